What follows belongs to an exercise in optimizing a design on an open flow for small area, a short achievable clock period and few clock cycles per item; a production flow would make more cautious choices.
RTL that was checked went through simulation tests only; none was proved equivalent to the original.
Runs are listed by start time; runs that overlapped did not see each other's results, and the first one shown may already differ from the original design.
Not every run is shown, and edits may drop behaviour that the tests do not exercise.
Function not checked in runs 4 and 5: the RTL went through the layout flow alone.
No activity file was given, so power comes from the tool's default toggle rates.

[flow/run.sh]
#!/bin/bash
# synth_recipe.tcl (not shown) runs the flow's synth.tcl, then flattens the netlist and writes it again
# the make line also repeats each setting of config.mk as NAME=value (left out here)
make -C /OpenROAD-flow-scripts/flow DESIGN_CONFIG=/design/flow/config.mk WORK_HOME=/design/flow/orfs CLKGATE_MAP_FILE= SYNTH_SCRIPT=/design/flow/synth_recipe.tcl finish
[flow/config.mk]
export PLATFORM = sky130hd
export DESIGN_NAME = nvme_admin
export DESIGN_NICKNAME = nvme_admin
export VERILOG_FILES = /design/flow/design.v
export SDC_FILE = /design/flow/constraint.sdc
export NUM_CORES = 4
export LEC_CHECK = 0
export CAP_MARGIN = 20
export CORE_MARGIN = 2
export CORE_UTILIZATION = 40
export SLEW_MARGIN = 20
[flow/constraint.sdc]
create_clock -name core_clock -period 5.0 [get_ports {clk}]
set_input_delay 1.0000 -clock core_clock [delete_from_list [all_inputs] [get_ports {clk}]]
set_output_delay 1.0000 -clock core_clock [all_outputs]
set_load 0.01 [all_outputs]
[flow/design.v]
`default_nettype none
module admin_fifo #(
    parameter int WIDTH = 8,
    parameter int DEPTH = 8
) (
    input  wire logic             clk,
    input  wire logic             rst_n,
    input  wire logic             wr_en,
    input  wire logic [WIDTH-1:0] wr_data,
    input  wire logic             rd_en,
    output logic      [WIDTH-1:0] rd_data,
    output logic                  full,
    output logic                  empty
);
    localparam int AW = $clog2(DEPTH);
    logic [WIDTH-1:0] mem [DEPTH];
    logic [AW-1:0]    wr_ptr;
    logic [AW-1:0]    rd_ptr;
    logic [AW:0]      count;
    always_ff @(posedge clk) begin
        if (!rst_n) begin
            wr_ptr <= '0;
            rd_ptr <= '0;
            count  <= '0;
        end else begin
            if (wr_en) begin
                wr_ptr <= wr_ptr + 1'b1;
            end
            if (rd_en) begin
                rd_ptr <= rd_ptr + 1'b1;
            end
            case ({wr_en, rd_en})
                2'b10:   count <= count + 1'b1;
                2'b01:   count <= count - 1'b1;
                default: count <= count;
            endcase
        end
    end
    always_ff @(posedge clk) begin
        if (wr_en) begin
            mem[wr_ptr] <= wr_data;
        end
        if (rd_en) begin
            rd_data <= mem[rd_ptr];
        end
    end
    assign full  = (count == (AW+1)'(DEPTH));
    assign empty = (count == '0);
endmodule
`default_nettype wire
`default_nettype none
module rq_ingress #(
    parameter int FE_CH = 4,
    parameter int MW    = 63
) (
    input  wire logic                clk,
    input  wire logic                rst_n,
    input  wire logic [FE_CH*MW-1:0] fe_rq,
    output logic      [FE_CH-1:0]    fe_rq_ready,
    input  wire logic                full,
    output logic                     wr_en,
    output logic      [MW-1:0]       wr_data
);
    localparam int FE_IDX = $clog2(FE_CH);
    localparam logic [1:0] ST_IDLE    = 2'd0;
    localparam logic [1:0] ST_ENQUEUE = 2'd1;
    logic [1:0]        state;
    logic [1:0]        next_state;
    logic [FE_IDX-1:0] sel;
    logic              any_valid;
    logic              accept;
    logic [MW-1:0]     win;
    always_comb begin
        sel       = '0;
        any_valid = 1'b0;
        for (int i = FE_CH-1; i >= 0; i--) begin
            if (fe_rq[i*MW + MW-1]) begin
                sel       = FE_IDX'(i);
                any_valid = 1'b1;
            end
        end
    end
    assign win = fe_rq[sel*MW +: MW];
    assign accept = (state == ST_IDLE) && !full && any_valid;
    always_comb begin
        fe_rq_ready = '0;
        if (accept) begin
            fe_rq_ready[sel] = 1'b1;
        end
    end
    always_comb begin
        case (state)
            ST_IDLE:    next_state = accept ? ST_ENQUEUE : ST_IDLE;
            ST_ENQUEUE: next_state = ST_IDLE;
            default:    next_state = ST_IDLE;
        endcase
    end
    always_ff @(posedge clk) begin
        if (!rst_n) begin
            state <= ST_IDLE;
        end else begin
            state <= next_state;
        end
    end
    always_ff @(posedge clk) begin
        if (accept) begin
            wr_data <= {1'b1, win[MW-2:FE_IDX], sel};
        end
    end
    assign wr_en = (state == ST_ENQUEUE);
endmodule
`default_nettype wire
`default_nettype none
module rq_egress #(
    parameter int BE_CH = 2,
    parameter int MW    = 63
) (
    input  wire logic                clk,
    input  wire logic                rst_n,
    input  wire logic                empty,
    output logic                     rd_en,
    input  wire logic [MW-1:0]       rd_data,
    output logic      [BE_CH*MW-1:0] be_rq,
    input  wire logic [BE_CH-1:0]    be_rq_ready
);
    localparam int BE_IDX = (BE_CH > 1) ? $clog2(BE_CH) : 1;
    localparam logic [1:0] ST_IDLE    = 2'd0;
    localparam logic [1:0] ST_DEQUEUE = 2'd2;
    logic [1:0]        state;
    logic [1:0]        next_state;
    logic [BE_IDX-1:0] sel;
    logic              any_ready;
    always_comb begin
        sel       = '0;
        any_ready = 1'b0;
        for (int i = BE_CH-1; i >= 0; i--) begin
            if (be_rq_ready[i]) begin
                sel       = BE_IDX'(i);
                any_ready = 1'b1;
            end
        end
    end
    always_comb begin
        case (state)
            ST_IDLE:    next_state = empty ? ST_IDLE : ST_DEQUEUE;
            ST_DEQUEUE: next_state = any_ready ? ST_IDLE : ST_DEQUEUE;
            default:    next_state = ST_IDLE;
        endcase
    end
    always_ff @(posedge clk) begin
        if (!rst_n) begin
            state <= ST_IDLE;
        end else begin
            state <= next_state;
        end
    end
    assign rd_en = (state == ST_IDLE) && !empty;
    always_comb begin
        be_rq = '0;
        if (state == ST_DEQUEUE && any_ready) begin
            be_rq[sel*MW +: MW] = {1'b1, rd_data[MW-2:0]};
        end
    end
endmodule
`default_nettype wire
`default_nettype none
module cp_ingress #(
    parameter int BE_CH = 2,
    parameter int MW    = 57,
    parameter int ID_W  = 12
) (
    input  wire logic                clk,
    input  wire logic                rst_n,
    input  wire logic [BE_CH*MW-1:0] be_cp,
    output logic      [BE_CH-1:0]    be_cp_ready,
    input  wire logic                full,
    output logic                     wr_en,
    output logic      [MW-1:0]       wr_data
);
    localparam int BE_IDX = (BE_CH > 1) ? $clog2(BE_CH) : 1;
    localparam logic [1:0] ST_IDLE    = 2'd0;
    localparam logic [1:0] ST_ENQUEUE = 2'd1;
    logic [1:0]        state;
    logic [1:0]        next_state;
    logic [BE_IDX-1:0] sel;
    logic              any_valid;
    logic              accept;
    logic [MW-1:0]     win;
    always_comb begin
        sel       = '0;
        any_valid = 1'b0;
        for (int i = BE_CH-1; i >= 0; i--) begin
            if (be_cp[i*MW + MW-1]) begin
                sel       = BE_IDX'(i);
                any_valid = 1'b1;
            end
        end
    end
    assign win = be_cp[sel*MW +: MW];
    assign accept = (state == ST_IDLE) && !full && any_valid;
    always_comb begin
        be_cp_ready = '0;
        if (accept) begin
            be_cp_ready[sel] = 1'b1;
        end
    end
    always_comb begin
        case (state)
            ST_IDLE:    next_state = accept ? ST_ENQUEUE : ST_IDLE;
            ST_ENQUEUE: next_state = ST_IDLE;
            default:    next_state = ST_IDLE;
        endcase
    end
    always_ff @(posedge clk) begin
        if (!rst_n) begin
            state <= ST_IDLE;
        end else begin
            state <= next_state;
        end
    end
    always_ff @(posedge clk) begin
        if (accept) begin
            wr_data <= {1'b1, win[MW-2:ID_W], ID_W'(sel)};
        end
    end
    assign wr_en = (state == ST_ENQUEUE);
endmodule
`default_nettype wire
`default_nettype none
module cp_egress #(
    parameter int FE_CH = 4,
    parameter int MW    = 57,
    parameter int ID_W  = 12
) (
    input  wire logic                clk,
    input  wire logic                rst_n,
    input  wire logic                empty,
    output logic                     rd_en,
    input  wire logic [MW-1:0]       rd_data,
    output logic      [FE_CH*MW-1:0] fe_cp,
    input  wire logic [FE_CH-1:0]    fe_cp_ready
);
    localparam int FE_IDX = $clog2(FE_CH);
    localparam logic [1:0] ST_IDLE    = 2'd0;
    localparam logic [1:0] ST_DEQUEUE = 2'd2;
    logic [1:0]        state;
    logic [1:0]        next_state;
    logic [FE_IDX-1:0] target;
    logic              target_ready;
    assign target       = rd_data[ID_W +: FE_IDX];
    assign target_ready = fe_cp_ready[target];
    always_comb begin
        case (state)
            ST_IDLE:    next_state = empty ? ST_IDLE : ST_DEQUEUE;
            ST_DEQUEUE: next_state = target_ready ? ST_IDLE : ST_DEQUEUE;
            default:    next_state = ST_IDLE;
        endcase
    end
    always_ff @(posedge clk) begin
        if (!rst_n) begin
            state <= ST_IDLE;
        end else begin
            state <= next_state;
        end
    end
    assign rd_en = (state == ST_IDLE) && !empty;
    always_comb begin
        fe_cp = '0;
        if (state == ST_DEQUEUE && target_ready) begin
            fe_cp[target*MW +: MW] = {1'b1, rd_data[MW-2:0]};
        end
    end
endmodule
`default_nettype wire
`default_nettype none
module nvme_admin (
    input  wire logic         clk,
    input  wire logic         rst_n,
    input  wire logic [251:0] fe_rq,
    output logic      [3:0]   fe_rq_ready,
    output logic      [227:0] fe_cp,
    input  wire logic [3:0]   fe_cp_ready,
    output logic      [125:0] be_rq,
    input  wire logic [1:0]   be_rq_ready,
    input  wire logic [113:0] be_cp,
    output logic      [1:0]   be_cp_ready
);
    localparam int FE_CH      = 4;
    localparam int BE_CH      = 2;
    localparam int RQ_W       = 63;
    localparam int CP_W       = 57;
    localparam int ID_W       = 12;
    localparam int FIFO_DEPTH = 8;
    logic            rq_wr_en;
    logic [RQ_W-1:0] rq_wr_data;
    logic            rq_full;
    logic            rq_rd_en;
    logic [RQ_W-1:0] rq_rd_data;
    logic            rq_empty;
    logic            cp_wr_en;
    logic [CP_W-1:0] cp_wr_data;
    logic            cp_full;
    logic            cp_rd_en;
    logic [CP_W-1:0] cp_rd_data;
    logic            cp_empty;
    rq_ingress #(
        .FE_CH (FE_CH),
        .MW    (RQ_W)
    ) rq_ingress_inst (
        .clk         (clk),
        .rst_n       (rst_n),
        .fe_rq       (fe_rq),
        .fe_rq_ready (fe_rq_ready),
        .full        (rq_full),
        .wr_en       (rq_wr_en),
        .wr_data     (rq_wr_data)
    );
    admin_fifo #(
        .WIDTH (RQ_W),
        .DEPTH (FIFO_DEPTH)
    ) rq_fifo_inst (
        .clk     (clk),
        .rst_n   (rst_n),
        .wr_en   (rq_wr_en),
        .wr_data (rq_wr_data),
        .rd_en   (rq_rd_en),
        .rd_data (rq_rd_data),
        .full    (rq_full),
        .empty   (rq_empty)
    );
    rq_egress #(
        .BE_CH (BE_CH),
        .MW    (RQ_W)
    ) rq_egress_inst (
        .clk         (clk),
        .rst_n       (rst_n),
        .empty       (rq_empty),
        .rd_en       (rq_rd_en),
        .rd_data     (rq_rd_data),
        .be_rq       (be_rq),
        .be_rq_ready (be_rq_ready)
    );
    cp_ingress #(
        .BE_CH (BE_CH),
        .MW    (CP_W),
        .ID_W  (ID_W)
    ) cp_ingress_inst (
        .clk         (clk),
        .rst_n       (rst_n),
        .be_cp       (be_cp),
        .be_cp_ready (be_cp_ready),
        .full        (cp_full),
        .wr_en       (cp_wr_en),
        .wr_data     (cp_wr_data)
    );
    admin_fifo #(
        .WIDTH (CP_W),
        .DEPTH (FIFO_DEPTH)
    ) cp_fifo_inst (
        .clk     (clk),
        .rst_n   (rst_n),
        .wr_en   (cp_wr_en),
        .wr_data (cp_wr_data),
        .rd_en   (cp_rd_en),
        .rd_data (cp_rd_data),
        .full    (cp_full),
        .empty   (cp_empty)
    );
    cp_egress #(
        .FE_CH (FE_CH),
        .MW    (CP_W),
        .ID_W  (ID_W)
    ) cp_egress_inst (
        .clk         (clk),
        .rst_n       (rst_n),
        .empty       (cp_empty),
        .rd_en       (cp_rd_en),
        .rd_data     (cp_rd_data),
        .fe_cp       (fe_cp),
        .fe_cp_ready (fe_cp_ready)
    );
endmodule
`default_nettype wire
==> impl_metrics.py, run 1 <==
metrics = {
    "synth": {
        "synthArstFlopShare_pct": 0,
        "syn-cell-area_um2": 44900,
        "ys_ff_latch": 1094,
        "syn_avg_cell_area_um2": 18.5,
        "synth_edf_count": 1070,
        "ys_dominant_reg_cell": "edfxtp_1",
        "ys_warn_count": 6,
        "yosysUniqueCellTypes": 42,
        "synthCells": 2429,
        "synth.yosys.seq_area_share_pct": 72.6,
    },
    "global_route": {
        "grt_use_total_pct": 20.9,
        "grt_max_degree": 93,
        "antenna_found_initial": 3,
        "overflow": 0,
        "grt_pass1_wl_um": 177000,
        "grt_pass1_vias": 26000,
    },
    "pwr": {
        "power.leakage_nw": 18.7,
        "p_per_area_nw_per_um2": 483,
        "p_sw_mw": 7.67,
        "pwr-share-comb_pct": 21.4,
        "swShare_pct": 27.9,
        "irDropWorstVdd_uv": 247,
        "p_seq_share_pct": 48.7,
        "clockPowerShare_pct": 29.9,
        "intPower_mw": 19.8,
    },
    "routing": {
        "drt-initial-drc-count": 2165,
        "vias": 24900,
        "totalWireLength_um": 123000,
        "route.detailed.drc": 0,
        "firstDrtPassIters": 5,
        "via_per_inst": 5.31,
        "wl_per_cell_um": 26.2,
        "final_antenna_net_count": 0,
    },
    "setup_path": {
        "crit_fanout": 44,
        "worstSetupStartpointType": "primary input",
        "r2r_start": "cp_fifo_inst.count[1]$_SDFFE_PN0P_",
        "cp.required_ns": 4.00,
        "cp.depth": 6,
        "regToRegSetupSlack_ns": 1.96,
        "path_buf_inv": 2,
        "crit_chain": "clkdlybuf4s50_1 > mux4_2 > and2_4 > and4b_2 > and2_4 > clkdlybuf4s50_1",
        "endpoint_kind": "output pin",
        "critical_path.startpoint": "fe_cp_ready[0]",
        "rr_endpoint": "cp_fifo_inst.count[2]$_SDFFE_PN0P_",
        "endpoint": "fe_cp[31]",
        "reg2reg_depth": 9,
        "max_stage_delay_ns": 0.94,
        "cp_top_family": "simple AND/OR/NAND/NOR gates",
        "cp.arrival_ns": 3.71,
        "cpMaxStageDelayCell": "and4b_2",
        "worst-setup-path-type": "in2out",
    },
    "placed_design": {
        "place.detailed.hpwl_um": 77700,
        "postPlaceCellArea_um2": 53200,
        "place.gp.congestion": 0.929,
        "port_buffers": 655,
    },
    "sta": {
        "hold_viol_final": 0,
        "post-route-period-util_pct": 94.3,
        "clock.fmax_mhz": 212,
        "slew_headroom_pct": 30.3,
        "final_max_slew_viol_count": 0,
        "worstMarginPinSlew_ns": 1.05,
        "setup_viol": 0,
        "rsz0062_at_grt": "false",
        "fin_tns_setup_ns": 0,
        "fin_skew_ns": 0.0271,
        "min_period_ns": 4.71,
    },
    "cts": {
        "cts.path.max_buffers": 3,
        "root_buffer": "clkbuf_16",
        "h-tree-depth": 3,
        "post_cts_resized": 0,
        "clock_latency_ns": 0.69,
        "tritoncts": "done",
        "clkSinkCount": 1094,
        "numCtsBuffers": 110,
        "cts_setup_buffers": 0,
        "hold_buffers": 0,
        "clkTransAtPathRegs_ns": 0.06,
    },
    "floorplan": {
        "die-height_um": 339,
        "rows": 122,
        "die_w_um": 339,
        "start_util_pct": 40.5,
        "die_area_um2": 115000,
        "design.core.area_um2": 111000,
        "io_pins": 734,
    },
    "final_layout": {
        "area_growth_pct": 26.8,
        "final_cell_mix": "1070 x edfxtp_1, 652 x clkdlybuf4s50_1, 215 x mux4_2",
        "final_cell_area_um2": 56900,
        "mostFrequentLayoutCell": "edfxtp_1",
        "nets": 3488,
        "drive_gt1_share_pct": 20.7,
    },
    "hold_path": {
        "min_path_cells": 2,
        "hold_path.class": "reg2reg",
        "min_from": "rq_fifo_inst.count[3]$_SDFFE_PN0P_",
    },
    "run_status": {
        "status": "no timing/DRC/antenna violations",
    },
    "flow_run": {
        "timing.max_cap.violations": 0,
    },
}
==> routing by layer <==
metal,GRT usage (%),share of wire [%],up-vias
met5,0,0,-
met4,5.51,2.2,0
met3,3.43,6.3,156
met2,36.3,51,1001
met1,27.3,41,12900
li1,-,-,10800
==> tightest hold or removal path, cell delays in order (launching register included) <==
cell and delay [ns]:
dfxtp_1 0.33, nand2_1 0.06, mux2i_1 0.05
==> through the flow <==
stage	util [%]	cells	setup slack [ns]	hold WS, ns	power [mW]
after floorplan	-	2474	0.0791	0.456	16.7
after global placement	48.0	4473	0.347	0.464	19.3
after detailed placement	48.0	4473	0.268	0.483	19.5
after CTS	51.2	4680	0.221	0.494	27.8
after global routing	51.3	4682	0.0691	0.519	28.6
final	51.3	4684	0.287	0.495	27.5
==> cell usage after synthesis, types with 2 or more instances <==
cell type     n  area, um2
edfxtp_1   1070      32100
mux4_2      215       4840
and2_1      155        970
mux2_2      152       1710
nor2_1      138        518
clkbuf_1    108        405
and3_1       68        425
mux2i_1      68        681
nand2_1      64        240
o22ai_1      60        375
a21oi_1      58        290
buf_4        55        413
and2_4       31        272
nand2b_1     31        194
buf_2        28        140
dfxtp_1      24        480
ha_1         15        188
nor2b_1      11       68.8
xor2_1       10       87.6
a22oi_1       8       60.1
buf_1         6       22.5
nor3_1        6       30.0
buf_6         5       56.3
nor3b_1       5       37.5
o21ai_0       5       25.0
a21boi_0      4       30.0
inv_1         4       15.0
or3_1         4       25.0
xnor2_1       4       35.0
and3b_1       3       26.3
nor4_1        2       12.5
o21a_1        2       15.0
==> power groups by stage <==
| stage | clock (mW) | sequential, mW | combinational, mW |
|---|---|---|---|
| final | 8.23 | 13.4 | 5.87 |
| after CTS | 8.41 | 13.5 | 5.84 |
| after detailed placement | 0 | 13.7 | 5.80 |
| after global routing | 8.76 | 13.6 | 6.29 |
| after floorplan | 0 | 12.8 | 3.93 |
| after global placement | 0 | 13.6 | 5.72 |
==> worst min path at each step <==
stage,end,slack [ns]
floorplan,cp_fifo_inst.count[3]$_SDFFE_PN0P_,0.46
global placement,rq_fifo_inst.count[3]$_SDFFE_PN0P_,0.46
detailed placement,rq_fifo_inst.count[3]$_SDFFE_PN0P_,0.48
CTS,rq_fifo_inst.count[3]$_SDFFE_PN0P_,0.49
global route,rq_fifo_inst.count[3]$_SDFFE_PN0P_,0.52
finish,rq_fifo_inst.count[3]$_SDFFE_PN0P_,0.50
==> cells by family (layout without fill, tap and decap cells) <==
family	after synthesis	after routing	share of synthesized area [%]
XOR/XNOR	14	14	0.273
AO/OA/AOI/OAI	140	140	1.83
other	1	48	0.00835
AND/OR/NAND/NOR	524	524	6.38
buffers and inverters	206	926	2.34
multiplexers	435	435	16.1
flip-flops	1094	1094	72.6
adder cells (fa/ha/maj)	15	15	0.418
==> sequential cells by signal, summed over array words and instances (netlist names), 3 cells and up <==
signal	flops
rq_fifo_inst.rd_ptr	3
cp_ingress_inst.wr_data	45
rq_fifo_inst.wr_ptr	3
rq_fifo_inst.count	4
rq_fifo_inst.rd_data	62
cp_fifo_inst.rd_data	45
cp_fifo_inst.wr_ptr	3
cp_fifo_inst.count	4
cp_fifo_inst.mem	360
rq_ingress_inst.wr_data	62
cp_fifo_inst.rd_ptr	3
rq_fifo_inst.mem	496
==> area by class of cell <==
type / instances / area, um2
tap: 1488 / 1860
multi-input combinational: 1174 / 11600
inverter: 4 / 15.0
sequential: 1094 / 32600
fill: 9038 / 54100
clock inverter: 66 / 713
antenna: 2 / 5.00
timing repair buffer: 715 / 7170
clock buffer: 141 / 2930
Testbench counts, summed over its fixed seeds: cycles 3,576, items 3,072.
==> run 2: changes to the inputs <==
==> flow/design.v (replaced) <==
`default_nettype none
module admin_fifo #(
    parameter int WIDTH = 8,
    parameter int DEPTH = 8
) (
    input  wire logic             clk,
    input  wire logic             rst_n,
    input  wire logic             push,
    input  wire logic [WIDTH-1:0] wr_data,
    input  wire logic             pop,
    output logic      [WIDTH-1:0] rd_data,
    output logic                  can_push,
    output logic                  can_pop
);
    localparam int CW = $clog2(DEPTH + 1);
    logic [WIDTH-1:0] mem [DEPTH];
    logic [DEPTH-1:0] wr_oh;
    logic [DEPTH-1:0] rd_oh;
    logic [CW-1:0]    count;
    logic [CW-1:0]    count_nx;
    logic             nfull;
    logic             nempty;
    always_comb begin
        count_nx = count;
        if (push && !pop) count_nx = count + 1'b1;
        if (!push && pop) count_nx = count - 1'b1;
    end
    always_ff @(posedge clk) begin
        if (!rst_n) begin
            wr_oh  <= DEPTH'(1);
            rd_oh  <= DEPTH'(1);
            count  <= '0;
            nfull  <= 1'b1;
            nempty <= 1'b0;
        end else begin
            if (push) wr_oh <= {wr_oh[DEPTH-2:0], wr_oh[DEPTH-1]};
            if (pop)  rd_oh <= {rd_oh[DEPTH-2:0], rd_oh[DEPTH-1]};
            count  <= count_nx;
            nfull  <= (count_nx != CW'(DEPTH));
            nempty <= (count_nx != '0);
        end
    end
    for (genvar e = 0; e < DEPTH; e++) begin : g_ent
        always_ff @(posedge clk) begin
            if (nfull && wr_oh[e]) mem[e] <= wr_data;
        end
    end
    always_comb begin
        rd_data = '0;
        for (int e = 0; e < DEPTH; e++) begin
            rd_data = rd_data | (mem[e] & {WIDTH{rd_oh[e]}});
        end
    end
    assign can_push = nfull;
    assign can_pop  = nempty;
endmodule
`default_nettype wire
`default_nettype none
module rq_ingress #(
    parameter int FE_CH = 4,
    parameter int MW    = 63
) (
    input  wire logic [FE_CH*MW-1:0] fe_rq,
    output logic      [FE_CH-1:0]    fe_rq_ready,
    input  wire logic                can_push,
    output logic                     push,
    output logic      [MW-2:0]       wr_data
);
    localparam int FE_IDX = $clog2(FE_CH);
    logic [FE_CH-1:0]  vld;
    logic [FE_CH-1:0]  grant;
    logic [FE_IDX-1:0] sel;
    logic [MW-2:0]     pay;
    always_comb begin
        for (int i = 0; i < FE_CH; i++) vld[i] = fe_rq[i*MW + MW-1];
        grant = vld & ~(vld - 1'b1);
    end
    always_comb begin
        pay = '0;
        sel = '0;
        for (int i = 0; i < FE_CH; i++) begin
            pay = pay | (fe_rq[i*MW +: MW-1] & {(MW-1){grant[i]}});
            sel = sel | (FE_IDX'(i) & {FE_IDX{grant[i]}});
        end
    end
    assign wr_data     = {pay[MW-2:FE_IDX], sel};
    assign push        = can_push && (vld != '0);
    assign fe_rq_ready = grant & {FE_CH{can_push}};
endmodule
`default_nettype wire
`default_nettype none
module rq_egress #(
    parameter int BE_CH = 2,
    parameter int MW    = 63
) (
    input  wire logic                can_pop,
    output logic                     pop,
    input  wire logic [MW-2:0]       rd_data,
    output logic      [BE_CH*MW-1:0] be_rq,
    input  wire logic [BE_CH-1:0]    be_rq_ready
);
    logic [BE_CH-1:0] grant;
    assign grant = be_rq_ready & ~(be_rq_ready - 1'b1);
    assign pop   = can_pop && (be_rq_ready != '0);
    always_comb begin
        for (int b = 0; b < BE_CH; b++) begin
            be_rq[b*MW +: MW] = {can_pop && grant[b], rd_data};
        end
    end
endmodule
`default_nettype wire
`default_nettype none
module cp_ingress #(
    parameter int BE_CH  = 2,
    parameter int MW     = 57,
    parameter int ID_W   = 12,
    parameter int BE_IDX = (BE_CH > 1) ? $clog2(BE_CH) : 1
) (
    input  wire logic [BE_CH*MW-1:0]     be_cp,
    output logic      [BE_CH-1:0]        be_cp_ready,
    input  wire logic                    can_push,
    output logic                         push,
    output logic [MW-1-ID_W+BE_IDX-1:0]  wr_data
);
    localparam int PW = MW - 1 - ID_W;    
    logic [BE_CH-1:0]  vld;
    logic [BE_CH-1:0]  grant;
    logic [BE_IDX-1:0] sel;
    logic [PW-1:0]     pay;
    always_comb begin
        for (int i = 0; i < BE_CH; i++) vld[i] = be_cp[i*MW + MW-1];
        grant = vld & ~(vld - 1'b1);
    end
    always_comb begin
        pay = be_cp[(BE_CH-1)*MW + ID_W +: PW];
        sel = BE_IDX'(BE_CH-1);
        for (int i = BE_CH-2; i >= 0; i--) begin
            if (vld[i]) begin
                pay = be_cp[i*MW + ID_W +: PW];
                sel = BE_IDX'(i);
            end
        end
    end
    assign wr_data     = {pay, sel};
    assign push        = can_push && (vld != '0);
    assign be_cp_ready = grant & {BE_CH{can_push}};
endmodule
`default_nettype wire
`default_nettype none
module cp_egress #(
    parameter int FE_CH  = 4,
    parameter int MW     = 57,
    parameter int ID_W   = 12,
    parameter int BE_IDX = 1
) (
    input  wire logic                        can_pop,
    output logic                             pop,
    input  wire logic [MW-1-ID_W+BE_IDX-1:0] rd_data,
    output logic      [FE_CH*MW-1:0]         fe_cp,
    input  wire logic [FE_CH-1:0]            fe_cp_ready
);
    localparam int FE_IDX = $clog2(FE_CH);
    logic [FE_IDX-1:0] target;
    logic [FE_CH-1:0]  hit;
    assign target = rd_data[BE_IDX +: FE_IDX];
    always_comb begin
        for (int h = 0; h < FE_CH; h++) begin
            hit[h] = can_pop && (target == FE_IDX'(h)) && fe_cp_ready[h];
            fe_cp[h*MW +: MW] = {hit[h], rd_data[MW-2+BE_IDX-ID_W:BE_IDX],
                                 ID_W'(rd_data[BE_IDX-1:0])};
        end
    end
    assign pop = hit != '0;
endmodule
`default_nettype wire
`default_nettype none
module nvme_admin (
    input  wire logic         clk,
    input  wire logic         rst_n,
    input  wire logic [251:0] fe_rq,
    output logic      [3:0]   fe_rq_ready,
    output logic      [227:0] fe_cp,
    input  wire logic [3:0]   fe_cp_ready,
    output logic      [125:0] be_rq,
    input  wire logic [1:0]   be_rq_ready,
    input  wire logic [113:0] be_cp,
    output logic      [1:0]   be_cp_ready
);
    localparam int FE_CH      = 4;
    localparam int BE_CH      = 2;
    localparam int RQ_W       = 63;
    localparam int CP_W       = 57;
    localparam int ID_W       = 12;
    localparam int FIFO_DEPTH = 8;
    localparam int BE_IDX     = 1;
    localparam int RQ_SW      = RQ_W - 1;
    localparam int CP_SW      = CP_W - 1 - ID_W + BE_IDX;
    logic             rq_push, rq_pop, rq_can_push, rq_can_pop;
    logic [RQ_SW-1:0] rq_wr_data, rq_rd_data;
    logic             cp_push, cp_pop, cp_can_push, cp_can_pop;
    logic [CP_SW-1:0] cp_wr_data, cp_rd_data;
    rq_ingress #(
        .FE_CH (FE_CH),
        .MW    (RQ_W)
    ) rq_ingress_inst (
        .fe_rq       (fe_rq),
        .fe_rq_ready (fe_rq_ready),
        .can_push    (rq_can_push),
        .push        (rq_push),
        .wr_data     (rq_wr_data)
    );
    admin_fifo #(
        .WIDTH (RQ_SW),
        .DEPTH (FIFO_DEPTH)
    ) rq_fifo_inst (
        .clk      (clk),
        .rst_n    (rst_n),
        .push     (rq_push),
        .wr_data  (rq_wr_data),
        .pop      (rq_pop),
        .rd_data  (rq_rd_data),
        .can_push (rq_can_push),
        .can_pop  (rq_can_pop)
    );
    rq_egress #(
        .BE_CH (BE_CH),
        .MW    (RQ_W)
    ) rq_egress_inst (
        .can_pop     (rq_can_pop),
        .pop         (rq_pop),
        .rd_data     (rq_rd_data),
        .be_rq       (be_rq),
        .be_rq_ready (be_rq_ready)
    );
    cp_ingress #(
        .BE_CH  (BE_CH),
        .MW     (CP_W),
        .ID_W   (ID_W),
        .BE_IDX (BE_IDX)
    ) cp_ingress_inst (
        .be_cp       (be_cp),
        .be_cp_ready (be_cp_ready),
        .can_push    (cp_can_push),
        .push        (cp_push),
        .wr_data     (cp_wr_data)
    );
    admin_fifo #(
        .WIDTH (CP_SW),
        .DEPTH (FIFO_DEPTH)
    ) cp_fifo_inst (
        .clk      (clk),
        .rst_n    (rst_n),
        .push     (cp_push),
        .wr_data  (cp_wr_data),
        .pop      (cp_pop),
        .rd_data  (cp_rd_data),
        .can_push (cp_can_push),
        .can_pop  (cp_can_pop)
    );
    cp_egress #(
        .FE_CH  (FE_CH),
        .MW     (CP_W),
        .ID_W   (ID_W),
        .BE_IDX (BE_IDX)
    ) cp_egress_inst (
        .can_pop     (cp_can_pop),
        .pop         (cp_pop),
        .rd_data     (cp_rd_data),
        .fe_cp       (fe_cp),
        .fe_cp_ready (fe_cp_ready)
    );
endmodule
`default_nettype wire
==> impl_metrics.py, run 2 <==
metrics = {
    "global_route": {
        "grt_use_total_pct": 21.1,
        "grt_max_degree": 70,
        "grt_pass1_wl_um": 143000,
        "overflow": 0,
        "grt_pass1_vias": 22300,
        "antenna_found_initial": 7,
    },
    "synth": {
        "syn-cell-area_um2": 35700,
        "yosysUniqueCellTypes": 44,
        "synth_commonest_cells": "856 x edfxtp_1, 545 x a22oi_1, 241 x buf_4",
        "ys_warn_count": 8,
        "synth.yosys.seq_area_share_pct": 74.5,
        "yosysMostFrequentCell": "edfxtp_1",
        "synth_top_area_share_pct": 72.0,
        "netlist_top_cells_area": "edfxtp_1 72%, a22oi_1 11%, buf_4 5.1%, dfxtp_1 2.5%, nand4_1 1.9%",
        "ys_dominant_reg_cell": "edfxtp_1",
        "ys_ff_latch": 900,
        "syn_avg_cell_area_um2": 15.9,
        "yosysTopAreaCell": "edfxtp_1",
        "synth_edf_count": 856,
        "synthCells": 2243,
        "synthArstFlopShare_pct": 0,
    },
    "floorplan": {
        "design.core.area_um2": 88400,
        "die-height_um": 303,
        "die_area_um2": 91600,
        "die_w_um": 303,
        "start_util_pct": 40.4,
        "rows": 109,
        "io_pins": 734,
    },
    "setup_path": {
        "r2r_start": "cp_fifo_inst.rd_oh[3]$_SDFFE_PN0P_",
        "cpMaxStageDelayCell": "dfxtp_2",
        "endpoint": "be_rq[81]",
        "crit_fanout": 36,
        "regToRegSetupSlack_ns": 1.62,
        "cp.required_ns": 4.00,
        "worst-setup-path-type": "reg2out",
        "rr_endpoint": "cp_fifo_inst.nfull$_SDFF_PN1_",
        "critical_path.startpoint": "rq_fifo_inst.rd_oh[7]$_SDFFE_PN0P_",
        "endpoint_kind": "output pin",
        "crit_chain": "buf_4 > a22oi_1 > nand4_1 > clkdlybuf4s50_1",
        "max_stage_delay_ns": 1.03,
        "worstSetupStartpointType": "flop",
        "cp.arrival_ns": 3.08,
        "reg2reg_depth": 8,
    },
    "sta": {
        "worstMarginPinSlew_ns": 1.15,
        "final_max_slew_viol_count": 0,
        "fin_tns_setup_ns": 0,
        "clock.fmax_mhz": 245,
        "post-route-period-util_pct": 81.6,
        "fin_skew_ns": 0.0198,
        "slew_headroom_pct": 22.3,
        "rsz0062_at_grt": "false",
        "hold_viol_final": 0,
        "setup_viol": 0,
        "min_period_ns": 4.08,
    },
    "routing": {
        "drt-initial-drc-count": 1994,
        "final_antenna_net_count": 0,
        "wl_per_cell_um": 25.3,
        "routed-wl-met3_um": 7170,
        "route.detailed.drc": 0,
        "firstDrtPassIters": 5,
        "met2_length_um": 51000,
        "met1_length_um": 39100,
        "vias": 22100,
        "dr.max_layer_used": "met5",
        "totalWireLength_um": 100000,
        "via_per_inst": 5.61,
    },
    "cts": {
        "clkTransAtPathRegs_ns": 0.06,
        "hold_buffers": 0,
        "clock_latency_ns": 0.63,
        "cts_setup_buffers": 0,
        "tritoncts": "done",
        "root_buffer": "clkbuf_16",
        "h-tree-depth": 3,
        "clkSinkCount": 900,
        "post_cts_resized": 0,
        "cts.path.max_buffers": 3,
        "numCtsBuffers": 90,
    },
    "hold_path": {
        "min_path_cells": 2,
        "hold_path.class": "reg2reg",
        "min_from": "cp_fifo_inst.wr_oh[5]$_SDFFE_PN0P_",
    },
    "final_layout": {
        "reg_top3": "rq_fifo_inst.mem (496), cp_fifo_inst.mem (360)",
        "utilization_pct": 50.9,
        "area_growth_pct": 26.1,
        "mostFrequentLayoutCell": "edfxtp_1",
        "drive_gt1_share_pct": 9.72,
        "nets": 3083,
        "top_register": "rq_fifo_inst.mem",
        "fill_cells": 7202,
        "largest_register_ffs": 496,
        "final_cell_mix": "856 x edfxtp_1, 654 x clkdlybuf4s50_1, 545 x a22oi_1",
    },
    "pwr": {
        "power.leakage_nw": 14.4,
        "p_per_area_nw_per_um2": 439,
        "irDropWorstVdd_uv": 291,
    },
    "flow_run": {
        "timing.max_cap.violations": 0,
    },
    "placed_design": {
        "place.gp.congestion": 0.792,
        "place.detailed.hpwl_um": 59900,
        "port_buffers": 657,
    },
    "run_status": {
        "status": "no timing/DRC/antenna violations",
    },
}
[run 2: cell families after synthesis]
kind of cell | after synthesis | share of synthesized area, %
AND/OR/NAND/NOR | 229 | 3.53
XOR/XNOR | 7 | 0.172
flip-flops | 900 | 74.5
multiplexers | 56 | 1.73
other | 1 | 0.0105
adder cells (fa/ha/maj) | 5 | 0.168
AO/OA/AOI/OAI | 649 | 13.2
buffers and inverters | 396 | 6.73
[run 2: per-stage QoR]
step	hold slack [ns]	worst slack, ns	std cells	cell area (um2)	power [mW]
global route	0.488	0.830	3945	45000	20.5
CTS	0.467	0.909	3943	45000	19.9
detailed placement	0.463	1.23	3778	42000	13.1
floorplan	0.440	1.54	2286	35800	11.3
global placement	0.451	1.25	3778	42000	13.1
finish	0.465	0.920	3947	45000	19.7
[run 2: final cells by class]
cell class                 instances  area [um2]  area share [%]
tap                             1165        1460            3.24
inverter                          10        37.5          0.0834
clock inverter                    56         636            1.41
sequential                       900       26600            59.1
antenna                            4        10.0          0.0222
clock buffer                     109        2340            5.21
timing repair buffer             713        7020            15.6
multi-input combinational        990        6900            15.3
[run 2: worst min path at each step]
stage | slack (ns) | endpoint
5_1_grt | 0.49 | rq_fifo_inst.wr_oh[5]$_SDFFE_PN0P_
3_3_place_gp | 0.45 | rq_fifo_inst.wr_oh[6]$_SDFFE_PN0P_
2_1_floorplan | 0.44 | cp_fifo_inst.wr_oh[1]$_SDFFE_PN0P_
4_1_cts | 0.47 | cp_fifo_inst.wr_oh[6]$_SDFFE_PN0P_
3_5_place_dp | 0.46 | cp_fifo_inst.wr_oh[6]$_SDFFE_PN0P_
6_report | 0.46 | cp_fifo_inst.wr_oh[6]$_SDFFE_PN0P_
[run 2: layer usage]
metal / global-route usage, % / vias up
li1: - / 9706
met1: 26.5 / 11300
met2: 37.0 / 989
met3: 3.68 / 146
met4: 6.92 / 4
met5: 0 / -
[run 2: worst max-delay path: cells and delay by family (launching register included)]
kind / cells / cell delay [ns]
AO/OA/AOI/OAI: 1 / 0.10
buffers and inverters: 2 / 1.01
flip-flops: 1 / 1.03
AND/OR/NAND/NOR: 1 / 0.27
[run 2: power by group]
part | switching (mW) | total (mW) | internal, mW
logic | 2.05 | 4.10 | 2.05
registers | 0.197 | 8.85 | 8.65
clock network | 2.77 | 6.79 | 4.02
Testbench counts for the RTL of run 2, summed over its fixed seeds: cycles 2,060, items 3,072.
==> run 3: changes to the inputs <==
--- a/flow/config.mk
+++ b/flow/config.mk
@@ -8,4 +8,5 @@
 export CAP_MARGIN = 20
 export CORE_MARGIN = 2
 export CORE_UTILIZATION = 40
+export SETUP_SLACK_MARGIN = 2.5
 export SLEW_MARGIN = 20
==> impl_metrics.py, run 3 <==
metrics = {
    "cts": {
        "tritoncts": "done",
        "cts.path.max_buffers": 3,
        "numCtsBuffers": 93,
        "clkTransAtPathRegs_ns": 0.06,
        "clkSinkCount": 900,
        "h-tree-depth": 3,
        "clock_latency_ns": 0.64,
        "hold_buffers": 0,
        "root_buffer": "clkbuf_16",
    },
    "hold_path": {
        "hold_path.class": "reg2reg",
    },
    "pwr": {
        "clockPowerShare_pct": 33.0,
        "p_per_area_nw_per_um2": 412,
        "pwr-share-comb_pct": 24.8,
        "power.leakage_nw": 17.5,
        "intPower_mw": 15.3,
        "p_seq_share_pct": 42.2,
        "irDropWorstVdd_uv": 323,
        "swShare_pct": 26.9,
        "p_sw_mw": 5.62,
    },
    "sta": {
        "slew_headroom_pct": 28.1,
        "whs_ns": 0.470,
        "min_period_ns": 3.16,
        "clock.fmax_mhz": 316,
        "worstMarginPinSlew_ns": 1.07,
        "fin_tns_setup_ns": 0,
        "rsz0062_at_grt": "true",
        "hold_viol_final": 0,
        "post-route-period-util_pct": 63.2,
        "final_max_slew_viol_count": 0,
        "setup_viol": 0,
        "fin_skew_ns": 0.0395,
    },
    "setup_path": {
        "crit_chain": "buf_12 > buf_16 > buf_6 > a22oi_2 > nand4_1 > buf_4 > buf_6",
        "worst-setup-path-type": "reg2out",
        "crit_fanout": 7,
        "worstSetupStartpointType": "flop",
        "max_stage_delay_ns": 0.38,
        "cp.arrival_ns": 2.16,
        "cpMaxStageDelayCell": "dfxtp_4",
        "crit_top_cell": "buf_6",
        "cp.required_ns": 4.00,
        "endpoint_kind": "output pin",
    },
    "synth": {
        "synth_edf_count": 856,
        "ys_ff_latch": 900,
        "synth_top_area_share_pct": 72.0,
        "yosysUniqueCellTypes": 44,
        "netlist_top_cells_area": "edfxtp_1 72%, a22oi_1 11%, buf_4 5.1%, dfxtp_1 2.5%, nand4_1 1.9%",
        "ys_dominant_reg_cell": "edfxtp_1",
        "synthArstFlopShare_pct": 0,
        "synth_commonest_cells": "856 x edfxtp_1, 545 x a22oi_1, 241 x buf_4",
        "syn-cell-area_um2": 35700,
        "yosysTopAreaCell": "edfxtp_1",
        "synthCells": 2243,
        "ys_warn_count": 8,
        "yosysMostFrequentCell": "edfxtp_1",
        "syn_avg_cell_area_um2": 15.9,
        "synth.yosys.seq_area_share_pct": 74.5,
    },
    "placed_design": {
        "place.detailed.hpwl_um": 58000,
        "postPlaceCellArea_um2": 42000,
        "place.gp.congestion": 0.738,
        "port_buffers": 657,
    },
    "global_route": {
        "grt_max_degree": 62,
        "grt_pass1_vias": 23500,
        "overflow": 0,
        "grt_use_total_pct": 23.2,
        "antenna_found_initial": 3,
        "grt_pass1_wl_um": 154000,
    },
    "routing": {
        "dr.max_layer_used": "met5",
        "route.detailed.drc": 0,
        "wl_per_cell_um": 26.3,
        "met1_length_um": 43200,
        "vias": 24200,
        "routed-wl-met3_um": 7940,
        "final_antenna_net_count": 0,
        "via_per_inst": 5.62,
        "drt-initial-drc-count": 2300,
        "totalWireLength_um": 113000,
        "met2_length_um": 59600,
        "firstDrtPassIters": 6,
    },
    "floorplan": {
        "die-height_um": 303,
        "design.core.area_um2": 88400,
        "die_w_um": 303,
        "io_pins": 734,
        "die_area_um2": 91600,
        "start_util_pct": 40.4,
        "rows": 109,
    },
    "final_layout": {
        "final_cell_mix": "856 x edfxtp_1, 333 x clkdlybuf4s50_1, 310 x a22oi_1",
        "multi_input_area_um2": 8220,
        "mostFrequentLayoutCell": "edfxtp_1",
        "top_register": "rq_fifo_inst.mem",
        "drive_gt1_share_pct": 38.2,
        "nets": 3439,
        "fill_cells": 6598,
        "seqCellArea_um2": 26700,
        "final_cell_area_um2": 50700,
        "area_growth_pct": 42.1,
        "reg_top3": "rq_fifo_inst.mem (496), cp_fifo_inst.mem (360)",
        "largest_register_ffs": 496,
    },
    "flow_run": {
        "timing.max_cap.violations": 0,
    },
    "run_status": {
        "status": "no timing/DRC/antenna violations",
    },
}
## run 3: final cells by class
type / instances / share of cell area (%)
Multi-Input combinational cell: 990 / 16.2
Clock inverter: 62 / 1.37
Timing Repair Buffer: 1066 / 22.2
Clock buffer: 107 / 4.69
Tap cell: 1165 / 2.87
Inverter: 10 / 0.106
Sequential cell: 900 / 52.6
Antenna cell: 1 / 0.00493
## run 3: worst max-delay path: cells and delay by family (launching register included)
| kind | cells | cell delay, ns |
|---|---|---|
| buf+inv | 5 | 0.75 |
| flops | 1 | 0.38 |
| simple gates | 1 | 0.23 |
| compound gates | 1 | 0.14 |
## run 3: kinds of logic after synthesis
| kind of cell | after synthesis | share of synthesized area [%] |
|---|---|---|
| flip-flops | 900 | 74.5 |
| AO/OA/AOI/OAI | 649 | 13.2 |
| buffers and inverters | 396 | 6.73 |
| AND/OR/NAND/NOR | 229 | 3.53 |
| multiplexers | 56 | 1.73 |
| XOR/XNOR | 7 | 0.172 |
| adder cells (fa/ha/maj) | 5 | 0.168 |
| other | 1 | 0.0105 |
## run 3: power by group through the flow
stage | Combinational, mW | Sequential, mW | Clock [mW]
floorplan | 2.41 | 8.88 | 0
global placement | 4.05 | 9.03 | 0
detailed placement | 4.08 | 9.05 | 0
CTS | 4.52 | 8.80 | 6.95
global route | 5.48 | 8.85 | 7.29
finish | 5.19 | 8.83 | 6.90
## run 3: metal layers
| metal | global-route usage (%) | vias up |
|---|---|---|
| met1 | 28.1 | 12400 |
| met2 | 41.8 | 1209 |
| met5 | 0 | - |
| met3 | 4.20 | 147 |
| li1 | - | 10500 |
| met4 | 7.03 | 2 |
## run 3: final timing paths
kind	start	end	slack [ns]	cells past startpoint
worst min-delay path	cp_fifo_inst.wr_oh[1]$_SDFFE_PN0P_	cp_fifo_inst.wr_oh[1]$_SDFFE_PN0P_	0.47	2
worst max register to register	cp_fifo_inst.rd_oh[2]$_SDFFE_PN0P_	cp_fifo_inst.nfull$_SDFF_PN1_	2.05	12
worst min register to register	cp_fifo_inst.wr_oh[1]$_SDFFE_PN0P_	cp_fifo_inst.wr_oh[1]$_SDFFE_PN0P_	0.47	2
worst max-delay path	rq_fifo_inst.rd_oh[7]$_SDFFE_PN0P_	be_rq[31]	1.84	7
## run 3: metrics by stage
stage,util [%],cells,power (mW),worst slack (ns)
after CTS,54.8,4186,20.3,1.75
after detailed placement,47.6,3772,13.1,1.41
after floorplan,-,2286,11.3,2.10
after global placement,47.6,3772,13.1,1.45
final,57.4,4301,20.9,1.84
after global routing,57.4,4300,21.6,1.77
## run 3: timing repair
action / 4_1_cts / 5_1_grt
pin swaps: 151 / 146
setup buffers: 215 / 100
cloned: 30 / 12
endpoints found under the hold margin: 0 / 0
setup endpoints to repair: 789 / 529
gates resized for setup: 1327 / 592
==> run 4: changes to the inputs <==
--- a/flow/design.v
+++ b/flow/design.v
@@ -1,58 +1,84 @@
 `default_nettype none
 module admin_fifo #(
-    parameter int WIDTH = 8,
-    parameter int DEPTH = 8
-) (
-    input  wire logic             clk,
-    input  wire logic             rst_n,
-    input  wire logic             push,
-    input  wire logic [WIDTH-1:0] wr_data,
-    input  wire logic             pop,
-    output logic      [WIDTH-1:0] rd_data,
-    output logic                  can_push,
-    output logic                  can_pop
-);
-    localparam int CW = $clog2(DEPTH + 1);
-    logic [WIDTH-1:0] mem [DEPTH];
-    logic [DEPTH-1:0] wr_oh;
-    logic [DEPTH-1:0] rd_oh;
-    logic [CW-1:0]    count;
-    logic [CW-1:0]    count_nx;
+    parameter int WIDTH   = 8,
+    parameter int DEPTH   = 8,
+    parameter int DEC_LSB = 0,
+    parameter int DEC_W   = 1
+) (
+    input  wire logic                  clk,
+    input  wire logic                  rst_n,
+    input  wire logic                  push,
+    input  wire logic [WIDTH-1:0]      wr_data,
+    input  wire logic                  pop,
+    output logic      [WIDTH-1:0]      head,
+    output logic                       head_valid,
+    output logic      [2**DEC_W-1:0]   head_dec,
+    output logic                       can_push
+);
+    localparam int R  = DEPTH - 1;
+    localparam int CW = $clog2(R + 1);
+    logic [WIDTH-1:0] mem [R];
+    logic [R-1:0]     wr_oh;
+    logic [R-1:0]     rd_oh;
+    logic [CW-1:0]    rcnt;
+    logic [CW-1:0]    rcnt_nx;
     logic             nfull;
-    logic             nempty;
-    always_comb begin
-        count_nx = count;
-        if (push && !pop) count_nx = count + 1'b1;
-        if (!push && pop) count_nx = count - 1'b1;
+    logic             rnempty;
+    logic             h_load;
+    logic             from_ram;
+    logic             bypass;
+    logic             ram_wr;
+    logic             hv_nx;
+    logic [WIDTH-1:0] ram_out;
+    logic [WIDTH-1:0] h_in;
+    assign h_load   = !head_valid || pop;
+    assign from_ram = h_load && rnempty;
+    assign bypass   = h_load && !rnempty && push;
+    assign ram_wr   = push && !bypass;
+    assign hv_nx    = h_load ? (rnempty || push) : 1'b1;
+    always_comb begin
+        rcnt_nx = rcnt;
+        if (ram_wr && !from_ram) rcnt_nx = rcnt + 1'b1;
+        if (!ram_wr && from_ram) rcnt_nx = rcnt - 1'b1;
     end
     always_ff @(posedge clk) begin
         if (!rst_n) begin
-            wr_oh  <= DEPTH'(1);
-            rd_oh  <= DEPTH'(1);
-            count  <= '0;
-            nfull  <= 1'b1;
-            nempty <= 1'b0;
+            wr_oh      <= R'(1);
+            rd_oh      <= R'(1);
+            rcnt       <= '0;
+            nfull      <= 1'b1;
+            rnempty    <= 1'b0;
+            head_valid <= 1'b0;
+            head_dec   <= '0;
         end else begin
-            if (push) wr_oh <= {wr_oh[DEPTH-2:0], wr_oh[DEPTH-1]};
-            if (pop)  rd_oh <= {rd_oh[DEPTH-2:0], rd_oh[DEPTH-1]};
-            count  <= count_nx;
-            nfull  <= (count_nx != CW'(DEPTH));
-            nempty <= (count_nx != '0);
-        end
-    end
-    for (genvar e = 0; e < DEPTH; e++) begin : g_ent
+            if (ram_wr)   wr_oh <= {wr_oh[R-2:0], wr_oh[R-1]};
+            if (from_ram) rd_oh <= {rd_oh[R-2:0], rd_oh[R-1]};
+            rcnt       <= rcnt_nx;
+            nfull      <= (rcnt_nx != CW'(R));
+            rnempty    <= (rcnt_nx != '0);
+            head_valid <= hv_nx;
+            if (h_load) begin
+                head_dec <= '0;
+                if (rnempty || push) head_dec[h_in[DEC_LSB +: DEC_W]] <= 1'b1;
+            end
+        end
+    end
+    for (genvar e = 0; e < R; e++) begin : g_ent
         always_ff @(posedge clk) begin
             if (nfull && wr_oh[e]) mem[e] <= wr_data;
         end
     end
     always_comb begin
-        rd_data = '0;
-        for (int e = 0; e < DEPTH; e++) begin
-            rd_data = rd_data | (mem[e] & {WIDTH{rd_oh[e]}});
-        end
+        ram_out = '0;
+        for (int e = 0; e < R; e++) begin
+            ram_out = ram_out | (mem[e] & {WIDTH{rd_oh[e]}});
+        end
+    end
+    assign h_in = rnempty ? ram_out : wr_data;
+    always_ff @(posedge clk) begin
+        if (h_load) head <= h_in;
     end
     assign can_push = nfull;
-    assign can_pop  = nempty;
 endmodule
 `default_nettype wire
 `default_nettype none
@@ -93,18 +119,18 @@
     parameter int BE_CH = 2,
     parameter int MW    = 63
 ) (
-    input  wire logic                can_pop,
+    input  wire logic                head_valid,
     output logic                     pop,
-    input  wire logic [MW-2:0]       rd_data,
+    input  wire logic [MW-2:0]       head,
     output logic      [BE_CH*MW-1:0] be_rq,
     input  wire logic [BE_CH-1:0]    be_rq_ready
 );
     logic [BE_CH-1:0] grant;
     assign grant = be_rq_ready & ~(be_rq_ready - 1'b1);
-    assign pop   = can_pop && (be_rq_ready != '0);
+    assign pop   = head_valid && (be_rq_ready != '0);
     always_comb begin
         for (int b = 0; b < BE_CH; b++) begin
-            be_rq[b*MW +: MW] = {can_pop && grant[b], rd_data};
+            be_rq[b*MW +: MW] = {head_valid && grant[b], head};
         end
     end
 endmodule
@@ -153,24 +179,21 @@
     parameter int ID_W   = 12,
     parameter int BE_IDX = 1
 ) (
-    input  wire logic                        can_pop,
+    input  wire logic [FE_CH-1:0]            head_dec,
     output logic                             pop,
-    input  wire logic [MW-1-ID_W+BE_IDX-1:0] rd_data,
+    input  wire logic [MW-1-ID_W+BE_IDX-1:0] head,
     output logic      [FE_CH*MW-1:0]         fe_cp,
     input  wire logic [FE_CH-1:0]            fe_cp_ready
 );
-    localparam int FE_IDX = $clog2(FE_CH);
-    logic [FE_IDX-1:0] target;
-    logic [FE_CH-1:0]  hit;
-    assign target = rd_data[BE_IDX +: FE_IDX];
+    logic [FE_CH-1:0] hit;
+    assign hit = head_dec & fe_cp_ready;
+    assign pop = hit != '0;
     always_comb begin
         for (int h = 0; h < FE_CH; h++) begin
-            hit[h] = can_pop && (target == FE_IDX'(h)) && fe_cp_ready[h];
-            fe_cp[h*MW +: MW] = {hit[h], rd_data[MW-2+BE_IDX-ID_W:BE_IDX],
-                                 ID_W'(rd_data[BE_IDX-1:0])};
-        end
-    end
-    assign pop = hit != '0;
+            fe_cp[h*MW +: MW] = {hit[h], head[MW-2+BE_IDX-ID_W:BE_IDX],
+                                 ID_W'(head[BE_IDX-1:0])};
+        end
+    end
 endmodule
 `default_nettype wire
 `default_nettype none
@@ -195,10 +218,12 @@
     localparam int BE_IDX     = 1;
     localparam int RQ_SW      = RQ_W - 1;
     localparam int CP_SW      = CP_W - 1 - ID_W + BE_IDX;
-    logic             rq_push, rq_pop, rq_can_push, rq_can_pop;
-    logic [RQ_SW-1:0] rq_wr_data, rq_rd_data;
-    logic             cp_push, cp_pop, cp_can_push, cp_can_pop;
-    logic [CP_SW-1:0] cp_wr_data, cp_rd_data;
+    logic             rq_push, rq_pop, rq_can_push, rq_head_valid;
+    logic [RQ_SW-1:0] rq_wr_data, rq_head;
+    logic [1:0]       rq_head_dec;
+    logic             cp_push, cp_pop, cp_can_push, cp_head_valid;
+    logic [CP_SW-1:0] cp_wr_data, cp_head;
+    logic [FE_CH-1:0] cp_head_dec;
     rq_ingress #(
         .FE_CH (FE_CH),
         .MW    (RQ_W)
@@ -213,22 +238,23 @@
         .WIDTH (RQ_SW),
         .DEPTH (FIFO_DEPTH)
     ) rq_fifo_inst (
-        .clk      (clk),
-        .rst_n    (rst_n),
-        .push     (rq_push),
-        .wr_data  (rq_wr_data),
-        .pop      (rq_pop),
-        .rd_data  (rq_rd_data),
-        .can_push (rq_can_push),
-        .can_pop  (rq_can_pop)
+        .clk        (clk),
+        .rst_n      (rst_n),
+        .push       (rq_push),
+        .wr_data    (rq_wr_data),
+        .pop        (rq_pop),
+        .head       (rq_head),
+        .head_valid (rq_head_valid),
+        .head_dec   (rq_head_dec),
+        .can_push   (rq_can_push)
     );
     rq_egress #(
         .BE_CH (BE_CH),
         .MW    (RQ_W)
     ) rq_egress_inst (
-        .can_pop     (rq_can_pop),
+        .head_valid  (rq_head_valid),
         .pop         (rq_pop),
-        .rd_data     (rq_rd_data),
+        .head        (rq_head),
         .be_rq       (be_rq),
         .be_rq_ready (be_rq_ready)
     );
@@ -245,17 +271,20 @@
         .wr_data     (cp_wr_data)
     );
     admin_fifo #(
-        .WIDTH (CP_SW),
-        .DEPTH (FIFO_DEPTH)
+        .WIDTH   (CP_SW),
+        .DEPTH   (FIFO_DEPTH),
+        .DEC_LSB (BE_IDX),
+        .DEC_W   (2)
     ) cp_fifo_inst (
-        .clk      (clk),
-        .rst_n    (rst_n),
-        .push     (cp_push),
-        .wr_data  (cp_wr_data),
-        .pop      (cp_pop),
-        .rd_data  (cp_rd_data),
-        .can_push (cp_can_push),
-        .can_pop  (cp_can_pop)
+        .clk        (clk),
+        .rst_n      (rst_n),
+        .push       (cp_push),
+        .wr_data    (cp_wr_data),
+        .pop        (cp_pop),
+        .head       (cp_head),
+        .head_valid (cp_head_valid),
+        .head_dec   (cp_head_dec),
+        .can_push   (cp_can_push)
     );
     cp_egress #(
         .FE_CH  (FE_CH),
@@ -263,9 +292,9 @@
         .ID_W   (ID_W),
         .BE_IDX (BE_IDX)
     ) cp_egress_inst (
-        .can_pop     (cp_can_pop),
+        .head_dec    (cp_head_dec),
         .pop         (cp_pop),
-        .rd_data     (cp_rd_data),
+        .head        (cp_head),
         .fe_cp       (fe_cp),
         .fe_cp_ready (fe_cp_ready)
     );
==> impl_metrics.py, run 4 <==
metrics = {
    "cts": {
        "clock_latency_ns": 0.66,
        "numCtsBuffers": 92,
        "cts.path.max_buffers": 3,
        "clkTransAtPathRegs_ns": 0.05,
        "tritoncts": "done",
        "h-tree-depth": 3,
        "root_buffer": "clkbuf_16",
        "clkSinkCount": 900,
    },
    "synth": {
        "syn-cell-area_um2": 35900,
        "synth_commonest_cells": "856 x edfxtp_1, 241 x buf_4, 124 x a22oi_1",
        "yosysUniqueCellTypes": 54,
        "netlist_top_cells_area": "edfxtp_1 72%, buf_4 5.0%, a222oi_1 3.0%, a22oi_1 2.6%, a221oi_1 2.6%",
        "synth_comb_area_leader": "compound AO/OA/AOI/OAI gates",
        "syn_avg_cell_area_um2": 16.1,
        "synth.yosys.seq_area_share_pct": 74.0,
        "yosys.area_share.simple_pct": 2.64,
        "synth-compound-area-share_pct": 14.2,
        "synthXorXnorAreaFrac_pct": 0.0975,
        "ys_ff_latch": 900,
        "synthAdderAreaFrac_pct": 0.167,
        "yosysMostFrequentCell": "edfxtp_1",
        "synth_mux_area_share_pct": 2.05,
        "ys_warn_count": 8,
        "synth_top_area_share_pct": 71.6,
        "synthCells": 2231,
        "synth_edf_count": 856,
        "synthArstFlopShare_pct": 0,
        "ys_dominant_reg_cell": "edfxtp_1",
        "yosysTopAreaCell": "edfxtp_1",
    },
    "global_route": {
        "grt_pass1_wl_um": 152000,
        "grt_pass1_vias": 22700,
        "grt_use_total_pct": 22.0,
        "overflow": 0,
        "antenna_found_initial": 4,
        "grt_max_degree": 93,
    },
    "setup_path": {
        "rr_endpoint": "rq_fifo_inst.head[34]$_DFFE_PN_",
        "cp.required_ns": 4.00,
        "crit_fanout": 3,
        "endpoint_kind": "output pin",
        "regToRegSetupSlack_ns": 2.66,
        "cp.arrival_ns": 1.84,
        "reg2reg_depth": 4,
        "worst-setup-path-type": "in2out",
        "r2r_start": "rq_fifo_inst.rd_oh[2]$_SDFFE_PN0P_",
        "worstSetupStartpointType": "primary input",
    },
    "routing": {
        "firstDrtPassIters": 6,
        "vias": 22500,
        "final_antenna_net_count": 0,
        "wl_per_cell_um": 26.6,
        "route.detailed.drc": 0,
        "drt-initial-drc-count": 2541,
        "totalWireLength_um": 106000,
        "via_per_inst": 5.67,
    },
    "hold_path": {
        "min_to": "cp_fifo_inst.head_dec[3]$_SDFFE_PN0N_",
        "min_from": "cp_fifo_inst.head_dec[3]$_SDFFE_PN0N_",
        "min_path_cells": 2,
        "hold_path.class": "reg2reg",
    },
    "sta": {
        "fin_skew_ns": 0.0540,
        "fin_tns_setup_ns": 0,
        "rsz0062_at_grt": "true",
        "worstMarginPinSlew_ns": 1.15,
        "slew_headroom_pct": 23.2,
        "clock.fmax_mhz": 352,
        "setup_viol": 0,
        "post-route-period-util_pct": 56.8,
        "min_period_ns": 2.84,
        "final_max_slew_viol_count": 0,
        "hold_viol_final": 0,
    },
    "final_layout": {
        "utilization_pct": 51.2,
        "largest_register_ffs": 434,
        "nets": 3103,
        "area_growth_pct": 26.3,
        "mostFrequentLayoutCell": "edfxtp_1",
        "top_register": "rq_fifo_inst.mem",
        "drive_gt1_share_pct": 14.5,
        "reg_top3": "rq_fifo_inst.mem (434), cp_fifo_inst.mem (315), rq_fifo_inst.head (62)",
        "final_cell_mix": "856 x edfxtp_1, 329 x clkdlybuf4s50_1, 223 x dlygate4sd2_1",
    },
    "pwr": {
        "total_power_mw": 19.2,
        "p_per_area_nw_per_um2": 424,
        "irDropWorstVdd_uv": 311,
        "power.leakage_nw": 15.6,
    },
    "floorplan": {
        "die_w_um": 304,
        "io_pins": 734,
        "start_util_pct": 40.5,
        "rows": 109,
        "die_area_um2": 92200,
        "die-height_um": 304,
        "design.core.area_um2": 88600,
    },
    "flow_run": {
        "timing.max_cap.violations": 0,
    },
    "placed_design": {
        "place.detailed.hpwl_um": 60100,
        "place.gp.congestion": 0.815,
        "port_buffers": 657,
    },
    "run_status": {
        "status": "no timing/DRC/antenna violations",
    },
}
run 4: area by class of cell:
class / instances / area (um2)
tap: 1165 / 1460
timing repair buffer: 753 / 7030
fill: 7360 / 43300
multi-input combinational: 967 / 7180
inverter: 11 / 58.8
sequential: 900 / 26600
clock buffer: 115 / 2390
antenna: 1 / 2.50
clock inverter: 55 / 621
run 4: power breakdown:
part           switching [mW]  internal, mW  leakage [nW]
Clock                    2.94          3.85          1.45
Combinational            1.68          1.42          5.70
Sequential              0.352          8.98          8.42
run 4: worst max-delay path by stage:
stage	depth (start not counted)	to	start
2_1_floorplan	4	fe_rq_ready[3]	fe_rq[62]
3_3_place_gp	7	rq_fifo_inst.head[41]$_DFFE_PN_	fe_rq[188]
3_5_place_dp	7	rq_fifo_inst.head[41]$_DFFE_PN_	fe_rq[188]
4_1_cts	4	fe_rq_ready[3]	fe_rq[62]
5_1_grt	4	fe_rq_ready[3]	fe_rq[125]
6_report	4	fe_rq_ready[3]	fe_rq[125]
run 4: kinds of logic after synthesis:
group	Yosys count
compound gates	644
xor+xnor	4
fa+ha+maj	5
buf+inv	407
flops	900
mux	68
other cells	1
simple gates	202
run 4: per-stage QoR:
stage / worst slack, ns / hold slack, ns / area (um2) / instances
2_1_floorplan: 2.15 / 0.425 / 36200 / 2274
5_1_grt: 2.14 / 0.513 / 45400 / 3967
3_3_place_gp: 0.891 / 0.466 / 42100 / 3733
4_1_cts: 2.11 / 0.485 / 45200 / 3949
3_5_place_dp: 0.832 / 0.473 / 42100 / 3733
6_report: 2.16 / 0.483 / 45400 / 3967
run 4: what timing repair did:
item | 4_1_cts | 5_1_grt
pin swaps | 7 | 5
setup buffers | 44 | 17
setup endpoints to repair | 883 | 149
gates resized for setup | 497 | 118
gates cloned | 2 | 0
hold buffers | 0 | 0
run 4: routing by layer:
metal | GRT usage (%) | part of all wire (%) | vias up
met4 | 5.50 | 1.7 | 2
met1 | 27.8 | 39 | 11500
met2 | 39.7 | 52 | 1027
li1 | - | - | 9836
met5 | 0 | 0.019 | -
met3 | 3.25 | 7.0 | 104
run 4: worst max-delay path, stage by stage:
cell	delay (ns)
buf_16	0.12
nor4b_4	0.37
and2_4	0.22
buf_6	0.13
==> run 5: changes to the inputs <==
==> flow/flow/run.sh (new file) <==
#!/bin/bash
# Standard layout, with plain buf_1 cells as the port buffers.
set -euo pipefail
export BUFFER_PORTS_ARGS="-buffer_cell sky130_fd_sc_hd__buf_1"
bash standard.sh > standard_make.log 2>&1
==> flow/standard.sh (new file) <==
#!/bin/bash
# synth_recipe.tcl (not shown) runs the flow's synth.tcl, then flattens the netlist and writes it again
# the make line also repeats each setting of config.mk as NAME=value (left out here)
make -C /OpenROAD-flow-scripts/flow DESIGN_CONFIG=/design/flow/config.mk WORK_HOME=/design/flow/orfs CLKGATE_MAP_FILE= SYNTH_SCRIPT=/design/flow/synth_recipe.tcl "${@:-finish}"
removed: flow/run.sh
==> impl_metrics.py, run 5 <==
metrics = {
    "sta": {
        "final_max_slew_viol_count": 0,
        "fin_skew_ns": 0.0754,
        "setup_viol": 0,
        "rsz0062_at_grt": "true",
        "post-route-period-util_pct": 58.3,
        "whs_ns": 0.490,
        "min_period_ns": 2.92,
        "slew_headroom_pct": 35.3,
        "fin_tns_setup_ns": 0,
        "worstMarginPinSlew_ns": 0.971,
        "clock.fmax_mhz": 343,
        "hold_viol_final": 0,
    },
    "floorplan": {
        "die_w_um": 304,
        "die_area_um2": 92200,
        "rows": 109,
        "start_util_pct": 40.5,
        "design.core.area_um2": 88600,
        "io_pins": 734,
        "die-height_um": 304,
    },
    "hold_path": {
        "hold_path.class": "reg2reg",
        "min_path_cells": 2,
        "min_to": "cp_fifo_inst.head_dec[3]$_SDFFE_PN0N_",
        "min_from": "cp_fifo_inst.head_dec[3]$_SDFFE_PN0N_",
    },
    "final_layout": {
        "largest_register_ffs": 434,
        "reg_top3": "rq_fifo_inst.mem (434), cp_fifo_inst.mem (315), rq_fifo_inst.head (62)",
        "area_growth_pct": 15.7,
        "nets": 3073,
        "top_register": "rq_fifo_inst.mem",
        "final_cell_mix": "856 x edfxtp_1, 643 x buf_1, 124 x a22oi_1",
        "mostFrequentLayoutCell": "edfxtp_1",
        "drive_gt1_share_pct": 12.4,
    },
    "synth": {
        "synth_top_area_share_pct": 71.6,
        "syn-cell-area_um2": 35900,
        "syn_avg_cell_area_um2": 16.1,
        "ys_dominant_reg_cell": "edfxtp_1",
        "ys_warn_count": 8,
        "synthArstFlopShare_pct": 0,
        "synth_commonest_cells": "856 x edfxtp_1, 241 x buf_4, 124 x a22oi_1",
        "ys_ff_latch": 900,
        "yosysMostFrequentCell": "edfxtp_1",
        "yosysTopAreaCell": "edfxtp_1",
        "synth.yosys.seq_area_share_pct": 74.0,
        "synthCells": 2231,
        "netlist_top_cells_area": "edfxtp_1 72%, buf_4 5.0%, a222oi_1 3.0%, a22oi_1 2.6%, a221oi_1 2.6%",
        "yosysUniqueCellTypes": 54,
        "synth_edf_count": 856,
    },
    "pwr": {
        "irDropWorstVdd_uv": 310,
        "p_per_area_nw_per_um2": 442,
        "total_power_mw": 18.4,
        "power.leakage_nw": 13.3,
    },
    "setup_path": {
        "cp.required_ns": 4.00,
        "reg2reg_depth": 4,
        "crit_chain": "clkbuf_16 > nor4b_4 > buf_12 > and2_4 > buf_6",
        "critical_path.startpoint": "fe_rq[125]",
        "cpMaxStageDelayCell": "nor4b_4",
        "cp.arrival_ns": 1.92,
        "regToRegSetupSlack_ns": 2.57,
        "worstSetupStartpointType": "primary input",
        "endpoint_kind": "output pin",
        "crit_fanout": 3,
        "r2r_start": "rq_fifo_inst.rd_oh[5]$_SDFFE_PN0P_",
        "worst-setup-path-type": "in2out",
        "rr_endpoint": "rq_fifo_inst.head[38]$_DFFE_PN_",
        "max_stage_delay_ns": 0.34,
    },
    "routing": {
        "firstDrtPassIters": 7,
        "wl_per_cell_um": 25.5,
        "route.detailed.drc": 0,
        "totalWireLength_um": 100000,
        "vias": 22300,
        "drt-initial-drc-count": 2201,
        "final_antenna_net_count": 0,
        "met2_length_um": 51100,
        "via_per_inst": 5.65,
        "routed-wl-met3_um": 7770,
        "met1_length_um": 39000,
        "dr.max_layer_used": "met5",
    },
    "run_status": {
        "status": "no timing/DRC/antenna violations",
    },
    "placed_design": {
        "place.detailed.hpwl_um": 56200,
        "port_buffers": 657,
        "place.gp.congestion": 0.852,
    },
    "global_route": {
        "grt_max_degree": 80,
        "grt_use_total_pct": 20.9,
        "overflow": 0,
        "grt_pass1_vias": 22500,
        "antenna_found_initial": 4,
        "grt_pass1_wl_um": 145000,
    },
    "cts": {
        "hold_buffers": 0,
        "h-tree-depth": 3,
        "tritoncts": "done",
        "root_buffer": "clkbuf_16",
        "numCtsBuffers": 91,
        "clock_latency_ns": 0.68,
        "clkTransAtPathRegs_ns": 0.06,
        "clkSinkCount": 900,
        "cts.path.max_buffers": 3,
    },
    "flow_run": {
        "timing.max_cap.violations": 0,
    },
}
==> run 5: layer usage <==
metal | track usage (%) | up-vias
met5 | 0 | -
met4 | 6.24 | 2
met3 | 3.34 | 131
met2 | 37.0 | 1118
met1 | 26.6 | 11200
li1 | - | 9788
==> run 5: area by class of cell <==
cell class / count / area (um2)
Clock inverter: 61 / 616
Clock buffer: 106 / 2340
Tap cell: 1165 / 1460
Inverter: 11 / 73.8
Fill cell: 7645 / 47100
Antenna cell: 2 / 5.00
Multi-Input combinational cell: 967 / 7260
Timing Repair Buffer: 724 / 3210
Sequential cell: 900 / 26600
==> run 5: where the power goes <==
| part | internal (mW) | switching [mW] |
|---|---|---|
| sequential | 8.98 | 0.373 |
| combinational | 0.792 | 1.58 |
| clock | 3.76 | 2.91 |
| total | 13.5 | 4.86 |
==> run 5: worst max-delay path: cells and delay by family <==
family	cells	cell delay [ns]
buffers and inverters	3	0.41
and+or+nand+nor	2	0.49
==> run 5: cells by family after synthesis <==
group | count (synthesis) | share of synthesized area (%)
DFF | 900 | 74.0
AOI/OAI and AO/OA | 644 | 14.2
buffers and inverters | 407 | 6.82
and+or+nand+nor | 202 | 2.64
muxes | 68 | 2.05
adders and majority gates | 5 | 0.167
xor gates and xnor gates | 4 | 0.0975
other | 1 | 0.0104
==> run 5: stage by stage <==
stage	worst slack (ns)	cells	instance area, um2	util, %
after global routing	2.07	3935	41600	46.9
after detailed placement	1.40	3736	38000	42.9
after floorplan	2.15	2274	36200	-
final	2.08	3936	41600	46.9
after CTS	2.08	3924	41400	46.7
after global placement	1.44	3736	38000	42.9
==> run 5: repair_timing <==
item | in CTS | in global routing
setup endpoints to repair | 213 | 46
gates resized for setup | 50 | 32
cloned | 4 | 0
pin swaps | 4 | 6
setup buffers | 17 | 10
==> run 5: worst max-delay path by stage <==
stage | slack, ns | to
after CTS | 2.08 | fe_rq_ready[3]
after floorplan | 2.15 | fe_rq_ready[3]
after global routing | 2.07 | fe_rq_ready[3]
after detailed placement | 1.40 | fe_rq_ready[3]
after global placement | 1.44 | fe_rq_ready[3]
final | 2.08 | fe_rq_ready[3]
==> run 6: changes to the inputs <==
--- a/flow/design.v
+++ b/flow/design.v
@@ -26,16 +26,14 @@
     logic             rnempty;
     logic             h_load;
     logic             from_ram;
-    logic             bypass;
     logic             ram_wr;
     logic             hv_nx;
     logic [WIDTH-1:0] ram_out;
     logic [WIDTH-1:0] h_in;
     assign h_load   = !head_valid || pop;
     assign from_ram = h_load && rnempty;
-    assign bypass   = h_load && !rnempty && push;
-    assign ram_wr   = push && !bypass;
-    assign hv_nx    = h_load ? (rnempty || push) : 1'b1;
+    assign ram_wr   = push;
+    assign hv_nx    = h_load ? rnempty : 1'b1;
     always_comb begin
         rcnt_nx = rcnt;
         if (ram_wr && !from_ram) rcnt_nx = rcnt + 1'b1;
@@ -59,7 +57,7 @@
             head_valid <= hv_nx;
             if (h_load) begin
                 head_dec <= '0;
-                if (rnempty || push) head_dec[h_in[DEC_LSB +: DEC_W]] <= 1'b1;
+                if (rnempty) head_dec[h_in[DEC_LSB +: DEC_W]] <= 1'b1;
             end
         end
     end
@@ -74,7 +72,7 @@
             ram_out = ram_out | (mem[e] & {WIDTH{rd_oh[e]}});
         end
     end
-    assign h_in = rnempty ? ram_out : wr_data;
+    assign h_in = ram_out;
     always_ff @(posedge clk) begin
         if (h_load) head <= h_in;
     end
--- a/flow/config.mk
+++ b/flow/config.mk
@@ -8,5 +8,6 @@
 export CAP_MARGIN = 20
 export CORE_MARGIN = 2
 export CORE_UTILIZATION = 40
-export SETUP_SLACK_MARGIN = 2.5
+export CTS_BUF_LIST = sky130_fd_sc_hd__clkbuf_4 sky130_fd_sc_hd__clkbuf_8
+export SETUP_SLACK_MARGIN = 3.0
 export SLEW_MARGIN = 20
==> impl_metrics.py, run 6 <==
metrics = {
    "floorplan": {
        "rows": 108,
        "die_area_um2": 89900,
        "design.core.area_um2": 86800,
        "die-height_um": 300,
        "io_pins": 734,
        "die_w_um": 300,
        "start_util_pct": 40.3,
    },
    "final_layout": {
        "seqCellArea_um2": 26600,
        "utilization_pct": 47.7,
        "mostFrequentLayoutCell": "edfxtp_1",
        "final_cell_mix": "856 x edfxtp_1, 444 x buf_1, 221 x a22oi_1",
        "final_cell_area_um2": 41400,
        "nets": 3032,
        "instances_no_fill": 3920,
        "area_growth_pct": 18.2,
        "reg_top3": "rq_fifo_inst.mem (434), cp_fifo_inst.mem (315), rq_fifo_inst.head (62)",
        "top_register": "rq_fifo_inst.mem",
        "multi_input_area_um2": 6740,
        "fill_cells": 7427,
        "largest_register_ffs": 434,
        "drive_gt1_share_pct": 24.9,
    },
    "sta": {
        "worstMarginPinSlew_ns": 1.00,
        "final_max_slew_viol_count": 0,
        "clock.fmax_mhz": 390,
        "finalWorstSetupSlack_ns": 2.43,
        "min_period_ns": 2.57,
        "fin_tns_setup_ns": 0,
        "rsz0062_at_grt": "true",
        "slew_headroom_pct": 33.1,
        "post-route-period-util_pct": 51.3,
        "whs_ns": 0.469,
        "fin_skew_ns": 0.0492,
        "setup_viol": 0,
        "hold_viol_final": 0,
    },
    "cts": {
        "numCtsBuffers": 146,
        "clkSinkCount": 900,
        "cts.path.max_buffers": 3,
        "clock_latency_ns": 0.78,
        "clkTransAtPathRegs_ns": 0.06,
        "h-tree-depth": 4,
        "tritoncts": "done",
        "hold_buffers": 0,
        "root_buffer": "clkbuf_8",
    },
    "synth": {
        "synth_edf_count": 856,
        "synthCells": 2117,
        "netlist_top_cells_area": "edfxtp_1 73%, a22oi_1 6.0%, buf_4 5.2%, a222oi_1 3.1%, dfxtp_1 2.5%",
        "synthArstFlopShare_pct": 0,
        "yosysUniqueCellTypes": 48,
        "ys_warn_count": 8,
        "synth.yosys.seq_area_share_pct": 75.9,
        "synth_top_area_share_pct": 73.4,
        "ys_ff_latch": 900,
        "yosysTopAreaCell": "edfxtp_1",
        "syn_avg_cell_area_um2": 16.5,
        "ys_dominant_reg_cell": "edfxtp_1",
        "synth_commonest_cells": "856 x edfxtp_1, 278 x a22oi_1, 242 x buf_4",
        "yosysMostFrequentCell": "edfxtp_1",
        "syn-cell-area_um2": 35000,
    },
    "pwr": {
        "p_per_area_nw_per_um2": 486,
        "irDropWorstVdd_uv": 331,
        "power.leakage_nw": 14.0,
        "total_power_mw": 20.1,
    },
    "setup_path": {
        "endpoint_kind": "output pin",
        "max_stage_delay_ns": 0.16,
        "r2r_start": "cp_fifo_inst.head_dec[0]$_SDFFE_PN0N_",
        "rr_endpoint": "cp_fifo_inst.nfull$_SDFF_PN1_",
        "crit_fanout": 3,
        "worst-setup-path-type": "in2out",
        "cp.arrival_ns": 1.57,
        "cp.required_ns": 4.00,
        "worstSetupStartpointType": "primary input",
        "crit_chain": "clkbuf_16 > nor3_4 > and3_1 > buf_2",
        "regToRegSetupSlack_ns": 2.95,
        "reg2reg_depth": 6,
        "cpMaxStageDelayCell": "nor3_4",
    },
    "global_route": {
        "grt_max_degree": 118,
        "grt_pass1_vias": 21200,
        "antenna_found_initial": 7,
        "grt_use_total_pct": 20.6,
        "grt_pass1_wl_um": 136000,
        "overflow": 0,
    },
    "routing": {
        "routed-wl-met3_um": 7170,
        "totalWireLength_um": 97400,
        "vias": 21500,
        "drt-initial-drc-count": 2288,
        "met1_length_um": 37000,
        "final_antenna_net_count": 0,
        "firstDrtPassIters": 7,
        "met2_length_um": 50300,
        "route.detailed.drc": 0,
        "dr.max_layer_used": "met5",
        "wl_per_cell_um": 24.9,
        "via_per_inst": 5.48,
    },
    "hold_path": {
        "min_path_cells": 2,
        "min_to": "cp_fifo_inst.wr_oh[4]$_SDFFE_PN0P_",
        "min_from": "cp_fifo_inst.wr_oh[3]$_SDFFE_PN0P_",
        "hold_path.class": "reg2reg",
    },
    "flow_run": {
        "timing.max_cap.violations": 0,
    },
    "placed_design": {
        "pre_cts_ws_ns": 1.76,
        "port_buffers": 657,
        "postPlaceCellArea_um2": 37500,
        "place.gp.congestion": 0.769,
        "placed_cells_incl_taps": 3630,
        "place.detailed.hpwl_um": 53500,
    },
    "run_status": {
        "status": "no timing/DRC/antenna violations",
    },
}
==> run 6: cell types whose count changed in the layout (fill, tap and decap cells not counted), sizes merged, moves of 29 or more <==
| cell | delta |
|---|---|
| clkbuf | +276 |
| buf | -182 |
| a22oi | +154 |
| a221oi | -105 |
| a22o | -105 |
| a31oi | -101 |
| nand3 | +100 |
| o21ai | -65 |
| a221o | +59 |
| nor2 | -34 |
| nand2 | +29 |
==> run 6: logic make-up after synthesis <==
family,share of synthesized area [%]
flops,75.9
compound gates,11.5
buf+inv,6.84
simple gates,3.65
mux,1.70
xor+xnor,0.179
fa+ha+maj,0.143
other cells,0.0107
==> run 6: repair_timing <==
item | in CTS | in global routing
endpoints found under the setup margin | 1069 | 545
setup buffers | 13 | 7
pin swaps | 18 | 10
gates resized for setup | 100 | 214
gates cloned | 9 | 1
==> run 6: routing by layer <==
layer | GRT usage [%] | vias up
li1 | - | 9411
met1 | 24.5 | 10800
met2 | 36.8 | 1085
met3 | 3.92 | 147
met4 | 7.89 | 6
met5 | 0 | -
==> run 6: where the power goes <==
group	total [mW]	internal, mW	switching (mW)
logic	3.82	1.45	2.38
registers	9.93	9.28	0.653
clock network	6.34	3.42	2.92
total	20.1	14.1	5.95
==> run 6: worst max-delay path by stage <==
stage	from	end	slack (ns)
floorplan	fe_rq[62]	fe_rq_ready[1]	2.39
CTS	rq_fifo_inst.nfull$_SDFF_PN1_	fe_rq_ready[2]	2.41
global route	fe_rq[125]	fe_rq_ready[3]	2.40
detailed placement	fe_rq[125]	rq_fifo_inst.mem[4][51]$_DFFE_PP_	1.76
finish	fe_rq[125]	fe_rq_ready[3]	2.43
global placement	fe_rq[125]	rq_fifo_inst.mem[2][51]$_DFFE_PP_	1.82
==> run 6: layout make-up <==
cell class                 instances  share of cell area, %
sequential                       900                   64.4
multi-input combinational        878                   16.3
timing repair buffer             715                   8.62
clock buffer                     209                   6.02
tap                             1155                   3.49
clock inverter                    48                   1.04
inverter                          13                  0.178
antenna                            2                 0.0121
==> run 6: worst max-delay path, delay by kind of cell <==
kind	cells	cell delay, ns
buf+inv	2	0.26
simple gates	2	0.31
Testbench counts for the RTL of run 6, summed over its fixed seeds: cycles 2,060, items 3,072.
==> run 7: changes to the inputs <==
--- a/flow/config.mk
+++ b/flow/config.mk
@@ -8,6 +8,5 @@
 export CAP_MARGIN = 20
 export CORE_MARGIN = 2
 export CORE_UTILIZATION = 40
-export CTS_BUF_LIST = sky130_fd_sc_hd__clkbuf_4 sky130_fd_sc_hd__clkbuf_8
 export SETUP_SLACK_MARGIN = 3.0
 export SLEW_MARGIN = 20
==> impl_metrics.py, run 7 <==
metrics = {
    "sta": {
        "worstMarginPinSlew_ns": 1.02,
        "slew_headroom_pct": 32.0,
        "fin_tns_setup_ns": 0,
        "post-route-period-util_pct": 51.7,
        "rsz0062_at_grt": "true",
        "final_max_slew_viol_count": 0,
        "fin_skew_ns": 0.0389,
        "finalWorstSetupSlack_ns": 2.42,
        "hold_viol_final": 0,
        "min_period_ns": 2.58,
        "clock.fmax_mhz": 387,
        "setup_viol": 0,
    },
    "synth": {
        "ys_dominant_reg_cell": "edfxtp_1",
        "ys_warn_count": 8,
        "synth_commonest_cells": "856 x edfxtp_1, 278 x a22oi_1, 242 x buf_4",
        "ys_ff_latch": 900,
        "synthCells": 2117,
        "syn_avg_cell_area_um2": 16.5,
        "yosysTopAreaCell": "edfxtp_1",
        "synth_edf_count": 856,
        "synth.yosys.seq_area_share_pct": 75.9,
        "yosysUniqueCellTypes": 48,
        "synthArstFlopShare_pct": 0,
        "syn-cell-area_um2": 35000,
        "yosysMostFrequentCell": "edfxtp_1",
        "netlist_top_cells_area": "edfxtp_1 73%, a22oi_1 6.0%, buf_4 5.2%, a222oi_1 3.1%, dfxtp_1 2.5%",
        "synth_top_area_share_pct": 73.4,
    },
    "cts": {
        "cts.path.max_buffers": 3,
        "h-tree-depth": 3,
        "root_buffer": "clkbuf_16",
        "clock_latency_ns": 0.64,
        "clkTransAtPathRegs_ns": 0.06,
        "clkSinkCount": 900,
        "tritoncts": "done",
        "numCtsBuffers": 91,
        "hold_buffers": 0,
    },
    "routing": {
        "wl_per_cell_um": 25.4,
        "drt-initial-drc-count": 2463,
        "vias": 21300,
        "totalWireLength_um": 98100,
        "route.detailed.drc": 0,
        "via_per_inst": 5.53,
        "final_antenna_net_count": 0,
        "firstDrtPassIters": 9,
    },
    "floorplan": {
        "rows": 108,
        "start_util_pct": 40.3,
        "design.core.area_um2": 86800,
        "die_w_um": 300,
        "io_pins": 734,
        "die_area_um2": 89900,
        "die-height_um": 300,
    },
    "setup_path": {
        "crit_fanout": 5,
        "cp.arrival_ns": 1.58,
        "regToRegSetupSlack_ns": 2.98,
        "cp.required_ns": 4.00,
        "endpoint_kind": "output pin",
        "worst-setup-path-type": "in2out",
        "worstSetupStartpointType": "primary input",
    },
    "final_layout": {
        "final_cell_mix": "856 x edfxtp_1, 439 x buf_1, 219 x a22oi_1",
        "nets": 3004,
        "largest_register_ffs": 434,
        "reg_top3": "rq_fifo_inst.mem (434), cp_fifo_inst.mem (315), rq_fifo_inst.head (62)",
        "fill_cells": 7287,
        "area_growth_pct": 19.9,
        "seqCellArea_um2": 26600,
        "top_register": "rq_fifo_inst.mem",
        "drive_gt1_share_pct": 24.3,
        "mostFrequentLayoutCell": "edfxtp_1",
        "multi_input_area_um2": 6770,
    },
    "global_route": {
        "grt_max_degree": 118,
        "antenna_found_initial": 6,
        "grt_use_total_pct": 20.1,
        "grt_pass1_wl_um": 134000,
        "overflow": 0,
        "grt_pass1_vias": 20700,
    },
    "flow_run": {
        "timing.max_cap.violations": 0,
    },
    "pwr": {
        "power.leakage_nw": 14.1,
        "irDropWorstVdd_uv": 346,
        "p_per_area_nw_per_um2": 490,
    },
    "run_status": {
        "status": "no timing/DRC/antenna violations",
    },
    "hold_path": {
        "hold_path.class": "reg2reg",
    },
    "placed_design": {
        "port_buffers": 657,
        "pre_cts_ws_ns": 1.76,
        "place.detailed.hpwl_um": 53500,
        "place.gp.congestion": 0.769,
    },
}
==> run 7: path summary, 6_finish.rpt <==
kind	end	start	depth (start not counted)
max	fe_rq_ready[3]	fe_rq[251]	3
min	cp_fifo_inst.wr_oh[4]$_SDFFE_PN0P_	cp_fifo_inst.wr_oh[3]$_SDFFE_PN0P_	2
max reg2reg	rq_fifo_inst.mem[4][39]$_DFFE_PP_	rq_fifo_inst.nfull$_SDFF_PN1_	3
min reg2reg	cp_fifo_inst.wr_oh[4]$_SDFFE_PN0P_	cp_fifo_inst.wr_oh[3]$_SDFFE_PN0P_	2
==> run 7: where the power goes <==
part | total, mW | leakage [nW] | internal, mW | switching (mW)
combinational | 3.89 | 4.24 | 1.49 | 2.40
clock | 6.75 | 1.44 | 3.90 | 2.85
sequential | 9.93 | 8.45 | 9.27 | 0.656
total | 20.6 | 14.1 | 14.7 | 5.91
==> run 7: logic make-up after synthesis <==
family	share of synthesized area [%]
other cells	0.0107
mux	1.70
fa+ha+maj	0.143
compound gates	11.5
flops	75.9
buf+inv	6.84
xor+xnor	0.179
simple gates	3.65
==> run 7: critical path, cell delays in order <==
cell and delay, ns:
buf_1 0.26, and3_1 0.20, buf_2 0.13
==> run 7: through the flow <==
step	total power [mW]	hold slack (ns)	cell area [um2]	instances	util [%]
floorplan	12.8	0.440	35900	2160	-
global placement	13.5	0.451	37500	3630	43.2
detailed placement	13.5	0.463	37500	3630	43.2
CTS	20.4	0.473	41300	3831	47.6
global route	21.4	0.494	42000	3857	48.4
finish	20.6	0.471	42000	3858	48.4
==> run 7: cell type report <==
| class | instances | share of cell area [%] |
|---|---|---|
| Clock buffer | 108 | 5.68 |
| Timing Repair Buffer | 745 | 9.59 |
| Multi-Input combinational cell | 875 | 16.1 |
| Antenna cell | 2 | 0.0119 |
| Tap cell | 1155 | 3.44 |
| Inverter | 13 | 0.188 |
| Clock inverter | 60 | 1.51 |
| Sequential cell | 900 | 63.4 |
==> run 7: layer usage <==
layer | GRT usage (%) | vias to the layer above | wire length [um]
li1 | - | 9344 | -
met1 | 24.6 | 10800 | 37400
met2 | 36.0 | 1055 | 50100
met3 | 3.39 | 155 | 7460
met4 | 6.69 | 6 | 3100
met5 | 0 | - | 39
==> run 7: what timing repair did <==
action | in CTS | in global routing
gates cloned | 6 | 9
pin swaps | 9 | 13
resized for setup | 132 | 243
hold endpoints to repair | 0 | 0
endpoints found under the setup margin | 1109 | 843
setup buffers | 27 | 15
==> run 8: changes to the inputs <==
--- a/flow/config.mk
+++ b/flow/config.mk
@@ -7,6 +7,7 @@
 export LEC_CHECK = 0
 export CAP_MARGIN = 20
 export CORE_MARGIN = 2
-export CORE_UTILIZATION = 40
+export CORE_UTILIZATION = 65
+export CTS_BUF_LIST = sky130_fd_sc_hd__clkbuf_4 sky130_fd_sc_hd__clkbuf_8
 export SETUP_SLACK_MARGIN = 3.0
 export SLEW_MARGIN = 20
==> impl_metrics.py, run 8 <==
metrics = {
    "run_status": {
        "status": "no timing/DRC/antenna violations",
    },
    "sta": {
        "rsz0062_at_grt": "true",
        "final_max_slew_viol_count": 0,
        "clock.fmax_mhz": 384,
        "fin_tns_setup_ns": 0,
        "hold_viol_final": 0,
        "slew_headroom_pct": 32.7,
        "worstMarginPinSlew_ns": 1.01,
        "setup_viol": 0,
        "post-route-period-util_pct": 52.1,
        "min_period_ns": 2.61,
        "fin_skew_ns": 0.0199,
    },
    "final_layout": {
        "top_register": "rq_fifo_inst.mem",
        "final_cell_mix": "856 x edfxtp_1, 458 x buf_1, 221 x a22oi_1",
        "area_growth_pct": 16.1,
        "mostFrequentLayoutCell": "edfxtp_1",
        "nets": 3029,
        "reg_top3": "rq_fifo_inst.mem (434), cp_fifo_inst.mem (315), rq_fifo_inst.head (62)",
        "largest_register_ffs": 434,
        "drive_gt1_share_pct": 24.2,
        "multi_input_area_um2": 6710,
        "seqCellArea_um2": 26600,
        "fill_cells": 3263,
    },
    "global_route": {
        "grt_use_total_pct": 30.6,
        "grt_pass1_vias": 21200,
        "grt_pass1_wl_um": 126000,
        "grt_max_degree": 77,
        "overflow": 0,
        "antenna_found_initial": 2,
    },
    "pwr": {
        "total_power_mw": 19.6,
        "p_per_area_nw_per_um2": 482,
        "irDropWorstVdd_uv": 414,
        "power.leakage_nw": 13.9,
    },
    "synth": {
        "yosysUniqueCellTypes": 48,
        "ys_warn_count": 8,
        "yosysTopAreaCell": "edfxtp_1",
        "syn-cell-area_um2": 35000,
        "syn_avg_cell_area_um2": 16.5,
        "ys_ff_latch": 900,
        "synth.yosys.seq_area_share_pct": 75.9,
        "synthArstFlopShare_pct": 0,
        "netlist_top_cells_area": "edfxtp_1 73%, a22oi_1 6.0%, buf_4 5.2%, a222oi_1 3.1%, dfxtp_1 2.5%",
        "synth_commonest_cells": "856 x edfxtp_1, 278 x a22oi_1, 242 x buf_4",
        "synthCells": 2117,
        "yosysMostFrequentCell": "edfxtp_1",
        "ys_dominant_reg_cell": "edfxtp_1",
        "synth_top_area_share_pct": 73.4,
        "synth_edf_count": 856,
    },
    "routing": {
        "via_per_inst": 6.21,
        "wl_per_cell_um": 25.2,
        "route.detailed.drc": 0,
        "drt-initial-drc-count": 2391,
        "totalWireLength_um": 87000,
        "final_antenna_net_count": 0,
        "vias": 21400,
        "firstDrtPassIters": 8,
    },
    "setup_path": {
        "max_stage_delay_ns": 0.17,
        "cp.required_ns": 4.00,
        "crit_fanout": 4,
        "r2r_start": "cp_fifo_inst.head_dec[0]$_SDFFE_PN0N_",
        "crit_chain": "clkbuf_16 > nor3_4 > and3_1 > buf_2",
        "cpMaxStageDelayCell": "and3_1",
        "cp.arrival_ns": 1.61,
        "endpoint_kind": "output pin",
        "regToRegSetupSlack_ns": 3.04,
        "path_buf_inv": 2,
        "worstSetupStartpointType": "primary input",
        "cp.depth": 4,
        "rr_endpoint": "cp_fifo_inst.nfull$_SDFF_PN1_",
        "reg2reg_depth": 8,
        "cp_top_family": "simple AND/OR/NAND/NOR gates",
        "worst-setup-path-type": "in2out",
    },
    "hold_path": {
        "min_from": "cp_fifo_inst.wr_oh[5]$_SDFFE_PN0P_",
        "min_to": "cp_fifo_inst.wr_oh[6]$_SDFFE_PN0P_",
        "hold_path.class": "reg2reg",
        "min_path_cells": 2,
    },
    "cts": {
        "h-tree-depth": 4,
        "clkTransAtPathRegs_ns": 0.06,
        "clkSinkCount": 900,
        "numCtsBuffers": 137,
        "root_buffer": "clkbuf_8",
        "hold_buffers": 0,
        "clock_latency_ns": 0.77,
        "cts.path.max_buffers": 3,
        "tritoncts": "done",
    },
    "floorplan": {
        "start_util_pct": 65.4,
        "rows": 85,
        "design.core.area_um2": 53500,
        "die_w_um": 236,
        "die-height_um": 236,
        "die_area_um2": 55700,
        "io_pins": 734,
    },
    "placed_design": {
        "place.detailed.hpwl_um": 48500,
        "place.gp.congestion": 0.840,
        "port_buffers": 657,
    },
    "flow_run": {
        "timing.max_cap.violations": 0,
    },
}
[run 8: cell types whose count changed in the layout (fill, tap and decap cells not counted), sizes merged]
cell,change
and2,-5
clkbuf,+78
clkinv,-5
bufinv,-7
clkinvlp,-10
or3b,+1
bufbuf,+1
buf,-1
[run 8: worst register-to-register path, stage by stage, from the launching register on]
cell and delay [ns]:
dfxtp_2 0.32, buf_6 0.11, a222oi_1 0.34, buf_4 0.19
a31oi_4 0.09, buf_6 0.16, xnor2_2 0.14, nand2_2 0.10
or3_1 0.39
[run 8: area by class of cell]
type	instances	area share, %
antenna	2	0.0123
clock buffer	203	6.04
clock inverter	38	0.517
inverter	13	0.172
multi-input combinational	871	16.5
sequential	900	65.5
tap	696	2.14
timing repair buffer	728	9.09
[run 8: worst max-delay path by stage]
stage | from | endpoint | slack, ns
2_1_floorplan | fe_rq[62] | fe_rq_ready[1] | 2.39
3_3_place_gp | fe_rq[125] | fe_rq_ready[1] | 1.49
3_5_place_dp | fe_rq[125] | fe_rq_ready[1] | 1.48
4_1_cts | rq_fifo_inst.nfull$_SDFF_PN1_ | fe_rq_ready[2] | 2.42
5_1_grt | fe_rq[125] | fe_rq_ready[3] | 2.36
6_report | fe_rq[125] | fe_rq_ready[3] | 2.39
[run 8: power breakdown]
group / internal (mW) / switching, mW / total (mW)
Sequential: 9.28 / 0.707 / 9.99
Combinational: 1.46 / 2.29 / 3.76
Clock: 3.23 / 2.63 / 5.86
[run 8: repair_timing]
action,in CTS,in global routing
pin swaps,11,11
setup endpoints to repair,1244,904
resized for setup,122,183
gates cloned,4,2
setup buffers,22,6
[run 8: through the flow]
step | worst slack [ns] | hold WS [ns] | util, % | std cells | cell area (um2)
global route | 2.36 | 0.495 | 76.0 | 3451 | 40600
detailed placement | 1.48 | 0.456 | 69.0 | 3173 | 36900
finish | 2.39 | 0.469 | 76.0 | 3451 | 40600
CTS | 2.42 | 0.469 | 75.3 | 3440 | 40300
global placement | 1.49 | 0.448 | 69.0 | 3173 | 36900
floorplan | 2.39 | 0.440 | - | 2160 | 35900
[run 8: logic make-up after synthesis]
logic type	share of synthesized area [%]
other cells	0.0107
simple gates	3.65
buf+inv	6.84
flops	75.9
compound gates	11.5
mux	1.70
fa+ha+maj	0.143
xor+xnor	0.179
[run 8: layer usage]
| metal | GRT usage (%) | vias to the layer above | part of all wire (%) |
|---|---|---|---|
| met1 | 40.1 | 10700 | 38 |
| li1 | - | 9388 | - |
| met3 | 5.85 | 144 | 8.6 |
| met4 | 10.0 | 0 | 2.3 |
| met2 | 52.1 | 1193 | 51 |
| met5 | 0 | - | 0 |
==> run 9: changes to the inputs <==
--- a/flow/config.mk
+++ b/flow/config.mk
@@ -7,7 +7,9 @@
 export LEC_CHECK = 0
 export CAP_MARGIN = 20
 export CORE_MARGIN = 2
-export CORE_UTILIZATION = 65
-export CTS_BUF_LIST = sky130_fd_sc_hd__clkbuf_4 sky130_fd_sc_hd__clkbuf_8
+export CORE_UTILIZATION = 40
+export CTS_BUF_LIST = sky130_fd_sc_hd__clkbuf_8 sky130_fd_sc_hd__clkbuf_16
+export CTS_CLUSTER_DIAMETER = 60
+export CTS_CLUSTER_SIZE = 24
 export SETUP_SLACK_MARGIN = 3.0
 export SLEW_MARGIN = 20
==> impl_metrics.py, run 9 <==
metrics = {
    "run_status": {
        "status": "no timing/DRC/antenna violations",
    },
    "placed_design": {
        "pre_cts_ws_ns": 1.76,
        "port_buffers": 657,
        "place.gp.congestion": 0.769,
        "place.detailed.hpwl_um": 53500,
    },
    "routing": {
        "wl_per_cell_um": 26.2,
        "totalWireLength_um": 100000,
        "routed-wl-met3_um": 7710,
        "route.detailed.drc": 0,
        "met1_length_um": 37400,
        "final_antenna_net_count": 0,
        "via_per_inst": 5.56,
        "met2_length_um": 51900,
        "drt-initial-drc-count": 2481,
        "vias": 21300,
        "firstDrtPassIters": 6,
        "dr.max_layer_used": "met5",
    },
    "pwr": {
        "intPower_mw": 13.1,
        "p_sw_mw": 5.86,
        "p_per_area_nw_per_um2": 459,
        "p_seq_share_pct": 52.2,
        "clockPowerShare_pct": 27.0,
        "power.leakage_nw": 13.8,
        "pwr-share-comb_pct": 20.8,
        "swShare_pct": 30.9,
        "irDropWorstVdd_uv": 401,
    },
    "synth": {
        "synthAdderAreaFrac_pct": 0.143,
        "synth_mux_area_share_pct": 1.70,
        "yosysMostFrequentCell": "edfxtp_1",
        "ys_warn_count": 8,
        "synthXorXnorAreaFrac_pct": 0.179,
        "synthCells": 2117,
        "synth_commonest_cells": "856 x edfxtp_1, 278 x a22oi_1, 242 x buf_4",
        "synth_edf_count": 856,
        "synth_top_area_share_pct": 73.4,
        "ys_dominant_reg_cell": "edfxtp_1",
        "yosysTopAreaCell": "edfxtp_1",
        "syn-cell-area_um2": 35000,
        "yosysUniqueCellTypes": 48,
        "synth-compound-area-share_pct": 11.5,
        "syn_avg_cell_area_um2": 16.5,
        "ys_ff_latch": 900,
        "yosys.area_share.simple_pct": 3.65,
        "netlist_top_cells_area": "edfxtp_1 73%, a22oi_1 6.0%, buf_4 5.2%, a222oi_1 3.1%, dfxtp_1 2.5%",
        "synth_comb_area_leader": "compound AO/OA/AOI/OAI gates",
        "synth.yosys.seq_area_share_pct": 75.9,
        "synthArstFlopShare_pct": 0,
    },
    "sta": {
        "final_max_slew_viol_count": 0,
        "slew_headroom_pct": 32.2,
        "post-route-period-util_pct": 51.7,
        "rsz0062_at_grt": "true",
        "worstMarginPinSlew_ns": 1.02,
        "whs_ns": 0.471,
        "fin_skew_ns": 0.0411,
        "fin_tns_setup_ns": 0,
        "hold_viol_final": 0,
        "clock.fmax_mhz": 387,
        "setup_viol": 0,
        "finalWorstSetupSlack_ns": 2.41,
        "min_period_ns": 2.59,
    },
    "cts": {
        "h-tree-depth": 2,
        "numCtsBuffers": 59,
        "clkTransAtPathRegs_ns": 0.08,
        "hold_buffers": 0,
        "clock_latency_ns": 0.66,
        "root_buffer": "clkbuf_16",
        "tritoncts": "done",
        "cts.path.max_buffers": 3,
        "clkSinkCount": 900,
    },
    "final_layout": {
        "top_register": "rq_fifo_inst.mem",
        "mostFrequentLayoutCell": "edfxtp_1",
        "area_growth_pct": 18.0,
        "largest_register_ffs": 434,
        "final_cell_mix": "856 x edfxtp_1, 438 x buf_1, 218 x a22oi_1",
        "nets": 2992,
        "reg_top3": "rq_fifo_inst.mem (434), cp_fifo_inst.mem (315), rq_fifo_inst.head (62)",
        "drive_gt1_share_pct": 24.9,
        "fill_cells": 7328,
    },
    "floorplan": {
        "io_pins": 734,
        "start_util_pct": 40.3,
        "die_area_um2": 89900,
        "design.core.area_um2": 86800,
        "die_w_um": 300,
        "die-height_um": 300,
        "rows": 108,
    },
    "setup_path": {
        "crit_fanout": 4,
        "worstSetupStartpointType": "primary input",
        "cp.required_ns": 4.00,
        "cp.arrival_ns": 1.59,
        "worst-setup-path-type": "in2out",
        "endpoint_kind": "output pin",
    },
    "global_route": {
        "grt_use_total_pct": 20.4,
        "antenna_found_initial": 5,
        "grt_pass1_vias": 20400,
        "grt_pass1_wl_um": 136000,
        "overflow": 0,
        "grt_max_degree": 118,
    },
    "hold_path": {
        "hold_path.class": "reg2reg",
    },
    "flow_run": {
        "timing.max_cap.violations": 0,
    },
}
==> run 9: cell counts after synthesis <==
Identical to the previous run, type by type.
==> run 9: power by group through the flow <==
| stage | clock [mW] | sequential, mW | combinational (mW) |
|---|---|---|---|
| global route | 5.50 | 9.99 | 4.23 |
| floorplan | 0 | 9.95 | 2.84 |
| CTS | 5.23 | 9.92 | 3.64 |
| global placement | 0 | 10.0 | 3.44 |
| finish | 5.13 | 9.90 | 3.94 |
| detailed placement | 0 | 10.1 | 3.43 |
==> run 9: path summary, 6_finish.rpt <==
kind / slack, ns / start / cells past startpoint / endpoint
min reg2reg: 0.47 / cp_fifo_inst.wr_oh[3]$_SDFFE_PN0P_ / 2 / cp_fifo_inst.wr_oh[4]$_SDFFE_PN0P_
max reg2reg: 2.97 / cp_fifo_inst.head_dec[0]$_SDFFE_PN0N_ / 6 / cp_fifo_inst.nfull$_SDFF_PN1_
min: 0.47 / cp_fifo_inst.wr_oh[3]$_SDFFE_PN0P_ / 2 / cp_fifo_inst.wr_oh[4]$_SDFFE_PN0P_
max: 2.41 / fe_rq[125] / 4 / fe_rq_ready[2]
==> run 9: metal layers <==
layer	track usage, %	vias to the layer above
met5	0	-
met4	5.74	6
met3	3.11	150
met2	37.3	1095
met1	25.1	10700
li1	-	9302
==> run 9: cell families after synthesis <==
family                   count (synthesis)
XOR/XNOR                                 5
AND/OR/NAND/NOR                        277
other                                    1
buffers and inverters                  390
AO/OA/AOI/OAI                          486
multiplexers                            54
flip-flops                             900
adder cells (fa/ha/maj)                  4
==> run 9: layout make-up <==
cell class	count	area, um2	area share, %
Timing Repair Buffer	761	4310	10.4
Inverter	13	81.3	0.197
Multi-Input combinational cell	879	6820	16.5
Clock inverter	50	544	1.32
Sequential cell	900	26600	64.4
Clock buffer	59	1480	3.57
Antenna cell	2	5.00	0.0121
Tap cell	1155	1450	3.50
==> run 9: repair_timing <==
item,4_1_cts,5_1_grt
setup buffers,27,30
gates resized for setup,126,280
endpoints found under the setup margin,1111,847
gates cloned,12,8
pin swaps,14,22
==> run 9: per-stage QoR <==
stage / instance area (um2) / total power, mW / instances / util [%]
global placement: 37500 / 13.5 / 3630 / 43.2
finish: 41300 / 19.0 / 3819 / 47.6
CTS: 40300 / 18.8 / 3778 / 46.5
global route: 41300 / 19.7 / 3818 / 47.6
floorplan: 35900 / 12.8 / 2160 / -
detailed placement: 37500 / 13.5 / 3630 / 43.2
==> run 9: worst max-delay path, cell delays in order <==
cell and delay (ns):
clkbuf_16 0.13, buf_4 0.14, nor3_4 0.16, buf_2 0.15
==> run 10: changes to the inputs <==
--- a/flow/config.mk
+++ b/flow/config.mk
@@ -9,7 +9,7 @@
 export CORE_MARGIN = 2
 export CORE_UTILIZATION = 40
 export CTS_BUF_LIST = sky130_fd_sc_hd__clkbuf_8 sky130_fd_sc_hd__clkbuf_16
-export CTS_CLUSTER_DIAMETER = 60
-export CTS_CLUSTER_SIZE = 24
+export CTS_CLUSTER_DIAMETER = 70
+export CTS_CLUSTER_SIZE = 30
 export SETUP_SLACK_MARGIN = 3.0
 export SLEW_MARGIN = 20
==> impl_metrics.py, run 10 <==
metrics = {
    "final_layout": {
        "fill_cells": 7380,
        "seqCellArea_um2": 26600,
        "multi_input_area_um2": 6800,
        "utilization_pct": 47.1,
        "area_growth_pct": 16.7,
        "reg_top3": "rq_fifo_inst.mem (434), cp_fifo_inst.mem (315), rq_fifo_inst.head (62)",
        "mostFrequentLayoutCell": "edfxtp_1",
        "instances_no_fill": 3784,
        "final_cell_mix": "856 x edfxtp_1, 438 x buf_1, 218 x a22oi_1",
        "top_register": "rq_fifo_inst.mem",
        "nets": 2968,
        "drive_gt1_share_pct": 23.7,
        "largest_register_ffs": 434,
    },
    "pwr": {
        "clockPowerShare_pct": 24.4,
        "intPower_mw": 12.7,
        "p_per_area_nw_per_um2": 448,
        "p_seq_share_pct": 54.1,
        "power.leakage_nw": 13.6,
        "swShare_pct": 30.7,
        "irDropWorstVdd_uv": 299,
        "pwr-share-comb_pct": 21.5,
        "p_sw_mw": 5.62,
    },
    "routing": {
        "vias": 21100,
        "drt-initial-drc-count": 2459,
        "final_antenna_net_count": 0,
        "firstDrtPassIters": 8,
        "totalWireLength_um": 98400,
        "wl_per_cell_um": 26.0,
        "route.detailed.drc": 0,
        "via_per_inst": 5.57,
    },
    "global_route": {
        "grt_pass1_wl_um": 133000,
        "overflow": 0,
        "antenna_found_initial": 7,
        "grt_max_degree": 118,
        "grt_use_total_pct": 19.9,
        "grt_pass1_vias": 20300,
    },
    "synth": {
        "synth_top_area_share_pct": 73.4,
        "synth.yosys.seq_area_share_pct": 75.9,
        "synthArstFlopShare_pct": 0,
        "syn_avg_cell_area_um2": 16.5,
        "netlist_top_cells_area": "edfxtp_1 73%, a22oi_1 6.0%, buf_4 5.2%, a222oi_1 3.1%, dfxtp_1 2.5%",
        "syn-cell-area_um2": 35000,
        "yosysUniqueCellTypes": 48,
        "yosysMostFrequentCell": "edfxtp_1",
        "synth_commonest_cells": "856 x edfxtp_1, 278 x a22oi_1, 242 x buf_4",
        "yosysTopAreaCell": "edfxtp_1",
        "synth_edf_count": 856,
        "ys_dominant_reg_cell": "edfxtp_1",
        "synthCells": 2117,
        "ys_warn_count": 8,
        "ys_ff_latch": 900,
    },
    "sta": {
        "min_period_ns": 2.58,
        "clock.fmax_mhz": 388,
        "hold_viol_final": 0,
        "slew_headroom_pct": 33.2,
        "final_max_slew_viol_count": 0,
        "setup_viol": 0,
        "post-route-period-util_pct": 51.6,
        "fin_tns_setup_ns": 0,
        "fin_skew_ns": 0.0502,
        "worstMarginPinSlew_ns": 1.00,
        "rsz0062_at_grt": "true",
        "finalWorstSetupSlack_ns": 2.42,
    },
    "cts": {
        "clock_latency_ns": 0.64,
        "tritoncts": "done",
        "root_buffer": "clkbuf_16",
        "numCtsBuffers": 45,
        "clkTransAtPathRegs_ns": 0.09,
        "h-tree-depth": 2,
        "cts.path.max_buffers": 3,
        "clkSinkCount": 900,
    },
    "flow_run": {
        "timing.max_cap.violations": 0,
    },
    "run_status": {
        "status": "no timing/DRC/antenna violations",
    },
    "placed_design": {
        "place.gp.congestion": 0.769,
        "place.detailed.hpwl_um": 53500,
        "pre_cts_ws_ns": 1.76,
        "placed_cells_incl_taps": 3630,
        "port_buffers": 657,
    },
    "setup_path": {
        "crit_chain": "clkbuf_16 > nor3_4 > and3_1 > buf_2",
        "cp.arrival_ns": 1.58,
        "worst-setup-path-type": "in2out",
        "cpMaxStageDelayCell": "nor3_4",
        "max_stage_delay_ns": 0.17,
        "cp.required_ns": 4.00,
        "worstSetupStartpointType": "primary input",
        "endpoint_kind": "output pin",
        "crit_fanout": 4,
    },
    "floorplan": {
        "rows": 108,
        "io_pins": 734,
        "die-height_um": 300,
        "start_util_pct": 40.3,
        "design.core.area_um2": 86800,
        "die_area_um2": 89900,
        "die_w_um": 300,
    },
    "hold_path": {
        "hold_path.class": "reg2reg",
    },
}
==> run 10: cells by family (layout without fill, tap and decap cells) <==
kind of cell,count (synthesis),count (layout),share of synthesized area (%)
other,1,48,0.0107
AND/OR/NAND/NOR,277,282,3.65
flip-flops,900,900,75.9
adder cells (fa/ha/maj),4,4,0.143
AO/OA/AOI/OAI,486,486,11.5
multiplexers,54,54,1.70
buffers and inverters,390,850,6.84
XOR/XNOR,5,5,0.179
==> run 10: timing repair <==
item / in CTS / in global routing
endpoints found under the hold margin: 0 / 0
gates cloned: 10 / 9
hold buffers: 0 / 0
setup buffers: 31 / 17
gates resized for setup: 137 / 264
endpoints found under the setup margin: 1110 / 986
pin swaps: 26 / 12
==> run 10: layout make-up <==
class / count / area share, %
antenna: 4 / 0.0245
multi-input combinational: 875 / 16.6
sequential: 900 / 65.2
tap: 1155 / 3.54
clock buffer: 45 / 2.76
inverter: 13 / 0.187
clock inverter: 37 / 1.20
timing repair buffer: 755 / 10.5
==> run 10: worst max-delay path, delay by kind of cell <==
family | cells | cell delay [ns]
and+or+nand+nor | 2 | 0.33
buffers and inverters | 2 | 0.26
==> run 10: final timing paths <==
path | start | end | slack, ns | cells past startpoint
hold reg to reg | cp_fifo_inst.wr_oh[3]$_SDFFE_PN0P_ | cp_fifo_inst.wr_oh[4]$_SDFFE_PN0P_ | 0.47 | 2
setup reg to reg | cp_fifo_inst.head_dec[0]$_SDFFE_PN0N_ | cp_fifo_inst.nfull$_SDFF_PN1_ | 3.00 | 6
setup / recovery | fe_rq[125] | fe_rq_ready[3] | 2.42 | 4
hold / removal | cp_fifo_inst.wr_oh[3]$_SDFFE_PN0P_ | cp_fifo_inst.wr_oh[4]$_SDFFE_PN0P_ | 0.47 | 2
==> run 10: power by group through the flow <==
stage | clock network [mW] | registers (mW) | logic, mW
final | 4.47 | 9.90 | 3.94
after global routing | 4.84 | 9.98 | 4.23
after CTS | 4.57 | 9.91 | 3.66
after detailed placement | 0 | 10.1 | 3.43
after global placement | 0 | 10.0 | 3.44
after floorplan | 0 | 9.95 | 2.84
==> run 10: metal layers <==
layer  GRT usage [%]  up-vias  share of wire [%]  wire length, um
li1                -     9229                  -                -
met1            24.9    10700                 38            37600
met2            36.3      991                 52            51100
met3            2.45      119                6.9             6830
met4            5.68        6                2.9             2860
met5               0        -              0.036               35
==> run 10: metrics by stage <==
step                      power, mW  cell area (um2)  hold WS, ns
final                          18.3            40900        0.474
after global routing           19.1            40800        0.500
after global placement         13.5            37500        0.451
after floorplan                12.8            35900        0.440
after CTS                      18.1            40100        0.474
after detailed placement       13.5            37500        0.463
==> run 11: changes to the inputs <==
--- a/flow/config.mk
+++ b/flow/config.mk
@@ -5,6 +5,7 @@
 export SDC_FILE = /design/flow/constraint.sdc
 export NUM_CORES = 4
 export LEC_CHECK = 0
+export ABC_CLOCK_PERIOD_IN_PS = 1000
 export CAP_MARGIN = 20
 export CORE_MARGIN = 2
 export CORE_UTILIZATION = 40
==> impl_metrics.py, run 11 <==
metrics = {
    "cts": {
        "tritoncts": "done",
        "hold_buffers": 0,
        "h-tree-depth": 2,
        "clkSinkCount": 900,
        "numCtsBuffers": 45,
        "root_buffer": "clkbuf_16",
        "clock_latency_ns": 0.64,
        "clkTransAtPathRegs_ns": 0.09,
        "cts.path.max_buffers": 3,
    },
    "sta": {
        "min_period_ns": 2.58,
        "fin_tns_setup_ns": 0,
        "rsz0062_at_grt": "true",
        "slew_headroom_pct": 33.2,
        "final_max_slew_viol_count": 0,
        "post-route-period-util_pct": 51.6,
        "worstMarginPinSlew_ns": 1.00,
        "hold_viol_final": 0,
        "clock.fmax_mhz": 388,
        "fin_skew_ns": 0.0502,
        "setup_viol": 0,
    },
    "synth": {
        "synth.yosys.seq_area_share_pct": 75.9,
        "ys_ff_latch": 900,
        "synth_top_area_share_pct": 73.4,
        "synthArstFlopShare_pct": 0,
        "yosysUniqueCellTypes": 48,
        "synth-compound-area-share_pct": 11.5,
        "synthAdderAreaFrac_pct": 0.143,
        "syn_avg_cell_area_um2": 16.5,
        "synth_commonest_cells": "856 x edfxtp_1, 278 x a22oi_1, 242 x buf_4",
        "synth_edf_count": 856,
        "synth_comb_area_leader": "compound AO/OA/AOI/OAI gates",
        "yosysTopAreaCell": "edfxtp_1",
        "synthCells": 2117,
        "synthXorXnorAreaFrac_pct": 0.179,
        "synth_mux_area_share_pct": 1.70,
        "syn-cell-area_um2": 35000,
        "netlist_top_cells_area": "edfxtp_1 73%, a22oi_1 6.0%, buf_4 5.2%, a222oi_1 3.1%, dfxtp_1 2.5%",
        "ys_dominant_reg_cell": "edfxtp_1",
        "ys_warn_count": 8,
        "yosysMostFrequentCell": "edfxtp_1",
        "yosys.area_share.simple_pct": 3.65,
    },
    "final_layout": {
        "drive_gt1_share_pct": 23.7,
        "nets": 2968,
        "top_register": "rq_fifo_inst.mem",
        "utilization_pct": 47.1,
        "largest_register_ffs": 434,
        "instances_no_fill": 3784,
        "final_cell_mix": "856 x edfxtp_1, 438 x buf_1, 218 x a22oi_1",
        "final_cell_area_um2": 40900,
        "reg_top3": "rq_fifo_inst.mem (434), cp_fifo_inst.mem (315), rq_fifo_inst.head (62)",
        "mostFrequentLayoutCell": "edfxtp_1",
        "area_growth_pct": 16.7,
    },
    "pwr": {
        "pwr-share-comb_pct": 21.5,
        "p_per_area_nw_per_um2": 448,
        "clockPowerShare_pct": 24.4,
        "intPower_mw": 12.7,
        "total_power_mw": 18.3,
        "swShare_pct": 30.7,
        "p_seq_share_pct": 54.1,
        "p_sw_mw": 5.62,
        "power.leakage_nw": 13.6,
        "irDropWorstVdd_uv": 299,
    },
    "setup_path": {
        "cpMaxStageDelayCell": "nor3_4",
        "cp_top_family": "simple AND/OR/NAND/NOR gates",
        "max_stage_delay_ns": 0.17,
        "cp.required_ns": 4.00,
        "cp.arrival_ns": 1.58,
        "crit_fanout": 4,
        "path_buf_inv": 2,
        "endpoint_kind": "output pin",
        "crit_chain": "clkbuf_16 > nor3_4 > and3_1 > buf_2",
        "worstSetupStartpointType": "primary input",
        "worst-setup-path-type": "in2out",
    },
    "routing": {
        "drt-initial-drc-count": 2459,
        "final_antenna_net_count": 0,
        "firstDrtPassIters": 8,
        "via_per_inst": 5.57,
        "totalWireLength_um": 98400,
        "wl_per_cell_um": 26.0,
        "route.detailed.drc": 0,
        "vias": 21100,
    },
    "floorplan": {
        "design.core.area_um2": 86800,
        "io_pins": 734,
        "rows": 108,
        "die_area_um2": 89900,
        "start_util_pct": 40.3,
        "die_w_um": 300,
        "die-height_um": 300,
    },
    "global_route": {
        "grt_pass1_wl_um": 133000,
        "grt_use_total_pct": 19.9,
        "grt_pass1_vias": 20300,
        "overflow": 0,
        "antenna_found_initial": 7,
        "grt_max_degree": 118,
    },
    "placed_design": {
        "port_buffers": 657,
        "postPlaceCellArea_um2": 37500,
        "place.gp.congestion": 0.769,
        "placed_cells_incl_taps": 3630,
        "place.detailed.hpwl_um": 53500,
    },
    "flow_run": {
        "timing.max_cap.violations": 0,
    },
    "run_status": {
        "status": "no timing/DRC/antenna violations",
    },
    "hold_path": {
        "hold_path.class": "reg2reg",
    },
}
==> run 11: cell counts after synthesis <==
Identical to the previous run, type by type.
==> run 11: cell families (layout without fill, tap and decap cells) <==
family	count (synthesis)	in the layout
buffers and inverters	390	850
multiplexers	54	54
flip-flops	900	900
XOR/XNOR	5	5
AO/OA/AOI/OAI	486	486
adder cells (fa/ha/maj)	4	4
AND/OR/NAND/NOR	277	282
other	1	48
==> run 11: timing repair <==
action                                  in CTS  in global routing
resized for setup                          137                264
setup buffers                               31                 17
cloned                                      10                  9
pin swaps                                   26                 12
endpoints found under the setup margin    1110                986
==> run 11: layout make-up <==
cell class                 count  area, um2
timing repair buffer         755       4290
tap                         1155       1450
sequential                   900      26600
multi-input combinational    875       6800
clock buffer                  45       1130
fill                        7380      45900
inverter                      13       76.3
antenna                        4       10.0
clock inverter                37        492
==> run 11: final timing paths <==
check	start	endpoint	slack, ns	cells after the start
max reg2reg	cp_fifo_inst.head_dec[0]$_SDFFE_PN0N_	cp_fifo_inst.nfull$_SDFF_PN1_	3.00	6
min reg2reg	cp_fifo_inst.wr_oh[3]$_SDFFE_PN0P_	cp_fifo_inst.wr_oh[4]$_SDFFE_PN0P_	0.47	2
min	cp_fifo_inst.wr_oh[3]$_SDFFE_PN0P_	cp_fifo_inst.wr_oh[4]$_SDFFE_PN0P_	0.47	2
max	fe_rq[125]	fe_rq_ready[3]	2.42	4
==> run 11: routing by layer <==
layer  part of all wire [%]  global-route usage (%)  vias up  routed length (um)
met5                  0.036                       0        -                  35
met4                    2.9                    5.68        6                2860
met3                    6.9                    2.45      119                6830
met2                     52                    36.3      991               51100
met1                     38                    24.9    10700               37600
li1                       -                       -     9229                   -
==> run 11: power groups by stage <==
| stage | clock network, mW | logic [mW] | registers [mW] |
|---|---|---|---|
| after floorplan | 0 | 2.84 | 9.95 |
| after global placement | 0 | 3.44 | 10.0 |
| after detailed placement | 0 | 3.43 | 10.1 |
| after CTS | 4.57 | 3.66 | 9.91 |
| after global routing | 4.84 | 4.23 | 9.98 |
| final | 4.47 | 3.94 | 9.90 |
==> run 11: through the flow <==
stage,worst slack [ns],hold slack (ns)
6_report,2.42,0.474
5_1_grt,2.40,0.500
4_1_cts,2.42,0.474
3_5_place_dp,1.76,0.463
3_3_place_gp,1.82,0.451
2_1_floorplan,2.39,0.440
==> run 11: worst min-delay path, stage by stage (launching register included) <==
cell	delay, ns
dfxtp_1	0.33
nand2_1	0.06
a21oi_1	0.05
==> run 12: changes to the inputs <==
--- a/flow/config.mk
+++ b/flow/config.mk
@@ -5,7 +5,7 @@
 export SDC_FILE = /design/flow/constraint.sdc
 export NUM_CORES = 4
 export LEC_CHECK = 0
-export ABC_CLOCK_PERIOD_IN_PS = 1000
+export ABC_AREA = 1
 export CAP_MARGIN = 20
 export CORE_MARGIN = 2
 export CORE_UTILIZATION = 40
==> impl_metrics.py, run 12 <==
metrics = {
    "hold_path": {
        "min_from": "rq_fifo_inst.wr_oh[6]$_SDFFE_PN0P_",
        "min_to": "rq_fifo_inst.wr_oh[6]$_SDFFE_PN0P_",
        "min_path_cells": 2,
        "hold_path.class": "reg2reg",
    },
    "floorplan": {
        "die_w_um": 302,
        "design.core.area_um2": 88200,
        "die_area_um2": 91400,
        "io_pins": 734,
        "rows": 109,
        "die-height_um": 302,
        "start_util_pct": 40.3,
    },
    "setup_path": {
        "worstSetupStartpointType": "primary input",
        "reg2reg_depth": 5,
        "cp.arrival_ns": 1.60,
        "rr_endpoint": "rq_fifo_inst.head[29]$_DFFE_PN_",
        "endpoint_kind": "output pin",
        "worst-setup-path-type": "in2out",
        "crit_fanout": 4,
        "cp.required_ns": 4.00,
        "regToRegSetupSlack_ns": 3.08,
        "r2r_start": "rq_fifo_inst.rd_oh[2]$_SDFFE_PN0P_",
    },
    "final_layout": {
        "drive_gt1_share_pct": 16.5,
        "largest_register_ffs": 434,
        "fill_cells": 7704,
        "top_register": "rq_fifo_inst.mem",
        "nets": 3493,
        "seqCellArea_um2": 26600,
        "final_cell_area_um2": 41200,
        "mostFrequentLayoutCell": "edfxtp_1",
        "final_cell_mix": "856 x edfxtp_1, 749 x nand2_1, 436 x buf_1",
        "reg_top3": "rq_fifo_inst.mem (434), cp_fifo_inst.mem (315), rq_fifo_inst.head (62)",
        "diodes": 0,
        "multi_input_area_um2": 6920,
        "area_growth_pct": 15.8,
        "instances_no_fill": 4314,
    },
    "synth": {
        "synth.yosys.seq_area_share_pct": 74.7,
        "ys_dominant_reg_cell": "edfxtp_1",
        "netlist_top_cells_area": "edfxtp_1 72%, nand2_1 8.1%, buf_4 5.1%, nand4_1 3.0%, a221oi_1 2.6%",
        "ys_warn_count": 8,
        "synth_top_area_share_pct": 72.2,
        "syn_avg_cell_area_um2": 13.7,
        "synth_edf_count": 856,
        "ys_ff_latch": 900,
        "yosysUniqueCellTypes": 34,
        "synth_commonest_cells": "856 x edfxtp_1, 764 x nand2_1, 241 x buf_4",
        "synthArstFlopShare_pct": 0,
        "yosysTopAreaCell": "edfxtp_1",
        "yosysMostFrequentCell": "edfxtp_1",
        "synthCells": 2598,
        "syn-cell-area_um2": 35600,
    },
    "sta": {
        "fin_skew_ns": 0.0344,
        "hold_viol_final": 0,
        "fin_tns_setup_ns": 0,
        "whs_ns": 0.496,
        "rsz0062_at_grt": "true",
        "min_period_ns": 2.60,
        "post-route-period-util_pct": 51.9,
        "slew_headroom_pct": 46.0,
        "clock.fmax_mhz": 385,
        "final_max_slew_viol_count": 0,
        "setup_viol": 0,
        "worstMarginPinSlew_ns": 0.810,
    },
    "global_route": {
        "grt_max_degree": 64,
        "grt_use_total_pct": 19.2,
        "antenna_found_initial": 5,
        "grt_pass1_wl_um": 130000,
        "overflow": 0,
        "grt_pass1_vias": 19900,
    },
    "cts": {
        "hold_buffers": 0,
        "clkSinkCount": 900,
        "clkTransAtPathRegs_ns": 0.10,
        "root_buffer": "clkbuf_16",
        "cts.path.max_buffers": 3,
        "clock_latency_ns": 0.62,
        "numCtsBuffers": 44,
        "h-tree-depth": 2,
        "tritoncts": "done",
    },
    "routing": {
        "route.detailed.drc": 0,
        "firstDrtPassIters": 7,
        "wl_per_cell_um": 21.7,
        "final_antenna_net_count": 0,
        "totalWireLength_um": 93600,
        "drt-initial-drc-count": 2056,
        "via_per_inst": 5.17,
        "vias": 22300,
    },
    "pwr": {
        "power.leakage_nw": 14.5,
        "irDropWorstVdd_uv": 294,
        "p_per_area_nw_per_um2": 511,
    },
    "placed_design": {
        "placed_cells_incl_taps": 4133,
        "port_buffers": 657,
        "place.detailed.hpwl_um": 51400,
        "postPlaceCellArea_um2": 37900,
        "place.gp.congestion": 0.728,
    },
    "run_status": {
        "status": "no timing/DRC/antenna violations",
    },
    "flow_run": {
        "timing.max_cap.violations": 0,
    },
}
run 12: cell count changes after synthesis, sizes merged, moves of 38 or more:
cell and delta:
clkbuf -42, a22o +105, a222oi -108, a221o -59, nand3 -90, inv +38
nand2 +716, nand4 +168, a221oi +105, a22oi -278, mux2 -44
run 12: critical path: stages:
cell,delay (ns)
clkbuf_16,0.14
nor2_8,0.13
nand3_4,0.10
nor2_4,0.12
buf_6,0.11
run 12: what timing repair did:
item	in CTS	in global routing
setup buffers	43	46
resized for setup	151	209
cloned	10	2
pin swaps	17	35
setup endpoints to repair	1620	671
run 12: where the power goes:
| group | total, mW | internal (mW) | switching, mW |
|---|---|---|---|
| Sequential | 10.8 | 9.85 | 0.905 |
| Clock | 4.36 | 1.85 | 2.52 |
| Combinational | 5.96 | 2.11 | 3.84 |
| Total | 21.1 | 13.8 | 7.27 |
run 12: logic make-up (layout without fill, tap and decap cells):
kind of cell,Yosys count,after routing,share of synthesized area [%]
and+or+nand+nor,1023,1027,12.2
DFF,900,900,74.7
buffers and inverters,420,924,7.12
AOI/OAI and AO/OA,248,248,5.82
adders and majority gates,4,4,0.141
xor gates and xnor gates,2,2,0.0492
other,1,44,0.0105
run 12: layout make-up:
class                   instances  share of cell area (%)
flip-flops and latches        900                    64.6
multi-input cells            1325                    16.8
repair buffers                787                    10.6
well taps                    1165                    3.54
clock buffers                  45                    2.73
clock inverters                35                   0.984
inverters                      53                   0.719
repair inverters                4                  0.0729
run 12: worst max path at each step:
stage,start,endpoint,cells past startpoint
6_report,fe_rq[62],fe_rq_ready[3],5
3_5_place_dp,fe_rq[125],rq_fifo_inst.mem[6][13]$_DFFE_PP_,7
2_1_floorplan,be_rq_ready[1],rq_fifo_inst.rnempty$_SDFF_PN0_,10
5_1_grt,fe_rq[125],fe_rq_ready[3],5
4_1_cts,fe_rq[62],fe_rq_ready[3],5
3_3_place_gp,fe_rq[125],rq_fifo_inst.mem[6][13]$_DFFE_PP_,7
run 12: layer usage:
layer  vias to the layer above  share of wire (%)  track usage [%]
met4                         2                2.0             4.69
met1                     11200                 44             27.2
met2                       803                 48             31.7
met5                         -              0.017                0
li1                      10200                  -                -
met3                        95                5.6             2.42
run 12: per-stage QoR:
stage                     power (mW)  util (%)  worst slack, ns
after floorplan                 14.7         -             2.49
after global placement          16.2      43.0             1.71
after detailed placement        16.2      43.0             1.69
after CTS                       20.9      45.9             2.43
after global routing            22.1      46.7             2.40
final                           21.1      46.7             2.40
==> run 13: changes to the inputs <==
--- a/flow/design.v
+++ b/flow/design.v
@@ -78,6 +78,61 @@
     end
     assign can_push = nfull;
 endmodule
+module admin_chain #(
+    parameter int WIDTH   = 8,
+    parameter int DEPTH   = 8,
+    parameter int DEC_LSB = 0,
+    parameter int DEC_W   = 1
+) (
+    input  wire logic                  clk,
+    input  wire logic                  rst_n,
+    input  wire logic                  push,
+    input  wire logic [WIDTH-1:0]      wr_data,
+    input  wire logic                  pop,
+    output logic      [WIDTH-1:0]      head,
+    output logic                       head_valid,
+    output logic      [2**DEC_W-1:0]   head_dec,
+    output logic                       can_push
+);
+    logic [WIDTH-1:0] st [DEPTH];
+    logic [DEPTH-1:0] vld;
+    logic [DEPTH-1:0] vld_nx;
+    logic [DEPTH-1:0] full_from;    
+    logic [DEPTH-1:0] en;           
+    always_comb begin
+        full_from[DEPTH-1] = vld[DEPTH-1];
+        for (int k = DEPTH-2; k >= 0; k--) full_from[k] = vld[k] && full_from[k+1];
+        for (int k = 0; k < DEPTH; k++) en[k] = !full_from[k] || pop;
+        for (int k = 0; k < DEPTH; k++) begin
+            if (en[k]) vld_nx[k] = (k == 0) ? push : vld[k-1];
+            else       vld_nx[k] = vld[k];
+        end
+    end
+    always_ff @(posedge clk) begin
+        if (!rst_n) begin
+            vld      <= '0;
+            can_push <= 1'b1;
+            head_dec <= '0;
+        end else begin
+            vld      <= vld_nx;
+            can_push <= !(&vld_nx);
+            if (en[DEPTH-1]) begin
+                head_dec <= '0;
+                if (vld[DEPTH-2]) head_dec[st[DEPTH-2][DEC_LSB +: DEC_W]] <= 1'b1;
+            end
+        end
+    end
+    always_ff @(posedge clk) begin
+        if (en[0]) st[0] <= wr_data;
+    end
+    for (genvar k = 1; k < DEPTH; k++) begin : g_st
+        always_ff @(posedge clk) begin
+            if (en[k]) st[k] <= st[k-1];
+        end
+    end
+    assign head       = st[DEPTH-1];
+    assign head_valid = vld[DEPTH-1];
+endmodule
 `default_nettype wire
 `default_nettype none
 module rq_ingress #(
@@ -232,7 +287,7 @@
         .push        (rq_push),
         .wr_data     (rq_wr_data)
     );
-    admin_fifo #(
+    admin_chain #(
         .WIDTH (RQ_SW),
         .DEPTH (FIFO_DEPTH)
     ) rq_fifo_inst (
==> flow/config.mk (replaced) <==
export PLATFORM = sky130hd
export DESIGN_NAME = nvme_admin
export DESIGN_NICKNAME = nvme_admin
export VERILOG_FILES = /design/flow/design.v
export SDC_FILE = /design/flow/constraint.sdc
export NUM_CORES = 4
export LEC_CHECK = 0
export CAP_MARGIN = 20
export CORE_MARGIN = 2
export CORE_UTILIZATION = 40
export CTS_BUF_LIST = sky130_fd_sc_hd__clkbuf_8
export CTS_CLUSTER_DIAMETER = 60
export CTS_CLUSTER_SIZE = 20
export SETUP_SLACK_MARGIN = 3.0
export SLEW_MARGIN = 20
==> impl_metrics.py, run 13 <==
metrics = {
    "synth": {
        "syn-cell-area_um2": 32400,
        "ys_dominant_reg_cell": "edfxtp_1",
        "synth_edf_count": 856,
        "synthCells": 1756,
        "ys_ff_latch": 889,
        "netlist_top_cells_area": "edfxtp_1 79%, buf_4 5.6%, a22oi_1 3.5%, dfxtp_1 2.0%, a221o_1 1.9%",
        "synth.yosys.seq_area_share_pct": 81.3,
        "yosysTopAreaCell": "edfxtp_1",
        "yosysMostFrequentCell": "edfxtp_1",
        "synth_top_area_share_pct": 79.2,
        "synth_commonest_cells": "856 x edfxtp_1, 241 x buf_4, 150 x a22oi_1",
        "synthArstFlopShare_pct": 0,
        "syn_avg_cell_area_um2": 18.5,
        "ys_warn_count": 8,
        "yosysUniqueCellTypes": 45,
    },
    "global_route": {
        "grt_use_met3_pct": 3.14,
        "use_met1_pct": 23.3,
        "antenna_found_initial": 4,
        "grt_use_total_pct": 16.6,
        "grt_pass1_vias": 16600,
        "overflow": 0,
        "grt_max_degree": 79,
        "use_met2_pct": 26.9,
        "grt_pass1_wl_um": 103000,
        "grt-busiest-layer": "met2",
    },
    "pwr": {
        "p_per_area_nw_per_um2": 418,
        "total_power_mw": 15.7,
        "power.leakage_nw": 13.3,
        "irDropWorstVdd_uv": 208,
    },
    "sta": {
        "slew_headroom_pct": 42.7,
        "clock.fmax_mhz": 385,
        "fin_tns_setup_ns": 0,
        "min_period_ns": 2.60,
        "rsz0062_at_grt": "true",
        "final_max_slew_viol_count": 0,
        "whs_ns": 0.402,
        "post-route-period-util_pct": 51.9,
        "fin_skew_ns": 0.0642,
        "setup_viol": 0,
        "hold_viol_final": 0,
        "worstMarginPinSlew_ns": 0.860,
    },
    "setup_path": {
        "crit_fanout": 6,
        "worst-setup-path-type": "in2out",
        "cp.required_ns": 4.00,
        "endpoint_kind": "output pin",
        "worstSetupStartpointType": "primary input",
        "cp.arrival_ns": 1.60,
    },
    "cts": {
        "clock_latency_ns": 0.70,
        "hold_buffers": 0,
        "clkSinkCount": 889,
        "tritoncts": "done",
        "root_buffer": "clkbuf_8",
        "clkTransAtPathRegs_ns": 0.11,
        "h-tree-depth": 2,
        "numCtsBuffers": 59,
        "cts.path.max_buffers": 3,
    },
    "flow_run": {
        "timing.max_cap.violations": 0,
    },
    "hold_path": {
        "hold_path.class": "reg2reg",
    },
    "floorplan": {
        "die_w_um": 289,
        "io_pins": 734,
        "start_util_pct": 40.3,
        "rows": 104,
        "die-height_um": 289,
        "die_area_um2": 83400,
        "design.core.area_um2": 80400,
    },
    "final_layout": {
        "mostFrequentLayoutCell": "edfxtp_1",
        "fill_cells": 6835,
        "top_register": "rq_fifo_inst.st",
        "area_growth_pct": 15.6,
        "final_cell_mix": "856 x edfxtp_1, 425 x buf_1, 194 x clkbuf_2",
        "largest_register_ffs": 496,
        "utilization_pct": 46.6,
        "nets": 2641,
        "drive_gt1_share_pct": 23.5,
        "reg_top3": "rq_fifo_inst.st (496), cp_fifo_inst.mem (315), cp_fifo_inst.head (45)",
        "final_cell_area_um2": 37500,
    },
    "routing": {
        "wl_per_cell_um": 22.2,
        "vias": 17100,
        "final_antenna_net_count": 0,
        "firstDrtPassIters": 5,
        "drt-initial-drc-count": 1494,
        "route.detailed.drc": 0,
        "via_per_inst": 5.07,
        "totalWireLength_um": 74700,
    },
    "placed_design": {
        "postPlaceCellArea_um2": 34800,
        "port_buffers": 657,
        "place.detailed.hpwl_um": 43400,
        "place.gp.congestion": 0.849,
    },
    "run_status": {
        "status": "no timing/DRC/antenna violations",
    },
}
run 13: cell count changes in the layout (fill, tap and decap cells not counted), moves of 46 or more:
cell	previous run	this run
a221o_1	1	60
a222oi_1	0	46
buf_4	102	34
clkbuf_8	0	63
a22o_1	105	0
a22oi_2	0	50
nand4_1	168	0
a221oi_1	105	0
a22oi_1	0	100
nand2_1	749	18
run 13: power by group:
| part | total [mW] | internal (mW) | switching, mW |
|---|---|---|---|
| clock network | 3.71 | 1.40 | 2.30 |
| logic | 2.37 | 0.934 | 1.44 |
| registers | 9.61 | 9.07 | 0.541 |
| total | 15.7 | 11.4 | 4.28 |
run 13: per-layer routing:
| layer | vias to the layer above | part of all wire [%] |
|---|---|---|
| li1 | 7685 | - |
| met1 | 8634 | 42 |
| met2 | 652 | 49 |
| met3 | 91 | 6.8 |
| met4 | 0 | 2.0 |
| met5 | - | 0 |
run 13: layout make-up:
| class | instances | area, um2 | share of cell area (%) |
|---|---|---|---|
| Tap cell | 1060 | 1330 | 3.54 |
| Clock inverter | 42 | 402 | 1.07 |
| Sequential cell | 889 | 26400 | 70.4 |
| Timing Repair Buffer | 722 | 3860 | 10.3 |
| Multi-Input combinational cell | 579 | 4590 | 12.2 |
| Inverter | 14 | 75.1 | 0.200 |
| Clock buffer | 60 | 826 | 2.20 |
| Antenna cell | 2 | 5.00 | 0.0134 |
run 13: stage by stage:
stage	setup WS, ns	cells
6_report	2.40	3368
5_1_grt	2.37	3367
4_1_cts	2.40	3352
3_5_place_dp	1.37	3212
3_3_place_gp	1.41	3212
2_1_floorplan	1.80	1799
run 13: kinds of logic after synthesis:
group | count (synthesis) | share of synthesized area (%)
other cells | 1 | 0.0116
mux | 52 | 1.77
xor+xnor | 3 | 0.0810
buf+inv | 337 | 6.72
simple gates | 183 | 2.66
flops | 889 | 81.3
fa+ha+maj | 3 | 0.108
compound gates | 288 | 7.38
run 13: repair_timing:
item | 4_1_cts | 5_1_grt
pin swaps | 9 | 4
endpoints found under the setup margin | 793 | 574
gates resized for setup | 108 | 241
gates cloned | 12 | 4
setup buffers | 26 | 10
endpoints found under the hold margin | 0 | 0
run 13: path summary, 6_finish.rpt:
check,slack [ns],end,cells after the start,start
setup / recovery,2.40,fe_rq_ready[3],4,fe_rq[62]
hold / removal,0.40,rq_fifo_inst.st[6][60]$_DFFE_PN_,0,rq_fifo_inst.st[5][60]$_DFFE_PN_
setup reg to reg,2.94,rq_fifo_inst.can_push$_SDFF_PN1_,6,rq_fifo_inst.vld[6]$_SDFF_PN0_
hold reg to reg,0.40,rq_fifo_inst.st[6][60]$_DFFE_PN_,0,rq_fifo_inst.st[5][60]$_DFFE_PN_
run 13: worst max-delay path: stages:
cell,delay [ns]
clkbuf_16,0.14
nor3_4,0.16
and3_1,0.17
buf_2,0.13
Testbench counts for the RTL of run 13, summed over its fixed seeds: cycles 2,060, items 3,072.
==> run 14: changes to the inputs <==
--- a/flow/config.mk
+++ b/flow/config.mk
@@ -8,8 +8,8 @@
 export CAP_MARGIN = 20
 export CORE_MARGIN = 2
 export CORE_UTILIZATION = 40
-export CTS_BUF_LIST = sky130_fd_sc_hd__clkbuf_8
-export CTS_CLUSTER_DIAMETER = 60
-export CTS_CLUSTER_SIZE = 20
+export CTS_BUF_LIST = sky130_fd_sc_hd__clkbuf_8 sky130_fd_sc_hd__clkbuf_16
+export CTS_CLUSTER_DIAMETER = 70
+export CTS_CLUSTER_SIZE = 30
 export SETUP_SLACK_MARGIN = 3.0
 export SLEW_MARGIN = 20
==> impl_metrics.py, run 14 <==
metrics = {
    "run_status": {
        "status": "no timing/DRC/antenna violations",
    },
    "setup_path": {
        "cpMaxStageDelayCell": "nor3_4",
        "r2r_start": "rq_fifo_inst.vld[6]$_SDFF_PN0_",
        "cp_top_family": "simple AND/OR/NAND/NOR gates",
        "worst-setup-path-type": "in2out",
        "endpoint_kind": "output pin",
        "worstSetupStartpointType": "primary input",
        "crit_fanout": 6,
        "crit_chain": "clkbuf_16 > nor3_4 > and3_1 > buf_2",
        "critical_path.startpoint": "fe_rq[62]",
        "path_buf_inv": 2,
        "cp.arrival_ns": 1.59,
        "cp.required_ns": 4.00,
        "max_stage_delay_ns": 0.16,
    },
    "final_layout": {
        "top_register": "rq_fifo_inst.st",
        "area_growth_pct": 17.7,
        "final_cell_mix": "856 x edfxtp_1, 423 x buf_1, 194 x clkbuf_2",
        "drive_gt1_share_pct": 23.6,
        "mostFrequentLayoutCell": "edfxtp_1",
        "reg_top3": "rq_fifo_inst.st (496), cp_fifo_inst.mem (315), cp_fifo_inst.head (45)",
        "largest_register_ffs": 496,
        "nets": 2636,
    },
    "routing": {
        "wl_per_cell_um": 22.5,
        "drt-initial-drc-count": 1612,
        "totalWireLength_um": 75400,
        "via_per_inst": 5.06,
        "firstDrtPassIters": 6,
        "final_antenna_net_count": 0,
        "route.detailed.drc": 0,
        "vias": 17000,
    },
    "hold_path": {
        "hold_path.class": "reg2reg",
        "min_from": "rq_fifo_inst.st[1][34]$_DFFE_PN_",
    },
    "synth": {
        "synthArstFlopShare_pct": 0,
        "yosysTopAreaCell": "edfxtp_1",
        "ys_warn_count": 8,
        "ys_dominant_reg_cell": "edfxtp_1",
        "synthCells": 1756,
        "ys_ff_latch": 889,
        "synth.yosys.seq_area_share_pct": 81.3,
        "yosysUniqueCellTypes": 45,
        "syn_avg_cell_area_um2": 18.5,
        "yosysMostFrequentCell": "edfxtp_1",
        "syn-cell-area_um2": 32400,
        "synth_commonest_cells": "856 x edfxtp_1, 241 x buf_4, 150 x a22oi_1",
        "netlist_top_cells_area": "edfxtp_1 79%, buf_4 5.6%, a22oi_1 3.5%, dfxtp_1 2.0%, a221o_1 1.9%",
        "synth_top_area_share_pct": 79.2,
        "synth_edf_count": 856,
    },
    "floorplan": {
        "die_area_um2": 83400,
        "io_pins": 734,
        "design.core.area_um2": 80400,
        "rows": 104,
        "start_util_pct": 40.3,
        "die_w_um": 289,
        "die-height_um": 289,
    },
    "global_route": {
        "grt_pass1_wl_um": 103000,
        "overflow": 0,
        "antenna_found_initial": 2,
        "grt_use_met3_pct": 2.67,
        "use_met1_pct": 23.5,
        "grt-busiest-layer": "met2",
        "use_met2_pct": 27.0,
        "grt_max_degree": 79,
        "grt_use_total_pct": 16.6,
        "grt_pass1_vias": 16500,
    },
    "cts": {
        "numCtsBuffers": 46,
        "root_buffer": "clkbuf_16",
        "clkTransAtPathRegs_ns": 0.11,
        "hold_buffers": 0,
        "cts.path.max_buffers": 3,
        "clkSinkCount": 889,
        "tritoncts": "done",
        "clock_latency_ns": 0.62,
        "h-tree-depth": 2,
    },
    "placed_design": {
        "pre_cts_ws_ns": 1.37,
        "place.gp.congestion": 0.849,
        "place.detailed.hpwl_um": 43400,
        "port_buffers": 657,
    },
    "sta": {
        "fin_skew_ns": 0.0394,
        "setup_viol": 0,
        "finalWorstSetupSlack_ns": 2.41,
        "slew_headroom_pct": 32.6,
        "final_max_slew_viol_count": 0,
        "fin_tns_setup_ns": 0,
        "min_period_ns": 2.59,
        "post-route-period-util_pct": 51.9,
        "clock.fmax_mhz": 385,
        "rsz0062_at_grt": "true",
        "worstMarginPinSlew_ns": 1.01,
        "hold_viol_final": 0,
    },
    "pwr": {
        "irDropWorstVdd_uv": 286,
        "power.leakage_nw": 13.6,
        "total_power_mw": 16.6,
        "p_per_area_nw_per_um2": 434,
    },
    "flow_run": {
        "timing.max_cap.violations": 0,
    },
}
-- run 14: timing repair --
action                     4_1_cts  5_1_grt
setup buffers                   27        9
resized for setup              100      256
setup endpoints to repair      829      520
pin swaps                        4        9
cloned                          12       12
-- run 14: stage by stage --
stage / util (%) / hold WS, ns / instance area (um2) / std cells
floorplan: - / 0.400 / 33300 / 1799
global placement: 43.3 / 0.400 / 34800 / 3212
detailed placement: 43.3 / 0.405 / 34800 / 3212
CTS: 46.5 / 0.417 / 37400 / 3334
global route: 47.5 / 0.422 / 38200 / 3355
finish: 47.5 / 0.418 / 38200 / 3356
-- run 14: cells by family after synthesis --
kind of cell	count (synthesis)	synth area share, %
buf+inv	337	6.72
flops	889	81.3
simple gates	183	2.66
mux	52	1.77
xor+xnor	3	0.0810
compound gates	288	7.38
other cells	1	0.0116
fa+ha+maj	3	0.108
-- run 14: report_power, final --
part / leakage [nW] / internal (mW) / switching [mW]
combinational: 3.64 / 0.939 / 1.44
sequential: 9.11 / 9.07 / 0.544
clock: 0.818 / 2.04 / 2.53
total: 13.6 / 12.0 / 4.51
-- run 14: final timing paths --
| kind | end | slack, ns | cells past startpoint |
|---|---|---|---|
| setup / recovery | fe_rq_ready[3] | 2.41 | 4 |
| hold / removal | rq_fifo_inst.st[2][34]$_DFFE_PN_ | 0.42 | 0 |
| setup reg to reg | rq_fifo_inst.can_push$_SDFF_PN1_ | 2.90 | 6 |
| hold reg to reg | rq_fifo_inst.st[2][34]$_DFFE_PN_ | 0.42 | 0 |
-- run 14: cell type report --
class                           count  area, um2
Sequential cell                   889      26400
Antenna cell                        1       2.50
Clock buffer                       47       1180
Clock inverter                     36        519
Multi-Input combinational cell    581       4630
Fill cell                        6756      42200
Inverter                           14       82.6
Tap cell                         1060       1330
Timing Repair Buffer              728       4050
-- run 14: layer usage --
| metal | routed length, um | up-vias | part of all wire (%) |
|---|---|---|---|
| met3 | 4430 | 66 | 5.9 |
| met1 | 32700 | 8643 | 43 |
| met4 | 1270 | 0 | 1.7 |
| li1 | - | 7683 | - |
| met5 | 0 | - | 0 |
| met2 | 37100 | 582 | 49 |
==> run 15: changes to the inputs <==
--- a/flow/config.mk
+++ b/flow/config.mk
@@ -11,5 +11,5 @@
 export CTS_BUF_LIST = sky130_fd_sc_hd__clkbuf_8 sky130_fd_sc_hd__clkbuf_16
 export CTS_CLUSTER_DIAMETER = 70
 export CTS_CLUSTER_SIZE = 30
-export SETUP_SLACK_MARGIN = 3.0
+export SETUP_SLACK_MARGIN = 3.2
 export SLEW_MARGIN = 20
==> impl_metrics.py, run 15 <==
metrics = {
    "run_status": {
        "status": "no timing/DRC/antenna violations",
    },
    "setup_path": {
        "worstSetupStartpointType": "primary input",
        "endpoint_kind": "output pin",
        "worst-setup-path-type": "in2out",
        "cp.required_ns": 4.00,
        "max_stage_delay_ns": 0.16,
        "path_buf_inv": 2,
        "crit_chain": "clkbuf_16 > nor3_4 > and3_1 > buf_2",
        "crit_fanout": 7,
        "cpMaxStageDelayCell": "nor3_4",
        "cp_top_family": "simple AND/OR/NAND/NOR gates",
        "cp.arrival_ns": 1.60,
    },
    "floorplan": {
        "die-height_um": 289,
        "start_util_pct": 40.3,
        "design.core.area_um2": 80400,
        "die_w_um": 289,
        "io_pins": 734,
        "rows": 104,
        "die_area_um2": 83400,
    },
    "placed_design": {
        "pre_cts_ws_ns": 1.29,
        "place.detailed.hpwl_um": 43700,
        "place.gp.congestion": 0.816,
        "postPlaceCellArea_um2": 35000,
        "port_buffers": 657,
    },
    "global_route": {
        "grt_pass1_wl_um": 109000,
        "grt_max_degree": 110,
        "grt_use_total_pct": 17.9,
        "grt_pass1_vias": 17100,
        "antenna_found_initial": 7,
        "overflow": 0,
    },
    "routing": {
        "vias": 17600,
        "wl_per_cell_um": 23.4,
        "route.detailed.drc": 0,
        "firstDrtPassIters": 7,
        "drt-initial-drc-count": 1794,
        "via_per_inst": 5.15,
        "totalWireLength_um": 79900,
        "final_antenna_net_count": 0,
    },
    "cts": {
        "root_buffer": "clkbuf_16",
        "cts.path.max_buffers": 3,
        "tritoncts": "done",
        "clkSinkCount": 889,
        "clkTransAtPathRegs_ns": 0.10,
        "h-tree-depth": 2,
        "numCtsBuffers": 45,
        "clock_latency_ns": 0.62,
    },
    "synth": {
        "yosysMostFrequentCell": "edfxtp_1",
        "ys_ff_latch": 889,
        "synth_comb_area_leader": "compound AO/OA/AOI/OAI gates",
        "yosysUniqueCellTypes": 45,
        "synthXorXnorAreaFrac_pct": 0.0810,
        "synth_edf_count": 856,
        "synth_mux_area_share_pct": 1.77,
        "syn-cell-area_um2": 32400,
        "synth_top_area_share_pct": 79.2,
        "syn_avg_cell_area_um2": 18.5,
        "yosys.area_share.simple_pct": 2.66,
        "synth.yosys.seq_area_share_pct": 81.3,
        "netlist_top_cells_area": "edfxtp_1 79%, buf_4 5.6%, a22oi_1 3.5%, dfxtp_1 2.0%, a221o_1 1.9%",
        "ys_warn_count": 8,
        "yosysTopAreaCell": "edfxtp_1",
        "synthArstFlopShare_pct": 0,
        "synthAdderAreaFrac_pct": 0.108,
        "ys_dominant_reg_cell": "edfxtp_1",
        "synth_commonest_cells": "856 x edfxtp_1, 241 x buf_4, 150 x a22oi_1",
        "synthCells": 1756,
        "synth-compound-area-share_pct": 7.38,
    },
    "flow_run": {
        "timing.max_cap.violations": 0,
    },
    "sta": {
        "clock.fmax_mhz": 385,
        "slew_headroom_pct": 42.8,
        "whs_ns": 0.392,
        "final_max_slew_viol_count": 0,
        "hold_viol_final": 0,
        "post-route-period-util_pct": 51.9,
        "setup_viol": 0,
        "fin_tns_setup_ns": 0,
        "min_period_ns": 2.60,
        "finalWorstSetupSlack_ns": 2.40,
        "worstMarginPinSlew_ns": 0.858,
        "rsz0062_at_grt": "true",
        "fin_skew_ns": 0.0401,
    },
    "final_layout": {
        "reg_top3": "rq_fifo_inst.st (496), cp_fifo_inst.mem (315), cp_fifo_inst.head (45)",
        "area_growth_pct": 21.4,
        "final_cell_mix": "856 x edfxtp_1, 414 x buf_1, 209 x clkbuf_2",
        "drive_gt1_share_pct": 26.5,
        "final_cell_area_um2": 39400,
        "mostFrequentLayoutCell": "edfxtp_1",
        "nets": 2692,
        "largest_register_ffs": 496,
        "top_register": "rq_fifo_inst.st",
        "fill_cells": 6647,
    },
    "pwr": {
        "irDropWorstVdd_uv": 258,
        "power.leakage_nw": 14.2,
        "p_per_area_nw_per_um2": 423,
    },
    "hold_path": {
        "hold_path.class": "reg2reg",
    },
}
-- run 15: cell counts after synthesis --
No cell type changed its count.
-- run 15: per-layer routing --
metal,wire length (um),GRT usage (%)
met5,30,0
met1,34400,25.6
met3,4840,2.71
met4,1150,3.51
met2,39500,29.5
-- run 15: worst register-to-register path: stages, from the launching register on --
cell and delay, ns:
dfxtp_2 0.68, and4_4 0.35, and2_4 0.19, nand4_4 0.15, buf_12 0.23, buf_12 0.14
buf_12 0.13
-- run 15: layout make-up --
cell class,instances,area (um2),area share [%]
antenna,2,5.00,0.0127
clock buffer,48,1200,3.05
clock inverter,34,423,1.07
inverter,14,93.8,0.238
multi-input combinational,593,5060,12.8
sequential,889,26400,67.0
tap,1060,1330,3.37
timing repair buffer,772,4880,12.4
timing repair inverter,1,7.51,0.0191
-- run 15: path summary, 6_finish.rpt --
| check | from | to | slack [ns] | cells after the start |
|---|---|---|---|---|
| max reg2reg | rq_fifo_inst.vld[5]$_SDFF_PN0_ | rq_fifo_inst.st[0][43]$_DFFE_PN_ | 2.89 | 6 |
| min | rq_fifo_inst.st[1][25]$_DFFE_PN_ | rq_fifo_inst.st[2][25]$_DFFE_PN_ | 0.39 | 0 |
| max | fe_rq[62] | fe_rq_ready[3] | 2.40 | 4 |
| min reg2reg | rq_fifo_inst.st[1][25]$_DFFE_PN_ | rq_fifo_inst.st[2][25]$_DFFE_PN_ | 0.39 | 0 |
-- run 15: repair_timing --
action / 4_1_cts / 5_1_grt
hold endpoints to repair: 0 / 0
hold buffers: 0 / 0
gates cloned: 37 / 8
gates resized for setup: 187 / 254
endpoints found under the setup margin: 1210 / 823
pin swaps: 17 / 15
setup buffers: 59 / 12
-- run 15: kinds of logic (layout without fill, tap and decap cells) --
logic type      count (synthesis)  count (layout)
simple gates                  183             203
other cells                     1              46
xor+xnor                        3               3
mux                            52              52
fa+ha+maj                       3               3
flops                         889             889
compound gates                288             288
buf+inv                       337             869
-- run 15: report_power, final --
| group | total [mW] | internal (mW) | switching [mW] |
|---|---|---|---|
| Clock | 4.47 | 1.95 | 2.52 |
| Sequential | 9.53 | 9.06 | 0.466 |
| Combinational | 2.68 | 1.12 | 1.56 |
| Total | 16.7 | 12.1 | 4.54 |
-- run 15: stage by stage --
step,power (mW),cells,util (%)
finish,16.7,3413,49.0
floorplan,11.5,1799,-
global route,17.3,3411,49.0
global placement,11.8,3213,43.5
detailed placement,11.9,3213,43.5
CTS,16.6,3391,48.1
==> run 16: changes to the inputs <==
==> flow/config.mk (replaced) <==
export PLATFORM = sky130hd
export DESIGN_NAME = nvme_admin
export DESIGN_NICKNAME = nvme_admin
export VERILOG_FILES = /design/flow/design.v
export SDC_FILE = /design/flow/constraint.sdc
export NUM_CORES = 4
export LEC_CHECK = 0
export CAP_MARGIN = 20
export CORE_MARGIN = 2
export CORE_UTILIZATION = 40
export CTS_BUF_LIST = sky130_fd_sc_hd__clkbuf_8
export CTS_CLUSTER_DIAMETER = 50
export CTS_CLUSTER_SIZE = 16
export SETUP_SLACK_MARGIN = 3.0
export SLEW_MARGIN = 20
==> impl_metrics.py, run 16 <==
metrics = {
    "placed_design": {
        "place.gp.congestion": 0.849,
        "port_buffers": 657,
        "placed_cells_incl_taps": 3212,
        "place.detailed.hpwl_um": 43400,
    },
    "cts": {
        "clkTransAtPathRegs_ns": 0.09,
        "clock_latency_ns": 0.73,
        "root_buffer": "clkbuf_8",
        "clkSinkCount": 889,
        "h-tree-depth": 3,
        "cts.path.max_buffers": 3,
        "numCtsBuffers": 82,
        "tritoncts": "done",
    },
    "final_layout": {
        "mostFrequentLayoutCell": "edfxtp_1",
        "utilization_pct": 47.1,
        "drive_gt1_share_pct": 24.6,
        "final_cell_mix": "856 x edfxtp_1, 425 x buf_1, 196 x clkbuf_2",
        "instances_no_fill": 3395,
        "area_growth_pct": 16.7,
        "top_register": "rq_fifo_inst.st",
        "reg_top3": "rq_fifo_inst.st (496), cp_fifo_inst.mem (315), cp_fifo_inst.head (45)",
        "nets": 2656,
        "largest_register_ffs": 496,
    },
    "floorplan": {
        "start_util_pct": 40.3,
        "die_area_um2": 83400,
        "rows": 104,
        "die-height_um": 289,
        "design.core.area_um2": 80400,
        "io_pins": 734,
        "die_w_um": 289,
    },
    "global_route": {
        "grt_use_total_pct": 16.8,
        "overflow": 0,
        "grt_pass1_vias": 16800,
        "antenna_found_initial": 4,
        "grt_max_degree": 79,
        "grt_pass1_wl_um": 104000,
    },
    "setup_path": {
        "cp.arrival_ns": 1.60,
        "cp.required_ns": 4.00,
        "worstSetupStartpointType": "primary input",
        "crit_fanout": 5,
        "endpoint_kind": "output pin",
        "worst-setup-path-type": "in2out",
    },
    "pwr": {
        "swShare_pct": 27.6,
        "power.leakage_nw": 13.5,
        "total_power_mw": 16.6,
        "p_sw_mw": 4.56,
        "irDropWorstVdd_uv": 202,
        "clockPowerShare_pct": 27.6,
        "p_seq_share_pct": 58.0,
        "pwr-share-comb_pct": 14.3,
        "intPower_mw": 12.0,
        "p_per_area_nw_per_um2": 437,
    },
    "synth": {
        "synth-compound-area-share_pct": 7.38,
        "yosysTopAreaCell": "edfxtp_1",
        "synth_top_area_share_pct": 79.2,
        "yosys.area_share.simple_pct": 2.66,
        "synthAdderAreaFrac_pct": 0.108,
        "synth_edf_count": 856,
        "syn-cell-area_um2": 32400,
        "synthXorXnorAreaFrac_pct": 0.0810,
        "synthCells": 1756,
        "ys_dominant_reg_cell": "edfxtp_1",
        "synth.yosys.seq_area_share_pct": 81.3,
        "synth_comb_area_leader": "compound AO/OA/AOI/OAI gates",
        "ys_ff_latch": 889,
        "synth_mux_area_share_pct": 1.77,
        "ys_warn_count": 8,
        "yosysUniqueCellTypes": 45,
        "synthArstFlopShare_pct": 0,
        "synth_commonest_cells": "856 x edfxtp_1, 241 x buf_4, 150 x a22oi_1",
        "netlist_top_cells_area": "edfxtp_1 79%, buf_4 5.6%, a22oi_1 3.5%, dfxtp_1 2.0%, a221o_1 1.9%",
        "yosysMostFrequentCell": "edfxtp_1",
        "syn_avg_cell_area_um2": 18.5,
    },
    "sta": {
        "clock.fmax_mhz": 384,
        "rsz0062_at_grt": "true",
        "post-route-period-util_pct": 52.1,
        "setup_viol": 0,
        "final_max_slew_viol_count": 0,
        "fin_skew_ns": 0.0868,
        "fin_tns_setup_ns": 0,
        "min_period_ns": 2.60,
        "worstMarginPinSlew_ns": 0.873,
        "slew_headroom_pct": 41.8,
        "hold_viol_final": 0,
    },
    "run_status": {
        "status": "no timing/DRC/antenna violations",
    },
    "routing": {
        "drt-initial-drc-count": 1630,
        "via_per_inst": 5.08,
        "totalWireLength_um": 74700,
        "vias": 17200,
        "route.detailed.drc": 0,
        "firstDrtPassIters": 5,
        "final_antenna_net_count": 0,
        "wl_per_cell_um": 22.0,
    },
    "hold_path": {
        "hold_path.class": "reg2reg",
    },
    "flow_run": {
        "timing.max_cap.violations": 0,
    },
}
[run 16: cell counts after synthesis]
Identical to the previous run, type by type.
[run 16: layout make-up]
cell class              instances  area [um2]
diodes                          1        2.50
inverters                      14        75.1
repair buffers                714        3710
fillers                      6779       42600
flip-flops and latches        889       26400
well taps                    1060        1330
clock buffers                  83        1140
multi-input cells             579        4580
clock inverters                55         619
[run 16: worst paths after layout]
kind / startpoint / to / slack, ns / cells after the start
worst max-delay path: fe_rq[62] / fe_rq_ready[3] / 2.40 / 4
worst min-delay path: rq_fifo_inst.st[1][26]$_DFFE_PN_ / rq_fifo_inst.st[2][26]$_DFFE_PN_ / 0.39 / 0
worst max register to register: rq_fifo_inst.vld[7]$_SDFF_PN0_ / rq_fifo_inst.can_push$_SDFF_PN1_ / 2.98 / 7
worst min register to register: rq_fifo_inst.st[1][26]$_DFFE_PN_ / rq_fifo_inst.st[2][26]$_DFFE_PN_ / 0.39 / 0
[run 16: cell families after synthesis]
logic type               count (synthesis)
multiplexers                            52
adder cells (fa/ha/maj)                  3
XOR/XNOR                                 3
AO/OA/AOI/OAI                          288
other                                    1
flip-flops                             889
AND/OR/NAND/NOR                        183
buffers and inverters                  337
[run 16: stage by stage]
step,worst slack (ns),cell area [um2],hold slack [ns]
floorplan,1.80,33300,0.400
global placement,1.41,34800,0.400
detailed placement,1.37,34800,0.405
CTS,2.40,37300,0.393
global route,2.38,37900,0.399
finish,2.40,37900,0.392
[run 16: layer usage]
layer | GRT usage, % | vias up | part of all wire, %
li1 | - | 7714 | -
met1 | 23.3 | 8730 | 42
met2 | 27.1 | 684 | 49
met3 | 3.07 | 113 | 6.6
met4 | 5.63 | 0 | 2.4
met5 | 0 | - | 0
[run 16: power by group through the flow]
| stage | Sequential [mW] | Clock (mW) | Combinational [mW] |
|---|---|---|---|
| finish | 9.61 | 4.57 | 2.37 |
| global route | 9.69 | 5.02 | 2.57 |
| global placement | 9.72 | 0 | 2.13 |
| CTS | 9.61 | 4.73 | 2.24 |
| floorplan | 9.61 | 0 | 1.91 |
| detailed placement | 9.77 | 0 | 2.14 |
[run 16: repair_timing]
item / CTS / global route
setup buffers: 21 / 8
pin swaps: 10 / 5
setup endpoints to repair: 800 / 565
gates resized for setup: 94 / 243
endpoints found under the hold margin: 0 / 0
hold buffers: 0 / 0
gates cloned: 11 / 4
[run 16: worst max-delay path: stages]
cell	delay [ns]
clkbuf_16	0.14
nor3_4	0.16
and3_1	0.17
buf_2	0.13
==> run 17: changes to the inputs <==
--- a/flow/config.mk
+++ b/flow/config.mk
@@ -11,5 +11,5 @@
 export CTS_BUF_LIST = sky130_fd_sc_hd__clkbuf_8
 export CTS_CLUSTER_DIAMETER = 50
 export CTS_CLUSTER_SIZE = 16
-export SETUP_SLACK_MARGIN = 3.0
+export SETUP_SLACK_MARGIN = 2.7
 export SLEW_MARGIN = 20
==> impl_metrics.py, run 17 <==
metrics = {
    "sta": {
        "hold_viol_final": 0,
        "finalWorstSetupSlack_ns": 2.38,
        "fin_skew_ns": 0.0512,
        "final_max_slew_viol_count": 0,
        "rsz0062_at_grt": "true",
        "slew_headroom_pct": 33.2,
        "post-route-period-util_pct": 52.4,
        "setup_viol": 0,
        "clock.fmax_mhz": 382,
        "fin_tns_setup_ns": 0,
        "min_period_ns": 2.62,
        "worstMarginPinSlew_ns": 1.00,
    },
    "synth": {
        "ys_dominant_reg_cell": "edfxtp_1",
        "synthCells": 1756,
        "ys_warn_count": 8,
        "synth_comb_area_leader": "compound AO/OA/AOI/OAI gates",
        "synthXorXnorAreaFrac_pct": 0.0810,
        "syn-cell-area_um2": 32400,
        "synthArstFlopShare_pct": 0,
        "syn_avg_cell_area_um2": 18.5,
        "yosys.area_share.simple_pct": 2.66,
        "synthAdderAreaFrac_pct": 0.108,
        "yosysTopAreaCell": "edfxtp_1",
        "yosysUniqueCellTypes": 45,
        "synth.yosys.seq_area_share_pct": 81.3,
        "synth_mux_area_share_pct": 1.77,
        "synth_top_area_share_pct": 79.2,
        "ys_ff_latch": 889,
        "yosysMostFrequentCell": "edfxtp_1",
        "synth-compound-area-share_pct": 7.38,
        "synth_edf_count": 856,
        "netlist_top_cells_area": "edfxtp_1 79%, buf_4 5.6%, a22oi_1 3.5%, dfxtp_1 2.0%, a221o_1 1.9%",
        "synth_commonest_cells": "856 x edfxtp_1, 241 x buf_4, 150 x a22oi_1",
    },
    "routing": {
        "firstDrtPassIters": 7,
        "totalWireLength_um": 72900,
        "met1_length_um": 31900,
        "routed-wl-met3_um": 5170,
        "dr.max_layer_used": "met5",
        "vias": 17200,
        "wl_per_cell_um": 21.6,
        "met2_length_um": 34600,
        "via_per_inst": 5.10,
        "final_antenna_net_count": 0,
        "route.detailed.drc": 0,
        "drt-initial-drc-count": 1435,
    },
    "pwr": {
        "p_sw_mw": 4.37,
        "swShare_pct": 26.9,
        "clockPowerShare_pct": 27.0,
        "power.leakage_nw": 13.3,
        "pwr-share-comb_pct": 14.3,
        "p_seq_share_pct": 58.7,
        "intPower_mw": 11.9,
        "total_power_mw": 16.3,
        "irDropWorstVdd_uv": 186,
        "p_per_area_nw_per_um2": 438,
    },
    "cts": {
        "cts.path.max_buffers": 3,
        "numCtsBuffers": 79,
        "clkTransAtPathRegs_ns": 0.10,
        "root_buffer": "clkbuf_8",
        "clock_latency_ns": 0.69,
        "tritoncts": "done",
        "clkSinkCount": 889,
        "h-tree-depth": 3,
        "hold_buffers": 0,
    },
    "final_layout": {
        "final_cell_mix": "856 x edfxtp_1, 431 x buf_1, 183 x clkbuf_2",
        "largest_register_ffs": 496,
        "nets": 2643,
        "top_register": "rq_fifo_inst.st",
        "drive_gt1_share_pct": 21.4,
        "reg_top3": "rq_fifo_inst.st (496), cp_fifo_inst.mem (315), cp_fifo_inst.head (45)",
        "seqCellArea_um2": 26400,
        "multi_input_area_um2": 4240,
        "area_growth_pct": 14.5,
        "fill_cells": 6896,
        "mostFrequentLayoutCell": "edfxtp_1",
    },
    "global_route": {
        "grt_max_degree": 63,
        "grt_pass1_wl_um": 100000,
        "grt_use_total_pct": 16.1,
        "grt_pass1_vias": 16500,
        "antenna_found_initial": 5,
        "overflow": 0,
    },
    "setup_path": {
        "endpoint_kind": "output pin",
        "cp.required_ns": 4.00,
        "crit_fanout": 5,
        "worst-setup-path-type": "in2out",
        "reg2reg_depth": 4,
        "cp.arrival_ns": 1.62,
        "worstSetupStartpointType": "primary input",
    },
    "floorplan": {
        "start_util_pct": 40.3,
        "rows": 104,
        "die-height_um": 289,
        "io_pins": 734,
        "die_area_um2": 83400,
        "design.core.area_um2": 80400,
        "die_w_um": 289,
    },
    "placed_design": {
        "pre_cts_ws_ns": 1.44,
        "place.gp.congestion": 0.849,
        "place.detailed.hpwl_um": 44200,
        "port_buffers": 657,
    },
    "hold_path": {
        "hold_path.class": "reg2reg",
        "min_path_cells": 0,
    },
    "flow_run": {
        "timing.max_cap.violations": 0,
    },
    "run_status": {
        "status": "no timing/DRC/antenna violations",
    },
}
[run 17: cell counts after synthesis]
No cell type changed its count.
[run 17: timing repair]
item	in CTS	in global routing
pin swaps	4	3
gates cloned	2	5
setup buffers	11	7
hold endpoints to repair	0	0
setup endpoints to repair	508	534
gates resized for setup	66	250
[run 17: area by class of cell]
class | count | area share (%)
flip-flops and latches | 889 | 71.0
multi-input cells | 577 | 11.4
repair buffers | 706 | 9.35
well taps | 1060 | 3.57
clock buffers | 83 | 3.07
clock inverters | 45 | 1.37
inverters | 14 | 0.189
diodes | 3 | 0.0202
[run 17: kinds of logic after synthesis]
group / count (synthesis)
AND/OR/NAND/NOR: 183
AO/OA/AOI/OAI: 288
buffers and inverters: 337
flip-flops: 889
adder cells (fa/ha/maj): 3
multiplexers: 52
other: 1
XOR/XNOR: 3
[run 17: power groups by stage]
stage / Clock [mW] / Sequential (mW) / Combinational [mW]
after floorplan: 0 / 9.61 / 1.88
after global placement: 0 / 9.66 / 2.14
after detailed placement: 0 / 9.71 / 2.14
after CTS: 4.56 / 9.55 / 2.18
after global routing: 4.82 / 9.64 / 2.51
final: 4.40 / 9.55 / 2.32
[run 17: per-layer routing]
metal / vias to the layer above / GRT usage, %
li1: 7682 / -
met1: 8688 / 23.0
met2: 725 / 25.5
met3: 110 / 3.20
met4: 2 / 4.23
met5: - / 0
[run 17: stage by stage]
| step | instances | hold WS [ns] | cell area, um2 | util [%] |
|---|---|---|---|---|
| 2_1_floorplan | 1799 | 0.400 | 32800 | - |
| 4_1_cts | 3362 | 0.397 | 36600 | 45.5 |
| 6_report | 3377 | 0.393 | 37200 | 46.2 |
| 3_3_place_gp | 3221 | 0.401 | 34600 | 43.0 |
| 3_5_place_dp | 3221 | 0.405 | 34600 | 43.0 |
| 5_1_grt | 3376 | 0.404 | 37200 | 46.2 |
[run 17: final timing paths]
check                                         from                          endpoint  slack [ns]
setup / recovery                        fe_rq[188]                    fe_rq_ready[3]        2.38
hold / removal    rq_fifo_inst.st[2][34]$_DFFE_PN_  rq_fifo_inst.st[3][34]$_DFFE_PN_        0.39
setup reg to reg    rq_fifo_inst.vld[6]$_SDFF_PN0_   rq_fifo_inst.st[3][5]$_DFFE_PN_        2.83
hold reg to reg   rq_fifo_inst.st[2][34]$_DFFE_PN_  rq_fifo_inst.st[3][34]$_DFFE_PN_        0.39
[run 17: critical path, cell delays in order]
cell    delay (ns)
buf_4         0.14
nor3_4        0.17
and3_1        0.18
buf_2         0.13
==> run 18: changes to the inputs <==
--- a/flow/config.mk
+++ b/flow/config.mk
@@ -11,5 +11,5 @@
 export CTS_BUF_LIST = sky130_fd_sc_hd__clkbuf_8
 export CTS_CLUSTER_DIAMETER = 50
 export CTS_CLUSTER_SIZE = 16
-export SETUP_SLACK_MARGIN = 2.7
+export SETUP_SLACK_MARGIN = 2.3
 export SLEW_MARGIN = 20
==> impl_metrics.py, run 18 <==
metrics = {
    "run_status": {
        "status": "no timing/DRC/antenna violations",
    },
    "global_route": {
        "antenna_found_initial": 8,
        "grt_pass1_wl_um": 101000,
        "grt_max_degree": 92,
        "grt_use_total_pct": 16.4,
        "overflow": 0,
        "grt_pass1_vias": 16400,
    },
    "synth": {
        "synth_edf_count": 856,
        "synth.yosys.seq_area_share_pct": 81.3,
        "yosysTopAreaCell": "edfxtp_1",
        "syn-cell-area_um2": 32400,
        "syn_avg_cell_area_um2": 18.5,
        "synthCells": 1756,
        "yosysUniqueCellTypes": 45,
        "ys_warn_count": 8,
        "ys_ff_latch": 889,
        "ys_dominant_reg_cell": "edfxtp_1",
        "synth_commonest_cells": "856 x edfxtp_1, 241 x buf_4, 150 x a22oi_1",
        "yosysMostFrequentCell": "edfxtp_1",
        "synthArstFlopShare_pct": 0,
        "netlist_top_cells_area": "edfxtp_1 79%, buf_4 5.6%, a22oi_1 3.5%, dfxtp_1 2.0%, a221o_1 1.9%",
        "synth_top_area_share_pct": 79.2,
    },
    "placed_design": {
        "port_buffers": 657,
        "place.gp.congestion": 0.895,
        "place.detailed.hpwl_um": 43700,
        "placed_cells_incl_taps": 3218,
    },
    "cts": {
        "root_buffer": "clkbuf_8",
        "cts.path.max_buffers": 3,
        "clock_latency_ns": 0.71,
        "tritoncts": "done",
        "numCtsBuffers": 81,
        "clkSinkCount": 889,
        "hold_buffers": 0,
        "h-tree-depth": 3,
        "clkTransAtPathRegs_ns": 0.09,
    },
    "pwr": {
        "irDropWorstVdd_uv": 311,
        "p_seq_share_pct": 57.1,
        "power.leakage_nw": 12.6,
        "pwr-share-comb_pct": 12.9,
        "total_power_mw": 16.7,
        "clockPowerShare_pct": 30.0,
        "p_per_area_nw_per_um2": 455,
        "intPower_mw": 12.2,
        "swShare_pct": 26.9,
        "p_sw_mw": 4.48,
    },
    "setup_path": {
        "reg2reg_depth": 5,
        "cp.required_ns": 4.00,
        "cp.arrival_ns": 1.70,
        "worstSetupStartpointType": "primary input",
        "crit_fanout": 12,
        "worst-setup-path-type": "in2out",
        "endpoint_kind": "output pin",
    },
    "final_layout": {
        "reg_top3": "rq_fifo_inst.st (496), cp_fifo_inst.mem (315), cp_fifo_inst.head (45)",
        "mostFrequentLayoutCell": "edfxtp_1",
        "drive_gt1_share_pct": 10.8,
        "fill_cells": 6926,
        "instances_no_fill": 3373,
        "top_register": "rq_fifo_inst.st",
        "nets": 2625,
        "area_growth_pct": 13.2,
        "final_cell_mix": "856 x edfxtp_1, 652 x buf_1, 150 x a22oi_1",
        "largest_register_ffs": 496,
    },
    "floorplan": {
        "die_area_um2": 83400,
        "design.core.area_um2": 80400,
        "die-height_um": 289,
        "start_util_pct": 40.3,
        "io_pins": 734,
        "rows": 104,
        "die_w_um": 289,
    },
    "routing": {
        "final_antenna_net_count": 0,
        "totalWireLength_um": 71600,
        "wl_per_cell_um": 21.2,
        "route.detailed.drc": 0,
        "firstDrtPassIters": 6,
        "drt-initial-drc-count": 1334,
        "via_per_inst": 5.05,
        "vias": 17000,
    },
    "sta": {
        "clock.fmax_mhz": 370,
        "slew_headroom_pct": 30.0,
        "hold_viol_final": 0,
        "post-route-period-util_pct": 54.0,
        "fin_tns_setup_ns": 0,
        "rsz0062_at_grt": "true",
        "worstMarginPinSlew_ns": 1.05,
        "whs_ns": 0.387,
        "setup_viol": 0,
        "final_max_slew_viol_count": 0,
        "min_period_ns": 2.70,
        "fin_skew_ns": 0.0483,
    },
    "hold_path": {
        "hold_path.class": "reg2reg",
        "min_path_cells": 0,
    },
    "flow_run": {
        "timing.max_cap.violations": 0,
    },
}
==> run 18: cell count changes in the layout (fill, tap and decap cells not counted), sizes merged <==
cell | previous run | this run
clkbuf | 271 | 85
buf | 518 | 683
bufinv | 6 | 15
inv | 29 | 34
diode | 3 | 7
clkinv | 16 | 13
nand3 | 52 | 49
bufbuf | 0 | 2
clkinvlp | 8 | 10
nand4 | 1 | 2
==> run 18: critical path, stage by stage <==
cell and delay, ns:
clkbuf_4 0.22, buf_12 0.19, and2_1 0.14, buf_1 0.15
==> run 18: power groups by stage <==
stage,logic (mW),registers [mW],clock network (mW)
2_1_floorplan,1.86,9.61,0
3_3_place_gp,2.15,9.66,0
3_5_place_dp,2.14,9.70,0
4_1_cts,2.17,9.54,5.15
5_1_grt,2.35,9.62,5.41
6_report,2.15,9.53,5.01
==> run 18: through the flow <==
stage	utilization (%)	worst slack, ns	cell area [um2]
after CTS	45.6	2.24	36600
after global placement	42.9	1.36	34500
after global routing	45.7	2.28	36700
after floorplan	-	1.80	32700
after detailed placement	42.9	1.24	34500
final	45.7	2.30	36700
==> run 18: routing by layer <==
metal	share of wire, %	vias up	track usage [%]
li1	-	7667	-
met1	40	8525	21.0
met4	3.0	0	6.52
met5	0	-	0
met3	6.6	115	2.75
met2	50	740	27.7
==> run 18: final timing paths <==
check	endpoint	slack (ns)	start
max	be_cp_ready[0]	2.30	be_cp[56]
min	rq_fifo_inst.st[2][33]$_DFFE_PN_	0.39	rq_fifo_inst.st[1][33]$_DFFE_PN_
max reg2reg	rq_fifo_inst.st[2][30]$_DFFE_PN_	2.48	rq_fifo_inst.vld[7]$_SDFF_PN0_
min reg2reg	rq_fifo_inst.st[2][33]$_DFFE_PN_	0.39	rq_fifo_inst.st[1][33]$_DFFE_PN_
==> run 18: kinds of logic (layout without fill, tap and decap cells) <==
kind of cell | count (synthesis) | after routing | synth area share [%]
compound gates | 288 | 288 | 7.38
xor+xnor | 3 | 3 | 0.0810
fa+ha+maj | 3 | 3 | 0.108
buf+inv | 337 | 842 | 6.72
flops | 889 | 889 | 81.3
mux | 52 | 52 | 1.77
other cells | 1 | 51 | 0.0116
simple gates | 183 | 185 | 2.66
==> run 18: final cells by class <==
cell class,instances,area [um2],share of cell area (%)
multi-input combinational,575,4160,11.3
sequential,889,26400,71.8
inverter,14,60.1,0.164
clock inverter,58,843,2.30
antenna,7,17.5,0.0477
clock buffer,82,1130,3.07
timing repair buffer,688,2810,7.65
tap,1060,1330,3.61
==> run 18: what timing repair did <==
action                                  in CTS  in global routing
setup buffers                                0                  4
resized for setup                           13                  5
hold endpoints to repair                     0                  0
endpoints found under the setup margin      65                 60
cloned                                       3                  1
pin swaps                                    0                  1
==> run 19: changes to the inputs <==
==> flow/flow/run.sh (replaced) <==
#!/bin/bash
# Standard layout, with plain buf_1 cells as the port buffers and the
# request handshake pins placed together.
set -euo pipefail
export BUFFER_PORTS_ARGS="-buffer_cell sky130_fd_sc_hd__buf_1"
export IO_CONSTRAINTS="$PWD/flow/io.tcl"
bash standard.sh > standard_make.log 2>&1
==> flow/flow/io.tcl (new file) <==
# Keep the request valid bits next to the request ready outputs, which
# depend on them combinationally.
set_io_pin_constraint -pin_names {fe_rq[62] fe_rq[125] fe_rq[188] fe_rq[251] fe_rq_ready[0] fe_rq_ready[1] fe_rq_ready[2] fe_rq_ready[3]} -region left:120-150
--- a/flow/config.mk
+++ b/flow/config.mk
@@ -11,5 +11,5 @@
 export CTS_BUF_LIST = sky130_fd_sc_hd__clkbuf_8
 export CTS_CLUSTER_DIAMETER = 50
 export CTS_CLUSTER_SIZE = 16
-export SETUP_SLACK_MARGIN = 2.3
+export SETUP_SLACK_MARGIN = 2.7
 export SLEW_MARGIN = 20
==> impl_metrics.py, run 19 <==
metrics = {
    "final_layout": {
        "top_register": "rq_fifo_inst.st",
        "utilization_pct": 46.3,
        "reg_top3": "rq_fifo_inst.st (496), cp_fifo_inst.mem (315), cp_fifo_inst.head (45)",
        "drive_gt1_share_pct": 21.8,
        "mostFrequentLayoutCell": "edfxtp_1",
        "largest_register_ffs": 496,
        "fill_cells": 6876,
        "final_cell_mix": "856 x edfxtp_1, 425 x buf_1, 190 x clkbuf_2",
        "area_growth_pct": 14.8,
        "nets": 2645,
    },
    "global_route": {
        "grt_pass1_vias": 16400,
        "grt_use_total_pct": 16.3,
        "grt_pass1_wl_um": 101000,
        "antenna_found_initial": 3,
        "grt_max_degree": 110,
        "overflow": 0,
    },
    "synth": {
        "ys_ff_latch": 889,
        "yosysUniqueCellTypes": 45,
        "ys_dominant_reg_cell": "edfxtp_1",
        "synth_commonest_cells": "856 x edfxtp_1, 241 x buf_4, 150 x a22oi_1",
        "synth_top_area_share_pct": 79.2,
        "synthArstFlopShare_pct": 0,
        "ys_warn_count": 8,
        "netlist_top_cells_area": "edfxtp_1 79%, buf_4 5.6%, a22oi_1 3.5%, dfxtp_1 2.0%, a221o_1 1.9%",
        "yosysMostFrequentCell": "edfxtp_1",
        "synth_edf_count": 856,
        "syn-cell-area_um2": 32400,
        "yosysTopAreaCell": "edfxtp_1",
        "synth.yosys.seq_area_share_pct": 81.3,
        "synthCells": 1756,
        "syn_avg_cell_area_um2": 18.5,
    },
    "sta": {
        "rsz0062_at_grt": "true",
        "slew_headroom_pct": 30.2,
        "final_max_slew_viol_count": 0,
        "finalWorstSetupSlack_ns": 2.41,
        "clock.fmax_mhz": 387,
        "post-route-period-util_pct": 51.7,
        "setup_viol": 0,
        "worstMarginPinSlew_ns": 1.05,
        "min_period_ns": 2.59,
        "hold_viol_final": 0,
        "fin_skew_ns": 0.0559,
        "fin_tns_setup_ns": 0,
    },
    "setup_path": {
        "cp.required_ns": 4.00,
        "crit_fanout": 5,
        "worst-setup-path-type": "in2out",
        "regToRegSetupSlack_ns": 2.82,
        "endpoint_kind": "output pin",
        "worstSetupStartpointType": "primary input",
        "cp.arrival_ns": 1.59,
    },
    "pwr": {
        "irDropWorstVdd_uv": 201,
        "power.leakage_nw": 13.4,
        "p_per_area_nw_per_um2": 439,
    },
    "cts": {
        "root_buffer": "clkbuf_8",
        "numCtsBuffers": 85,
        "tritoncts": "done",
        "hold_buffers": 0,
        "cts.path.max_buffers": 3,
        "h-tree-depth": 3,
        "clkTransAtPathRegs_ns": 0.09,
        "clock_latency_ns": 0.70,
        "clkSinkCount": 889,
    },
    "floorplan": {
        "design.core.area_um2": 80400,
        "start_util_pct": 40.3,
        "rows": 104,
        "die_area_um2": 83400,
        "die-height_um": 289,
        "die_w_um": 289,
        "io_pins": 734,
    },
    "routing": {
        "wl_per_cell_um": 21.3,
        "via_per_inst": 5.03,
        "firstDrtPassIters": 7,
        "vias": 17100,
        "totalWireLength_um": 72100,
        "final_antenna_net_count": 0,
        "drt-initial-drc-count": 1622,
        "route.detailed.drc": 0,
    },
    "placed_design": {
        "place.gp.congestion": 0.827,
        "pre_cts_ws_ns": 1.68,
        "place.detailed.hpwl_um": 43900,
        "port_buffers": 657,
    },
    "flow_run": {
        "timing.max_cap.violations": 0,
    },
    "run_status": {
        "status": "no timing/DRC/antenna violations",
    },
    "hold_path": {
        "hold_path.class": "reg2reg",
    },
}
-- run 19: through the flow --
step	cells	hold slack (ns)	instance area [um2]	power [mW]
after floorplan	1799	0.400	32800	11.5
after global placement	3222	0.400	34600	11.8
after detailed placement	3222	0.405	34600	11.8
after CTS	3382	0.395	36800	16.4
after global routing	3389	0.395	37200	17.1
final	3389	0.399	37200	16.4
-- run 19: worst paths after layout --
check / startpoint / end / cells past startpoint
max: fe_rq[62] / fe_rq_ready[3] / 4
min: rq_fifo_inst.st[1][51]$_DFFE_PN_ / rq_fifo_inst.st[2][51]$_DFFE_PN_ / 0
max reg2reg: cp_fifo_inst.rd_oh[5]$_SDFFE_PN0P_ / cp_fifo_inst.head_dec[0]$_SDFFE_PN0N_ / 5
min reg2reg: rq_fifo_inst.st[1][51]$_DFFE_PN_ / rq_fifo_inst.st[2][51]$_DFFE_PN_ / 0
-- run 19: cell families (layout without fill, tap and decap cells) --
group | after synthesis | count (layout) | synth area share [%]
other cells | 1 | 46 | 0.0116
flops | 889 | 889 | 81.3
mux | 52 | 52 | 1.77
buf+inv | 337 | 865 | 6.72
simple gates | 183 | 183 | 2.66
fa+ha+maj | 3 | 3 | 0.108
xor+xnor | 3 | 3 | 0.0810
compound gates | 288 | 288 | 7.38
-- run 19: what timing repair did --
action | in CTS | in global routing
gates resized for setup | 81 | 236
pin swaps | 5 | 7
setup endpoints to repair | 441 | 377
cloned | 2 | 0
setup buffers | 13 | 5
hold endpoints to repair | 0 | 0
-- run 19: critical path, stage by stage --
cell and delay (ns):
clkbuf_16 0.13, nor3_4 0.17, and3_1 0.16, buf_2 0.13
-- run 19: layout make-up --
class                   count  area (um2)  area share, %
repair buffers            706        3500           9.40
clock inverters            60         582           1.56
well taps                1060        1330           3.56
clock buffers              85        1170           3.14
multi-input cells         573        4190           11.3
diodes                      2        5.00         0.0134
inverters                  14        70.1          0.188
flip-flops and latches    889       26400           70.9
-- run 19: layer usage --
metal	up-vias	track usage [%]	wire [um]
met5	-	0	0
met4	0	4.10	1220
met3	93	3.20	5100
met2	712	26.2	34900
met1	8569	23.1	30800
li1	7689	-	-
-- run 19: power by group --
part / internal [mW] / switching, mW
clock: 1.96 / 2.51
combinational: 0.902 / 1.45
sequential: 9.07 / 0.454
total: 11.9 / 4.42
==> run 20: changes to the inputs <==
==> flow/flow/run.sh (replaced) <==
#!/bin/bash
# Standard layout, with plain buf_1 cells as the port buffers.
set -euo pipefail
export BUFFER_PORTS_ARGS="-buffer_cell sky130_fd_sc_hd__buf_1"
bash standard.sh > standard_make.log 2>&1
--- a/flow/config.mk
+++ b/flow/config.mk
@@ -11,5 +11,5 @@
 export CTS_BUF_LIST = sky130_fd_sc_hd__clkbuf_8
 export CTS_CLUSTER_DIAMETER = 50
 export CTS_CLUSTER_SIZE = 16
-export SETUP_SLACK_MARGIN = 2.7
+export SETUP_SLACK_MARGIN = 2.5
 export SLEW_MARGIN = 20
removed: flow/flow/io.tcl
==> impl_metrics.py, run 20 <==
metrics = {
    "cts": {
        "tritoncts": "done",
        "clkSinkCount": 889,
        "clkTransAtPathRegs_ns": 0.09,
        "numCtsBuffers": 82,
        "clock_latency_ns": 0.68,
        "h-tree-depth": 3,
        "root_buffer": "clkbuf_8",
        "cts.path.max_buffers": 3,
    },
    "setup_path": {
        "crit_fanout": 5,
        "cp.required_ns": 4.00,
        "worstSetupStartpointType": "primary input",
        "reg2reg_depth": 6,
        "worst-setup-path-type": "in2out",
        "crit_chain": "clkbuf_16 > nor3_4 > and3_1 > buf_2",
        "cpMaxStageDelayCell": "and3_1",
        "max_stage_delay_ns": 0.17,
        "endpoint_kind": "output pin",
        "cp.arrival_ns": 1.59,
    },
    "routing": {
        "vias": 17200,
        "via_per_inst": 5.08,
        "firstDrtPassIters": 7,
        "totalWireLength_um": 72900,
        "final_antenna_net_count": 0,
        "drt-initial-drc-count": 1678,
        "route.detailed.drc": 0,
        "wl_per_cell_um": 21.6,
    },
    "synth": {
        "synthArstFlopShare_pct": 0,
        "yosysTopAreaCell": "edfxtp_1",
        "ys_dominant_reg_cell": "edfxtp_1",
        "synth_top_area_share_pct": 79.2,
        "synth_commonest_cells": "856 x edfxtp_1, 241 x buf_4, 150 x a22oi_1",
        "netlist_top_cells_area": "edfxtp_1 79%, buf_4 5.6%, a22oi_1 3.5%, dfxtp_1 2.0%, a221o_1 1.9%",
        "syn_avg_cell_area_um2": 18.5,
        "synth_edf_count": 856,
        "yosysMostFrequentCell": "edfxtp_1",
        "synthCells": 1756,
        "yosysUniqueCellTypes": 45,
        "ys_warn_count": 8,
        "ys_ff_latch": 889,
        "syn-cell-area_um2": 32400,
        "synth.yosys.seq_area_share_pct": 81.3,
    },
    "sta": {
        "rsz0062_at_grt": "true",
        "finalWorstSetupSlack_ns": 2.41,
        "setup_viol": 0,
        "post-route-period-util_pct": 51.8,
        "hold_viol_final": 0,
        "final_max_slew_viol_count": 0,
        "fin_skew_ns": 0.0447,
        "worstMarginPinSlew_ns": 1.14,
        "slew_headroom_pct": 23.8,
        "clock.fmax_mhz": 386,
        "fin_tns_setup_ns": 0,
        "min_period_ns": 2.59,
    },
    "floorplan": {
        "io_pins": 734,
        "design.core.area_um2": 80400,
        "start_util_pct": 40.3,
        "rows": 104,
        "die_w_um": 289,
        "die-height_um": 289,
        "die_area_um2": 83400,
    },
    "placed_design": {
        "placed_cells_incl_taps": 3223,
        "pre_cts_ws_ns": 1.71,
        "place.gp.congestion": 0.831,
        "port_buffers": 657,
        "place.detailed.hpwl_um": 44400,
    },
    "final_layout": {
        "nets": 2640,
        "fill_cells": 6913,
        "drive_gt1_share_pct": 11.7,
        "utilization_pct": 45.8,
        "instances_no_fill": 3378,
        "mostFrequentLayoutCell": "edfxtp_1",
        "final_cell_mix": "856 x edfxtp_1, 645 x buf_1, 150 x a22oi_1",
        "area_growth_pct": 13.5,
        "largest_register_ffs": 496,
        "reg_top3": "rq_fifo_inst.st (496), cp_fifo_inst.mem (315), cp_fifo_inst.head (45)",
        "top_register": "rq_fifo_inst.st",
    },
    "pwr": {
        "irDropWorstVdd_uv": 223,
        "power.leakage_nw": 12.7,
        "total_power_mw": 16.3,
        "p_per_area_nw_per_um2": 443,
    },
    "global_route": {
        "grt_use_total_pct": 16.6,
        "overflow": 0,
        "grt_pass1_vias": 16300,
        "grt_pass1_wl_um": 102000,
        "grt_max_degree": 75,
        "antenna_found_initial": 4,
    },
    "hold_path": {
        "min_path_cells": 0,
        "hold_path.class": "reg2reg",
    },
    "run_status": {
        "status": "no timing/DRC/antenna violations",
    },
    "flow_run": {
        "timing.max_cap.violations": 0,
    },
}
==> run 20: cell counts after synthesis <==
Identical to the previous run, type by type.
==> run 20: final timing paths <==
path,slack (ns),start,endpoint
setup / recovery,2.41,fe_rq[125],fe_rq_ready[3]
hold / removal,0.40,rq_fifo_inst.st[3][20]$_DFFE_PN_,rq_fifo_inst.st[4][20]$_DFFE_PN_
setup reg to reg,2.75,rq_fifo_inst.vld[7]$_SDFF_PN0_,rq_fifo_inst.can_push$_SDFF_PN1_
hold reg to reg,0.40,rq_fifo_inst.st[3][20]$_DFFE_PN_,rq_fifo_inst.st[4][20]$_DFFE_PN_
==> run 20: layer usage <==
metal  up-vias  GRT usage [%]  routed length, um
li1       7675              -                  -
met1      8648           23.9              31800
met2       731           26.2              35000
met3       102           2.97               4850
met4         2           4.27               1260
met5         -              0                 11
==> run 20: repair_timing <==
item	CTS	global route
pin swaps	2	2
gates cloned	5	0
setup buffers	6	6
hold buffers	0	0
gates resized for setup	34	4
endpoints found under the setup margin	20	52
==> run 20: kinds of logic (layout without fill, tap and decap cells) <==
family	count (synthesis)	in the layout	synth area share, %
flops	889	889	81.3
mux	52	52	1.77
xor+xnor	3	3	0.0810
compound gates	288	288	7.38
other cells	1	45	0.0116
simple gates	183	183	2.66
fa+ha+maj	3	3	0.108
buf+inv	337	855	6.72
==> run 20: area by class of cell <==
cell class	instances	area [um2]	share of cell area, %
Sequential cell	889	26400	71.7
Multi-Input combinational cell	573	4160	11.3
Clock buffer	84	1160	3.14
Timing Repair Buffer	704	3060	8.31
Clock inverter	53	647	1.76
Tap cell	1060	1330	3.60
Inverter	14	76.3	0.207
Antenna cell	1	2.50	0.00680
==> run 20: stage by stage <==
step | cell area [um2] | hold WS, ns
finish | 36800 | 0.404
global route | 36800 | 0.424
CTS | 36700 | 0.410
detailed placement | 34600 | 0.405
global placement | 34600 | 0.400
floorplan | 32800 | 0.400
==> run 20: power by group <==
group | internal [mW] | total, mW | switching [mW]
logic | 0.727 | 2.21 | 1.48
clock network | 2.10 | 4.62 | 2.52
registers | 9.06 | 9.49 | 0.430
total | 11.9 | 16.3 | 4.43
==> run 20: critical path: cells and delay by family <==
family,cells,cell delay (ns)
and+or+nand+nor,2,0.33
buffers and inverters,2,0.27
==> run 21: changes to the inputs <==
==> flow/flow/run.sh (replaced) <==
#!/bin/bash
# Standard layout, with plain buf_1 cells as the port buffers and the
# request handshake pins placed together.
set -euo pipefail
export BUFFER_PORTS_ARGS="-buffer_cell sky130_fd_sc_hd__buf_1"
export IO_CONSTRAINTS="$PWD/flow/io.tcl"
bash standard.sh > standard_make.log 2>&1
==> flow/flow/io.tcl (new file) <==
# Keep the request valid bits next to the request ready outputs, which
# depend on them combinationally.
set_io_pin_constraint -pin_names {fe_rq[62] fe_rq[125] fe_rq[188] fe_rq[251] fe_rq_ready[0] fe_rq_ready[1] fe_rq_ready[2] fe_rq_ready[3]} -region left:120-150
--- a/flow/config.mk
+++ b/flow/config.mk
@@ -11,5 +11,5 @@
 export CTS_BUF_LIST = sky130_fd_sc_hd__clkbuf_8
 export CTS_CLUSTER_DIAMETER = 50
 export CTS_CLUSTER_SIZE = 16
-export SETUP_SLACK_MARGIN = 2.5
+export SETUP_SLACK_MARGIN = 2.6
 export SLEW_MARGIN = 20
==> impl_metrics.py, run 21 <==
metrics = {
    "sta": {
        "setup_viol": 0,
        "min_period_ns": 2.65,
        "slew_headroom_pct": 33.4,
        "fin_skew_ns": 0.0413,
        "final_max_slew_viol_count": 0,
        "rsz0062_at_grt": "true",
        "whs_ns": 0.405,
        "worstMarginPinSlew_ns": 0.999,
        "clock.fmax_mhz": 377,
        "finalWorstSetupSlack_ns": 2.35,
        "fin_tns_setup_ns": 0,
        "hold_viol_final": 0,
        "post-route-period-util_pct": 53.1,
    },
    "setup_path": {
        "worstSetupStartpointType": "primary input",
        "crit_fanout": 4,
        "cp.required_ns": 4.00,
        "worst-setup-path-type": "in2out",
        "max_stage_delay_ns": 0.16,
        "path_buf_inv": 3,
        "crit_chain": "clkbuf_16 > buf_12 > nor3_4 > and3_1 > buf_2",
        "endpoint_kind": "output pin",
        "cp_top_family": "buffers and inverters",
        "cp.arrival_ns": 1.65,
        "cpMaxStageDelayCell": "and3_1",
    },
    "placed_design": {
        "place.detailed.hpwl_um": 44300,
        "placed_cells_incl_taps": 3221,
        "postPlaceCellArea_um2": 34600,
        "port_buffers": 657,
        "pre_cts_ws_ns": 1.44,
        "place.gp.congestion": 0.840,
    },
    "synth": {
        "yosysUniqueCellTypes": 45,
        "ys_ff_latch": 889,
        "ys_dominant_reg_cell": "edfxtp_1",
        "synth_edf_count": 856,
        "syn_avg_cell_area_um2": 18.5,
        "synthCells": 1756,
        "netlist_top_cells_area": "edfxtp_1 79%, buf_4 5.6%, a22oi_1 3.5%, dfxtp_1 2.0%, a221o_1 1.9%",
        "ys_warn_count": 8,
        "yosysMostFrequentCell": "edfxtp_1",
        "yosysTopAreaCell": "edfxtp_1",
        "synth.yosys.seq_area_share_pct": 81.3,
        "synth_commonest_cells": "856 x edfxtp_1, 241 x buf_4, 150 x a22oi_1",
        "synthArstFlopShare_pct": 0,
        "synth_top_area_share_pct": 79.2,
        "syn-cell-area_um2": 32400,
    },
    "routing": {
        "via_per_inst": 5.07,
        "route.detailed.drc": 0,
        "final_antenna_net_count": 0,
        "wl_per_cell_um": 21.7,
        "firstDrtPassIters": 5,
        "totalWireLength_um": 73300,
        "vias": 17100,
        "drt-initial-drc-count": 1454,
    },
    "final_layout": {
        "nets": 2636,
        "seqCellArea_um2": 26400,
        "drive_gt1_share_pct": 13.5,
        "reg_top3": "rq_fifo_inst.st (496), cp_fifo_inst.mem (315), cp_fifo_inst.head (45)",
        "largest_register_ffs": 496,
        "fill_cells": 7027,
        "area_growth_pct": 12.9,
        "top_register": "rq_fifo_inst.st",
        "mostFrequentLayoutCell": "edfxtp_1",
        "multi_input_area_um2": 4170,
        "final_cell_mix": "856 x edfxtp_1, 608 x buf_1, 150 x a22oi_1",
        "final_cell_area_um2": 36600,
        "instances_no_fill": 3375,
    },
    "global_route": {
        "grt_pass1_vias": 16600,
        "grt_max_degree": 65,
        "overflow": 0,
        "antenna_found_initial": 6,
        "grt_use_total_pct": 16.7,
        "grt_pass1_wl_um": 102000,
    },
    "pwr": {
        "power.leakage_nw": 12.6,
        "p_per_area_nw_per_um2": 435,
        "swShare_pct": 27.6,
        "p_sw_mw": 4.40,
        "intPower_mw": 11.5,
        "clockPowerShare_pct": 26.3,
        "irDropWorstVdd_uv": 187,
        "pwr-share-comb_pct": 13.9,
        "p_seq_share_pct": 59.9,
    },
    "floorplan": {
        "io_pins": 734,
        "die-height_um": 289,
        "die_w_um": 289,
        "rows": 104,
        "die_area_um2": 83400,
        "design.core.area_um2": 80400,
        "start_util_pct": 40.3,
    },
    "run_status": {
        "status": "no timing/DRC/antenna violations",
    },
    "cts": {
        "clock_latency_ns": 0.69,
        "numCtsBuffers": 81,
        "h-tree-depth": 3,
        "tritoncts": "done",
        "clkTransAtPathRegs_ns": 0.09,
        "root_buffer": "clkbuf_8",
        "hold_buffers": 0,
        "clkSinkCount": 889,
        "cts.path.max_buffers": 3,
    },
    "flow_run": {
        "timing.max_cap.violations": 0,
    },
    "hold_path": {
        "hold_path.class": "reg2reg",
    },
}
==> run 21: cell counts after synthesis <==
No cell type changed its count.
==> run 21: layer usage <==
layer | vias up | track usage (%) | wire length (um)
met5 | - | 0 | 90
met4 | 2 | 4.02 | 1180
met3 | 95 | 3.22 | 4910
met2 | 707 | 26.2 | 34900
met1 | 8640 | 24.1 | 32200
li1 | 7672 | - | -
==> run 21: power by group through the flow <==
stage | Combinational (mW) | Clock, mW | Sequential [mW]
global route | 2.41 | 4.61 | 9.62
detailed placement | 2.14 | 0 | 9.72
global placement | 2.14 | 0 | 9.67
finish | 2.21 | 4.18 | 9.53
CTS | 2.19 | 4.34 | 9.55
floorplan | 1.87 | 0 | 9.61
==> run 21: worst reg2reg max path, cell delays in order (launching register included) <==
cell and delay [ns]:
dfxtp_1 0.37, nor3b_4 0.25, and4_4 0.30, and2_4 0.27, nand4_4 0.11, buf_4 0.37, a2111o_1 0.47
==> run 21: kinds of logic after synthesis <==
logic type	share of synthesized area [%]
flops	81.3
buf+inv	6.72
compound gates	7.38
simple gates	2.66
mux	1.77
fa+ha+maj	0.108
xor+xnor	0.0810
other cells	0.0116
==> run 21: what timing repair did <==
action | 4_1_cts | 5_1_grt
gates resized for setup | 43 | 54
setup buffers | 8 | 2
pin swaps | 5 | 3
endpoints found under the setup margin | 188 | 91
cloned | 5 | 0
==> run 21: per-stage QoR <==
| step | total power, mW | utilization [%] |
|---|---|---|
| floorplan | 11.5 | - |
| global placement | 11.8 | 43.0 |
| detailed placement | 11.9 | 43.0 |
| CTS | 16.1 | 45.4 |
| global route | 16.6 | 45.5 |
| finish | 15.9 | 45.5 |
==> run 21: final timing paths <==
check / start / to / slack (ns) / cells after the start
worst max register to register: rq_fifo_inst.vld[7]$_SDFF_PN0_ / rq_fifo_inst.can_push$_SDFF_PN1_ / 2.76 / 6
worst min register to register: rq_fifo_inst.st[2][48]$_DFFE_PN_ / rq_fifo_inst.st[3][48]$_DFFE_PN_ / 0.41 / 0
worst max-delay path: fe_rq[125] / fe_rq_ready[3] / 2.35 / 5
worst min-delay path: rq_fifo_inst.st[2][48]$_DFFE_PN_ / rq_fifo_inst.st[3][48]$_DFFE_PN_ / 0.41 / 0
==> run 21: area by class of cell <==
type                            count  share of cell area [%]
Inverter                           14                   0.195
Multi-Input combinational cell    574                    11.4
Timing Repair Buffer              700                    8.44
Sequential cell                   889                    72.0
Clock buffer                       83                    3.12
Antenna cell                        4                  0.0273
Clock inverter                     51                    1.16
Tap cell                         1060                    3.62
==> run 22: changes to the inputs <==
--- a/flow/config.mk
+++ b/flow/config.mk
@@ -11,5 +11,5 @@
 export CTS_BUF_LIST = sky130_fd_sc_hd__clkbuf_8
 export CTS_CLUSTER_DIAMETER = 50
 export CTS_CLUSTER_SIZE = 16
-export SETUP_SLACK_MARGIN = 2.6
+export SETUP_SLACK_MARGIN = 2.5
 export SLEW_MARGIN = 20
==> impl_metrics.py, run 22 <==
metrics = {
    "floorplan": {
        "design.core.area_um2": 80400,
        "io_pins": 734,
        "rows": 104,
        "die_area_um2": 83400,
        "die_w_um": 289,
        "start_util_pct": 40.3,
        "die-height_um": 289,
    },
    "pwr": {
        "pwr-share-comb_pct": 13.4,
        "p_per_area_nw_per_um2": 445,
        "p_seq_share_pct": 58.2,
        "intPower_mw": 11.9,
        "p_sw_mw": 4.48,
        "power.leakage_nw": 12.6,
        "swShare_pct": 27.4,
        "irDropWorstVdd_uv": 281,
        "clockPowerShare_pct": 28.4,
    },
    "placed_design": {
        "port_buffers": 657,
        "place.detailed.hpwl_um": 44400,
        "place.gp.congestion": 0.862,
        "placed_cells_incl_taps": 3220,
    },
    "cts": {
        "tritoncts": "done",
        "clkSinkCount": 889,
        "clock_latency_ns": 0.70,
        "h-tree-depth": 3,
        "numCtsBuffers": 84,
        "root_buffer": "clkbuf_8",
        "clkTransAtPathRegs_ns": 0.09,
        "cts.path.max_buffers": 3,
        "hold_buffers": 0,
    },
    "setup_path": {
        "critical_path.startpoint": "fe_rq[125]",
        "worstSetupStartpointType": "primary input",
        "cp.required_ns": 4.00,
        "worst-setup-path-type": "in2out",
        "rr_endpoint": "rq_fifo_inst.st[2][3]$_DFFE_PN_",
        "regToRegSetupSlack_ns": 2.74,
        "endpoint": "fe_rq_ready[3]",
        "cpMaxStageDelayCell": "nor3_4",
        "crit_chain": "clkbuf_16 > nor3_4 > and3_1 > buf_2",
        "reg2reg_depth": 4,
        "max_stage_delay_ns": 0.17,
        "r2r_start": "rq_fifo_inst.vld[7]$_SDFF_PN0_",
        "endpoint_kind": "output pin",
        "cp.arrival_ns": 1.57,
        "crit_fanout": 3,
    },
    "synth": {
        "synthArstFlopShare_pct": 0,
        "synthCells": 1756,
        "yosysMostFrequentCell": "edfxtp_1",
        "synth_top_area_share_pct": 79.2,
        "ys_warn_count": 8,
        "yosys.area_share.simple_pct": 2.66,
        "yosysTopAreaCell": "edfxtp_1",
        "synthXorXnorAreaFrac_pct": 0.0810,
        "synth.yosys.seq_area_share_pct": 81.3,
        "netlist_top_cells_area": "edfxtp_1 79%, buf_4 5.6%, a22oi_1 3.5%, dfxtp_1 2.0%, a221o_1 1.9%",
        "syn-cell-area_um2": 32400,
        "synthAdderAreaFrac_pct": 0.108,
        "synth_mux_area_share_pct": 1.77,
        "synth_commonest_cells": "856 x edfxtp_1, 241 x buf_4, 150 x a22oi_1",
        "ys_dominant_reg_cell": "edfxtp_1",
        "synth_edf_count": 856,
        "syn_avg_cell_area_um2": 18.5,
        "ys_ff_latch": 889,
        "yosysUniqueCellTypes": 45,
        "synth-compound-area-share_pct": 7.38,
        "synth_comb_area_leader": "compound AO/OA/AOI/OAI gates",
    },
    "sta": {
        "fin_skew_ns": 0.0618,
        "slew_headroom_pct": 35.2,
        "min_period_ns": 2.57,
        "setup_viol": 0,
        "clock.fmax_mhz": 389,
        "hold_viol_final": 0,
        "fin_tns_setup_ns": 0,
        "final_max_slew_viol_count": 0,
        "rsz0062_at_grt": "true",
        "post-route-period-util_pct": 51.5,
        "worstMarginPinSlew_ns": 0.972,
    },
    "routing": {
        "final_antenna_net_count": 0,
        "wl_per_cell_um": 21.6,
        "via_per_inst": 5.06,
        "drt-initial-drc-count": 1873,
        "route.detailed.drc": 0,
        "totalWireLength_um": 73200,
        "vias": 17100,
        "firstDrtPassIters": 6,
    },
    "final_layout": {
        "drive_gt1_share_pct": 11.9,
        "mostFrequentLayoutCell": "edfxtp_1",
        "final_cell_mix": "856 x edfxtp_1, 646 x buf_1, 150 x a22oi_1",
        "area_growth_pct": 13.2,
        "largest_register_ffs": 496,
        "reg_top3": "rq_fifo_inst.st (496), cp_fifo_inst.mem (315), cp_fifo_inst.head (45)",
        "nets": 2637,
        "instances_no_fill": 3384,
        "top_register": "rq_fifo_inst.st",
    },
    "run_status": {
        "status": "no timing/DRC/antenna violations",
    },
    "global_route": {
        "grt_pass1_vias": 16600,
        "grt_max_degree": 84,
        "grt_pass1_wl_um": 103000,
        "antenna_found_initial": 6,
        "overflow": 0,
        "grt_use_total_pct": 16.8,
    },
    "flow_run": {
        "timing.max_cap.violations": 0,
    },
    "hold_path": {
        "hold_path.class": "reg2reg",
    },
}
[run 22: cell count changes in the layout (fill, tap and decap cells not counted), sizes merged]
cell / delta
buf: +26
inv: +2
clkinv: +1
clkinvlp: -1
clkbuf: -26
nand3: +1
bufinv: +6
[run 22: cells by family (layout without fill, tap and decap cells)]
kind of cell / Yosys count / after routing
AO/OA/AOI/OAI: 288 / 288
AND/OR/NAND/NOR: 183 / 185
adder cells (fa/ha/maj): 3 / 3
other: 1 / 48
flip-flops: 889 / 889
multiplexers: 52 / 52
XOR/XNOR: 3 / 3
buffers and inverters: 337 / 856
[run 22: final cells by class]
class	count	area, um2
multi-input cells	575	4180
clock inverters	59	638
flip-flops and latches	889	26400
repair buffers	697	2920
well taps	1060	1330
fillers	6980	43700
diodes	4	10.0
inverters	14	70.1
clock buffers	86	1180
[run 22: power groups by stage]
stage          clock network (mW)  logic, mW  registers [mW]
6_report                     4.64       2.20            9.51
5_1_grt                      5.09       2.39            9.60
4_1_cts                      4.80       2.21            9.52
3_5_place_dp                    0       2.18            9.68
3_3_place_gp                    0       2.18            9.63
2_1_floorplan                   0       1.87            9.61
[run 22: per-stage QoR]
step / power, mW / instance area, um2 / utilization, % / setup slack [ns] / hold WS (ns)
after floorplan: 11.5 / 32800 / - / 1.80 / 0.400
after global placement: 11.8 / 34600 / 43.0 / 1.40 / 0.400
after detailed placement: 11.9 / 34600 / 43.0 / 1.28 / 0.405
after CTS: 16.5 / 36600 / 45.6 / 2.43 / 0.400
after global routing: 17.1 / 36700 / 45.6 / 2.39 / 0.399
final: 16.3 / 36700 / 45.6 / 2.43 / 0.412
[run 22: worst min-delay path by stage]
stage / cells after the start / to / start
after floorplan: 0 / rq_fifo_inst.st[1][0]$_DFFE_PN_ / rq_fifo_inst.st[0][0]$_DFFE_PN_
after global placement: 0 / rq_fifo_inst.st[6][41]$_DFFE_PN_ / rq_fifo_inst.st[5][41]$_DFFE_PN_
after detailed placement: 0 / rq_fifo_inst.st[1][15]$_DFFE_PN_ / rq_fifo_inst.st[0][15]$_DFFE_PN_
after CTS: 0 / rq_fifo_inst.st[1][53]$_DFFE_PN_ / rq_fifo_inst.st[0][53]$_DFFE_PN_
after global routing: 0 / rq_fifo_inst.st[6][50]$_DFFE_PN_ / rq_fifo_inst.st[5][50]$_DFFE_PN_
final: 0 / rq_fifo_inst.st[7][36]$_DFFE_PN_ / rq_fifo_inst.st[6][36]$_DFFE_PN_
[run 22: metal layers]
layer / wire (um) / up-vias / GRT usage, %
li1: - / 7697 / -
met2: 34800 / 762 / 26.0
met4: 1430 / 2 / 4.85
met5: 67 / - / 0.568
met1: 31400 / 8563 / 24.3
met3: 5460 / 105 / 2.97
[run 22: critical path, delay by kind of cell]
| family | cells | cell delay (ns) |
|---|---|---|
| and+or+nand+nor | 2 | 0.32 |
| buffers and inverters | 2 | 0.25 |
[run 22: what timing repair did]
item,in CTS,in global routing
cloned,5,0
gates resized for setup,20,6
hold endpoints to repair,0,0
endpoints found under the setup margin,142,5
setup buffers,7,2
pin swaps,1,3
==> run 23: changes to the inputs <==
--- a/flow/config.mk
+++ b/flow/config.mk
@@ -9,7 +9,7 @@
 export CORE_MARGIN = 2
 export CORE_UTILIZATION = 40
 export CTS_BUF_LIST = sky130_fd_sc_hd__clkbuf_8
-export CTS_CLUSTER_DIAMETER = 50
-export CTS_CLUSTER_SIZE = 16
+export CTS_CLUSTER_DIAMETER = 55
+export CTS_CLUSTER_SIZE = 18
 export SETUP_SLACK_MARGIN = 2.5
 export SLEW_MARGIN = 20
==> impl_metrics.py, run 23 <==
metrics = {
    "synth": {
        "ys_ff_latch": 889,
        "ys_dominant_reg_cell": "edfxtp_1",
        "yosysUniqueCellTypes": 45,
        "yosysTopAreaCell": "edfxtp_1",
        "synthCells": 1756,
        "synth_top_area_share_pct": 79.2,
        "netlist_top_cells_area": "edfxtp_1 79%, buf_4 5.6%, a22oi_1 3.5%, dfxtp_1 2.0%, a221o_1 1.9%",
        "syn-cell-area_um2": 32400,
        "synth.yosys.seq_area_share_pct": 81.3,
        "syn_avg_cell_area_um2": 18.5,
        "synthArstFlopShare_pct": 0,
        "synth_commonest_cells": "856 x edfxtp_1, 241 x buf_4, 150 x a22oi_1",
        "yosysMostFrequentCell": "edfxtp_1",
        "ys_warn_count": 8,
        "synth_edf_count": 856,
    },
    "final_layout": {
        "largest_register_ffs": 496,
        "area_growth_pct": 12.4,
        "final_cell_mix": "856 x edfxtp_1, 646 x buf_1, 150 x a22oi_1",
        "top_register": "rq_fifo_inst.st",
        "drive_gt1_share_pct": 11.2,
        "reg_top3": "rq_fifo_inst.st (496), cp_fifo_inst.mem (315), cp_fifo_inst.head (45)",
        "nets": 2627,
        "mostFrequentLayoutCell": "edfxtp_1",
        "fill_cells": 7025,
    },
    "sta": {
        "post-route-period-util_pct": 51.5,
        "finalWorstSetupSlack_ns": 2.43,
        "setup_viol": 0,
        "fin_tns_setup_ns": 0,
        "clock.fmax_mhz": 389,
        "final_max_slew_viol_count": 0,
        "worstMarginPinSlew_ns": 0.989,
        "rsz0062_at_grt": "true",
        "min_period_ns": 2.57,
        "slew_headroom_pct": 34.1,
        "fin_skew_ns": 0.0301,
        "hold_viol_final": 0,
    },
    "setup_path": {
        "cp_top_family": "simple AND/OR/NAND/NOR gates",
        "worstSetupStartpointType": "primary input",
        "cp.required_ns": 4.00,
        "regToRegSetupSlack_ns": 2.67,
        "crit_fanout": 3,
        "cp.arrival_ns": 1.57,
        "reg2reg_depth": 4,
        "worst-setup-path-type": "in2out",
        "critical_path.startpoint": "fe_rq[125]",
        "r2r_start": "rq_fifo_inst.vld[7]$_SDFF_PN0_",
        "rr_endpoint": "rq_fifo_inst.st[2][15]$_DFFE_PN_",
        "cpMaxStageDelayCell": "nor3_4",
        "endpoint_kind": "output pin",
        "path_buf_inv": 2,
        "crit_chain": "clkbuf_16 > nor3_4 > and3_1 > buf_2",
        "max_stage_delay_ns": 0.17,
    },
    "placed_design": {
        "place.gp.congestion": 0.862,
        "port_buffers": 657,
        "pre_cts_ws_ns": 1.28,
        "place.detailed.hpwl_um": 44400,
    },
    "pwr": {
        "power.leakage_nw": 12.5,
        "p_seq_share_pct": 59.5,
        "p_sw_mw": 4.41,
        "clockPowerShare_pct": 26.8,
        "pwr-share-comb_pct": 13.8,
        "intPower_mw": 11.6,
        "p_per_area_nw_per_um2": 438,
        "irDropWorstVdd_uv": 319,
        "swShare_pct": 27.6,
    },
    "global_route": {
        "overflow": 0,
        "grt_pass1_vias": 16500,
        "grt_pass1_wl_um": 103000,
        "antenna_found_initial": 5,
        "grt_use_total_pct": 16.7,
        "grt_max_degree": 84,
    },
    "cts": {
        "numCtsBuffers": 74,
        "clkTransAtPathRegs_ns": 0.10,
        "clock_latency_ns": 0.67,
        "h-tree-depth": 3,
        "cts.path.max_buffers": 3,
        "root_buffer": "clkbuf_8",
        "clkSinkCount": 889,
        "tritoncts": "done",
    },
    "hold_path": {
        "min_from": "rq_fifo_inst.st[1][31]$_DFFE_PN_",
        "hold_path.class": "reg2reg",
        "min_path_cells": 0,
        "min_to": "rq_fifo_inst.st[2][31]$_DFFE_PN_",
    },
    "floorplan": {
        "die-height_um": 289,
        "rows": 104,
        "die_area_um2": 83400,
        "die_w_um": 289,
        "start_util_pct": 40.3,
        "io_pins": 734,
        "design.core.area_um2": 80400,
    },
    "routing": {
        "totalWireLength_um": 73200,
        "via_per_inst": 5.08,
        "final_antenna_net_count": 0,
        "drt-initial-drc-count": 1744,
        "route.detailed.drc": 0,
        "vias": 17100,
        "firstDrtPassIters": 6,
        "wl_per_cell_um": 21.8,
    },
    "flow_run": {
        "timing.max_cap.violations": 0,
    },
    "run_status": {
        "status": "no timing/DRC/antenna violations",
    },
}
-- run 23: cell count changes in the layout (fill, tap and decap cells not counted), sizes merged --
cell      before  now
bufinv         7    5
clkbuf        92   81
clkinv        26   15
clkinvlp      11    9
inv           29   34
-- run 23: repair_timing --
| item | 4_1_cts | 5_1_grt |
|---|---|---|
| endpoints found under the setup margin | 142 | 7 |
| hold buffers | 0 | 0 |
| gates resized for setup | 21 | 7 |
| gates cloned | 5 | 0 |
| setup buffers | 7 | 2 |
| pin swaps | 1 | 3 |
-- run 23: kinds of logic (layout without fill, tap and decap cells) --
group	after synthesis	count (layout)	share of synthesized area, %
AND/OR/NAND/NOR	183	185	2.66
multiplexers	52	52	1.77
adder cells (fa/ha/maj)	3	3	0.108
flip-flops	889	889	81.3
AO/OA/AOI/OAI	288	288	7.38
other	1	48	0.0116
buffers and inverters	337	835	6.72
XOR/XNOR	3	3	0.0810
-- run 23: worst max path at each step --
stage	end	slack (ns)	depth (start not counted)
CTS	fe_rq_ready[3]	2.43	4
detailed placement	rq_fifo_inst.st[1][29]$_DFFE_PN_	1.28	6
finish	fe_rq_ready[3]	2.43	4
floorplan	rq_fifo_inst.can_push$_SDFF_PN1_	1.80	6
global route	fe_rq_ready[3]	2.39	4
global placement	rq_fifo_inst.st[1][30]$_DFFE_PN_	1.40	6
-- run 23: worst reg2reg max path, cell delays in order (launching register included) --
cell and delay (ns):
dfxtp_1 0.36, nor3b_4 0.25, and4_4 0.30, and2_4 0.31
nand2_4 0.50
-- run 23: metal layers --
metal / vias to the layer above / global-route usage (%) / share of wire [%]
met5: - / 0.568 / 0.092
met1: 8579 / 24.5 / 43
met3: 104 / 3.17 / 7.2
met4: 2 / 3.96 / 1.9
met2: 731 / 26.0 / 47
li1: 7660 / - / -
-- run 23: layout make-up --
cell class              count  area [um2]  share of cell area, %
repair buffers            697        2920                   8.01
diodes                      4        10.0                 0.0274
well taps                1060        1330                   3.64
flip-flops and latches    889       26400                   72.3
clock buffers              75        1030                   2.83
clock inverters            49         544                   1.49
inverters                  14        70.1                  0.192
multi-input cells         575        4180                   11.5
-- run 23: power by group through the flow --
stage          Clock [mW]  Combinational (mW)  Sequential, mW
4_1_cts              4.43                2.21            9.52
6_report             4.28                2.20            9.50
3_5_place_dp            0                2.18            9.68
2_1_floorplan           0                1.87            9.61
3_3_place_gp            0                2.18            9.63
5_1_grt              4.71                2.39            9.60
-- run 23: through the flow --
step	power (mW)	utilization, %	hold slack, ns	cells	instance area (um2)
4_1_cts	16.2	45.3	0.405	3356	36400
3_3_place_gp	11.8	43.0	0.400	3220	34600
3_5_place_dp	11.9	43.0	0.405	3220	34600
5_1_grt	16.7	45.3	0.411	3362	36500
2_1_floorplan	11.5	-	0.400	1799	32800
6_report	16.0	45.3	0.415	3363	36500
==> run 24: changes to the inputs <==
--- a/flow/design.v
+++ b/flow/design.v
@@ -81,6 +81,7 @@
 module admin_chain #(
     parameter int WIDTH   = 8,
     parameter int DEPTH   = 8,
+    parameter int INJ     = DEPTH / 2,
     parameter int DEC_LSB = 0,
     parameter int DEC_W   = 1
 ) (
@@ -99,13 +100,19 @@
     logic [DEPTH-1:0] vld_nx;
     logic [DEPTH-1:0] full_from;    
     logic [DEPTH-1:0] en;           
+    logic             low_empty;    
+    logic             inj;          
     always_comb begin
         full_from[DEPTH-1] = vld[DEPTH-1];
         for (int k = DEPTH-2; k >= 0; k--) full_from[k] = vld[k] && full_from[k+1];
         for (int k = 0; k < DEPTH; k++) en[k] = !full_from[k] || pop;
-        for (int k = 0; k < DEPTH; k++) begin
-            if (en[k]) vld_nx[k] = (k == 0) ? push : vld[k-1];
-            else       vld_nx[k] = vld[k];
+        low_empty = (vld[INJ-1:0] == '0);
+        inj       = low_empty && en[INJ];
+        vld_nx[0] = en[0] ? (push && !inj) : vld[0];
+        for (int k = 1; k < DEPTH; k++) begin
+            if (k == INJ && inj) vld_nx[k] = push;
+            else if (en[k])      vld_nx[k] = vld[k-1];
+            else                 vld_nx[k] = vld[k];
         end
     end
     always_ff @(posedge clk) begin
@@ -126,8 +133,14 @@
         if (en[0]) st[0] <= wr_data;
     end
     for (genvar k = 1; k < DEPTH; k++) begin : g_st
-        always_ff @(posedge clk) begin
-            if (en[k]) st[k] <= st[k-1];
+        if (k == INJ) begin : g_inj
+            always_ff @(posedge clk) begin
+                if (en[k]) st[k] <= low_empty ? wr_data : st[k-1];
+            end
+        end else begin : g_mov
+            always_ff @(posedge clk) begin
+                if (en[k]) st[k] <= st[k-1];
+            end
         end
     end
     assign head       = st[DEPTH-1];
==> impl_metrics.py, run 24 <==
metrics = {
    "floorplan": {
        "start_util_pct": 40.4,
        "rows": 105,
        "io_pins": 734,
        "die_w_um": 292,
        "die-height_um": 292,
        "design.core.area_um2": 82100,
        "die_area_um2": 85300,
    },
    "sta": {
        "fin_skew_ns": 0.0757,
        "rsz0062_at_grt": "true",
        "hold_viol_final": 0,
        "slew_headroom_pct": 23.8,
        "worstMarginPinSlew_ns": 1.14,
        "finalWorstSetupSlack_ns": 2.39,
        "setup_viol": 0,
        "clock.fmax_mhz": 384,
        "min_period_ns": 2.61,
        "whs_ns": 0.399,
        "fin_tns_setup_ns": 0,
        "post-route-period-util_pct": 52.1,
        "final_max_slew_viol_count": 0,
    },
    "final_layout": {
        "area_growth_pct": 12.2,
        "reg_top3": "rq_fifo_inst.st (496), cp_fifo_inst.mem (315), cp_fifo_inst.head (45)",
        "nets": 2693,
        "instances_no_fill": 3446,
        "top_register": "rq_fifo_inst.st",
        "largest_register_ffs": 496,
        "multi_input_area_um2": 4880,
        "drive_gt1_share_pct": 13.9,
        "final_cell_mix": "856 x edfxtp_1, 638 x buf_1, 150 x a22oi_1",
        "fill_cells": 7126,
        "seqCellArea_um2": 26400,
        "mostFrequentLayoutCell": "edfxtp_1",
    },
    "cts": {
        "tritoncts": "done",
        "hold_buffers": 0,
        "numCtsBuffers": 76,
        "clkTransAtPathRegs_ns": 0.10,
        "cts.path.max_buffers": 3,
        "clkSinkCount": 889,
        "clock_latency_ns": 0.73,
        "root_buffer": "clkbuf_8",
        "h-tree-depth": 3,
    },
    "setup_path": {
        "crit_fanout": 6,
        "worstSetupStartpointType": "primary input",
        "cp.required_ns": 4.00,
        "reg2reg_depth": 5,
        "worst-setup-path-type": "in2out",
        "critical_path.startpoint": "fe_rq[62]",
        "r2r_start": "rq_fifo_inst.vld[7]$_SDFF_PN0_",
        "regToRegSetupSlack_ns": 2.61,
        "cp.arrival_ns": 1.61,
        "endpoint_kind": "output pin",
    },
    "pwr": {
        "power.leakage_nw": 12.8,
        "p_per_area_nw_per_um2": 448,
        "irDropWorstVdd_uv": 205,
        "clockPowerShare_pct": 26.7,
        "p_sw_mw": 4.76,
        "swShare_pct": 28.5,
        "p_seq_share_pct": 58.4,
        "intPower_mw": 11.9,
        "pwr-share-comb_pct": 14.9,
    },
    "synth": {
        "synth-compound-area-share_pct": 7.20,
        "synthCells": 1829,
        "synth_edf_count": 856,
        "ys_ff_latch": 889,
        "synth_top_area_share_pct": 77.4,
        "netlist_top_cells_area": "edfxtp_1 77%, buf_4 5.5%, mux2_2 3.6%, a22oi_1 3.4%, dfxtp_1 2.0%",
        "synth_comb_area_leader": "compound AO/OA/AOI/OAI gates",
        "synth_mux_area_share_pct": 3.84,
        "synth_commonest_cells": "856 x edfxtp_1, 241 x buf_4, 150 x a22oi_1",
        "syn-cell-area_um2": 33200,
        "yosysTopAreaCell": "edfxtp_1",
        "syn_avg_cell_area_um2": 18.1,
        "synthAdderAreaFrac_pct": 0.166,
        "synthArstFlopShare_pct": 0,
        "ys_warn_count": 8,
        "yosys.area_share.simple_pct": 2.60,
        "synth.yosys.seq_area_share_pct": 79.4,
        "synthXorXnorAreaFrac_pct": 0.0792,
        "ys_dominant_reg_cell": "edfxtp_1",
        "yosysMostFrequentCell": "edfxtp_1",
        "yosysUniqueCellTypes": 46,
    },
    "placed_design": {
        "port_buffers": 657,
        "placed_cells_incl_taps": 3296,
        "pre_cts_ws_ns": 1.75,
        "place.detailed.hpwl_um": 48000,
        "place.gp.congestion": 0.932,
    },
    "hold_path": {
        "min_from": "rq_fifo_inst.st[1][56]$_DFFE_PP_",
        "min_path_cells": 0,
        "hold_path.class": "reg2reg",
    },
    "routing": {
        "final_antenna_net_count": 0,
        "route.detailed.drc": 0,
        "vias": 18000,
        "firstDrtPassIters": 6,
        "drt-initial-drc-count": 1535,
        "wl_per_cell_um": 22.7,
        "via_per_inst": 5.21,
        "totalWireLength_um": 78100,
    },
    "global_route": {
        "grt_max_degree": 93,
        "grt_pass1_wl_um": 111000,
        "grt_pass1_vias": 17900,
        "grt_use_total_pct": 17.5,
        "antenna_found_initial": 11,
        "overflow": 0,
    },
    "flow_run": {
        "timing.max_cap.violations": 0,
    },
    "run_status": {
        "status": "no timing/DRC/antenna violations",
    },
}
-- run 24: cell types whose count changed in the layout (fill, tap and decap cells not counted), sizes merged, moves of 3 or more --
cell    previous run  this run
nand2             22        25
and3               6         9
clkbuf            81        85
buf              689       686
a21oi             14        11
mux2              44       106
nand3             50        47
inv               34        43
-- run 24: critical path: stages --
cell and delay, ns:
clkbuf_16 0.14, nor3_4 0.18, and3_1 0.17, buf_2 0.13
-- run 24: cells by family after synthesis --
| family | Yosys count |
|---|---|
| mux | 114 |
| compound gates | 286 |
| fa+ha+maj | 5 |
| xor+xnor | 3 |
| buf+inv | 345 |
| other cells | 1 |
| flops | 889 |
| simple gates | 186 |
-- run 24: stage by stage --
step	util, %	total power [mW]	instance area (um2)
2_1_floorplan	-	11.9	33500
3_3_place_gp	43.0	12.3	35300
3_5_place_dp	43.0	12.3	35300
4_1_cts	45.3	16.8	37200
5_1_grt	45.4	17.4	37200
6_report	45.4	16.7	37200
-- run 24: routing by layer --
layer	vias to the layer above	part of all wire, %	track usage (%)
met5	-	0.076	0
met4	10	3.0	6.61
met3	132	7.5	3.27
met2	870	50	29.8
met1	9029	40	22.3
li1	7924	-	-
-- run 24: layout make-up --
class,count,area share (%)
Multi-Input combinational cell,639,13.1
Timing Repair Buffer,694,7.76
Inverter,17,0.218
Clock buffer,77,2.85
Sequential cell,889,70.8
Clock inverter,55,1.61
Antenna cell,5,0.0336
Tap cell,1070,3.59
-- run 24: final timing paths --
path | end
worst max-delay path | fe_rq_ready[3]
worst min-delay path | rq_fifo_inst.st[2][56]$_DFFE_PN_
worst max register to register | rq_fifo_inst.st[0][53]$_DFFE_PN_
worst min register to register | rq_fifo_inst.st[2][56]$_DFFE_PN_
-- run 24: what timing repair did --
action,CTS,global route
pin swaps,3,2
gates cloned,1,1
setup buffers,10,1
gates resized for setup,23,16
setup endpoints to repair,22,54
-- run 24: power by group through the flow --
| stage | logic, mW | registers [mW] | clock network [mW] |
|---|---|---|---|
| 6_report | 2.49 | 9.75 | 4.45 |
| 5_1_grt | 2.68 | 9.84 | 4.87 |
| 4_1_cts | 2.48 | 9.76 | 4.61 |
| 3_5_place_dp | 2.38 | 9.96 | 0 |
| 3_3_place_gp | 2.39 | 9.91 | 0 |
| 2_1_floorplan | 2.04 | 9.83 | 0 |
Testbench counts for the RTL of run 24, summed over its fixed seeds: cycles 2,060, items 3,072.
==> run 25: changes to the inputs <==
--- a/flow/config.mk
+++ b/flow/config.mk
@@ -11,5 +11,5 @@
 export CTS_BUF_LIST = sky130_fd_sc_hd__clkbuf_8
 export CTS_CLUSTER_DIAMETER = 55
 export CTS_CLUSTER_SIZE = 18
-export SETUP_SLACK_MARGIN = 2.5
+export SETUP_SLACK_MARGIN = 2.7
 export SLEW_MARGIN = 20
==> impl_metrics.py, run 25 <==
metrics = {
    "cts": {
        "hold_buffers": 0,
        "clkSinkCount": 889,
        "root_buffer": "clkbuf_8",
        "numCtsBuffers": 73,
        "tritoncts": "done",
        "clock_latency_ns": 0.69,
        "cts.path.max_buffers": 3,
        "clkTransAtPathRegs_ns": 0.10,
        "h-tree-depth": 3,
    },
    "routing": {
        "route.detailed.drc": 0,
        "via_per_inst": 5.17,
        "drt-initial-drc-count": 1656,
        "vias": 17800,
        "firstDrtPassIters": 8,
        "wl_per_cell_um": 22.4,
        "totalWireLength_um": 77300,
        "final_antenna_net_count": 0,
    },
    "final_layout": {
        "final_cell_area_um2": 38000,
        "largest_register_ffs": 496,
        "final_cell_mix": "856 x edfxtp_1, 458 x buf_1, 162 x clkbuf_2",
        "nets": 2699,
        "top_register": "rq_fifo_inst.st",
        "drive_gt1_share_pct": 24.5,
        "area_growth_pct": 14.4,
        "reg_top3": "rq_fifo_inst.st (496), cp_fifo_inst.mem (315), cp_fifo_inst.head (45)",
        "mostFrequentLayoutCell": "edfxtp_1",
    },
    "synth": {
        "ys_ff_latch": 889,
        "yosysTopAreaCell": "edfxtp_1",
        "netlist_top_cells_area": "edfxtp_1 77%, buf_4 5.5%, mux2_2 3.6%, a22oi_1 3.4%, dfxtp_1 2.0%",
        "syn_avg_cell_area_um2": 18.1,
        "synth_top_area_share_pct": 77.4,
        "ys_warn_count": 8,
        "ys_dominant_reg_cell": "edfxtp_1",
        "yosysUniqueCellTypes": 46,
        "syn-cell-area_um2": 33200,
        "synth_commonest_cells": "856 x edfxtp_1, 241 x buf_4, 150 x a22oi_1",
        "synthArstFlopShare_pct": 0,
        "synth_edf_count": 856,
        "yosysMostFrequentCell": "edfxtp_1",
        "synthCells": 1829,
        "synth.yosys.seq_area_share_pct": 79.4,
    },
    "setup_path": {
        "worstSetupStartpointType": "primary input",
        "max_stage_delay_ns": 0.17,
        "cpMaxStageDelayCell": "nor3_4",
        "crit_fanout": 5,
        "crit_chain": "clkbuf_16 > nor3_4 > and3_1 > buf_2",
        "endpoint_kind": "output pin",
        "cp.required_ns": 4.00,
        "cp.arrival_ns": 1.61,
        "worst-setup-path-type": "in2out",
    },
    "sta": {
        "final_max_slew_viol_count": 0,
        "clock.fmax_mhz": 383,
        "setup_viol": 0,
        "fin_tns_setup_ns": 0,
        "hold_viol_final": 0,
        "fin_skew_ns": 0.0570,
        "min_period_ns": 2.61,
        "rsz0062_at_grt": "true",
        "worstMarginPinSlew_ns": 1.05,
        "slew_headroom_pct": 30.1,
        "post-route-period-util_pct": 52.2,
    },
    "floorplan": {
        "die_w_um": 292,
        "design.core.area_um2": 82100,
        "start_util_pct": 40.4,
        "rows": 105,
        "die_area_um2": 85300,
        "io_pins": 734,
        "die-height_um": 292,
    },
    "global_route": {
        "antenna_found_initial": 4,
        "grt_pass1_vias": 17900,
        "grt_use_total_pct": 17.4,
        "grt_max_degree": 84,
        "grt_pass1_wl_um": 111000,
        "overflow": 0,
    },
    "placed_design": {
        "port_buffers": 657,
        "postPlaceCellArea_um2": 35700,
        "place.detailed.hpwl_um": 46700,
        "place.gp.congestion": 0.909,
    },
    "pwr": {
        "p_per_area_nw_per_um2": 436,
        "irDropWorstVdd_uv": 174,
        "power.leakage_nw": 13.5,
    },
    "run_status": {
        "status": "no timing/DRC/antenna violations",
    },
    "flow_run": {
        "timing.max_cap.violations": 0,
    },
    "hold_path": {
        "hold_path.class": "reg2reg",
    },
}
run 25: layout make-up:
| cell class | count | area (um2) |
|---|---|---|
| diodes | 7 | 17.5 |
| clock buffers | 75 | 1030 |
| clock inverters | 47 | 483 |
| fillers | 7092 | 44100 |
| inverters | 17 | 91.3 |
| multi-input cells | 638 | 5230 |
| flip-flops and latches | 889 | 26400 |
| well taps | 1070 | 1340 |
| repair buffers | 704 | 3400 |
run 25: worst paths after layout:
path | cells past startpoint | start | end | slack [ns]
worst max-delay path | 4 | fe_rq[125] | fe_rq_ready[3] | 2.39
worst min-delay path | 0 | rq_fifo_inst.st[1][2]$_DFFE_PP_ | rq_fifo_inst.st[2][2]$_DFFE_PN_ | 0.41
worst max register to register | 5 | rq_fifo_inst.vld[7]$_SDFF_PN0_ | rq_fifo_inst.st[5][36]$_DFFE_PN_ | 2.90
worst min register to register | 0 | rq_fifo_inst.st[1][2]$_DFFE_PP_ | rq_fifo_inst.st[2][2]$_DFFE_PN_ | 0.41
run 25: metrics by stage:
stage | power (mW) | setup slack [ns] | util (%) | std cells | hold WS [ns]
floorplan | 11.9 | 1.91 | - | 1872 | 0.400
global placement | 12.3 | 1.56 | 43.4 | 3297 | 0.400
detailed placement | 12.3 | 1.55 | 43.4 | 3297 | 0.405
CTS | 16.6 | 2.42 | 45.9 | 3436 | 0.412
global route | 17.3 | 2.37 | 46.2 | 3444 | 0.411
finish | 16.5 | 2.39 | 46.3 | 3447 | 0.413
run 25: power breakdown:
group | internal (mW) | leakage (nW) | total (mW) | switching, mW
clock | 1.68 | 0.803 | 4.19 | 2.51
sequential | 9.24 | 9.11 | 9.73 | 0.493
combinational | 1.01 | 3.56 | 2.63 | 1.62
total | 11.9 | 13.5 | 16.5 | 4.63
run 25: logic make-up (layout without fill, tap and decap cells):
| logic type | after synthesis | count (layout) | share of synthesized area [%] |
|---|---|---|---|
| AO/OA/AOI/OAI | 286 | 286 | 7.20 |
| XOR/XNOR | 3 | 3 | 0.0792 |
| adder cells (fa/ha/maj) | 5 | 5 | 0.166 |
| buffers and inverters | 345 | 843 | 6.68 |
| flip-flops | 889 | 889 | 79.4 |
| multiplexers | 114 | 114 | 3.84 |
| other | 1 | 51 | 0.0113 |
| AND/OR/NAND/NOR | 186 | 186 | 2.60 |
run 25: layer usage:
metal,share of wire [%],vias to the layer above,track usage (%)
li1,-,7934,-
met1,40,8961,21.7
met2,50,796,30.2
met3,6.4,129,2.72
met4,3.1,0,6.94
met5,0,-,0
run 25: worst max-delay path: cells and delay by family:
family | cells | cell delay, ns
AND/OR/NAND/NOR | 2 | 0.34
buffers and inverters | 2 | 0.27
run 25: what timing repair did:
item                                   CTS  global route
cloned                                   3             0
setup buffers                           14             4
gates resized for setup                 91           179
pin swaps                                4             6
endpoints found under the hold margin    0             0
setup endpoints to repair              776           318
==> run 26: changes to the inputs <==
--- a/flow/config.mk
+++ b/flow/config.mk
@@ -9,7 +9,7 @@
 export CORE_MARGIN = 2
 export CORE_UTILIZATION = 40
 export CTS_BUF_LIST = sky130_fd_sc_hd__clkbuf_8
-export CTS_CLUSTER_DIAMETER = 55
-export CTS_CLUSTER_SIZE = 18
-export SETUP_SLACK_MARGIN = 2.7
+export CTS_CLUSTER_DIAMETER = 50
+export CTS_CLUSTER_SIZE = 16
+export SETUP_SLACK_MARGIN = 2.5
 export SLEW_MARGIN = 20
==> impl_metrics.py, run 26 <==
metrics = {
    "synth": {
        "ys_dominant_reg_cell": "edfxtp_1",
        "synth.yosys.seq_area_share_pct": 79.4,
        "synthCells": 1829,
        "synthArstFlopShare_pct": 0,
        "yosysUniqueCellTypes": 46,
        "syn-cell-area_um2": 33200,
        "syn_avg_cell_area_um2": 18.1,
        "ys_warn_count": 8,
        "yosysMostFrequentCell": "edfxtp_1",
        "ys_ff_latch": 889,
        "yosysTopAreaCell": "edfxtp_1",
        "synth_top_area_share_pct": 77.4,
        "synth_commonest_cells": "856 x edfxtp_1, 241 x buf_4, 150 x a22oi_1",
        "synth_edf_count": 856,
        "netlist_top_cells_area": "edfxtp_1 77%, buf_4 5.5%, mux2_2 3.6%, a22oi_1 3.4%, dfxtp_1 2.0%",
    },
    "setup_path": {
        "max_stage_delay_ns": 0.18,
        "cp.arrival_ns": 1.60,
        "regToRegSetupSlack_ns": 2.62,
        "crit_chain": "clkbuf_16 > nor3_4 > and3_1 > buf_2",
        "endpoint_kind": "output pin",
        "crit_fanout": 6,
        "cp_top_family": "simple AND/OR/NAND/NOR gates",
        "path_buf_inv": 2,
        "worst-setup-path-type": "in2out",
        "cp.required_ns": 4.00,
        "cpMaxStageDelayCell": "nor3_4",
        "worstSetupStartpointType": "primary input",
    },
    "placed_design": {
        "pre_cts_ws_ns": 1.75,
        "place.detailed.hpwl_um": 48000,
        "place.gp.congestion": 0.932,
        "port_buffers": 657,
    },
    "final_layout": {
        "seqCellArea_um2": 26400,
        "multi_input_area_um2": 4880,
        "mostFrequentLayoutCell": "edfxtp_1",
        "area_growth_pct": 12.7,
        "final_cell_mix": "856 x edfxtp_1, 641 x buf_1, 150 x a22oi_1",
        "reg_top3": "rq_fifo_inst.st (496), cp_fifo_inst.mem (315), cp_fifo_inst.head (45)",
        "fill_cells": 7172,
        "drive_gt1_share_pct": 14.2,
        "nets": 2703,
        "top_register": "rq_fifo_inst.st",
        "largest_register_ffs": 496,
        "utilization_pct": 45.6,
    },
    "sta": {
        "post-route-period-util_pct": 52.1,
        "finalWorstSetupSlack_ns": 2.40,
        "clock.fmax_mhz": 384,
        "slew_headroom_pct": 19.4,
        "hold_viol_final": 0,
        "fin_tns_setup_ns": 0,
        "worstMarginPinSlew_ns": 1.20,
        "min_period_ns": 2.60,
        "setup_viol": 0,
        "fin_skew_ns": 0.0523,
        "rsz0062_at_grt": "true",
        "final_max_slew_viol_count": 0,
    },
    "global_route": {
        "grt_pass1_wl_um": 112000,
        "overflow": 0,
        "grt_pass1_vias": 18000,
        "antenna_found_initial": 11,
        "grt_use_total_pct": 17.5,
        "grt_max_degree": 93,
    },
    "routing": {
        "routed-wl-met3_um": 5600,
        "via_per_inst": 5.21,
        "vias": 18100,
        "wl_per_cell_um": 22.6,
        "route.detailed.drc": 0,
        "totalWireLength_um": 78300,
        "dr.max_layer_used": "met5",
        "firstDrtPassIters": 6,
        "met1_length_um": 31500,
        "final_antenna_net_count": 0,
        "met2_length_um": 38600,
        "drt-initial-drc-count": 1608,
    },
    "pwr": {
        "pwr-share-comb_pct": 14.7,
        "intPower_mw": 12.1,
        "clockPowerShare_pct": 27.8,
        "p_seq_share_pct": 57.6,
        "p_per_area_nw_per_um2": 453,
        "irDropWorstVdd_uv": 192,
        "p_sw_mw": 4.79,
        "swShare_pct": 28.3,
        "power.leakage_nw": 12.9,
    },
    "run_status": {
        "status": "no timing/DRC/antenna violations",
    },
    "cts": {
        "clock_latency_ns": 0.72,
        "root_buffer": "clkbuf_8",
        "numCtsBuffers": 87,
        "cts.path.max_buffers": 3,
        "h-tree-depth": 3,
        "clkSinkCount": 889,
        "clkTransAtPathRegs_ns": 0.09,
        "tritoncts": "done",
        "hold_buffers": 0,
    },
    "floorplan": {
        "die-height_um": 292,
        "io_pins": 734,
        "design.core.area_um2": 82100,
        "rows": 105,
        "die_area_um2": 85300,
        "start_util_pct": 40.4,
        "die_w_um": 292,
    },
    "flow_run": {
        "timing.max_cap.violations": 0,
    },
    "hold_path": {
        "hold_path.class": "reg2reg",
    },
}
-- run 26: cell counts after synthesis --
Identical to the previous run, type by type.
-- run 26: layout make-up --
class / instances / share of cell area (%)
Multi-Input combinational cell: 639 / 13.1
Inverter: 17 / 0.217
Antenna cell: 5 / 0.0334
Timing Repair Buffer: 693 / 7.66
Clock inverter: 66 / 1.74
Sequential cell: 889 / 70.5
Clock buffer: 87 / 3.20
Tap cell: 1070 / 3.58
-- run 26: cells by family (layout without fill, tap and decap cells) --
family                   Yosys count  count (layout)  synth area share [%]
AO/OA/AOI/OAI                    286             286                  7.20
XOR/XNOR                           3               3                0.0792
adder cells (fa/ha/maj)            5               5                 0.166
buffers and inverters            345             863                  6.68
flip-flops                       889             889                  79.4
multiplexers                     114             114                  3.84
other                              1              49                0.0113
AND/OR/NAND/NOR                  186             187                  2.60
-- run 26: timing repair --
action / 4_1_cts / 5_1_grt
endpoints found under the setup margin: 20 / 51
resized for setup: 26 / 5
setup buffers: 9 / 1
cloned: 1 / 1
pin swaps: 3 / 2
-- run 26: power by group through the flow --
stage	combinational (mW)	sequential (mW)	clock [mW]
after global placement	2.39	9.91	0
after CTS	2.50	9.76	4.88
final	2.48	9.75	4.70
after detailed placement	2.38	9.96	0
after global routing	2.68	9.84	5.14
after floorplan	2.04	9.83	0
-- run 26: path summary, 6_finish.rpt --
kind                                         start                                to  cells after the start
setup reg to reg    rq_fifo_inst.vld[7]$_SDFF_PN0_  rq_fifo_inst.st[0][43]$_DFFE_PN_                      5
setup / recovery                         fe_rq[62]                    fe_rq_ready[3]                      4
hold / removal    rq_fifo_inst.st[1][56]$_DFFE_PP_  rq_fifo_inst.st[2][56]$_DFFE_PN_                      0
hold reg to reg   rq_fifo_inst.st[1][56]$_DFFE_PP_  rq_fifo_inst.st[2][56]$_DFFE_PN_                      0
-- run 26: metrics by stage --
step / cell area, um2 / total power, mW / hold slack (ns) / std cells
2_1_floorplan: 33500 / 11.9 / 0.400 / 1872
3_3_place_gp: 35300 / 12.3 / 0.400 / 3296
3_5_place_dp: 35300 / 12.3 / 0.405 / 3296
4_1_cts: 37400 / 17.1 / 0.398 / 3459
5_1_grt: 37400 / 17.7 / 0.408 / 3465
6_report: 37400 / 16.9 / 0.396 / 3466
-- run 26: routing by layer --
metal  vias to the layer above  track usage (%)
li1                       7953                -
met1                      9090             22.4
met2                       863             29.6
met3                       136             3.34
met4                        12             6.98
met5                         -                0
-- run 26: worst reg2reg max path, delay by kind of cell (launching register included) --
| kind | cells | cell delay [ns] |
|---|---|---|
| buffers and inverters | 1 | 0.36 |
| AND/OR/NAND/NOR | 4 | 1.18 |
| flip-flops | 1 | 0.35 |
==> run 27: changes to the inputs <==
--- a/flow/config.mk
+++ b/flow/config.mk
@@ -9,7 +9,7 @@
 export CORE_MARGIN = 2
 export CORE_UTILIZATION = 40
 export CTS_BUF_LIST = sky130_fd_sc_hd__clkbuf_8
-export CTS_CLUSTER_DIAMETER = 50
-export CTS_CLUSTER_SIZE = 16
-export SETUP_SLACK_MARGIN = 2.5
+export CTS_CLUSTER_DIAMETER = 55
+export CTS_CLUSTER_SIZE = 18
+export SETUP_SLACK_MARGIN = 2.4
 export SLEW_MARGIN = 20
==> impl_metrics.py, run 27 <==
metrics = {
    "cts": {
        "numCtsBuffers": 75,
        "root_buffer": "clkbuf_8",
        "clkTransAtPathRegs_ns": 0.11,
        "h-tree-depth": 3,
        "clkSinkCount": 889,
        "cts.path.max_buffers": 3,
        "tritoncts": "done",
        "clock_latency_ns": 0.69,
    },
    "routing": {
        "via_per_inst": 5.15,
        "vias": 17700,
        "final_antenna_net_count": 0,
        "totalWireLength_um": 77700,
        "route.detailed.drc": 0,
        "wl_per_cell_um": 22.6,
        "drt-initial-drc-count": 1450,
        "firstDrtPassIters": 6,
    },
    "floorplan": {
        "start_util_pct": 40.4,
        "die-height_um": 292,
        "design.core.area_um2": 82100,
        "rows": 105,
        "die_w_um": 292,
        "io_pins": 734,
        "die_area_um2": 85300,
    },
    "sta": {
        "worstMarginPinSlew_ns": 1.03,
        "rsz0062_at_grt": "true",
        "min_period_ns": 2.60,
        "setup_viol": 0,
        "fin_skew_ns": 0.0545,
        "hold_viol_final": 0,
        "fin_tns_setup_ns": 0,
        "post-route-period-util_pct": 52.0,
        "clock.fmax_mhz": 385,
        "slew_headroom_pct": 31.1,
        "final_max_slew_viol_count": 0,
        "finalWorstSetupSlack_ns": 2.40,
    },
    "final_layout": {
        "nets": 2684,
        "reg_top3": "rq_fifo_inst.st (496), cp_fifo_inst.mem (315), cp_fifo_inst.head (45)",
        "top_register": "rq_fifo_inst.st",
        "instances_no_fill": 3435,
        "fill_cells": 7104,
        "drive_gt1_share_pct": 12.9,
        "area_growth_pct": 11.4,
        "final_cell_mix": "856 x edfxtp_1, 648 x buf_1, 150 x a22oi_1",
        "mostFrequentLayoutCell": "edfxtp_1",
        "largest_register_ffs": 496,
        "utilization_pct": 45.0,
    },
    "global_route": {
        "grt_use_total_pct": 17.5,
        "antenna_found_initial": 10,
        "grt_pass1_wl_um": 111000,
        "overflow": 0,
        "grt_pass1_vias": 17400,
        "grt_max_degree": 92,
    },
    "pwr": {
        "total_power_mw": 16.4,
        "irDropWorstVdd_uv": 184,
        "power.leakage_nw": 12.7,
        "p_per_area_nw_per_um2": 443,
    },
    "synth": {
        "synth_top_area_share_pct": 77.4,
        "ys_dominant_reg_cell": "edfxtp_1",
        "yosysTopAreaCell": "edfxtp_1",
        "yosysUniqueCellTypes": 46,
        "synth_commonest_cells": "856 x edfxtp_1, 241 x buf_4, 150 x a22oi_1",
        "netlist_top_cells_area": "edfxtp_1 77%, buf_4 5.5%, mux2_2 3.6%, a22oi_1 3.4%, dfxtp_1 2.0%",
        "synth_edf_count": 856,
        "synthCells": 1829,
        "synthArstFlopShare_pct": 0,
        "syn-cell-area_um2": 33200,
        "syn_avg_cell_area_um2": 18.1,
        "ys_warn_count": 8,
        "yosysMostFrequentCell": "edfxtp_1",
        "ys_ff_latch": 889,
        "synth.yosys.seq_area_share_pct": 79.4,
    },
    "run_status": {
        "status": "no timing/DRC/antenna violations",
    },
    "placed_design": {
        "place.detailed.hpwl_um": 48300,
        "placed_cells_incl_taps": 3296,
        "pre_cts_ws_ns": 1.42,
        "place.gp.congestion": 0.971,
        "port_buffers": 657,
    },
    "flow_run": {
        "timing.max_cap.violations": 0,
    },
    "setup_path": {
        "cp.arrival_ns": 1.60,
        "cp.required_ns": 4.00,
        "crit_fanout": 7,
        "worst-setup-path-type": "in2out",
        "worstSetupStartpointType": "primary input",
        "endpoint_kind": "output pin",
    },
    "hold_path": {
        "hold_path.class": "reg2reg",
    },
}
[run 27: changes by cell type in the layout (fill, tap and decap cells not counted), sizes merged]
| cell | before | now |
|---|---|---|
| bufinv | 5 | 2 |
| clkbuf | 94 | 81 |
| clkinv | 26 | 17 |
| clkinvlp | 6 | 8 |
| buf | 686 | 681 |
| inv | 46 | 43 |
[run 27: layout make-up]
type	instances	area, um2	share of cell area, %
Timing Repair Buffer	686	2750	7.44
Clock buffer	76	1050	2.83
Sequential cell	889	26400	71.3
Tap cell	1070	1340	3.62
Antenna cell	5	12.5	0.0338
Clock inverter	53	495	1.34
Multi-Input combinational cell	639	4880	13.2
Inverter	17	78.8	0.213
[run 27: what timing repair did]
item | CTS | global route
gates resized for setup | 17 | 3
hold buffers | 0 | 0
pin swaps | 2 | 3
cloned | 2 | 0
setup buffers | 2 | 1
setup endpoints to repair | 48 | 13
[run 27: metal layers]
metal	vias to the layer above	global-route usage (%)	part of all wire, %
met5	-	0	0.077
met4	10	5.62	2.5
met3	117	3.43	6.9
met2	766	29.7	50
met1	8891	22.5	40
li1	7896	-	-
[run 27: where the power goes]
| part | internal [mW] | switching (mW) | leakage (nW) |
|---|---|---|---|
| clock | 1.67 | 2.57 | 0.812 |
| sequential | 9.24 | 0.530 | 9.11 |
| combinational | 0.804 | 1.55 | 2.77 |
| total | 11.7 | 4.66 | 12.7 |
[run 27: metrics by stage]
step	hold WS [ns]	cell area [um2]
after floorplan	0.400	33500
after global placement	0.400	35300
after detailed placement	0.405	35300
after CTS	0.380	36900
after global routing	0.410	37000
final	0.373	37000
[run 27: logic make-up (layout without fill, tap and decap cells)]
family,count (synthesis),count (layout),synth area share (%)
AO/OA/AOI/OAI,286,286,7.20
XOR/XNOR,3,3,0.0792
adder cells (fa/ha/maj),5,5,0.166
buffers and inverters,345,832,6.68
flip-flops,889,889,79.4
multiplexers,114,114,3.84
other,1,49,0.0113
AND/OR/NAND/NOR,186,187,2.60
[run 27: path summary, 6_finish.rpt]
| kind | startpoint | endpoint | slack (ns) | cells after the start |
|---|---|---|---|---|
| worst min-delay path | rq_fifo_inst.st[1][18]$_DFFE_PP_ | rq_fifo_inst.st[2][18]$_DFFE_PN_ | 0.37 | 0 |
| worst max register to register | rq_fifo_inst.vld[7]$_SDFF_PN0_ | rq_fifo_inst.st[0][50]$_DFFE_PN_ | 2.62 | 5 |
| worst max-delay path | fe_rq[62] | fe_rq_ready[3] | 2.40 | 4 |
| worst min register to register | rq_fifo_inst.st[1][18]$_DFFE_PP_ | rq_fifo_inst.st[2][18]$_DFFE_PN_ | 0.37 | 0 |
[run 27: worst max-delay path, stage by stage]
cell	delay (ns)
clkbuf_16	0.13
nor3_4	0.17
and3_1	0.17
buf_2	0.12
==> run 28: changes to the inputs <==
--- a/flow/config.mk
+++ b/flow/config.mk
@@ -11,5 +11,5 @@
 export CTS_BUF_LIST = sky130_fd_sc_hd__clkbuf_8
 export CTS_CLUSTER_DIAMETER = 55
 export CTS_CLUSTER_SIZE = 18
-export SETUP_SLACK_MARGIN = 2.4
+export SETUP_SLACK_MARGIN = 2.3
 export SLEW_MARGIN = 20
==> impl_metrics.py, run 28 <==
metrics = {
    "final_layout": {
        "seqCellArea_um2": 26400,
        "final_cell_mix": "856 x edfxtp_1, 652 x buf_1, 150 x a22oi_1",
        "fill_cells": 7109,
        "multi_input_area_um2": 4850,
        "top_register": "rq_fifo_inst.st",
        "nets": 2692,
        "largest_register_ffs": 496,
        "area_growth_pct": 11.6,
        "mostFrequentLayoutCell": "edfxtp_1",
        "drive_gt1_share_pct": 12.6,
        "reg_top3": "rq_fifo_inst.st (496), cp_fifo_inst.mem (315), cp_fifo_inst.head (45)",
    },
    "sta": {
        "fin_tns_setup_ns": 0,
        "final_max_slew_viol_count": 0,
        "clock.fmax_mhz": 374,
        "slew_headroom_pct": 31.6,
        "worstMarginPinSlew_ns": 1.03,
        "min_period_ns": 2.68,
        "hold_viol_final": 0,
        "rsz0062_at_grt": "true",
        "post-route-period-util_pct": 53.5,
        "fin_skew_ns": 0.0713,
        "setup_viol": 0,
        "finalWorstSetupSlack_ns": 2.32,
    },
    "synth": {
        "synthCells": 1829,
        "synth.yosys.seq_area_share_pct": 79.4,
        "synth_top_area_share_pct": 77.4,
        "ys_dominant_reg_cell": "edfxtp_1",
        "ys_warn_count": 8,
        "netlist_top_cells_area": "edfxtp_1 77%, buf_4 5.5%, mux2_2 3.6%, a22oi_1 3.4%, dfxtp_1 2.0%",
        "yosysUniqueCellTypes": 46,
        "yosysTopAreaCell": "edfxtp_1",
        "syn_avg_cell_area_um2": 18.1,
        "synth_edf_count": 856,
        "syn-cell-area_um2": 33200,
        "ys_ff_latch": 889,
        "synthArstFlopShare_pct": 0,
        "yosysMostFrequentCell": "edfxtp_1",
        "synth_commonest_cells": "856 x edfxtp_1, 241 x buf_4, 150 x a22oi_1",
    },
    "setup_path": {
        "crit_chain": "clkbuf_2 > buf_12 > and2_1 > buf_1",
        "cpMaxStageDelayCell": "buf_12",
        "cp.arrival_ns": 1.68,
        "worst-setup-path-type": "in2out",
        "worstSetupStartpointType": "primary input",
        "r2r_start": "rq_fifo_inst.vld[7]$_SDFF_PN0_",
        "rr_endpoint": "rq_fifo_inst.st[3][9]$_DFFE_PP_",
        "crit_fanout": 47,
        "endpoint_kind": "output pin",
        "cp.required_ns": 4.00,
        "max_stage_delay_ns": 0.24,
        "reg2reg_depth": 5,
        "regToRegSetupSlack_ns": 2.60,
    },
    "cts": {
        "hold_buffers": 0,
        "cts.path.max_buffers": 3,
        "numCtsBuffers": 75,
        "clkTransAtPathRegs_ns": 0.10,
        "clkSinkCount": 889,
        "h-tree-depth": 3,
        "clock_latency_ns": 0.70,
        "root_buffer": "clkbuf_8",
        "tritoncts": "done",
    },
    "floorplan": {
        "design.core.area_um2": 82100,
        "die_area_um2": 85300,
        "io_pins": 734,
        "die-height_um": 292,
        "die_w_um": 292,
        "start_util_pct": 40.4,
        "rows": 105,
    },
    "routing": {
        "totalWireLength_um": 75100,
        "vias": 17800,
        "wl_per_cell_um": 21.8,
        "via_per_inst": 5.17,
        "firstDrtPassIters": 5,
        "final_antenna_net_count": 0,
        "route.detailed.drc": 0,
        "drt-initial-drc-count": 1577,
    },
    "flow_run": {
        "timing.max_cap.violations": 0,
    },
    "hold_path": {
        "min_to": "rq_fifo_inst.st[6][17]$_DFFE_PN_",
        "hold_path.class": "reg2reg",
        "min_from": "rq_fifo_inst.st[5][17]$_DFFE_PN_",
        "min_path_cells": 0,
    },
    "placed_design": {
        "pre_cts_ws_ns": 1.39,
        "place.detailed.hpwl_um": 45800,
        "port_buffers": 657,
        "place.gp.congestion": 0.942,
    },
    "global_route": {
        "antenna_found_initial": 5,
        "grt_use_total_pct": 16.8,
        "grt_max_degree": 84,
        "overflow": 0,
        "grt_pass1_wl_um": 107000,
        "grt_pass1_vias": 17500,
    },
    "run_status": {
        "status": "no timing/DRC/antenna violations",
    },
    "pwr": {
        "power.leakage_nw": 12.7,
        "p_per_area_nw_per_um2": 438,
        "irDropWorstVdd_uv": 183,
    },
}
==> run 28: changes by cell type in the layout (fill, tap and decap cells not counted), sizes merged <==
| cell | delta |
|---|---|
| buf | +9 |
| inv | -8 |
| clkbuf | -3 |
| clkinv | +3 |
| bufbuf | +2 |
| bufinv | -2 |
| clkinvlp | +2 |
| nor2b | -1 |
==> run 28: cell type report <==
| type | count | area share [%] |
|---|---|---|
| Timing Repair Buffer | 695 | 7.81 |
| Antenna cell | 5 | 0.0338 |
| Multi-Input combinational cell | 638 | 13.1 |
| Inverter | 17 | 0.216 |
| Clock inverter | 48 | 1.30 |
| Tap cell | 1070 | 3.61 |
| Clock buffer | 75 | 2.79 |
| Sequential cell | 889 | 71.2 |
==> run 28: logic make-up after synthesis <==
| group | synth area share [%] |
|---|---|
| other | 0.0113 |
| flip-flops | 79.4 |
| adder cells (fa/ha/maj) | 0.166 |
| multiplexers | 3.84 |
| AO/OA/AOI/OAI | 7.20 |
| AND/OR/NAND/NOR | 2.60 |
| buffers and inverters | 6.68 |
| XOR/XNOR | 0.0792 |
==> run 28: critical path: cells and delay by family <==
family | cells | cell delay, ns
buffers and inverters | 3 | 0.50
AND/OR/NAND/NOR | 1 | 0.16
==> run 28: what timing repair did <==
item / in CTS / in global routing
gates cloned: 2 / 2
pin swaps: 0 / 2
resized for setup: 15 / 2
setup buffers: 0 / 5
setup endpoints to repair: 47 / 132
hold endpoints to repair: 0 / 0
==> run 28: per-layer routing <==
layer	up-vias	part of all wire, %	routed length, um	GRT usage, %
li1	7913	-	-	-
met3	119	7.2	5410	2.63
met1	8908	40	29700	21.6
met5	-	0	0	0
met2	843	50	37700	29.0
met4	0	3.0	2260	6.32
==> run 28: worst max-delay path by stage <==
stage	to	slack (ns)	from
after CTS	fe_rq_ready[2]	2.26	fe_rq[125]
final	be_cp_ready[0]	2.32	be_cp[56]
after floorplan	rq_fifo_inst.st[1][0]$_DFFE_PP_	1.91	be_rq_ready[0]
after detailed placement	rq_fifo_inst.st[4][45]$_DFFE_PP_	1.39	fe_rq[125]
after global placement	rq_fifo_inst.st[4][45]$_DFFE_PP_	1.48	fe_rq[125]
after global routing	be_cp_ready[0]	2.24	be_cp[56]
==> run 28: through the flow <==
| step | instances | total power, mW | util [%] | hold WS [ns] | cell area [um2] |
|---|---|---|---|---|---|
| after floorplan | 1872 | 11.9 | - | 0.400 | 33400 |
| after global placement | 3300 | 12.3 | 43.0 | 0.400 | 35300 |
| after detailed placement | 3300 | 12.3 | 43.0 | 0.405 | 35300 |
| after CTS | 3425 | 16.5 | 45.0 | 0.408 | 37000 |
| after global routing | 3437 | 17.0 | 45.1 | 0.421 | 37100 |
| final | 3437 | 16.2 | 45.1 | 0.404 | 37100 |
==> run 28: power breakdown <==
group	leakage (nW)	switching [mW]	internal (mW)	total, mW
sequential	9.11	0.518	9.24	9.76
combinational	2.84	1.55	0.813	2.36
clock	0.759	2.56	1.56	4.12
total	12.7	4.63	11.6	16.2
==> run 29: changes to the inputs <==
--- a/flow/config.mk
+++ b/flow/config.mk
@@ -7,9 +7,9 @@
 export LEC_CHECK = 0
 export CAP_MARGIN = 20
 export CORE_MARGIN = 2
-export CORE_UTILIZATION = 40
+export CORE_UTILIZATION = 33
 export CTS_BUF_LIST = sky130_fd_sc_hd__clkbuf_8
 export CTS_CLUSTER_DIAMETER = 55
 export CTS_CLUSTER_SIZE = 18
-export SETUP_SLACK_MARGIN = 2.3
+export SETUP_SLACK_MARGIN = 2.4
 export SLEW_MARGIN = 20
==> impl_metrics.py, run 29 <==
metrics = {
    "routing": {
        "drt-initial-drc-count": 1530,
        "firstDrtPassIters": 7,
        "route.detailed.drc": 0,
        "via_per_inst": 4.91,
        "wl_per_cell_um": 22.2,
        "totalWireLength_um": 81600,
        "vias": 18100,
        "final_antenna_net_count": 0,
    },
    "sta": {
        "setup_viol": 0,
        "hold_viol_final": 0,
        "clock.fmax_mhz": 379,
        "worstMarginPinSlew_ns": 1.08,
        "slew_headroom_pct": 28.0,
        "min_period_ns": 2.64,
        "post-route-period-util_pct": 52.8,
        "final_max_slew_viol_count": 0,
        "rsz0062_at_grt": "true",
        "fin_skew_ns": 0.0497,
        "fin_tns_setup_ns": 0,
    },
    "synth": {
        "synth_commonest_cells": "856 x edfxtp_1, 241 x buf_4, 150 x a22oi_1",
        "ys_warn_count": 8,
        "synthArstFlopShare_pct": 0,
        "syn_avg_cell_area_um2": 18.1,
        "synth_top_area_share_pct": 77.4,
        "syn-cell-area_um2": 33200,
        "synth.yosys.seq_area_share_pct": 79.4,
        "yosysTopAreaCell": "edfxtp_1",
        "synthCells": 1829,
        "ys_dominant_reg_cell": "edfxtp_1",
        "synth_edf_count": 856,
        "ys_ff_latch": 889,
        "yosysUniqueCellTypes": 46,
        "netlist_top_cells_area": "edfxtp_1 77%, buf_4 5.5%, mux2_2 3.6%, a22oi_1 3.4%, dfxtp_1 2.0%",
        "yosysMostFrequentCell": "edfxtp_1",
    },
    "cts": {
        "clock_latency_ns": 0.70,
        "h-tree-depth": 3,
        "tritoncts": "done",
        "clkSinkCount": 889,
        "cts.path.max_buffers": 3,
        "numCtsBuffers": 76,
        "clkTransAtPathRegs_ns": 0.11,
        "root_buffer": "clkbuf_8",
    },
    "setup_path": {
        "max_stage_delay_ns": 0.18,
        "crit_fanout": 15,
        "cpMaxStageDelayCell": "and3_1",
        "crit_chain": "clkbuf_16 > nor3_4 > and3_1 > clkbuf_2",
        "path_buf_inv": 2,
        "cp.required_ns": 4.00,
        "cp.arrival_ns": 1.64,
        "worst-setup-path-type": "in2out",
        "cp_top_family": "simple AND/OR/NAND/NOR gates",
        "worstSetupStartpointType": "primary input",
        "endpoint_kind": "output pin",
    },
    "floorplan": {
        "die_w_um": 321,
        "rows": 116,
        "io_pins": 734,
        "die-height_um": 321,
        "die_area_um2": 103000,
        "start_util_pct": 33.2,
        "design.core.area_um2": 99900,
    },
    "placed_design": {
        "place.gp.congestion": 0.988,
        "place.detailed.hpwl_um": 51400,
        "port_buffers": 657,
    },
    "pwr": {
        "irDropWorstVdd_uv": 200,
        "power.leakage_nw": 12.8,
        "p_per_area_nw_per_um2": 444,
    },
    "final_layout": {
        "area_growth_pct": 13.1,
        "mostFrequentLayoutCell": "edfxtp_1",
        "largest_register_ffs": 496,
        "utilization_pct": 37.6,
        "drive_gt1_share_pct": 13.4,
        "nets": 2695,
        "reg_top3": "rq_fifo_inst.st (496), cp_fifo_inst.mem (315), cp_fifo_inst.head (45)",
        "top_register": "rq_fifo_inst.st",
        "final_cell_mix": "856 x edfxtp_1, 648 x buf_1, 150 x a22oi_1",
    },
    "global_route": {
        "antenna_found_initial": 8,
        "grt_use_total_pct": 15.0,
        "grt_max_degree": 76,
        "grt_pass1_vias": 17900,
        "overflow": 0,
        "grt_pass1_wl_um": 114000,
    },
    "run_status": {
        "status": "no timing/DRC/antenna violations",
    },
    "flow_run": {
        "timing.max_cap.violations": 0,
    },
    "hold_path": {
        "hold_path.class": "reg2reg",
    },
}
run 29: cell counts after synthesis:
No cell type changed its count.
run 29: worst register-to-register path: stages, from the launching register on:
cell     delay [ns]
dfxtp_1        0.37
nor4_4         0.28
buf_4          0.46
buf_4          0.62
mux2_2         0.46
run 29: final cells by class:
| cell class | count | area [um2] |
|---|---|---|
| sequential | 889 | 26400 |
| timing repair buffer | 697 | 2860 |
| multi-input combinational | 638 | 4880 |
| clock inverter | 56 | 638 |
| fill | 9171 | 62300 |
| tap | 1298 | 1620 |
| antenna | 5 | 12.5 |
| inverter | 17 | 88.8 |
| clock buffer | 77 | 1060 |
run 29: worst paths after layout:
kind	start	end	slack, ns	cells after the start
worst max-delay path	fe_rq[125]	fe_rq_ready[3]	2.36	4
worst min-delay path	rq_fifo_inst.st[1][16]$_DFFE_PP_	rq_fifo_inst.st[2][16]$_DFFE_PN_	0.39	0
worst max register to register	rq_fifo_inst.vld[3]$_SDFF_PN0_	rq_fifo_inst.st[4][46]$_DFFE_PP_	2.57	4
worst min register to register	rq_fifo_inst.st[1][16]$_DFFE_PP_	rq_fifo_inst.st[2][16]$_DFFE_PN_	0.39	0
run 29: cells by family (layout without fill, tap and decap cells):
group / Yosys count / count (layout) / share of synthesized area [%]
mux: 114 / 114 / 3.84
fa+ha+maj: 5 / 5 / 0.166
flops: 889 / 889 / 79.4
simple gates: 186 / 186 / 2.60
other cells: 1 / 49 / 0.0113
buf+inv: 345 / 847 / 6.68
compound gates: 286 / 286 / 7.20
xor+xnor: 3 / 3 / 0.0792
run 29: power by group:
part	switching (mW)	leakage [nW]	internal, mW	total [mW]
clock	2.59	0.871	1.95	4.53
sequential	0.476	9.11	9.24	9.71
combinational	1.61	2.83	0.822	2.43
total	4.67	12.8	12.0	16.7
run 29: per-stage QoR:
step / hold slack, ns / worst slack [ns] / instance area, um2 / instances / total power, mW
3_5_place_dp: 0.405 / 1.47 / 35600 / 3531 / 12.3
6_report: 0.393 / 2.36 / 37500 / 3677 / 16.7
4_1_cts: 0.400 / 2.29 / 37500 / 3667 / 16.9
5_1_grt: 0.401 / 2.32 / 37500 / 3676 / 17.4
3_3_place_gp: 0.400 / 1.54 / 35600 / 3531 / 12.3
2_1_floorplan: 0.400 / 1.91 / 33500 / 1872 / 11.9
run 29: layer usage:
layer  vias up  track usage (%)  share of wire, %
li1       7920                -                 -
met1      9060             18.2                39
met2       933             26.1                50
met3       154             2.63               7.1
met4         4             7.02               3.9
met5         -                0             0.034
run 29: timing repair:
| action | in CTS | in global routing |
|---|---|---|
| gates cloned | 1 | 1 |
| hold buffers | 0 | 0 |
| setup buffers | 2 | 4 |
| endpoints found under the setup margin | 111 | 119 |
| pin swaps | 0 | 1 |
| gates resized for setup | 23 | 2 |
==> run 30: changes to the inputs <==
--- a/flow/config.mk
+++ b/flow/config.mk
@@ -7,7 +7,7 @@
 export LEC_CHECK = 0
 export CAP_MARGIN = 20
 export CORE_MARGIN = 2
-export CORE_UTILIZATION = 33
+export CORE_UTILIZATION = 50
 export CTS_BUF_LIST = sky130_fd_sc_hd__clkbuf_8
 export CTS_CLUSTER_DIAMETER = 55
 export CTS_CLUSTER_SIZE = 18
==> impl_metrics.py, run 30 <==
metrics = {
    "synth": {
        "yosysUniqueCellTypes": 46,
        "synthArstFlopShare_pct": 0,
        "syn_avg_cell_area_um2": 18.1,
        "ys_dominant_reg_cell": "edfxtp_1",
        "synth_top_area_share_pct": 77.4,
        "syn-cell-area_um2": 33200,
        "yosysMostFrequentCell": "edfxtp_1",
        "ys_ff_latch": 889,
        "yosysTopAreaCell": "edfxtp_1",
        "synth_commonest_cells": "856 x edfxtp_1, 241 x buf_4, 150 x a22oi_1",
        "synth_edf_count": 856,
        "synthCells": 1829,
        "ys_warn_count": 8,
        "synth.yosys.seq_area_share_pct": 79.4,
        "netlist_top_cells_area": "edfxtp_1 77%, buf_4 5.5%, mux2_2 3.6%, a22oi_1 3.4%, dfxtp_1 2.0%",
    },
    "cts": {
        "numCtsBuffers": 60,
        "hold_buffers": 0,
        "clock_latency_ns": 0.72,
        "clkSinkCount": 889,
        "tritoncts": "done",
        "cts.path.max_buffers": 3,
        "clkTransAtPathRegs_ns": 0.12,
        "h-tree-depth": 2,
        "root_buffer": "clkbuf_8",
    },
    "sta": {
        "hold_viol_final": 0,
        "fin_skew_ns": 0.0348,
        "rsz0062_at_grt": "true",
        "post-route-period-util_pct": 52.3,
        "min_period_ns": 2.61,
        "finalWorstSetupSlack_ns": 2.39,
        "final_max_slew_viol_count": 0,
        "slew_headroom_pct": 31.0,
        "setup_viol": 0,
        "fin_tns_setup_ns": 0,
        "clock.fmax_mhz": 383,
        "worstMarginPinSlew_ns": 1.04,
    },
    "setup_path": {
        "worst-setup-path-type": "in2out",
        "reg2reg_depth": 5,
        "cp.required_ns": 4.00,
        "rr_endpoint": "rq_fifo_inst.st[1][53]$_DFFE_PP_",
        "regToRegSetupSlack_ns": 2.61,
        "r2r_start": "rq_fifo_inst.vld[7]$_SDFF_PN0_",
        "worstSetupStartpointType": "primary input",
        "endpoint_kind": "output pin",
        "cp.arrival_ns": 1.61,
        "crit_fanout": 4,
    },
    "placed_design": {
        "postPlaceCellArea_um2": 35100,
        "port_buffers": 657,
        "pre_cts_ws_ns": 1.69,
        "place.gp.congestion": 0.850,
        "place.detailed.hpwl_um": 46500,
        "placed_cells_incl_taps": 3093,
    },
    "final_layout": {
        "area_growth_pct": 9.33,
        "instances_no_fill": 3201,
        "drive_gt1_share_pct": 11.2,
        "top_register": "rq_fifo_inst.st",
        "nets": 2669,
        "final_cell_mix": "856 x edfxtp_1, 652 x buf_1, 150 x a22oi_1",
        "mostFrequentLayoutCell": "edfxtp_1",
        "final_cell_area_um2": 36300,
        "reg_top3": "rq_fifo_inst.st (496), cp_fifo_inst.mem (315), cp_fifo_inst.head (45)",
        "largest_register_ffs": 496,
    },
    "global_route": {
        "grt_pass1_wl_um": 105000,
        "grt_pass1_vias": 16900,
        "antenna_found_initial": 7,
        "overflow": 0,
        "grt_use_total_pct": 21.0,
        "grt_max_degree": 78,
    },
    "routing": {
        "totalWireLength_um": 74700,
        "firstDrtPassIters": 6,
        "wl_per_cell_um": 23.3,
        "drt-initial-drc-count": 1284,
        "final_antenna_net_count": 0,
        "route.detailed.drc": 0,
        "vias": 17600,
        "via_per_inst": 5.50,
    },
    "floorplan": {
        "design.core.area_um2": 65700,
        "start_util_pct": 50.5,
        "die_area_um2": 68500,
        "io_pins": 734,
        "die_w_um": 262,
        "die-height_um": 262,
        "rows": 94,
    },
    "pwr": {
        "p_per_area_nw_per_um2": 432,
        "power.leakage_nw": 12.5,
        "irDropWorstVdd_uv": 238,
    },
    "flow_run": {
        "timing.max_cap.violations": 0,
    },
    "hold_path": {
        "min_to": "rq_fifo_inst.st[3][60]$_DFFE_PP_",
        "min_from": "rq_fifo_inst.st[2][60]$_DFFE_PN_",
        "min_path_cells": 0,
        "hold_path.class": "reg2reg",
    },
    "run_status": {
        "status": "no timing/DRC/antenna violations",
    },
}
==> run 30: changes by cell type in the layout (fill, tap and decap cells not counted), sizes merged <==
cell      previous run  this run
bufinv               7         2
clkinvlp             9         5
clkbuf              82        65
buf                692       684
diode                5         6
inv                 42        39
clkinv              15         9
==> run 30: what timing repair did <==
item,in CTS,in global routing
pin swaps,0,3
setup buffers,0,1
setup endpoints to repair,6,48
endpoints found under the hold margin,0,0
resized for setup,11,4
cloned,1,0
==> run 30: layout make-up <==
cell class / instances / area [um2]
tap: 864 / 1080
sequential: 889 / 26400
timing repair buffer: 687 / 2730
antenna: 6 / 15.0
fill: 5223 / 29500
clock inverter: 38 / 279
clock buffer: 62 / 853
multi-input combinational: 638 / 4880
inverter: 17 / 77.6
==> run 30: layer usage <==
| metal | vias to the layer above | GRT usage [%] | part of all wire [%] |
|---|---|---|---|
| li1 | 7850 | - | - |
| met1 | 8841 | 27.3 | 40 |
| met2 | 787 | 36.1 | 51 |
| met3 | 117 | 3.21 | 6.4 |
| met4 | 0 | 7.31 | 2.8 |
| met5 | - | 0 | 0 |
==> run 30: where the power goes <==
group / internal (mW) / switching, mW
clock: 1.29 / 2.26
sequential: 9.24 / 0.550
combinational: 0.801 / 1.53
total: 11.3 / 4.34
==> run 30: worst max path at each step <==
stage / to / cells after the start / from
3_5_place_dp: rq_fifo_inst.st[4][47]$_DFFE_PP_ / 6 / fe_rq[62]
2_1_floorplan: rq_fifo_inst.st[1][0]$_DFFE_PP_ / 4 / be_rq_ready[0]
4_1_cts: fe_rq_ready[3] / 4 / fe_rq[62]
6_report: fe_rq_ready[3] / 4 / fe_rq[188]
5_1_grt: fe_rq_ready[3] / 4 / fe_rq[188]
3_3_place_gp: rq_fifo_inst.st[4][47]$_DFFE_PP_ / 6 / fe_rq[62]
==> run 30: kinds of logic (layout without fill, tap and decap cells) <==
group,after synthesis,after routing,share of synthesized area (%)
muxes,114,114,3.84
DFF,889,889,79.4
other,1,50,0.0113
xor gates and xnor gates,3,3,0.0792
and+or+nand+nor,186,186,2.60
adders and majority gates,5,5,0.166
AOI/OAI and AO/OA,286,286,7.20
buffers and inverters,345,804,6.68
==> run 30: critical path, cell delays in order <==
cell and delay [ns]:
buf_1 0.13, nor3_4 0.19, and3_1 0.17, buf_2 0.12
==> run 30: metrics by stage <==
| step | power (mW) | util (%) | hold WS [ns] |
|---|---|---|---|
| 2_1_floorplan | 11.9 | - | 0.400 |
| 3_3_place_gp | 12.3 | 53.3 | 0.400 |
| 3_5_place_dp | 12.3 | 53.3 | 0.405 |
| 4_1_cts | 15.9 | 55.1 | 0.407 |
| 5_1_grt | 16.4 | 55.2 | 0.409 |
| 6_report | 15.7 | 55.2 | 0.408 |

-- afterwards: timing with drivers on the ports --
Ports are ideal in the flow. The routed layouts listed here were re-timed in OpenROAD.
Step 1 assumes that a clkbuf_16 drives the clock port and a buf_2 every other input.
Step 2 moves the port delays by t, midway between the first and last clock arrival at a register: inputs arrive t later, outputs are due t later. That takes back most of the time a late clock gives input paths.
a / b / c = no drivers / after step 1 / after step 2; a / b = the first two.
run	shift t [ns]	setup WS [ns]	hold WS [ns]	worst setup path after step 2	cell pins on the clock port's net
run 1	0.740	0.287 / 0.222 / 0.260	0.495 / 0.495 / 0.495	input to output	1
run 2	0.691	0.920 / 0.850 / 1.174	0.465 / 0.465 / 0.465	input to output	1
run 3	0.692	1.839 / 1.776 / 1.641	0.470 / 0.470 / 0.470	input to register	1
run 4	0.708	2.161 / 2.027 / 1.759	0.483 / 0.483 / 0.483	input to register	1
run 5	0.709	2.084 / 1.958 / 1.582	0.490 / 0.490 / 0.490	input to register	1
run 6	0.829	2.433 / 2.280 / 2.013	0.469 / 0.469 / 0.469	input to register	1
run 7	0.686	2.415 / 2.306 / 1.941	0.471 / 0.471 / 0.471	input to register	1
run 8	0.820	2.395 / 2.300 / 1.745	0.469 / 0.469 / 0.469	input to register	1
run 9	0.700	2.414 / 2.276 / 1.808	0.471 / 0.471 / 0.471	input to register	1
run 10	0.676	2.421 / 2.298 / 1.963	0.474 / 0.474 / 0.474	input to register	1
run 11	0.676	2.421 / 2.298 / 1.963	0.474 / 0.474 / 0.474	input to register	1
run 12	0.676	2.403 / 2.313 / 2.313	0.496 / 0.496 / 0.496	input to output	1
run 13	0.734	2.405 / 2.282 / 2.137	0.402 / 0.402 / 0.402	input to register	1
run 14	0.651	2.406 / 2.291 / 2.103	0.418 / 0.418 / 0.418	input to register	1
run 15	0.659	2.404 / 2.338 / 2.202	0.392 / 0.392 / 0.392	input to register	1
run 16	0.741	2.397 / 2.286 / 2.215	0.392 / 0.392 / 0.392	input to register	1
run 17	0.720	2.382 / 2.280 / 1.960	0.393 / 0.393 / 0.393	input to register	1
run 18	0.754	2.301 / 2.275 / 1.740	0.387 / 0.387 / 0.387	input to register	1
run 19	0.717	2.414 / 2.370 / 1.898	0.399 / 0.399 / 0.399	input to register	1
run 20	0.717	2.410 / 2.276 / 1.879	0.404 / 0.404 / 0.404	input to register	1
run 21	0.725	2.347 / 2.271 / 1.956	0.405 / 0.405 / 0.405	input to register	1
run 22	0.720	2.426 / 2.341 / 1.856	0.412 / 0.412 / 0.412	input to register	1
run 23	0.716	2.426 / 2.345 / 1.855	0.415 / 0.415 / 0.415	input to register	1
run 24	0.748	2.393 / 2.318 / 1.774	0.399 / 0.399 / 0.399	input to register	1
run 25	0.732	2.389 / 2.316 / 1.936	0.413 / 0.413 / 0.413	input to register	1
run 26	0.746	2.395 / 2.316 / 1.768	0.396 / 0.396 / 0.396	input to register	1
run 27	0.722	2.401 / 2.305 / 1.800	0.373 / 0.373 / 0.373	input to register	1
run 28	0.728	2.323 / 2.263 / 1.737	0.404 / 0.404 / 0.404	input to register	1
run 29	0.745	2.358 / 2.252 / 1.793	0.393 / 0.393 / 0.393	input to register	1
run 30	0.765	2.387 / 2.333 / 1.863	0.408 / 0.408 / 0.408	input to register	1
After both steps setup and hold are still met in every run listed. The setup slack of run 8, which loses most, moves by -0.095 ns with the drivers and by -0.650 ns with both steps.
